This is an optimization exercise on Yosys and OpenROAD, whose aim is small area and a short achievable clock period, not a production implementation. Function was checked by simulation only, so behaviour that the tests miss may differ from the original. The runs stand in the order in which they began. Some may have run side by side, so a run need not build on the results above it, and the first need not be the original design. Some runs may be left out. An edit can pass the tests and still lose a function that they never use. No driver is modelled on the clock port, so clocking that relies on it looks cheaper here than on a real chip.

==> design/flow/design.v <==
package sampler_pkg;
    localparam int N_CH       = 4;
    localparam int SAMPLE_W   = 14;
    localparam int CH_ID_W    = 2;
    localparam int CNT_W      = 8;
    localparam int FIFO_DEPTH = 16;
    localparam int FIFO_PTR_W = $clog2(FIFO_DEPTH);
    localparam int FIFO_CNT_W = FIFO_PTR_W + 1;      
    localparam int WORD_W     = 32;
    localparam int RSVD_W     = WORD_W - 2 - CH_ID_W - SAMPLE_W;
    typedef logic [SAMPLE_W-1:0] sample_t;
    typedef logic [CNT_W-1:0]    cnt_t;
    typedef struct packed {
        logic               first;       
        logic               rsvd_hi;     
        logic [CH_ID_W-1:0] ch_id;       
        logic [RSVD_W-1:0]  rsvd_lo;     
        sample_t            sample;      
    } out_word_t;
    typedef enum logic [1:0] {
        IDLE,
        DELAY,
        HIGH
    } pulse_state_t;
    typedef enum logic {
        WAIT_TRIG,
        RECORD
    } rx_state_t;
    typedef enum logic {
        TRIG_GATE,
        TRIG_THRESH
    } trig_src_t;
endpackage
`timescale 1ns/1ps
module pulse_gen (
    input  logic              ADC_ENC,
    input  logic              i_rst_n,
    input  logic              i_start,
    input  sampler_pkg::cnt_t i_delay,
    input  sampler_pkg::cnt_t i_width,
    output logic              o_pulse
);
    sampler_pkg::pulse_state_t state;
    sampler_pkg::cnt_t         cnt;           
    logic         start_q;
    logic         start_rise;
    assign start_rise = i_start & ~start_q;
    always_ff @(posedge ADC_ENC)
    begin
        if (!i_rst_n)
        begin
            state   <= sampler_pkg::IDLE;
            cnt     <= '0;
            start_q <= 1'b0;
            o_pulse <= 1'b0;
        end
        else
        begin
            start_q <= i_start;
            case (state)
                sampler_pkg::IDLE:
                begin
                    if (start_rise)
                    begin
                        state <= sampler_pkg::DELAY;
                        cnt   <= i_delay;    
                    end
                end
                sampler_pkg::DELAY:
                begin
                    if (cnt == '0)
                    begin
                        state   <= sampler_pkg::HIGH;
                        cnt     <= i_width - 1'b1;
                        o_pulse <= 1'b1;
                    end
                    else
                    begin
                        cnt <= cnt - 1'b1;
                    end
                end
                sampler_pkg::HIGH:
                begin
                    if (cnt == '0)
                    begin
                        state   <= sampler_pkg::IDLE;
                        o_pulse <= 1'b0;
                    end
                    else
                    begin
                        cnt <= cnt - 1'b1;
                    end
                end
                default:
                begin
                    state   <= sampler_pkg::IDLE;
                    o_pulse <= 1'b0;
                end
            endcase
        end
    end
endmodule
`timescale 1ns/1ps
module adc_trigger (
    input  logic                   ADC_ENC,
    input  logic                   i_rst_n,
    input  sampler_pkg::trig_src_t i_src,
    input  logic                   i_gate,
    input  sampler_pkg::sample_t   i_sample,
    input  sampler_pkg::sample_t   i_threshold,
    output logic                   o_trig
);
    logic gate_q;
    logic above;
    logic above_q;
    logic gate_evt;
    logic thresh_evt;
    assign above      = (i_sample > i_threshold);
    assign gate_evt   = i_gate & ~gate_q;        
    assign thresh_evt = above & ~above_q;        
    always_ff @(posedge ADC_ENC)
    begin
        above_q <= above;
    end
    always_ff @(posedge ADC_ENC)
    begin
        if (!i_rst_n)
        begin
            gate_q <= 1'b0;
            o_trig <= 1'b0;
        end
        else
        begin
            gate_q <= i_gate;
            o_trig <= (i_src == sampler_pkg::TRIG_GATE) ? gate_evt : thresh_evt;
        end
    end
endmodule
`timescale 1ns/1ps
module adc_channel_rx #(
    parameter int CH_ID = 0
) (
    input  logic                   ADC_ENC,
    input  logic                   i_rst_n,
    input  logic                   i_trig,
    input  sampler_pkg::sample_t   i_sample,
    input  sampler_pkg::cnt_t      i_rec_len,
    input  logic                   i_read,
    output logic                   o_empty,
    output sampler_pkg::out_word_t o_data,
    output logic                   o_lost
);
    sampler_pkg::rx_state_t             state;
    sampler_pkg::cnt_t                  rec_cnt;
    logic [sampler_pkg::WORD_W-1:0]     mem [0:sampler_pkg::FIFO_DEPTH-1];
    logic [sampler_pkg::FIFO_PTR_W-1:0] wr_ptr;
    logic [sampler_pkg::FIFO_PTR_W-1:0] rd_ptr;
    logic [sampler_pkg::FIFO_CNT_W-1:0] fill;
    sampler_pkg::out_word_t             wr_word;
    logic                  full;
    logic                  wr_req;
    logic                  do_wr;
    logic                  do_rd;
    assign full    = (fill == sampler_pkg::FIFO_CNT_W'(sampler_pkg::FIFO_DEPTH));
    assign o_empty = (fill == '0);
    assign o_data  = mem[rd_ptr];
    assign wr_req  = (state == sampler_pkg::RECORD);
    assign do_wr   = wr_req & ~full;
    assign do_rd   = i_read & ~o_empty;
    always_comb
    begin
        wr_word        = '0;
        wr_word.first  = (rec_cnt == '0);
        wr_word.ch_id  = sampler_pkg::CH_ID_W'(CH_ID);
        wr_word.sample = i_sample;
    end
    always_ff @(posedge ADC_ENC)
    begin
        if (!i_rst_n)
        begin
            state   <= sampler_pkg::WAIT_TRIG;
            rec_cnt <= '0;
        end
        else if (state == sampler_pkg::WAIT_TRIG)
        begin
            rec_cnt <= '0;
            if (i_trig)
                state <= sampler_pkg::RECORD;
        end
        else if (rec_cnt == i_rec_len - sampler_pkg::cnt_t'(1))
        begin
            state <= sampler_pkg::WAIT_TRIG;      
        end
        else
        begin
            rec_cnt <= rec_cnt + 1'b1;
        end
    end
    always_ff @(posedge ADC_ENC)
    begin
        if (do_wr)
            mem[wr_ptr] <= wr_word;
    end
    always_ff @(posedge ADC_ENC)
    begin
        if (!i_rst_n)
        begin
            wr_ptr <= '0;
            rd_ptr <= '0;
            fill   <= '0;
            o_lost <= 1'b0;
        end
        else
        begin
            if (do_wr)
                wr_ptr <= wr_ptr + 1'b1;     
            if (do_rd)
                rd_ptr <= rd_ptr + 1'b1;
            case ({do_wr, do_rd})
                2'b10:   fill <= fill + 1'b1;
                2'b01:   fill <= fill - 1'b1;
                default: fill <= fill;
            endcase
            if (wr_req && full)
                o_lost <= 1'b1;      
        end
    end
endmodule
`timescale 1ns/1ps
module rr_arbiter (
    input  logic                                        ADC_ENC,
    input  logic                                        i_rst_n,
    input  logic [sampler_pkg::N_CH-1:0]                i_ch_en,
    input  logic [sampler_pkg::N_CH-1:0]                i_empty,
    input  logic [sampler_pkg::N_CH-1:0][sampler_pkg::WORD_W-1:0] i_data,
    output logic [sampler_pkg::N_CH-1:0]                o_read,
    output logic                                        o_out_valid,
    output sampler_pkg::out_word_t                      o_out_data,
    input  logic                                        i_out_ready
);
    logic [sampler_pkg::N_CH-1:0]    req;
    logic [sampler_pkg::CH_ID_W-1:0] last_q;
    logic [sampler_pkg::CH_ID_W-1:0] cand;
    logic [sampler_pkg::CH_ID_W-1:0] gnt;
    logic               found;
    logic               can_load;
    logic               load;
    assign req      = i_ch_en & ~i_empty;
    assign can_load = ~o_out_valid | i_out_ready;    
    assign load     = found & can_load;
    always_comb
    begin
        cand  = last_q;
        gnt   = last_q;
        found = 1'b0;
        for (int off = sampler_pkg::N_CH; off >= 1; off--)
        begin
            cand = sampler_pkg::CH_ID_W'((int'(last_q) + off) % sampler_pkg::N_CH);
            if (req[cand])
            begin
                gnt   = cand;
                found = 1'b1;
            end
        end
    end
    always_comb
    begin
        o_read = '0;
        if (load)
            o_read[gnt] = 1'b1;
    end
    always_ff @(posedge ADC_ENC)
    begin
        if (!i_rst_n)
        begin
            last_q      <= '0;
            o_out_valid <= 1'b0;
        end
        else if (load)
        begin
            last_q      <= gnt;
            o_out_valid <= 1'b1;
        end
        else if (i_out_ready)
        begin
            o_out_valid <= 1'b0;
        end
    end
    always_ff @(posedge ADC_ENC)
    begin
        if (load)
            o_out_data <= i_data[gnt];   
    end
endmodule
`timescale 1ns/1ps
module ccpd_top (
    input  logic                                       ADC_ENC,
    input  logic                                       i_rst_n,
    input  logic                                       i_gate_start,
    input  sampler_pkg::cnt_t                          i_gate_delay,
    input  sampler_pkg::cnt_t                          i_gate_width,
    input  sampler_pkg::cnt_t                          i_inj_delay,
    input  sampler_pkg::cnt_t                          i_inj_width,
    input  sampler_pkg::cnt_t                          i_rec_len,
    input  sampler_pkg::trig_src_t                     i_trig_src,
    input  sampler_pkg::sample_t                       i_threshold,
    input  logic [sampler_pkg::N_CH-1:0][sampler_pkg::SAMPLE_W-1:0] i_adc_sample,
    input  logic [sampler_pkg::N_CH-1:0]               i_ch_en,
    input  logic                                       i_out_ready,
    output logic                                       o_ccpd_gate,
    output logic                                       o_ccpd_injection,
    output logic                                       o_out_valid,
    output sampler_pkg::out_word_t                     o_out_data,
    output logic [sampler_pkg::N_CH-1:0]               o_lost
);
    logic                   gate_pulse;
    logic                   adc_trig;
    logic [sampler_pkg::N_CH-1:0]        ch_empty;
    logic [sampler_pkg::N_CH-1:0]        ch_read;
    logic [sampler_pkg::N_CH-1:0][sampler_pkg::WORD_W-1:0] ch_data;
    assign o_ccpd_gate = gate_pulse;
    pulse_gen gate_gen (
        .ADC_ENC (ADC_ENC),
        .i_rst_n (i_rst_n),
        .i_start (i_gate_start),
        .i_delay (i_gate_delay),
        .i_width (i_gate_width),
        .o_pulse (gate_pulse)
    );
    pulse_gen inj_gen (
        .ADC_ENC (ADC_ENC),
        .i_rst_n (i_rst_n),
        .i_start (gate_pulse),       
        .i_delay (i_inj_delay),
        .i_width (i_inj_width),
        .o_pulse (o_ccpd_injection)
    );
    adc_trigger trig_unit (
        .ADC_ENC     (ADC_ENC),
        .i_rst_n     (i_rst_n),
        .i_src       (i_trig_src),
        .i_gate      (gate_pulse),
        .i_sample    (i_adc_sample[0]),      
        .i_threshold (i_threshold),
        .o_trig      (adc_trig)
    );
    for (genvar i = 0; i < sampler_pkg::N_CH; i++)
    begin : ch_gen
        adc_channel_rx #(
            .CH_ID (i)
        ) rx (
            .ADC_ENC   (ADC_ENC),
            .i_rst_n   (i_rst_n),
            .i_trig    (adc_trig),
            .i_sample  (i_adc_sample[i]),
            .i_rec_len (i_rec_len),
            .i_read    (ch_read[i]),
            .o_empty   (ch_empty[i]),
            .o_data    (ch_data[i]),
            .o_lost    (o_lost[i])
        );
    end
    rr_arbiter arbiter (
        .ADC_ENC     (ADC_ENC),
        .i_rst_n     (i_rst_n),
        .i_ch_en     (i_ch_en),
        .i_empty     (ch_empty),
        .i_data      (ch_data),
        .o_read      (ch_read),
        .o_out_valid (o_out_valid),
        .o_out_data  (o_out_data),
        .i_out_ready (i_out_ready)
    );
endmodule
==> design/flow/run.sh <==
#!/bin/bash
# synth_recipe.tcl (not shown) runs the flow's synth.tcl, then flattens the netlist and writes it again
# the make line also repeats each setting of config.mk as NAME=value (left out here)
make -C /OpenROAD-flow-scripts/flow DESIGN_CONFIG=/design/flow/config.mk WORK_HOME=/design/flow/orfs CLKGATE_MAP_FILE= SYNTH_SCRIPT=/design/flow/synth_recipe.tcl finish
==> design/flow/config.mk <==
export PLATFORM = sky130hd
export DESIGN_NAME = ccpd_top
export DESIGN_NICKNAME = ccpd_top
export VERILOG_FILES = /design/flow/design.v
export SDC_FILE = /design/flow/constraint.sdc
export NUM_CORES = 4
export LEC_CHECK = 0
export CAP_MARGIN = 20
export CORE_MARGIN = 2
export CORE_UTILIZATION = 40
export SLEW_MARGIN = 20
==> design/flow/constraint.sdc <==
create_clock -name core_clock -period 6.0 [get_ports {ADC_ENC}]
set_input_delay 1.2000 -clock core_clock [delete_from_list [all_inputs] [get_ports {ADC_ENC}]]
set_output_delay 1.2000 -clock core_clock [all_outputs]
set_load 0.01 [all_outputs]
==> results of run 1 <==
## sequential cells by signal, summed over array words and instances, names as in the netlist, named ones only
name and flops:
trig_unit.o_trig 1, ch_gen.rx.o_lost 4, ch_gen.rx.state 4, gate_gen.state 2, inj_gen.cnt 8, gate_gen.start_q 1, ch_gen.rx.mem 960, inj_gen.o_pulse 1
arbiter.o_out_data 17, inj_gen.state 2, trig_unit.above_q 1, ch_gen.rx.fill 20, trig_unit.gate_q 1, arbiter.last_q 2, ch_gen.rx.rd_ptr 16, ch_gen.rx.rec_cnt 32
arbiter.o_out_valid 1, ch_gen.rx.wr_ptr 16, gate_gen.cnt 8, gate_gen.o_pulse 1
## routing by layer
metal / up-vias / wire (µm) / track usage / part of all wire
met5: - / 55 / 0 / 0.00052
met4: 8 / 2059 / 0.04703 / 0.019
met3: 160 / 7232 / 0.03962 / 0.068
met2: 674 / 51940 / 0.2951 / 0.49
met1: 12510 / 45490 / 0.2493 / 0.43
li1: 10500 / - / - / -
## worst max-delay path, cell delays in order (launching register included)
cell,delay (ns)
dfxtp_1,0.39
or4_1,0.65
o21ai_0,0.35
and3_1,0.27
a211oi_4,0.06
nor3_2,0.58
ha_1,0.56
xor2_1,0.13
ha_1,0.30
o311a_1,0.32
and3_1,0.19
o311ai_0,0.31
o41ai_1,0.12
## placed cells by master, fill, tap and decap left out, types with 18 or more instances in the layout
cell | netlist | final
nor2b_1 | 22 | 22
edfxtp_1 | 977 | 977
mux4_2 | 300 | 300
clkinv_2 | 0 | 20
o21ai_0 | 32 | 32
xor2_1 | 44 | 44
nand4_1 | 22 | 22
nor2_1 | 209 | 209
clkbuf_16 | 0 | 114
xnor2_1 | 55 | 55
ha_1 | 67 | 67
nand3_1 | 18 | 18
buf_4 | 22 | 86
nand2_1 | 94 | 94
inv_1 | 62 | 61
xnor3_1 | 20 | 20
clkdlybuf4s50_1 | 0 | 142
clkinv_1 | 0 | 20
dfxtp_1 | 137 | 128
clkbuf_1 | 105 | 28
mux2i_1 | 30 | 30
a21oi_1 | 56 | 56
nor3_2 | 2 | 18
a211oi_1 | 26 | 26
## area by class of cell
class	count	area [µm²]
Multi-Input combinational cell	1222	13110
Sequential cell	1114	32100
Antenna cell	1	2.502
Clock buffer	151	3082
Tap cell	1512	1892
Fill cell	9564	61070
Clock inverter	60	565.5
Timing Repair Buffer	231	2122
Inverter	63	240.2
## worst min-delay path by stage
| stage | from | depth (start not counted) | to | slack [ns] |
|---|---|---|---|---|
| 3_3_place_gp | ch_gen[1].rx.o_lost | 2 | ch_gen[1].rx.o_lost | 0.46 |
| 5_1_grt | gate_gen.cnt[6] | 2 | gate_gen.cnt[6] | 0.51 |
| 3_5_place_dp | gate_gen.cnt[6] | 2 | gate_gen.cnt[6] | 0.47 |
| 2_1_floorplan | ch_gen[0].rx.o_lost | 2 | ch_gen[0].rx.o_lost | 0.44 |
| 4_1_cts | gate_gen.cnt[6] | 2 | gate_gen.cnt[6] | 0.48 |
| 6_report | gate_gen.cnt[6] | 2 | gate_gen.cnt[6] | 0.48 |
## stage by stage
| stage | cell area (µm²) | worst slack (ns) | util |
|---|---|---|---|
| 2_1_floorplan | 45990 | 1.804 | - |
| 3_3_place_gp | 49410 | 1.202 | 0.4327 |
| 3_5_place_dp | 49410 | 0.9625 | 0.4327 |
| 4_1_cts | 53060 | 1.684 | 0.4646 |
| 5_1_grt | 53110 | 1.337 | 0.4651 |
| 6_report | 53110 | 1.613 | 0.4651 |
## kinds of logic after synthesis
logic type,Yosys count,synth area share
AOI/OAI and AO/OA,202,0.02980
and+or+nand+nor,488,0.05110
adders and majority gates,67,0.01825
other,1,0.00008163
muxes,331,0.1539
DFF,1114,0.6984
xor gates and xnor gates,119,0.02868
buffers and inverters,217,0.01986
==> reports/results.ini, run 1 <==
[finish]
area_delta_synth_final_pct=15.63
fin_nets=2930
drive_above_1_share=0.2137
final_cell_count_no_fill=4354

[place]
numPlacedInstances=4139
numPortBuffers=142
dp_hpwl_um=65890
gp_congestion=0.8279

[global_route]
grt_pass1_wl_um=158300
gr-total-overflow=0
grt_max_degree=67
grt_usage=0.1816
grt_pass1_vias=24640
antenna_found_initial=4

[timing]
final-max-slew-violation-count=0
clock_skew_ns=0.02512
period_needed_ns=4.388
relSlewSlack=0.2170
post-route-period-util=0.7313
rsz0062_at_grt=no
setup_viol=0
max_freq_mhz=227.9
max_slew.worst_pin.slew_ns=1.168
holdWs_ns=0.4790
fin_tns_setup_ns=0
hold_viol_final=0

[detailed_routing]
drt-total-wl_um=106800
dr.pass1.iters=6
drt_iter0_drc=2190
drc=0
ant_nets=0
num_vias=23840
wire_per_inst_um=24.52
avgViaCountPerCell=5.476

[worst_setup_path]
rrSetupSlack_ns=1.61
worst_setup_path_start_kind=flip-flop
required_ns=6.55
critPathKind=reg -> reg
r2r-end=ch_gen[1].rx.fill[4]
ff2ff_path_depth=12
crit_end=ch_gen[1].rx.fill[4]
cp.arrival_ns=4.94
r2r_start=ch_gen[0].rx.fill[1]
crit_path_start=ch_gen[0].rx.fill[1]
endpoint_kind=flip-flop
cp_max_fo=15

[clock_network]
ctsLongestPathBuffers=3
cts_tree=done
cts_max_level=3
cts_resized=0
post_cts_buffers=0
numCtsBuffers=112
hold_buffers=0
cts.clk_slew.worst_paths_ns=0.06
cts.sinks=1114
cts_root_buf=clkbuf_16
clkLatencyLatePin_ns=0.69

[job]
drv_cap=0

[floorplanning]
fp.dieW_um=342.9
die_area_um2=117600
start_util=0.4023
dieHeight_um=342.9
rows=124
num_io_pins=158
core_um2=114200

[synth]
synth_top_area_share=0.6387
syn_area_per_cell_um2=18.09
synth_top_flop_cell=edfxtp_1
yosys.area.top_type=edfxtp_1
ys_warn_count=7
netlist_instances=2539
ys_top_cells_by_area=edfxtp_1 64%, mux4_2 15%, dfxtp_1 6.0%
synth_seq_cells=1114
seq_area_frac_synth=0.6984
synth.most_common_cell=edfxtp_1
synthTopCellsByCount=977 x edfxtp_1, 300 x mux4_2, 209 x nor2_1
async_flop_share=0
syn-cell-area_um2=45940
synth.distinct_cells=79
synth_edf_count=977

[min_path]
hp-class=reg -> reg

[status]
outcome=complete, no violations

Power of run 1 is not shown: the default activity estimate is doubtful for this run.
==> run 2, diff against run 1 <==
==> design/flow/design.v (replaced) <==
package sampler_pkg;
    localparam int N_CH       = 4;
    localparam int SAMPLE_W   = 14;
    localparam int CH_ID_W    = 2;
    localparam int CNT_W      = 8;
    localparam int FIFO_DEPTH = 16;
    localparam int FIFO_PTR_W = $clog2(FIFO_DEPTH);
    localparam int FIFO_CNT_W = FIFO_PTR_W + 1;      
    localparam int WORD_W     = 32;
    localparam int RSVD_W     = WORD_W - 2 - CH_ID_W - SAMPLE_W;
    localparam int ENTRY_W    = SAMPLE_W + 1;        
    typedef logic [SAMPLE_W-1:0] sample_t;
    typedef logic [CNT_W-1:0]    cnt_t;
    typedef struct packed {
        logic               first;       
        logic               rsvd_hi;     
        logic [CH_ID_W-1:0] ch_id;       
        logic [RSVD_W-1:0]  rsvd_lo;     
        sample_t            sample;      
    } out_word_t;
    typedef enum logic {
        TRIG_GATE,
        TRIG_THRESH
    } trig_src_t;
endpackage
`timescale 1ns/1ps
module pulse_gen (
    input  logic              ADC_ENC,
    input  logic              i_rst_n,
    input  logic              i_start_rise,
    input  sampler_pkg::cnt_t i_delay,
    input  sampler_pkg::cnt_t i_width,
    output logic              o_pulse
);
    logic              busy;         
    sampler_pkg::cnt_t cnt;          
    logic              cnt_hi_z;
    logic              cnt_z;
    logic              cnt_one;
    assign cnt_hi_z = (cnt[7:1] == '0);
    assign cnt_z    = cnt_hi_z & ~cnt[0];
    assign cnt_one  = cnt_hi_z &  cnt[0];
    always_ff @(posedge ADC_ENC)
    begin
        if (!i_rst_n)
        begin
            busy    <= 1'b0;
            o_pulse <= 1'b0;
        end
        else if (!busy)
        begin
            busy <= i_start_rise;
        end
        else if (!o_pulse)
        begin
            if (cnt_z)
                o_pulse <= 1'b1;
        end
        else if (cnt_one)
        begin
            busy    <= 1'b0;
            o_pulse <= 1'b0;
        end
    end
    always_ff @(posedge ADC_ENC)
    begin
        if (!busy)
            cnt <= i_delay;
        else if (!o_pulse && cnt_z)
            cnt <= i_width;
        else
            cnt <= cnt - 1'b1;
    end
endmodule
`timescale 1ns/1ps
module adc_trigger (
    input  logic                   ADC_ENC,
    input  logic                   i_rst_n,
    input  sampler_pkg::trig_src_t i_src,
    input  logic                   i_gate,
    input  logic                   i_gate_q,
    input  sampler_pkg::sample_t   i_sample,
    input  sampler_pkg::sample_t   i_threshold,
    output logic                   o_trig
);
    logic above;
    logic above_q;
    assign above = (i_sample > i_threshold);
    always_ff @(posedge ADC_ENC)
    begin
        above_q <= above;
    end
    always_ff @(posedge ADC_ENC)
    begin
        if (!i_rst_n)
            o_trig <= 1'b0;
        else if (i_src == sampler_pkg::TRIG_GATE)
            o_trig <= i_gate & ~i_gate_q;
        else
            o_trig <= above & ~above_q;
    end
endmodule
`timescale 1ns/1ps
module adc_channel_rx (
    input  logic                             ADC_ENC,
    input  logic                             i_rst_n,
    input  logic                             i_wr_req,
    input  logic [sampler_pkg::ENTRY_W-1:0]  i_word,
    input  logic                             i_ch_en,
    input  logic                             i_read,
    output logic                             o_req,
    output logic [sampler_pkg::ENTRY_W-1:0]  o_data,
    output logic                             o_lost
);
    logic [sampler_pkg::ENTRY_W-1:0]    mem [0:sampler_pkg::FIFO_DEPTH-1];
    logic [sampler_pkg::FIFO_PTR_W-1:0] wr_ptr;
    logic [sampler_pkg::FIFO_PTR_W-1:0] rd_ptr;
    logic [sampler_pkg::FIFO_CNT_W-1:0] fill;
    logic                               full;
    logic                               do_wr;
    logic                               ne_next;
    assign full   = fill[sampler_pkg::FIFO_PTR_W];      
    assign do_wr  = i_wr_req & ~full;
    assign o_data = mem[rd_ptr];
    assign ne_next = do_wr | (fill[sampler_pkg::FIFO_CNT_W-1:1] != '0) | (fill[0] & ~i_read);
    always_ff @(posedge ADC_ENC)
    begin
        if (do_wr)
            mem[wr_ptr] <= i_word;
    end
    always_ff @(posedge ADC_ENC)
    begin
        if (!i_rst_n)
        begin
            wr_ptr <= '0;
            rd_ptr <= '0;
            fill   <= '0;
            o_req  <= 1'b0;
            o_lost <= 1'b0;
        end
        else
        begin
            if (do_wr)
                wr_ptr <= wr_ptr + 1'b1;
            if (i_read)
                rd_ptr <= rd_ptr + 1'b1;
            case ({do_wr, i_read})
                2'b10:   fill <= fill + 1'b1;
                2'b01:   fill <= fill - 1'b1;
                default: fill <= fill;
            endcase
            o_req <= i_ch_en & ne_next;
            if (i_wr_req && full)
                o_lost <= 1'b1;      
        end
    end
endmodule
`timescale 1ns/1ps
module rr_arbiter (
    input  logic                                                   ADC_ENC,
    input  logic                                                   i_rst_n,
    input  logic [sampler_pkg::N_CH-1:0]                           i_req,
    input  logic [sampler_pkg::N_CH-1:0][sampler_pkg::ENTRY_W-1:0] i_data,
    output logic [sampler_pkg::N_CH-1:0]                           o_read,
    output logic                                                   o_out_valid,
    output sampler_pkg::out_word_t                                 o_out_data,
    input  logic                                                   i_out_ready
);
    logic [sampler_pkg::CH_ID_W-1:0] last_q;
    logic [sampler_pkg::N_CH-1:0]    gnt_oh;
    logic [sampler_pkg::CH_ID_W-1:0] gnt;
    logic [sampler_pkg::ENTRY_W-1:0] sel_data;
    logic [sampler_pkg::ENTRY_W-1:0] data_q;
    logic                            found;
    logic                            can_load;
    assign found    = |i_req;
    assign can_load = ~o_out_valid | i_out_ready;    
    always_comb
    begin
        logic [2*sampler_pkg::N_CH-1:0] req2;
        logic [2*sampler_pkg::N_CH-1:0] oh2;
        logic [sampler_pkg::N_CH-1:0]   rot;
        logic                           seen;
        req2 = {i_req, i_req};
        rot  = req2[last_q + 1 +: sampler_pkg::N_CH];    
        seen = 1'b0;
        oh2  = '0;
        for (int k = 0; k < sampler_pkg::N_CH; k++)
        begin
            oh2[last_q + 1 + k] = rot[k] & ~seen;
            seen = seen | rot[k];
        end
        gnt_oh = oh2[sampler_pkg::N_CH-1:0] | oh2[2*sampler_pkg::N_CH-1:sampler_pkg::N_CH];
    end
    always_comb
    begin
        gnt      = '0;
        sel_data = '0;
        for (int c = 0; c < sampler_pkg::N_CH; c++)
        begin
            if (gnt_oh[c])
            begin
                gnt      = gnt | sampler_pkg::CH_ID_W'(c);
                sel_data = sel_data | i_data[c];
            end
        end
    end
    assign o_read = can_load ? gnt_oh : '0;
    always_ff @(posedge ADC_ENC)
    begin
        if (!i_rst_n)
        begin
            last_q      <= '0;
            o_out_valid <= 1'b0;
        end
        else if (can_load)
        begin
            o_out_valid <= found;
            if (found)
                last_q <= gnt;
        end
    end
    always_ff @(posedge ADC_ENC)
    begin
        if (can_load)
            data_q <= sel_data;
    end
    always_comb
    begin
        o_out_data         = '0;
        o_out_data.first   = data_q[sampler_pkg::SAMPLE_W];
        o_out_data.ch_id   = last_q;
        o_out_data.sample  = data_q[sampler_pkg::SAMPLE_W-1:0];
    end
endmodule
`timescale 1ns/1ps
module ccpd_top (
    input  logic                                       ADC_ENC,
    input  logic                                       i_rst_n,
    input  logic                                       i_gate_start,
    input  sampler_pkg::cnt_t                          i_gate_delay,
    input  sampler_pkg::cnt_t                          i_gate_width,
    input  sampler_pkg::cnt_t                          i_inj_delay,
    input  sampler_pkg::cnt_t                          i_inj_width,
    input  sampler_pkg::cnt_t                          i_rec_len,
    input  sampler_pkg::trig_src_t                     i_trig_src,
    input  sampler_pkg::sample_t                       i_threshold,
    input  logic [sampler_pkg::N_CH-1:0][sampler_pkg::SAMPLE_W-1:0] i_adc_sample,
    input  logic [sampler_pkg::N_CH-1:0]               i_ch_en,
    input  logic                                       i_out_ready,
    output logic                                       o_ccpd_gate,
    output logic                                       o_ccpd_injection,
    output logic                                       o_out_valid,
    output sampler_pkg::out_word_t                     o_out_data,
    output logic [sampler_pkg::N_CH-1:0]               o_lost
);
    logic                   gate_pulse;
    logic                   gate_q;
    logic                   start_q;
    logic                   adc_trig;
    logic                   rec;
    logic                   first_q;
    sampler_pkg::cnt_t      rec_cnt;
    logic [sampler_pkg::N_CH-1:0]        ch_req;
    logic [sampler_pkg::N_CH-1:0]        ch_read;
    logic [sampler_pkg::N_CH-1:0][sampler_pkg::ENTRY_W-1:0] ch_data;
    assign o_ccpd_gate = gate_pulse;
    always_ff @(posedge ADC_ENC)
    begin
        if (!i_rst_n)
        begin
            start_q <= 1'b0;
            gate_q  <= 1'b0;
        end
        else
        begin
            start_q <= i_gate_start;
            gate_q  <= gate_pulse;
        end
    end
    pulse_gen gate_gen (
        .ADC_ENC      (ADC_ENC),
        .i_rst_n      (i_rst_n),
        .i_start_rise (i_gate_start & ~start_q),
        .i_delay      (i_gate_delay),
        .i_width      (i_gate_width),
        .o_pulse      (gate_pulse)
    );
    pulse_gen inj_gen (
        .ADC_ENC      (ADC_ENC),
        .i_rst_n      (i_rst_n),
        .i_start_rise (gate_pulse & ~gate_q),    
        .i_delay      (i_inj_delay),
        .i_width      (i_inj_width),
        .o_pulse      (o_ccpd_injection)
    );
    adc_trigger trig_unit (
        .ADC_ENC     (ADC_ENC),
        .i_rst_n     (i_rst_n),
        .i_src       (i_trig_src),
        .i_gate      (gate_pulse),
        .i_gate_q    (gate_q),
        .i_sample    (i_adc_sample[0]),      
        .i_threshold (i_threshold),
        .o_trig      (adc_trig)
    );
    always_ff @(posedge ADC_ENC)
    begin
        if (!i_rst_n)
            rec <= 1'b0;
        else if (!rec)
            rec <= adc_trig;
        else if (rec_cnt == sampler_pkg::cnt_t'(1))
            rec <= 1'b0;         
    end
    always_ff @(posedge ADC_ENC)
    begin
        first_q <= ~rec;         
        if (!rec)
            rec_cnt <= i_rec_len;
        else
            rec_cnt <= rec_cnt - 1'b1;
    end
    for (genvar i = 0; i < sampler_pkg::N_CH; i++)
    begin : ch_gen
        adc_channel_rx rx (
            .ADC_ENC  (ADC_ENC),
            .i_rst_n  (i_rst_n),
            .i_wr_req (rec),
            .i_word   ({first_q, i_adc_sample[i]}),
            .i_ch_en  (i_ch_en[i]),
            .i_read   (ch_read[i]),
            .o_req    (ch_req[i]),
            .o_data   (ch_data[i]),
            .o_lost   (o_lost[i])
        );
    end
    rr_arbiter arbiter (
        .ADC_ENC     (ADC_ENC),
        .i_rst_n     (i_rst_n),
        .i_req       (ch_req),
        .i_data      (ch_data),
        .o_read      (ch_read),
        .o_out_valid (o_out_valid),
        .o_out_data  (o_out_data),
        .i_out_ready (i_out_ready)
    );
endmodule
==> run 2 against run 1 <==
- utilization fell by 0.056 points
- fmax fell by 23%
- clock-buffer cell count rose by 8
- final area fell by 4.5%
- first-iteration DRC count fell by 4.7%
- clock skew fell by 0.00055 ns
- synthesized cell count fell by 9.0%
- area after synthesis fell by 3.9%
- highest routed layer unchanged
==> reports/results.ini, run 2 <==
[status]
outcome=complete, no violations

[worst_setup_path]
required_ns=6.62
cp_max_fo=18
critPathMaxStageDelay_ns=0.54
cp_slowest_cell=dfxtp_1
critPathKind=reg -> reg
cp_cell_sequence=buf_4, ha_1, inv_1, ha_1, nor3b_1, ha_1, nor3b_1, o211ai_2, nor4_2, a211oi_1, a21oi_2, ha_1, xor2_1, ha_1, o21a_1, o22a_1, a21oi_1, xor2_1, or3_1, a21oi_1
cp.arrival_ns=6.29
cpMostUsedCell=ha_1
endpoint_kind=flip-flop
worst_setup_path_start_kind=flip-flop

[synth]
syn_area_per_cell_um2=19.10
synth_edf_count=975
ys_warn_count=5
ys_top_cells_by_area=edfxtp_1 66%, mux4_2 15%, dfxtp_1 5.1%
yosys.area.top_type=edfxtp_1
syn-cell-area_um2=44130
synth_top_area_share=0.6634
synth.distinct_cells=80
netlist_instances=2311
synthTopCellsByCount=975 x edfxtp_1, 300 x mux4_2, 113 x dfxtp_1
synth.most_common_cell=edfxtp_1
seq_area_frac_synth=0.7146
async_flop_share=0
synth_top_flop_cell=edfxtp_1
synth_seq_cells=1088

[finish]
regMostFlops=ch_gen.rx.mem
drive_above_1_share=0.2160
final_cell_mix=975 x edfxtp_1, 300 x mux4_2, 141 x clkdlybuf4s50_1
largest_reg_flops=960
fillers=9053
layout_commonest_cell=edfxtp_1
area_delta_synth_final_pct=14.90
seq_area_um2=31560
top_regs=ch_gen.rx.mem: 960 flops, ch_gen.rx.fill: 20 flops
fin_nets=2672
multiInputGateArea_um2=11790

[detailed_routing]
wire_per_inst_um=24.92
num_vias=22130
ant_nets=0
avgViaCountPerCell=5.451
dr.pass1.iters=5
drt_iter0_drc=2088
drc=0
drt-total-wl_um=101200

[clock_network]
ctsLongestPathBuffers=3
clkLatencyLatePin_ns=0.70
cts.clk_slew.worst_paths_ns=0.06
cts.sinks=1088
cts_root_buf=clkbuf_16
post_cts_buffers=0
cts_resized=0
numCtsBuffers=111
cts_tree=done
cts_max_level=3
hold_buffers=0

[timing]
setup_viol=0
clock_skew_ns=0.02457
fin_tns_setup_ns=0
hold_viol_final=0
final-max-slew-violation-count=0
relSlewSlack=0.2221
max_slew.worst_pin.slew_ns=1.167
post-route-period-util=0.9440
rsz0062_at_grt=no
max_freq_mhz=176.6
period_needed_ns=5.664

[global_route]
grt_usage=0.1789
grt_max_degree=65
gr-total-overflow=0
antenna_found_initial=8
grt_pass1_wl_um=147800
grt_pass1_vias=22790

[place]
dp_hpwl_um=61170
gp_congestion=0.8091
numPortBuffers=142

[floorplanning]
dieHeight_um=336.2
rows=121
core_um2=109200
die_area_um2=113000
num_io_pins=158
start_util=0.4043
fp.dieW_um=336.2

[min_path]
hp-class=reg -> reg

[job]
drv_cap=0

-- run 2: kinds of logic (layout without fill, tap and decap cells) --
logic type,count (synthesis),count (layout),synth area share
AOI/OAI and AO/OA,205,205,0.02954
xor gates and xnor gates,48,48,0.009525
adders and majority gates,67,67,0.01899
buffers and inverters,192,450,0.02007
DFF,1088,1088,0.7146
muxes,332,332,0.1610
other,1,16,0.00008497
and+or+nand+nor,378,378,0.04618
-- run 2: metal layers --
layer  GRT usage  part of all wire
met3     0.04371             0.071
met4     0.04599             0.020
met2      0.2996              0.50
met1      0.2342              0.41
met5           0           0.00077
-- run 2: path summary, 6_finish.rpt --
| kind | start | to | slack (ns) | cells after the start |
|---|---|---|---|---|
| setup / recovery | arbiter.last_q[0] | ch_gen[2].rx.fill[4] | 0.34 | 20 |
| hold / removal | trig_unit.o_trig | rec | 0.47 | 2 |
| setup reg to reg | arbiter.last_q[0] | ch_gen[2].rx.fill[4] | 0.34 | 20 |
| hold reg to reg | trig_unit.o_trig | rec | 0.47 | 2 |
-- run 2: worst max-delay path: cells and delay by family, from the launching register on --
family | cells | cell delay (ns)
AO/OA/AOI/OAI | 7 | 1.43
XOR/XNOR | 2 | 0.22
adder cells (fa/ha/maj) | 5 | 1.63
buffers and inverters | 2 | 0.42
flip-flops | 1 | 0.54
AND/OR/NAND/NOR | 4 | 1.35
-- run 2: final cells by class --
cell class,instances,area share
antenna,1,0.00004934
clock buffer,159,0.06055
clock inverter,51,0.008315
inverter,52,0.003849
multi-input combinational,1045,0.2325
sequential,1088,0.6224
tap,1476,0.03642
timing repair buffer,188,0.03590
-- run 2: per-stage QoR --
step / cells / utilization / setup WS (ns) / hold WS [ns] / instance area (µm²)
CTS: 4054 / 0.4638 / 0.4676 / 0.4789 / 50620
detailed placement: 3844 / 0.4318 / 0.5098 / 0.4600 / 47130
global placement: 3843 / 0.4315 / 0.8563 / 0.4582 / 47100
global route: 4060 / 0.4646 / 0.06067 / 0.4951 / 50710
floorplan: 2325 / - / 1.143 / 0.4380 / 44190
finish: 4060 / 0.4646 / 0.3361 / 0.4724 / 50710
Power of run 2 is not shown: the default activity estimate is doubtful for this run.
==> run 3, diff against run 2 <==
--- a/design/flow/design.v
+++ b/design/flow/design.v
@@ -9,8 +9,31 @@
     localparam int WORD_W     = 32;
     localparam int RSVD_W     = WORD_W - 2 - CH_ID_W - SAMPLE_W;
     localparam int ENTRY_W    = SAMPLE_W + 1;        
+    localparam int OCC_W      = 9;                   
     typedef logic [SAMPLE_W-1:0] sample_t;
     typedef logic [CNT_W-1:0]    cnt_t;
+    typedef logic [OCC_W-1:0]    occ_t;
+    function automatic cnt_t cnt_dec(input cnt_t x);
+        cnt_t all_z;     
+        begin
+            all_z[0] = 1'b1;
+            for (int i = 1; i < CNT_W; i++)
+                all_z[i] = all_z[i-1] & ~x[i-1];
+            cnt_dec = x ^ all_z;
+        end
+    endfunction
+    function automatic logic occ_is(input occ_t j, input integer k);
+        begin
+            if (k == 0)
+                occ_is = ~j[0] & ~j[OCC_W-1];
+            else if (k < OCC_W)
+                occ_is = j[k-1] & ~j[k];
+            else if (k == OCC_W)
+                occ_is = j[OCC_W-1] & j[0];
+            else
+                occ_is = ~j[k-OCC_W-1] & j[k-OCC_W];
+        end
+    endfunction
     typedef struct packed {
         logic               first;       
         logic               rsvd_hi;     
@@ -69,7 +92,7 @@
         else if (!o_pulse && cnt_z)
             cnt <= i_width;
         else
-            cnt <= cnt - 1'b1;
+            cnt <= sampler_pkg::cnt_dec(cnt);
     end
 endmodule
 `timescale 1ns/1ps
@@ -113,42 +136,43 @@
     output logic                             o_lost
 );
     logic [sampler_pkg::ENTRY_W-1:0]    mem [0:sampler_pkg::FIFO_DEPTH-1];
-    logic [sampler_pkg::FIFO_PTR_W-1:0] wr_ptr;
-    logic [sampler_pkg::FIFO_PTR_W-1:0] rd_ptr;
-    logic [sampler_pkg::FIFO_CNT_W-1:0] fill;
+    sampler_pkg::occ_t                  occ;
     logic                               full;
     logic                               do_wr;
     logic                               ne_next;
-    assign full   = fill[sampler_pkg::FIFO_PTR_W];      
-    assign do_wr  = i_wr_req & ~full;
-    assign o_data = mem[rd_ptr];
-    assign ne_next = do_wr | (fill[sampler_pkg::FIFO_CNT_W-1:1] != '0) | (fill[0] & ~i_read);
+    assign full  = sampler_pkg::occ_is(occ, sampler_pkg::FIFO_DEPTH);
+    assign do_wr = i_wr_req & ~full;
+    always_comb
+    begin
+        o_data = '0;
+        for (int i = 0; i < sampler_pkg::FIFO_DEPTH; i++)
+            o_data = o_data | (mem[i] & {sampler_pkg::ENTRY_W{sampler_pkg::occ_is(occ, i + 1)}});
+    end
+    assign ne_next = do_wr | ~(sampler_pkg::occ_is(occ, 0) | sampler_pkg::occ_is(occ, 1))
+                   | (sampler_pkg::occ_is(occ, 1) & ~i_read);
     always_ff @(posedge ADC_ENC)
     begin
         if (do_wr)
-            mem[wr_ptr] <= i_word;
+        begin
+            mem[0] <= i_word;
+            for (int i = 1; i < sampler_pkg::FIFO_DEPTH; i++)
+                mem[i] <= mem[i-1];
+        end
     end
     always_ff @(posedge ADC_ENC)
     begin
         if (!i_rst_n)
         begin
-            wr_ptr <= '0;
-            rd_ptr <= '0;
-            fill   <= '0;
+            occ    <= '0;
             o_req  <= 1'b0;
             o_lost <= 1'b0;
         end
         else
         begin
-            if (do_wr)
-                wr_ptr <= wr_ptr + 1'b1;
-            if (i_read)
-                rd_ptr <= rd_ptr + 1'b1;
-            case ({do_wr, i_read})
-                2'b10:   fill <= fill + 1'b1;
-                2'b01:   fill <= fill - 1'b1;
-                default: fill <= fill;
-            endcase
+            if (do_wr && !i_read)
+                occ <= {occ[sampler_pkg::OCC_W-2:0], ~occ[sampler_pkg::OCC_W-1]};   
+            else if (i_read && !do_wr)
+                occ <= {~occ[0], occ[sampler_pkg::OCC_W-1:1]};                       
             o_req <= i_ch_en & ne_next;
             if (i_wr_req && full)
                 o_lost <= 1'b1;      
@@ -177,20 +201,20 @@
     assign can_load = ~o_out_valid | i_out_ready;    
     always_comb
     begin
-        logic [2*sampler_pkg::N_CH-1:0] req2;
-        logic [2*sampler_pkg::N_CH-1:0] oh2;
-        logic [sampler_pkg::N_CH-1:0]   rot;
-        logic                           seen;
-        req2 = {i_req, i_req};
-        rot  = req2[last_q + 1 +: sampler_pkg::N_CH];    
-        seen = 1'b0;
-        oh2  = '0;
-        for (int k = 0; k < sampler_pkg::N_CH; k++)
+        gnt_oh = '0;
+        for (int c = 0; c < sampler_pkg::N_CH; c++)
         begin
-            oh2[last_q + 1 + k] = rot[k] & ~seen;
-            seen = seen | rot[k];
+            logic blocked;
+            blocked = 1'b0;
+            for (int d = 1; d < sampler_pkg::N_CH; d++)
+                if (last_q == sampler_pkg::CH_ID_W'((c - d + sampler_pkg::N_CH) % sampler_pkg::N_CH))
+                    for (int e = 1; e < d; e++)
+                        blocked = blocked | i_req[(c - e + sampler_pkg::N_CH) % sampler_pkg::N_CH];
+            if (last_q == sampler_pkg::CH_ID_W'(c))
+                for (int e = 1; e < sampler_pkg::N_CH; e++)
+                    blocked = blocked | i_req[(c - e + sampler_pkg::N_CH) % sampler_pkg::N_CH];
+            gnt_oh[c] = i_req[c] & ~blocked;
         end
-        gnt_oh = oh2[sampler_pkg::N_CH-1:0] | oh2[2*sampler_pkg::N_CH-1:sampler_pkg::N_CH];
     end
     always_comb
     begin
@@ -199,10 +223,8 @@
         for (int c = 0; c < sampler_pkg::N_CH; c++)
         begin
             if (gnt_oh[c])
-            begin
-                gnt      = gnt | sampler_pkg::CH_ID_W'(c);
-                sel_data = sel_data | i_data[c];
-            end
+                gnt = gnt | sampler_pkg::CH_ID_W'(c);
+            sel_data = sel_data | (i_data[c] & {sampler_pkg::ENTRY_W{gnt_oh[c]}});
         end
     end
     assign o_read = can_load ? gnt_oh : '0;
@@ -319,7 +341,7 @@
         if (!rec)
             rec_cnt <= i_rec_len;
         else
-            rec_cnt <= rec_cnt - 1'b1;
+            rec_cnt <= sampler_pkg::cnt_dec(rec_cnt);
     end
     for (genvar i = 0; i < sampler_pkg::N_CH; i++)
     begin : ch_gen
==> run 3 against run 2 <==
- global-route usage is 2.5 points higher
- final area is 8.2% lower
- still clean
- fmax is 55% higher
- clock skew is 0.0040 ns higher
- via count is 9.4% higher
- register-to-register slack better by 2.4 ns
- critical path depth is 9 lower
- sequential share of layout area is 4.1 points higher
==> reports/results.ini, run 3 <==
[status]
outcome=complete, no violations

[clock_network]
hold_buffers=0
clkLatencyLatePin_ns=0.70
cts_resized=0
ctsLongestPathBuffers=3
cts_tree=done
numCtsBuffers=107
cts_max_level=3
cts.clk_slew.worst_paths_ns=0.06
cts.sinks=1056
cts_root_buf=clkbuf_16
post_cts_buffers=0

[finish]
multiInputGateArea_um2=8473
regMostFlops=ch_gen.rx.mem
layout_commonest_cell=edfxtp_1
largest_reg_flops=960
fin_nets=2734
fillers=8503
fin_util=0.4648
top_regs=ch_gen.rx.mem: 960 flops, ch_gen.rx.occ: 36 flops, arbiter.data_q: 15 flops
drive_above_1_share=0.09790
seq_area_um2=30900
area_delta_synth_final_pct=15.14
final_cell_mix=975 x edfxtp_1, 205 x a22oi_1, 142 x clkdlybuf4s50_1
n_antenna_cell=0

[detailed_routing]
drc=0
wire_per_inst_um=27.22
num_vias=24210
dr.pass1.iters=5
ant_nets=0
drt-total-wl_um=107900
avgViaCountPerCell=6.107
drt_iter0_drc=3210

[synth]
syn_area_per_cell_um2=16.63
synth_fa_ha_area_frac=0.01145
synth_top_flop_cell=edfxtp_1
synth_top_area_share=0.7242
async_flop_share=0
ys_top_cells_by_area=edfxtp_1 72%, dfxtp_1 4.0%, a22oi_1 3.8%
ys_warn_count=6
muxShareOfSynthArea=0.002321
yosys.area.top_type=edfxtp_1
synth-compound-area-share=0.1582
synth.distinct_cells=72
synth_comb_area_leader=compound AO/OA/AOI/OAI gates
synth_edf_count=975
netlist_instances=2431
syn-cell-area_um2=40430
synth-simple-area-share=0.03479
synthXorXnorAreaFrac=0.0006499
synth_seq_cells=1056
seq_area_frac_synth=0.7643
synth.most_common_cell=edfxtp_1
synthTopCellsByCount=975 x edfxtp_1, 205 x a22oi_1, 129 x a221oi_1

[place]
pre_cts_slack_ns=1.799
numPortBuffers=142
gp_congestion=0.8476
dp_hpwl_um=66280

[floorplanning]
die_area_um2=103600
rows=116
fp.dieW_um=321.9
num_io_pins=158
core_um2=100100
start_util=0.4037
dieHeight_um=321.9

[global_route]
grt_usage=0.2036
gr-total-overflow=0
antenna_found_initial=8
grt_pass1_vias=23580
grt_max_degree=176
grt_pass1_wl_um=156500

[min_path]
hp-class=reg -> reg

[timing]
rsz0062_at_grt=no
max_freq_mhz=274.2
setup_ws_ns=2.353
period_needed_ns=3.647
clock_skew_ns=0.02858
hold_viol_final=0
setup_viol=0
post-route-period-util=0.6079
max_slew.worst_pin.slew_ns=1.209
final-max-slew-violation-count=0
relSlewSlack=0.1925

[worst_setup_path]
cp.arrival_ns=4.21
required_ns=6.57
rrSetupSlack_ns=2.73
cp_max_fo=17
endpoint_kind=flip-flop
worst_setup_path_start_kind=input pin
critPathKind=in -> reg

[job]
drv_cap=0

## run 3: final timing paths
path	from	to	depth (start not counted)
worst max-delay path	i_out_ready	ch_gen[0].rx.occ[8]	11
worst min-delay path	ch_gen[0].rx.mem[10][10]	ch_gen[0].rx.mem[11][10]	0
worst max register to register	arbiter.o_out_valid	ch_gen[0].rx.occ[8]	10
worst min register to register	ch_gen[0].rx.mem[10][10]	ch_gen[0].rx.mem[11][10]	0
## run 3: critical path, cell delays in order
cell             delay (ns)
clkdlybuf4s50_1        0.40
nor2b_1                0.52
clkinv_1               0.59
buf_4                  0.37
nand2_1                0.09
ha_1                   0.51
nor2_1                 0.11
a21oi_1                0.14
nor2_1                 0.07
a21oi_1                0.15
nor2_1                 0.06
## run 3: through the flow
stage / hold WS, ns / TNS (ns) / area (µm²) / instances
after global placement: 0.4239 / 0 / 43160 / 3766
after CTS: 0.4351 / 0 / 46520 / 3963
after floorplan: 0.4180 / -834.95 / 40490 / 2445
after detailed placement: 0.4289 / 0 / 43160 / 3766
final: 0.4351 / 0 / 46550 / 3964
after global routing: 0.4473 / 0 / 46550 / 3964
## run 3: final cells by class
cell class                 count  share of cell area
timing repair buffer         195             0.04032
tap                         1298             0.03489
multi-input combinational   1137              0.1820
inverter                      81            0.006746
clock buffer                 133             0.06117
sequential                  1056              0.6638
clock inverter                64             0.01107
## run 3: routing by layer
| layer | wire length (µm) | part of all wire | vias to the layer above | global-route usage |
|---|---|---|---|---|
| li1 | - | - | 10340 | - |
| met1 | 44960 | 0.42 | 12280 | 0.2860 |
| met2 | 47300 | 0.44 | 1364 | 0.3017 |
| met3 | 11540 | 0.11 | 220 | 0.05527 |
| met4 | 4081 | 0.038 | 4 | 0.07726 |
| met5 | 27 | 0.00025 | - | 0 |
## run 3: cell families (layout without fill, tap and decap cells)
logic type / Yosys count / count (layout)
XOR/XNOR: 3 / 3
AO/OA/AOI/OAI: 806 / 806
adder cells (fa/ha/maj): 37 / 37
AND/OR/NAND/NOR: 267 / 267
flip-flops: 1056 / 1056
multiplexers: 9 / 9
buffers and inverters: 252 / 473
other: 1 / 15
Power of run 3 is not shown: the default activity estimate is doubtful for this run.
==> run 4, diff against run 3 <==
--- a/design/flow/config.mk
+++ b/design/flow/config.mk
@@ -7,5 +7,6 @@
 export LEC_CHECK = 0
 export CAP_MARGIN = 20
 export CORE_MARGIN = 2
-export CORE_UTILIZATION = 40
+export CORE_UTILIZATION = 60
+export SETUP_SLACK_MARGIN = 3.3
 export SLEW_MARGIN = 20
==> run 4 against run 3 <==
- cell count is 11% lower
- final area about the same
- clock skew fell by 0.012 ns
==> reports/results.ini, run 4 <==
[worst_setup_path]
cp_cell_sequence=clkdlybuf4s15_1
worst_setup_path_start_kind=flip-flop
cp_slowest_cell=edfxtp_1
cp_max_fo=1
cp.arrival_ns=1.48
worst-path-buf-inv=1
crit_family=flip-flops
required_ns=4.80
critPathKind=reg -> out
critPathMaxStageDelay_ns=0.53
endpoint_kind=output pin
rrSetupSlack_ns=3.33

[finish]
fin_area_um2=46530
regMostFlops=ch_gen.rx.mem
drive_above_1_share=0.1386
top_regs=ch_gen.rx.mem: 960 flops, ch_gen.rx.occ: 36 flops, arbiter.data_q: 15 flops
largest_reg_flops=960
fin_nets=2741
area_delta_synth_final_pct=15.10
multiInputGateArea_um2=8825
layout_commonest_cell=edfxtp_1
seq_area_um2=30940
fillers=4407
final_cell_mix=975 x edfxtp_1, 205 x a22oi_1, 129 x a221oi_1

[timing]
clock_skew_ns=0.01670
final-max-slew-violation-count=0
rsz0062_at_grt=yes
period_needed_ns=2.681
hold_viol_final=0
max_freq_mhz=373.0
post-route-period-util=0.4468
relSlewSlack=0.2850
setup_viol=0
holdWs_ns=0.4399
max_slew.worst_pin.slew_ns=1.072
fin_tns_setup_ns=0

[floorplanning]
core_um2=66920
fp.dieW_um=263.6
start_util=0.6041
num_io_pins=158
die_area_um2=69470
dieHeight_um=263.6
rows=95

[synth]
synth_top_area_share=0.7242
synthTopCellsByCount=975 x edfxtp_1, 205 x a22oi_1, 129 x a221oi_1
synth_edf_count=975
syn-cell-area_um2=40430
ys_warn_count=6
synth.most_common_cell=edfxtp_1
synth.distinct_cells=72
async_flop_share=0
yosys.area.top_type=edfxtp_1
syn_area_per_cell_um2=16.63
netlist_instances=2431
ys_top_cells_by_area=edfxtp_1 72%, dfxtp_1 4.0%, a22oi_1 3.8%
seq_area_frac_synth=0.7643
synth_top_flop_cell=edfxtp_1
synth_seq_cells=1056

[clock_network]
cts_max_level=3
cts_root_buf=clkbuf_16
cts.clk_slew.worst_paths_ns=0.07
cts_tree=done
cts.sinks=1056
numCtsBuffers=104
clkLatencyLatePin_ns=0.65
ctsLongestPathBuffers=3

[detailed_routing]
drc=0
dr.pass1.iters=6
wire_per_inst_um=29.50
drt-total-wl_um=104500
ant_nets=0
drt_iter0_drc=3631
avgViaCountPerCell=6.906
num_vias=24470

[status]
outcome=complete, no violations

[global_route]
grt_usage=0.2986
grt_max_degree=146
grt_pass1_vias=23720
gr-total-overflow=0
grt_pass1_wl_um=154500
antenna_found_initial=3

[place]
gp_congestion=0.8319
dp_hpwl_um=63860
dpl_cell_area_um2=42810
numPortBuffers=142

[min_path]
hp-class=reg -> reg

[job]
drv_cap=0

## run 4: stage by stage
stage                     setup WS (ns)  instances    util
final                             3.319       3544  0.6953
after global placement            2.392       3334  0.6397
after global routing              3.271       3543  0.6953
after CTS                         3.301       3534  0.6930
after detailed placement          2.393       3334  0.6397
after floorplan                  0.4838       2445       -
## run 4: logic make-up after synthesis
family,Yosys count,synth area share
compound gates,806,0.1582
fa+ha+maj,37,0.01145
mux,9,0.002321
xor+xnor,3,0.0006500
flops,1056,0.7643
other cells,1,0.00009276
simple gates,267,0.03479
buf+inv,252,0.02819
## run 4: routing by layer
metal	global-route usage	vias up	share of wire
met5	0	-	0.00012
met3	0.05481	168	0.10
met2	0.4498	1476	0.46
met1	0.4519	12470	0.41
li1	-	10360	-
met4	0.08386	2	0.022
## run 4: worst paths after layout
kind                                 from                       to  depth (start not counted)
setup / recovery        arbiter.data_q[1]            o_out_data[1]                          1
hold / removal    ch_gen[2].rx.mem[14][1]  ch_gen[2].rx.mem[15][1]                          0
setup reg to reg      ch_gen[1].rx.occ[3]       arbiter.data_q[10]                          5
hold reg to reg   ch_gen[2].rx.mem[14][1]  ch_gen[2].rx.mem[15][1]                          0
## run 4: layout make-up
cell class              instances  share of cell area
repair inverters                2           0.0002151
clock buffers                 128             0.06012
repair buffers                203             0.04275
flip-flops and latches       1056              0.6649
well taps                     873             0.02347
clock inverters                63             0.01135
diodes                          1          0.00005378
inverters                      81            0.007475
multi-input cells            1137              0.1896
## run 4: timing repair
action                                  CTS  global route
pin swaps                                 0             1
gates cloned                              2             1
endpoints found under the setup margin  631           321
hold buffers                              0             0
setup buffers                             7             8
resized for setup                        79            28
Power of run 4 is not shown: the default activity estimate is doubtful for this run.
==> run 5, diff against run 4 <==
==> design/flow/flow/run.sh (new file) <==
#!/bin/bash
# Standard ORFS layout, with plain buffers on the ports and resizing not
# limited to the same cell footprint.
set -euo pipefail
bash standard.sh MATCH_CELL_FOOTPRINT=0 \
    "BUFFER_PORTS_ARGS=-buffer_cell sky130_fd_sc_hd__buf_2" \
    finish > standard_flow.log 2>&1
==> design/flow/standard.sh (new file) <==
#!/bin/bash
# synth_recipe.tcl (not shown) runs the flow's synth.tcl, then flattens the netlist and writes it again
# the make line also repeats each setting of config.mk as NAME=value (left out here)
make -C /OpenROAD-flow-scripts/flow DESIGN_CONFIG=/design/flow/config.mk WORK_HOME=/design/flow/orfs CLKGATE_MAP_FILE= SYNTH_SCRIPT=/design/flow/synth_recipe.tcl "${@:-finish}"
--- a/design/flow/config.mk
+++ b/design/flow/config.mk
@@ -8,5 +8,5 @@
 export CAP_MARGIN = 20
 export CORE_MARGIN = 2
 export CORE_UTILIZATION = 60
-export SETUP_SLACK_MARGIN = 3.3
+export SETUP_SLACK_MARGIN = 3.6
 export SLEW_MARGIN = 20
removed: design/flow/run.sh
==> run 5 against run 4 <==
- sequential share of layout area is 0.31 points lower
- area after synthesis is the same
- utilization increased by 0.44 points
- first-iteration DRC count decreased by 2.6%
- via count rose by 0.29%
- register-to-register slack better by 0.29 ns
- wire length grew 1.6%
- clock-buffer cell count grew 20
- cell count increased by 1.2%
- largest cell class unchanged
- highest routed layer unchanged
==> reports/results.ini, run 5 <==
[finish]
final_cell_count_no_fill=3587
top_regs=ch_gen.rx.mem: 960 flops, ch_gen.rx.occ: 36 flops, arbiter.data_q: 15 flops
area_delta_synth_final_pct=15.82
largest_reg_flops=960
final_cell_mix=975 x edfxtp_1, 205 x a22oi_1, 136 x buf_2
layout_commonest_cell=edfxtp_1
fin_nets=2779
regMostFlops=ch_gen.rx.mem
drive_above_1_share=0.2228

[worst_setup_path]
cp.arrival_ns=1.34
critPathMaxStageDelay_ns=0.48
rrSetupSlack_ns=3.62
cp_slowest_cell=edfxtp_1
cp_cell_sequence=buf_2
endpoint_kind=output pin
cp_max_fo=1
ff2ff_path_depth=6
critPathKind=reg -> out
crit_family=flip-flops
worst-path-buf-inv=1
r2r-end=arbiter.data_q[8]
required_ns=4.80
r2r_start=ch_gen[3].rx.occ[2]
worst_setup_path_start_kind=flip-flop

[place]
numPortBuffers=142
dp_hpwl_um=63970
gp_congestion=0.8676
numPlacedInstances=3338

[floorplanning]
num_io_pins=158
rows=95
start_util=0.6041
dieHeight_um=263.6
fp.dieW_um=263.6
die_area_um2=69470
core_um2=66920

[timing]
max_slew.worst_pin.slew_ns=1.035
post-route-period-util=0.4237
clock_skew_ns=0.02228
final-max-slew-violation-count=0
rsz0062_at_grt=yes
relSlewSlack=0.3099
fin_tns_setup_ns=0
hold_viol_final=0
max_freq_mhz=393.4
period_needed_ns=2.542
holdWs_ns=0.4296
setup_viol=0

[global_route]
use_met3=0.05743
grt_pass1_vias=23710
grt_pass1_wl_um=156000
gr-total-overflow=0
antenna_found_initial=3
grt_max_degree=195
grt_most_used_layer=met2
use_met1=0.4531
grt_usage=0.3028
grt_use_met2=0.4634

[detailed_routing]
num_vias=24550
drt-total-wl_um=106300
drt_iter0_drc=3538
dr.pass1.iters=9
drc=0
wire_per_inst_um=29.62
ant_nets=0
avgViaCountPerCell=6.843

[min_path]
hold-path-endpoint=ch_gen[1].rx.mem[15][5]
hp-class=reg -> reg
hold_start=ch_gen[1].rx.mem[14][5]
hold_depth=0

[synth]
synth_seq_cells=1056
async_flop_share=0
synth_edf_count=975
syn-cell-area_um2=40430
synth_top_area_share=0.7242
seq_area_frac_synth=0.7643
yosys.area.top_type=edfxtp_1
synthTopCellsByCount=975 x edfxtp_1, 205 x a22oi_1, 129 x a221oi_1
synth_top_flop_cell=edfxtp_1
synth.distinct_cells=72
synth.most_common_cell=edfxtp_1
ys_warn_count=6
ys_top_cells_by_area=edfxtp_1 72%, dfxtp_1 4.0%, a22oi_1 3.8%
netlist_instances=2431
syn_area_per_cell_um2=16.63

[clock_network]
hold_buffers=0
cts_tree=done
cts.clk_slew.worst_paths_ns=0.06
cts_max_level=3
numCtsBuffers=105
ctsLongestPathBuffers=3
cts_root_buf=clkbuf_16
cts.sinks=1056
clkLatencyLatePin_ns=0.66

[status]
outcome=complete, no violations

[job]
drv_cap=0

run 5: cells by family after synthesis:
group,count (synthesis),synth area share
AO/OA/AOI/OAI,806,0.1582
XOR/XNOR,3,0.0006500
adder cells (fa/ha/maj),37,0.01145
buffers and inverters,252,0.02819
flip-flops,1056,0.7643
multiplexers,9,0.002321
other,1,0.00009276
AND/OR/NAND/NOR,267,0.03479
run 5: how the worst max path moves through the flow:
stage	startpoint	endpoint	slack, ns	depth (start not counted)
after detailed placement	i_out_ready	ch_gen[1].rx.occ[0]	2.05	8
after global placement	i_out_ready	ch_gen[1].rx.occ[0]	2.11	8
after CTS	arbiter.data_q[9]	o_out_data[9]	3.46	1
after global routing	arbiter.data_q[9]	o_out_data[9]	3.45	1
final	arbiter.data_q[12]	o_out_data[12]	3.46	1
after floorplan	ch_gen[0].rx.occ[7]	ch_gen[0].rx.occ[8]	0.54	11
run 5: final cells by class:
type	count	area, µm²
flip-flops and latches	1056	30990
fillers	4387	20100
multi-input cells	1137	9198
clock buffers	148	2964
repair buffers	239	1754
well taps	873	1092
clock inverters	47	421.7
inverters	81	380.4
repair inverters	3	17.52
diodes	3	7.507
run 5: stage by stage:
step	setup slack [ns]	util	area, µm²
2_1_floorplan	0.5401	-	40940
3_5_place_dp	2.053	0.6299	42150
3_3_place_gp	2.114	0.6299	42150
4_1_cts	3.459	0.6932	46390
5_1_grt	3.447	0.6996	46820
6_report	3.458	0.6997	46820
run 5: layer usage:
metal	part of all wire	routed length, µm
met1	0.42	44440
met2	0.47	49620
met3	0.093	9888
met4	0.022	2300
met5	0.000066	7
run 5: timing repair:
action / 4_1_cts / 5_1_grt
cloned: 4 / 0
pin swaps: 11 / 14
setup buffers: 35 / 12
endpoints found under the setup margin: 792 / 173
gates resized for setup: 156 / 70
Power of run 5 is not shown: the default activity estimate is doubtful for this run.
==> run 6, diff against run 5 <==
--- a/design/flow/config.mk
+++ b/design/flow/config.mk
@@ -8,5 +8,5 @@
 export CAP_MARGIN = 20
 export CORE_MARGIN = 2
 export CORE_UTILIZATION = 60
-export SETUP_SLACK_MARGIN = 3.6
+export SETUP_SLACK_MARGIN = 3.9
 export SLEW_MARGIN = 20
==> run 6 against run 5 <==
- still clean on timing, DRC and antenna
- via count increased by 4.4%
- final area increased by 6.1%
- sequential cell count unchanged
- worst hold slack improved by 0.0012 ns
==> reports/results.ini, run 6 <==
[timing]
period_needed_ns=2.532
max_slew.worst_pin.slew_ns=0.8064
setup_viol=0
hold_viol_final=0
fin_tns_setup_ns=0
holdWs_ns=0.4308
post-route-period-util=0.4221
rsz0062_at_grt=yes
clock_skew_ns=0.02974
relSlewSlack=0.4594
max_freq_mhz=394.9
final-max-slew-violation-count=0

[finish]
regMostFlops=ch_gen.rx.mem
top_regs=ch_gen.rx.mem: 960 flops, ch_gen.rx.occ: 36 flops, arbiter.data_q: 15 flops
final_cell_mix=975 x edfxtp_1, 200 x a22oi_1, 180 x buf_4
layout_commonest_cell=edfxtp_1
fin_nets=2949
largest_reg_flops=960
area_delta_synth_final_pct=22.90
fillers=4036
drive_above_1_share=0.3096

[min_path]
hold_depth=0
hold_start=ch_gen[2].rx.mem[11][7]
hp-class=reg -> reg
hold-path-endpoint=ch_gen[2].rx.mem[12][7]

[clock_network]
ctsLongestPathBuffers=3
cts_tree=done
hold_buffers=0
cts.clk_slew.worst_paths_ns=0.06
cts_root_buf=clkbuf_16
clkLatencyLatePin_ns=0.67
cts.sinks=1056
numCtsBuffers=105
cts_max_level=3

[global_route]
gr-total-overflow=0
grt_most_used_layer=met2
grt_usage=0.3151
grt_use_met2=0.4835
antenna_found_initial=7
grt_pass1_vias=24570
grt_max_degree=180
use_met3=0.07025
grt_pass1_wl_um=161700
use_met1=0.4562

[synth]
synth.most_common_cell=edfxtp_1
ys_warn_count=6
netlist_instances=2431
synthTopCellsByCount=975 x edfxtp_1, 205 x a22oi_1, 129 x a221oi_1
synth_top_area_share=0.7242
synth_top_flop_cell=edfxtp_1
synth_seq_cells=1056
yosys.area.top_type=edfxtp_1
synth_edf_count=975
syn_area_per_cell_um2=16.63
ys_top_cells_by_area=edfxtp_1 72%, dfxtp_1 4.0%, a22oi_1 3.8%
synth.distinct_cells=72
seq_area_frac_synth=0.7643
syn-cell-area_um2=40430
async_flop_share=0

[worst_setup_path]
r2r_start=ch_gen[2].rx.occ[4]
crit_family=flip-flops
cp_slowest_cell=edfxtp_1
ff2ff_path_depth=6
endpoint_kind=output pin
r2r-end=arbiter.data_q[5]
cp_cell_sequence=buf_2
cp.arrival_ns=1.33
rrSetupSlack_ns=3.53
required_ns=4.80
worst-path-buf-inv=1
worst_setup_path_start_kind=flip-flop
critPathMaxStageDelay_ns=0.47
critPathKind=reg -> out
crit_path_start=arbiter.data_q[10]
cp_max_fo=1

[place]
dp_hpwl_um=63970
gp_congestion=0.8676
numPortBuffers=142

[detailed_routing]
wire_per_inst_um=29.92
ant_nets=0
num_vias=25630
drc=0
drt_iter0_drc=3303
dr.pass1.iters=6
drt-total-wl_um=112400
avgViaCountPerCell=6.823

[job]
drv_cap=0

[floorplanning]
start_util=0.6041
num_io_pins=158
rows=95
die_area_um2=69470
core_um2=66920
dieHeight_um=263.6
fp.dieW_um=263.6

[status]
outcome=complete, no violations

run 6: final cells by class:
cell class | count | area [µm²] | share of cell area
Timing Repair Buffer | 407 | 3632 | 0.07310
Clock buffer | 148 | 2964 | 0.05966
Timing Repair inverter | 4 | 26.28 | 0.0005288
Inverter | 81 | 469.2 | 0.009443
Multi-Input combinational cell | 1138 | 10030 | 0.2019
Sequential cell | 1056 | 31040 | 0.6248
Clock inverter | 47 | 421.7 | 0.008487
Tap cell | 873 | 1092 | 0.02198
Antenna cell | 2 | 5.005 | 0.0001007
run 6: kinds of logic after synthesis:
kind of cell	synth area share
flip-flops	0.7643
multiplexers	0.002321
AND/OR/NAND/NOR	0.03479
buffers and inverters	0.02819
other	0.00009276
adder cells (fa/ha/maj)	0.01145
AO/OA/AOI/OAI	0.1582
XOR/XNOR	0.0006500
run 6: how the worst max path moves through the flow:
stage                                endpoint  slack, ns  cells after the start
after floorplan           ch_gen[0].rx.occ[8]       0.54                     11
final                          o_out_data[10]       3.47                      1
after global placement    ch_gen[1].rx.occ[0]       2.11                      8
after detailed placement  ch_gen[1].rx.occ[0]       2.05                      8
after CTS                       o_out_data[9]       3.46                      1
after global routing            o_out_data[9]       3.45                      1
run 6: per-stage QoR:
step | utilization | area [µm²] | std cells | worst slack (ns)
after floorplan | - | 40940 | 2445 | 0.5401
after global placement | 0.6299 | 42150 | 3338 | 2.114
after detailed placement | 0.6299 | 42150 | 3338 | 2.053
after CTS | 0.7246 | 48490 | 3675 | 3.459
after global routing | 0.7424 | 49680 | 3755 | 3.449
final | 0.7425 | 49690 | 3756 | 3.468
run 6: per-layer routing:
| layer | part of all wire | vias to the layer above |
|---|---|---|
| li1 | - | 10810 |
| met1 | 0.40 | 13090 |
| met2 | 0.47 | 1487 |
| met3 | 0.10 | 229 |
| met4 | 0.032 | 10 |
| met5 | 0.00048 | - |
run 6: what timing repair did:
item / CTS / global route
pin swaps: 69 / 70
endpoints found under the setup margin: 1052 / 682
setup buffers: 132 / 74
resized for setup: 434 / 106
cloned: 10 / 5
Power of run 6 is not shown: the default activity estimate is doubtful for this run.
==> run 7, diff against run 6 <==
--- a/design/flow/design.v
+++ b/design/flow/design.v
@@ -14,12 +14,46 @@
     typedef logic [CNT_W-1:0]    cnt_t;
     typedef logic [OCC_W-1:0]    occ_t;
     function automatic cnt_t cnt_dec(input cnt_t x);
-        cnt_t all_z;     
+        logic any_low;
         begin
-            all_z[0] = 1'b1;
-            for (int i = 1; i < CNT_W; i++)
-                all_z[i] = all_z[i-1] & ~x[i-1];
-            cnt_dec = x ^ all_z;
+            for (int i = 0; i < CNT_W; i++)
+            begin
+                any_low = 1'b0;
+                for (int k = 0; k < i; k++)
+                    any_low = any_low | x[k];
+                cnt_dec[i] = any_low ? x[i] : ~x[i];
+            end
+        end
+    endfunction
+    function automatic logic sample_gt(input sample_t a, input sample_t b);
+        logic [SAMPLE_W-1:0] gt;
+        logic [SAMPLE_W-1:0] lt;
+        int                  n;
+        begin
+            for (int i = 0; i < SAMPLE_W; i++)
+            begin
+                gt[i] = a[i] & ~b[i];
+                lt[i] = ~a[i] & b[i];
+            end
+            n = SAMPLE_W;
+            for (int step = 0; step < 4; step++)
+            begin
+                for (int i = 0; i < SAMPLE_W; i++)
+                begin
+                    if (2*i + 1 < n)
+                    begin
+                        gt[i] = gt[2*i+1] | (~lt[2*i+1] & gt[2*i]);
+                        lt[i] = lt[2*i+1] | (~gt[2*i+1] & lt[2*i]);
+                    end
+                    else if (2*i < n)
+                    begin
+                        gt[i] = gt[2*i];
+                        lt[i] = lt[2*i];
+                    end
+                end
+                n = (n + 1) / 2;
+            end
+            sample_gt = gt[0];
         end
     endfunction
     function automatic logic occ_is(input occ_t j, input integer k);
@@ -108,7 +142,7 @@
 );
     logic above;
     logic above_q;
-    assign above = (i_sample > i_threshold);
+    assign above = sampler_pkg::sample_gt(i_sample, i_threshold);
     always_ff @(posedge ADC_ENC)
     begin
         above_q <= above;
@@ -140,6 +174,10 @@
     logic                               full;
     logic                               do_wr;
     logic                               ne_next;
+    sampler_pkg::occ_t                  occ_more;
+    sampler_pkg::occ_t                  occ_less;
+    assign occ_more = {occ[sampler_pkg::OCC_W-2:0], ~occ[sampler_pkg::OCC_W-1]};    
+    assign occ_less = {~occ[0], occ[sampler_pkg::OCC_W-1:1]};                       
     assign full  = sampler_pkg::occ_is(occ, sampler_pkg::FIFO_DEPTH);
     assign do_wr = i_wr_req & ~full;
     always_comb
@@ -169,10 +207,10 @@
         end
         else
         begin
-            if (do_wr && !i_read)
-                occ <= {occ[sampler_pkg::OCC_W-2:0], ~occ[sampler_pkg::OCC_W-1]};   
-            else if (i_read && !do_wr)
-                occ <= {~occ[0], occ[sampler_pkg::OCC_W-1:1]};                       
+            if (i_read)
+                occ <= do_wr ? occ : occ_less;
+            else
+                occ <= do_wr ? occ_more : occ;
             o_req <= i_ch_en & ne_next;
             if (i_wr_req && full)
                 o_lost <= 1'b1;      
==> design/flow/flow/run.sh (replaced) <==
#!/bin/bash
# Standard ORFS layout, with plain buffers on the ports, resizing not
# limited to the same cell footprint, and larger clock sink clusters
# without dummy loads.
set -euo pipefail
bash standard.sh MATCH_CELL_FOOTPRINT=0 \
    "BUFFER_PORTS_ARGS=-buffer_cell sky130_fd_sc_hd__buf_2" \
    "CTS_ARGS=-sink_clustering_enable -repair_clock_nets -dont_use_dummy_load -sink_clustering_size 30 -sink_clustering_max_diameter 100" \
    finish > standard_flow.log 2>&1
--- a/design/flow/config.mk
+++ b/design/flow/config.mk
@@ -7,6 +7,6 @@
 export LEC_CHECK = 0
 export CAP_MARGIN = 20
 export CORE_MARGIN = 2
-export CORE_UTILIZATION = 60
-export SETUP_SLACK_MARGIN = 3.9
+export CORE_UTILIZATION = 70
+export SETUP_SLACK_MARGIN = 3.6
 export SLEW_MARGIN = 20
==> run 7 against run 6 <==
- critical endpoint is now o_out_data[11]
- cell count decreased by 12%
- sequential share of layout area increased by 8.8 points
- still clean
- register-to-register slack improved by 0.03 ns
- via count decreased by 3.6%
==> reports/results.ini, run 7 <==
[worst_setup_path]
worst_setup_path_start_kind=flip-flop
rrSetupSlack_ns=3.56
crit_family=flip-flops
cp.depth=1
critPathMaxStageDelay_ns=0.54
r2r-end=arbiter.data_q[4]
cp.arrival_ns=1.37
cp_max_fo=1
r2r_start=ch_gen[3].rx.occ[3]
critPathKind=reg -> out
cp_cell_sequence=buf_2
worst-path-buf-inv=1
ff2ff_path_depth=6
crit_path_start=arbiter.data_q[11]
required_ns=4.80
cp_slowest_cell=edfxtp_1
endpoint_kind=output pin
crit_end=o_out_data[11]

[timing]
clock_skew_ns=0.06734
hold_viol_final=0
relSlewSlack=0.2960
fin_tns_setup_ns=0
post-route-period-util=0.4284
setup_viol=0
final-max-slew-violation-count=0
max_freq_mhz=389.0
max_slew.worst_pin.slew_ns=1.054
rsz0062_at_grt=yes
period_needed_ns=2.571

[detailed_routing]
wire_per_inst_um=30.69
ant_nets=0
avgViaCountPerCell=7.446
dr.pass1.iters=7
drt-total-wl_um=101800
num_vias=24700
drt_iter0_drc=4465
drc=0

[clock_network]
numCtsBuffers=41
ctsLongestPathBuffers=3
cts_tree=done
cts_max_level=2
cts.clk_slew.worst_paths_ns=0.12
hold_buffers=0
clkLatencyLatePin_ns=0.62
cts_root_buf=clkbuf_16
cts.sinks=1056

[finish]
multiInputGateArea_um2=8538
final_cell_mix=996 x edfxtp_1, 332 x a22oi_1, 140 x buf_2
fillers=3206
area_delta_synth_final_pct=8.860
largest_reg_flops=960
drive_above_1_share=0.1679
fin_nets=2682
seq_area_um2=31170
top_regs=ch_gen.rx.mem: 960 flops, ch_gen.rx.occ: 36 flops, arbiter.data_q: 15 flops
regMostFlops=ch_gen.rx.mem
n_antenna_cell=0
layout_commonest_cell=edfxtp_1

[synth]
synth_top_area_share=0.7444
synth.distinct_cells=77
netlist_instances=2430
synth_top_flop_cell=edfxtp_1
yosys.area.top_type=edfxtp_1
synth_edf_count=996
async_flop_share=0
synth_seq_cells=1056
synthTopCellsByCount=996 x edfxtp_1, 335 x a22oi_1, 87 x nand2_1
synth.most_common_cell=edfxtp_1
ys_top_cells_by_area=edfxtp_1 74%, a22oi_1 6.3%, dfxtp_1 3.0%
syn-cell-area_um2=40180
syn_area_per_cell_um2=16.53
ys_warn_count=230
seq_area_frac_synth=0.7743

[global_route]
grt_pass1_vias=23420
grt_pass1_wl_um=150000
antenna_found_initial=2
gr-total-overflow=0
grt_max_degree=186
grt_usage=0.3395

[place]
gp_congestion=0.9259
numPortBuffers=142
dp_hpwl_um=63270

[floorplanning]
core_um2=56600
num_io_pins=158
die_area_um2=59330
fp.dieW_um=243.6
rows=87
dieHeight_um=243.6
start_util=0.7098

[min_path]
hp-class=reg -> reg
hold_start=ch_gen[1].rx.mem[13][12]

[job]
drv_cap=0

[status]
outcome=complete, no violations

==> run 7: cell count changes after synthesis, moves of 22 or more <==
| cell | delta |
|---|---|
| a211oi_1 | -67 |
| a221oi_1 | -47 |
| a22o_1 | -22 |
| a22oi_1 | +130 |
| a31oi_1 | -36 |
| ha_1 | -37 |
| nand2_1 | +58 |
| nor2b_1 | -28 |
| o21ai_0 | +28 |
| o221ai_1 | +22 |
| o22a_1 | -29 |
==> run 7: worst min path at each step <==
stage / cells after the start / slack (ns) / to
floorplan: 0 / 0.42 / ch_gen[2].rx.mem[11][12]
global placement: 0 / 0.43 / ch_gen[3].rx.mem[15][6]
detailed placement: 0 / 0.43 / ch_gen[0].rx.mem[4][12]
CTS: 0 / 0.39 / ch_gen[1].rx.mem[14][12]
global route: 0 / 0.39 / ch_gen[1].rx.mem[14][12]
finish: 0 / 0.38 / ch_gen[1].rx.mem[14][12]
==> run 7: layer usage <==
| metal | track usage | share of wire |
|---|---|---|
| met5 | 0 | 0.00021 |
| met4 | 0.1189 | 0.038 |
| met3 | 0.07050 | 0.13 |
| met2 | 0.5119 | 0.46 |
| met1 | 0.5042 | 0.37 |
==> run 7: cell families (layout without fill, tap and decap cells) <==
| group | Yosys count | after routing | synth area share |
|---|---|---|---|
| AO/OA/AOI/OAI | 834 | 834 | 0.1587 |
| adder cells (fa/ha/maj) | 7 | 7 | 0.001744 |
| AND/OR/NAND/NOR | 310 | 310 | 0.03940 |
| buffers and inverters | 218 | 335 | 0.02479 |
| XOR/XNOR | 3 | 3 | 0.0006541 |
| flip-flops | 1056 | 1056 | 0.7743 |
| other | 1 | 15 | 0.00009334 |
| multiplexers | 1 | 1 | 0.0002803 |
==> run 7: timing repair <==
item                                    CTS  global route
endpoints found under the setup margin  551           251
cloned                                    5             2
pin swaps                                11            15
setup buffers                            29            14
resized for setup                       132            57
==> run 7: area by class of cell <==
class                           count  share of cell area
Sequential cell                  1056              0.7128
Multi-Input combinational cell   1170              0.1952
Timing Repair Buffer              234             0.03748
Clock buffer                       41             0.02346
Tap cell                          756             0.02163
Inverter                           57            0.008897
Timing Repair inverter              3           0.0005436
==> run 7: metrics by stage <==
step	utilization	cell area [µm²]	setup WS, ns	cells	hold WS (ns)
2_1_floorplan	-	40340	1.388	2444	0.4180
3_3_place_gp	0.7344	41570	2.707	3226	0.4286
3_5_place_dp	0.7344	41570	2.652	3226	0.4338
4_1_cts	0.7659	43350	3.434	3301	0.3889
5_1_grt	0.7727	43740	3.425	3317	0.3901
6_report	0.7727	43740	3.429	3317	0.3810
Power of run 7 is not shown: the default activity estimate is doubtful for this run.
==> run 8, diff against run 7 <==
==> design/flow/flow/run.sh (replaced) <==
#!/bin/bash
# Standard ORFS layout, with plain buffers on the ports and resizing not
# limited to the same cell footprint.
set -euo pipefail
bash standard.sh MATCH_CELL_FOOTPRINT=0 \
    "BUFFER_PORTS_ARGS=-buffer_cell sky130_fd_sc_hd__buf_2" \
    finish > standard_flow.log 2>&1
==> run 8 against run 7 <==
- register-to-register slack got worse by 0.09 ns
- worst setup slack got worse by 0.033 ns
- cell count increased by 4.4%
- clock skew decreased by 0.047 ns
- clock-buffer cell count increased by 92
- die area unchanged
- critical path type unchanged
- utilization increased by 3.7 points
- highest routed layer unchanged
- sequential cell count unchanged
- sequential share of layout area decreased by 3.2 points
- global-route usage increased by 1.5 points
==> reports/results.ini, run 8 <==
[timing]
fin_tns_setup_ns=0
final-max-slew-violation-count=0
setup_viol=0
post-route-period-util=0.4339
rsz0062_at_grt=yes
period_needed_ns=2.603
relSlewSlack=0.2635
clock_skew_ns=0.02078
holdWs_ns=0.4336
max_slew.worst_pin.slew_ns=1.105
hold_viol_final=0
max_freq_mhz=384.2

[global_route]
gr-total-overflow=0
use_met3=0.08813
grt_max_degree=186
grt_usage=0.3544
grt_most_used_layer=met2
grt_pass1_vias=24350
antenna_found_initial=2
grt_use_met2=0.5298
use_met1=0.5131
grt_pass1_wl_um=155700

[synth]
netlist_instances=2430
synth_top_flop_cell=edfxtp_1
syn_area_per_cell_um2=16.53
synth.most_common_cell=edfxtp_1
ys_warn_count=230
synth.distinct_cells=77
seq_area_frac_synth=0.7743
async_flop_share=0
synth_edf_count=996
ys_top_cells_by_area=edfxtp_1 74%, a22oi_1 6.3%, dfxtp_1 3.0%
synth_top_area_share=0.7444
synthTopCellsByCount=996 x edfxtp_1, 335 x a22oi_1, 87 x nand2_1
yosys.area.top_type=edfxtp_1
syn-cell-area_um2=40180
synth_seq_cells=1056

[clock_network]
cts.clk_slew.worst_paths_ns=0.06
numCtsBuffers=101
cts.sinks=1056
cts_root_buf=clkbuf_16
cts_tree=done
clkLatencyLatePin_ns=0.67
ctsLongestPathBuffers=3
cts_max_level=3

[worst_setup_path]
critPathMaxStageDelay_ns=0.53
cp_slowest_cell=edfxtp_1
required_ns=4.80
worst-path-buf-inv=1
cp_max_fo=1
cp.arrival_ns=1.40
cp_cell_sequence=buf_2
crit_family=flip-flops
worst_setup_path_start_kind=flip-flop
r2r-end=arbiter.data_q[4]
endpoint_kind=output pin
critPathKind=reg -> out
ff2ff_path_depth=6
r2r_start=ch_gen[3].rx.occ[3]
rrSetupSlack_ns=3.47

[job]
drv_cap=0

[finish]
n_antenna_cell=0
top_regs=ch_gen.rx.mem: 960 flops, ch_gen.rx.occ: 36 flops, arbiter.data_q: 15 flops
regMostFlops=ch_gen.rx.mem
drive_above_1_share=0.1950
layout_commonest_cell=edfxtp_1
area_delta_synth_final_pct=14.10
multiInputGateArea_um2=8501
final_cell_mix=996 x edfxtp_1, 333 x a22oi_1, 140 x buf_2
fin_nets=2740
fillers=2920
fin_area_um2=45840
largest_reg_flops=960
seq_area_um2=31180

[floorplanning]
die_area_um2=59330
rows=87
start_util=0.7098
dieHeight_um=243.6
core_um2=56600
num_io_pins=158
fp.dieW_um=243.6

[place]
numPortBuffers=142
gp_congestion=0.9259
dp_hpwl_um=63270
dpl_cell_area_um2=41570

[detailed_routing]
num_vias=25360
drc=0
ant_nets=0
avgViaCountPerCell=7.323
wire_per_inst_um=30.48
drt-total-wl_um=105500
drt_iter0_drc=4469
dr.pass1.iters=7

[min_path]
hold-path-endpoint=ch_gen[0].rx.mem[11][9]
hold_depth=0
hold_start=ch_gen[0].rx.mem[10][9]
hp-class=reg -> reg

[status]
outcome=complete, no violations

run 8: cell counts after synthesis:
No cell type changed its count.
run 8: how the worst max path moves through the flow:
stage / startpoint / end / slack [ns] / cells after the start
2_1_floorplan: ch_gen[3].rx.occ[7] / ch_gen[3].rx.mem[0][0] / 1.39 / 3
3_3_place_gp: ch_gen[1].rx.occ[7] / ch_gen[1].rx.mem[10][2] / 2.71 / 4
3_5_place_dp: ch_gen[1].rx.occ[7] / ch_gen[1].rx.mem[10][2] / 2.65 / 4
4_1_cts: arbiter.data_q[11] / o_out_data[11] / 3.41 / 1
5_1_grt: arbiter.data_q[0] / o_out_data[0] / 3.39 / 1
6_report: arbiter.data_q[0] / o_out_data[0] / 3.40 / 1
run 8: metrics by stage:
stage	std cells	utilization	worst slack, ns
floorplan	2444	-	1.388
global placement	3226	0.7344	2.707
detailed placement	3226	0.7344	2.652
CTS	3448	0.8035	3.410
global route	3463	0.8098	3.392
finish	3463	0.8098	3.397
run 8: what timing repair did:
action	CTS	global route
cloned	5	2
hold buffers	0	0
pin swaps	12	18
endpoints found under the hold margin	0	0
setup buffers	28	13
setup endpoints to repair	550	250
gates resized for setup	132	59
run 8: cells by family after synthesis:
group                      after synthesis  synth area share
DFF                                   1056            0.7743
muxes                                    1         0.0002803
xor gates and xnor gates                 3         0.0006541
other                                    1        0.00009334
adders and majority gates                7          0.001744
and+or+nand+nor                        310           0.03940
AOI/OAI and AO/OA                      834            0.1587
buffers and inverters                  218           0.02479
run 8: final cells by class:
type | instances | area share
Sequential cell | 1056 | 0.6803
Multi-Input combinational cell | 1170 | 0.1854
Clock buffer | 133 | 0.06005
Timing Repair Buffer | 232 | 0.03567
Tap cell | 756 | 0.02063
Clock inverter | 56 | 0.009007
Inverter | 57 | 0.008380
Timing Repair inverter | 3 | 0.0005186
run 8: layer usage:
metal  part of all wire  wire (µm)
met5            0.00022         23
met4              0.043       4585
met3               0.14      14600
met2               0.46      48040
met1               0.36      38300
Power of run 8 is not shown: the default activity estimate is doubtful for this run.
==> run 9, diff against run 8 <==
--- a/design/flow/design.v
+++ b/design/flow/design.v
@@ -233,6 +233,7 @@
     logic [sampler_pkg::CH_ID_W-1:0] gnt;
     logic [sampler_pkg::ENTRY_W-1:0] sel_data;
     logic [sampler_pkg::ENTRY_W-1:0] data_q;
+    logic [sampler_pkg::ENTRY_W-1:0] data_h;
     logic                            found;
     logic                            can_load;
     assign found    = |i_req;
@@ -282,8 +283,12 @@
     end
     always_ff @(posedge ADC_ENC)
     begin
-        if (can_load)
-            data_q <= sel_data;
+        if (can_load && found)
+            data_h <= sel_data;
+    end
+    always_ff @(posedge ADC_ENC)
+    begin
+        data_q <= can_load ? sel_data : data_h;
     end
     always_comb
     begin
==> design/flow/flow/run.sh (replaced) <==
#!/bin/bash
# Standard ORFS layout, with plain buffers on the ports, resizing not
# limited to the same cell footprint, and larger clock sink clusters
# without dummy loads.
set -euo pipefail
bash standard.sh MATCH_CELL_FOOTPRINT=0 \
    "BUFFER_PORTS_ARGS=-buffer_cell sky130_fd_sc_hd__buf_2" \
    "CTS_ARGS=-sink_clustering_enable -repair_clock_nets -dont_use_dummy_load -sink_clustering_size 30 -sink_clustering_max_diameter 100" \
    finish > standard_flow.log 2>&1
--- a/design/flow/config.mk
+++ b/design/flow/config.mk
@@ -8,5 +8,5 @@
 export CAP_MARGIN = 20
 export CORE_MARGIN = 2
 export CORE_UTILIZATION = 70
-export SETUP_SLACK_MARGIN = 3.6
+export SETUP_SLACK_MARGIN = 3.7
 export SLEW_MARGIN = 20
==> run 9 against run 8 <==
- still clean
- worst setup slack worse by 0.055 ns
- sequential share of layout area shrank 1.0 points
- non-clock buffer count up 170
- cell count increased by 3.5%
- global-route usage grew 0.18 points
- synthesized cell count up 4.2%
- final area up 2.8%
- critical path depth is 7 higher
- wire length rose by 5.6%
- area after synthesis rose by 2.2%
- critical path type is now reg -> reg
- critical endpoint is now arbiter.data_h[0]
- highest routed layer unchanged
==> reports/results.ini, run 9 <==
[status]
outcome=complete, no violations

[timing]
relSlewSlack=0.3701
clock_skew_ns=0.05786
max_slew.worst_pin.slew_ns=0.9408
rsz0062_at_grt=yes
hold_viol_final=0
final-max-slew-violation-count=0
fin_tns_setup_ns=0
max_freq_mhz=376.2
setup_viol=0
post-route-period-util=0.4430
period_needed_ns=2.658

[synth]
synth_seq_cells=1071
synth_top_flop_cell=edfxtp_1
synth.distinct_cells=70
synth_top_area_share=0.7284
syn_area_per_cell_um2=16.21
netlist_instances=2533
async_flop_share=0
ys_top_cells_by_area=edfxtp_1 73%, a22oi_1 4.6%, dfxtp_1 3.7%
synth_edf_count=996
synth.most_common_cell=edfxtp_1
synthTopCellsByCount=996 x edfxtp_1, 250 x a22oi_1, 124 x a221oi_1
syn-cell-area_um2=41060
yosys.area.top_type=edfxtp_1
seq_area_frac_synth=0.7649
ys_warn_count=230

[detailed_routing]
drt_iter0_drc=4598
avgViaCountPerCell=7.404
drt-total-wl_um=111500
ant_nets=0
dr.pass1.iters=8
wire_per_inst_um=31.10
drc=0
num_vias=26540

[finish]
area_delta_synth_final_pct=14.78
final_cell_count_no_fill=3584
fin_nets=2939
final_cell_mix=996 x edfxtp_1, 230 x a22oi_1, 184 x buf_4
seq_area_um2=31570
multiInputGateArea_um2=9607
top_regs=ch_gen.rx.mem: 960 flops, ch_gen.rx.occ: 36 flops
largest_reg_flops=960
fillers=2885
regMostFlops=ch_gen.rx.mem
layout_commonest_cell=edfxtp_1
fin_util=0.8153
drive_above_1_share=0.2537

[clock_network]
cts.sinks=1071
clkLatencyLatePin_ns=0.64
cts_tree=done
numCtsBuffers=41
ctsLongestPathBuffers=3
cts_max_level=2
cts_root_buf=clkbuf_16
hold_buffers=0
cts.clk_slew.worst_paths_ns=0.12

[floorplanning]
num_io_pins=158
die_area_um2=60610
fp.dieW_um=246.2
dieHeight_um=246.2
start_util=0.7104
core_um2=57810
rows=88

[job]
drv_cap=0

[global_route]
grt_pass1_vias=24610
antenna_found_initial=1
grt_pass1_wl_um=158200
gr-total-overflow=0
grt_usage=0.3563
grt_max_degree=241

[place]
gp_congestion=0.8843
dp_hpwl_um=64470
numPlacedInstances=3329
numPortBuffers=142

[worst_setup_path]
critPathKind=reg -> reg
cp_slowest_cell=a2111o_1
required_ns=6.40
cp.arrival_ns=3.06
critPathMaxStageDelay_ns=0.50
worst_setup_path_start_kind=flip-flop
cpMostUsedCell=buf_4
cp_cell_sequence=buf_12, nor2b_4, buf_4, buf_4, a222oi_1, nand4_1, a2111o_1, buf_4
endpoint_kind=flip-flop
rrSetupSlack_ns=3.34
cp_max_fo=5

[min_path]
hp-class=reg -> reg

==> run 9: cell types whose count changed in the layout (fill, tap and decap cells not counted), sizes merged, moves of 18 or more <==
cell and change:
a221oi +41, a22oi -86, a31oi +27, buf +163, clkbuf -85, clkinv -41, inv -18, nand2b +19
nor2 -25, nor2b +61, o22a +23
==> run 9: critical path: cells and delay by family, from the launching register on <==
| kind | cells | cell delay, ns |
|---|---|---|
| compound gates | 2 | 0.92 |
| flops | 1 | 0.38 |
| buf+inv | 4 | 0.56 |
| simple gates | 2 | 0.54 |
==> run 9: layout make-up <==
type | count | share of cell area
Multi-Input combinational cell | 1242 | 0.2038
Clock buffer | 41 | 0.02177
Antenna cell | 1 | 0.00005309
Tap cell | 765 | 0.02031
Timing Repair Buffer | 402 | 0.07571
Sequential cell | 1071 | 0.6699
Inverter | 58 | 0.007831
Timing Repair inverter | 4 | 0.0005840
==> run 9: timing repair <==
item,4_1_cts,5_1_grt
setup endpoints to repair,834,544
setup buffers,136,63
gates resized for setup,344,90
pin swaps,41,52
gates cloned,8,5
endpoints found under the hold margin,0,0
==> run 9: cells by family after synthesis <==
kind of cell	share of synthesized area
AND/OR/NAND/NOR	0.04790
AO/OA/AOI/OAI	0.1583
buffers and inverters	0.02514
multiplexers	0.002285
other	0.00009132
flip-flops	0.7649
XOR/XNOR	0.0004267
adder cells (fa/ha/maj)	0.0009751
==> run 9: worst paths after layout <==
kind	startpoint	depth (start not counted)	endpoint
max	ch_gen[3].rx.occ[6]	8	arbiter.data_h[0]
min	ch_gen[2].rx.mem[10][0]	0	ch_gen[2].rx.mem[11][0]
max reg2reg	ch_gen[3].rx.occ[6]	8	arbiter.data_h[0]
min reg2reg	ch_gen[2].rx.mem[10][0]	0	ch_gen[2].rx.mem[11][0]
==> run 9: routing by layer <==
layer | vias to the layer above | track usage | share of wire
met5 | - | 0 | 0.00012
met4 | 2 | 0.1449 | 0.046
met3 | 302 | 0.07810 | 0.14
met2 | 2215 | 0.5260 | 0.46
met1 | 13100 | 0.5249 | 0.36
li1 | 10920 | - | -
==> run 9: through the flow <==
step / worst slack (ns) / hold WS [ns] / area [µm²]
final: 3.342 / 0.4199 / 47130
after global routing: 3.334 / 0.4402 / 47130
after CTS: 3.546 / 0.4200 / 46060
after detailed placement: 2.570 / 0.4230 / 42480
after global placement: 2.655 / 0.4203 / 42480
after floorplan: 0.6048 / 0.4180 / 41240
Power of run 9 is not shown: the default activity estimate is doubtful for this run.
==> run 10, diff against run 9 <==
==> design/flow/flow/run.sh (replaced) <==
#!/bin/bash
# Standard ORFS layout, with plain buffers on the ports, resizing not
# limited to the same cell footprint, and larger clock sink clusters
# without dummy loads.
set -euo pipefail
bash standard.sh MATCH_CELL_FOOTPRINT=0 \
    "BUFFER_PORTS_ARGS=-buffer_cell sky130_fd_sc_hd__buf_2" \
    "CTS_ARGS=-sink_clustering_enable -repair_clock_nets -dont_use_dummy_load -sink_clustering_size 20 -sink_clustering_max_diameter 80" \
    finish > standard_flow.log 2>&1
==> run 10 against run 9 <==
- register-to-register slack gained 0.07 ns
- clock skew decreased by 0.011 ns
- clock-buffer cell count rose by 18
- wire length up 1.0%
- synthesized cell count is the same
- worst setup slack better by 0.071 ns
- final area rose by 0.93%
- non-clock buffer count down 6
- area after synthesis unchanged
- cell count grew 0.42%
- first-iteration DRC count is 0.98% lower
- critical path type unchanged
==> reports/results.ini, run 10 <==
[place]
numPlacedInstances=3329
numPortBuffers=142
gp_congestion=0.8843
dpl_cell_area_um2=42480
dp_hpwl_um=64470

[synth]
synth.most_common_cell=edfxtp_1
syn_area_per_cell_um2=16.21
synth_top_flop_cell=edfxtp_1
synth_seq_cells=1071
synthXorXnorAreaFrac=0.0004266
synth_comb_area_leader=compound AO/OA/AOI/OAI gates
ys_warn_count=230
synth-compound-area-share=0.1583
synth-simple-area-share=0.04790
syn-cell-area_um2=41060
synthTopCellsByCount=996 x edfxtp_1, 250 x a22oi_1, 124 x a221oi_1
synth_fa_ha_area_frac=0.0009750
seq_area_frac_synth=0.7649
synth_edf_count=996
ys_top_cells_by_area=edfxtp_1 73%, a22oi_1 4.6%, dfxtp_1 3.7%
muxShareOfSynthArea=0.002285
yosys.area.top_type=edfxtp_1
synth_top_area_share=0.7284
netlist_instances=2533
async_flop_share=0
synth.distinct_cells=70

[worst_setup_path]
cp.arrival_ns=3.00
worst_setup_path_start_kind=flip-flop
endpoint_kind=flip-flop
critPathKind=reg -> reg
cp_max_fo=7
required_ns=6.42

[status]
outcome=complete, no violations

[detailed_routing]
ant_nets=0
num_vias=26710
avgViaCountPerCell=7.420
wire_per_inst_um=31.28
dr.pass1.iters=8
drt_iter0_drc=4553
drt-total-wl_um=112600
drc=0

[global_route]
grt_pass1_wl_um=157800
grt_pass1_vias=24760
gr-total-overflow=0
antenna_found_initial=4
grt_usage=0.3553
grt_max_degree=241

[timing]
period_needed_ns=2.588
setup_viol=0
final-max-slew-violation-count=0
relSlewSlack=0.4133
max_slew.worst_pin.slew_ns=0.8762
post-route-period-util=0.4313
clock_skew_ns=0.04653
max_freq_mhz=386.5
fin_tns_setup_ns=0
hold_viol_final=0
rsz0062_at_grt=yes

[finish]
fin_util=0.8229
top_regs=ch_gen.rx.mem: 960 flops, ch_gen.rx.occ: 36 flops
fin_area_um2=47570
regMostFlops=ch_gen.rx.mem
drive_above_1_share=0.2591
fin_nets=2954
final_cell_mix=996 x edfxtp_1, 233 x a22oi_1, 179 x buf_4
fillers=2818
layout_commonest_cell=edfxtp_1
final_cell_count_no_fill=3599
largest_reg_flops=960
area_delta_synth_final_pct=15.84

[clock_network]
cts_tree=done
cts.sinks=1071
cts_max_level=2
cts.clk_slew.worst_paths_ns=0.09
ctsLongestPathBuffers=3
cts_root_buf=clkbuf_16
numCtsBuffers=59
clkLatencyLatePin_ns=0.69

[floorplanning]
fp.dieW_um=246.2
start_util=0.7104
rows=88
dieHeight_um=246.2
num_io_pins=158
die_area_um2=60610
core_um2=57810

[job]
drv_cap=0

[min_path]
hp-class=reg -> reg

==> run 10: cell counts after synthesis <==
Identical to the previous run, type by type.
==> run 10: metrics by stage <==
step | setup slack (ns) | hold slack (ns)
after detailed placement | 2.570 | 0.4230
final | 3.412 | 0.4270
after floorplan | 0.6048 | 0.4180
after CTS | 3.554 | 0.4300
after global placement | 2.655 | 0.4203
after global routing | 3.474 | 0.4412
==> run 10: cells by family (layout without fill, tap and decap cells) <==
kind of cell               count (synthesis)  in the layout
other                                      1             16
adders and majority gates                  4              4
AOI/OAI and AO/OA                        839            839
muxes                                      8              8
DFF                                     1071           1071
and+or+nand+nor                          374            375
buffers and inverters                    234            519
xor gates and xnor gates                   2              2
==> run 10: layer usage <==
metal  share of wire  global-route usage
met5         0.00052                   0
met4           0.041              0.1357
met3            0.14             0.08595
met2            0.46              0.5242
met1            0.36              0.5221
==> run 10: repair_timing <==
action,4_1_cts,5_1_grt
gates cloned,7,10
gates resized for setup,294,136
setup endpoints to repair,811,571
setup buffers,120,72
hold buffers,0,0
pin swaps,24,53
==> run 10: area by class of cell <==
type,instances,area [µm²],share of cell area
multi-input combinational,1243,9589,0.2016
timing repair inverter,6,40.04,0.0008417
clock buffer,59,1476,0.03104
tap,765,957.2,0.02012
sequential,1071,31580,0.6639
inverter,58,360.3,0.007575
antenna,1,2.502,0.00005261
timing repair buffer,396,3565,0.07494
==> run 10: final timing paths <==
check	startpoint	endpoint	slack (ns)	depth (start not counted)
worst min register to register	ch_gen[2].rx.mem[14][2]	ch_gen[2].rx.mem[15][2]	0.43	0
worst min-delay path	ch_gen[2].rx.mem[14][2]	ch_gen[2].rx.mem[15][2]	0.43	0
worst max register to register	ch_gen[3].rx.occ[4]	arbiter.data_h[0]	3.41	7
worst max-delay path	ch_gen[3].rx.occ[4]	arbiter.data_h[0]	3.41	7
==> run 10: worst max-delay path, stage by stage, from the launching register on <==
cell and delay, ns:
dfxtp_4 0.38, clkinvlp_4 0.16, buf_4 0.14, nor2_2 0.07, a222oi_1 0.48, nand4_1 0.42, a2111o_1 0.54, buf_4 0.14
Power of run 10 is not shown: the default activity estimate is doubtful for this run.
==> run 11, diff against run 10 <==
--- a/design/flow/design.v
+++ b/design/flow/design.v
@@ -170,24 +170,23 @@
     output logic                             o_lost
 );
     logic [sampler_pkg::ENTRY_W-1:0]    mem [0:sampler_pkg::FIFO_DEPTH-1];
-    sampler_pkg::occ_t                  occ;
+    logic [sampler_pkg::FIFO_DEPTH:0]   occ;         
+    logic [sampler_pkg::FIFO_DEPTH:0]   occ_more;
+    logic [sampler_pkg::FIFO_DEPTH:0]   occ_less;
     logic                               full;
     logic                               do_wr;
     logic                               ne_next;
-    sampler_pkg::occ_t                  occ_more;
-    sampler_pkg::occ_t                  occ_less;
-    assign occ_more = {occ[sampler_pkg::OCC_W-2:0], ~occ[sampler_pkg::OCC_W-1]};    
-    assign occ_less = {~occ[0], occ[sampler_pkg::OCC_W-1:1]};                       
-    assign full  = sampler_pkg::occ_is(occ, sampler_pkg::FIFO_DEPTH);
-    assign do_wr = i_wr_req & ~full;
+    assign full     = occ[sampler_pkg::FIFO_DEPTH];
+    assign do_wr    = i_wr_req & ~full;
+    assign occ_more = {occ[sampler_pkg::FIFO_DEPTH-1:0], 1'b0};     
+    assign occ_less = {1'b0, occ[sampler_pkg::FIFO_DEPTH:1]};       
     always_comb
     begin
         o_data = '0;
         for (int i = 0; i < sampler_pkg::FIFO_DEPTH; i++)
-            o_data = o_data | (mem[i] & {sampler_pkg::ENTRY_W{sampler_pkg::occ_is(occ, i + 1)}});
+            o_data = o_data | (mem[i] & {sampler_pkg::ENTRY_W{occ[i + 1]}});
     end
-    assign ne_next = do_wr | ~(sampler_pkg::occ_is(occ, 0) | sampler_pkg::occ_is(occ, 1))
-                   | (sampler_pkg::occ_is(occ, 1) & ~i_read);
+    assign ne_next = do_wr | ~(occ[0] | (occ[1] & i_read));
     always_ff @(posedge ADC_ENC)
     begin
         if (do_wr)
@@ -201,7 +200,7 @@
     begin
         if (!i_rst_n)
         begin
-            occ    <= '0;
+            occ    <= (sampler_pkg::FIFO_DEPTH+1)'(1);
             o_req  <= 1'b0;
             o_lost <= 1'b0;
         end
==> run 11 against run 10 <==
- wire length decreased by 9.7%
- final area shrank 3.1%
- critical path type is now reg -> out
- critical endpoint is now o_out_data[29]
- via count decreased by 11%
- clock skew is 0.011 ns lower
- highest routed layer unchanged
- die area fell by 0.98%
- still clean on timing, DRC and antenna
- sequential cell count increased by 32
- worst setup slack better by 0.23 ns
==> reports/results.ini, run 11 <==
[global_route]
grt_pass1_wl_um=146100
antenna_found_initial=1
gr-total-overflow=0
grt_pass1_vias=22850
grt_max_degree=94
grt_usage=0.3330

[worst_setup_path]
crit_path_start=arbiter.last_q[1]
cp_slowest_cell=dfxtp_4
worst-path-buf-inv=1
critPathKind=reg -> out
r2r-end=arbiter.data_q[2]
endpoint_kind=output pin
cp.arrival_ns=1.16
rrSetupSlack_ns=3.66
cp_max_fo=2
cp_cell_sequence=buf_6
crit_family=flip-flops
ff2ff_path_depth=7
critPathMaxStageDelay_ns=0.37
worst_setup_path_start_kind=flip-flop
r2r_start=ch_gen[1].rx.occ[10]
required_ns=4.80

[detailed_routing]
ant_nets=0
wire_per_inst_um=31.31
avgViaCountPerCell=7.346
drt-total-wl_um=101700
dr.pass1.iters=5
drc=0
num_vias=23860
drt_iter0_drc=3587

[synth]
synth_seq_cells=1103
async_flop_share=0
syn-cell-area_um2=40650
synth_top_area_share=0.7357
ys_warn_count=230
synth.distinct_cells=62
ys_top_cells_by_area=edfxtp_1 74%, dfxtp_1 5.3%, a221oi_1 3.9%
seq_area_frac_synth=0.7884
synth.most_common_cell=edfxtp_1
netlist_instances=2336
synth_top_flop_cell=edfxtp_1
synthTopCellsByCount=996 x edfxtp_1, 181 x a221oi_1, 181 x a22o_1
syn_area_per_cell_um2=17.40
yosys.area.top_type=edfxtp_1
synth_edf_count=996

[finish]
layout_commonest_cell=edfxtp_1
fillers=2900
area_delta_synth_final_pct=13.39
drive_above_1_share=0.2501
n_antenna_cell=0
regMostFlops=ch_gen.rx.mem
multiInputGateArea_um2=9035
final_cell_count_no_fill=3248
seq_area_um2=32270
final_cell_mix=996 x edfxtp_1, 179 x a22o_1, 176 x a22oi_1
top_regs=ch_gen.rx.mem: 960 flops, ch_gen.rx.occ: 68 flops
fin_nets=2604
largest_reg_flops=960

[clock_network]
clkLatencyLatePin_ns=0.66
cts_root_buf=clkbuf_16
cts.clk_slew.worst_paths_ns=0.09
cts.sinks=1103
numCtsBuffers=61
cts_max_level=2
cts_tree=done
hold_buffers=0
ctsLongestPathBuffers=3

[timing]
rsz0062_at_grt=yes
max_slew.worst_pin.slew_ns=0.8273
relSlewSlack=0.4477
setup_viol=0
max_freq_mhz=423.8
clock_skew_ns=0.03594
period_needed_ns=2.359
hold_viol_final=0
fin_tns_setup_ns=0
final-max-slew-violation-count=0
holdWs_ns=0.4404
post-route-period-util=0.3932

[min_path]
hold-path-endpoint=ch_gen[0].rx.mem[4][10]
hp-class=reg -> reg
hold_depth=0
hold_start=ch_gen[0].rx.mem[3][10]

[place]
numPortBuffers=142
gp_congestion=0.8663
dp_hpwl_um=58970
numPlacedInstances=3120

[floorplanning]
start_util=0.7060
fp.dieW_um=245.0
core_um2=57590
die_area_um2=60020
num_io_pins=158
dieHeight_um=245.0
rows=88

[job]
drv_cap=0

[status]
outcome=complete, no violations

-- run 11: cell types whose count changed after synthesis, moves of 32 or more --
cell | previous run | this run
nor2b_1 | 100 | 6
a221oi_1 | 124 | 181
o21ai_0 | 61 | 26
o22a_1 | 51 | 0
a22o_1 | 62 | 181
dfxtp_1 | 75 | 107
a22oi_1 | 250 | 176
and3_1 | 2 | 60
nor2_1 | 62 | 26
-- run 11: what timing repair did --
action,4_1_cts,5_1_grt
setup endpoints to repair,876,247
cloned,2,2
resized for setup,252,187
setup buffers,27,35
pin swaps,21,59
-- run 11: layer usage --
metal  up-vias  GRT usage  part of all wire
li1       9942          -                 -
met1     12050     0.4861              0.38
met5         -          0           0.00013
met2      1650     0.4950              0.46
met4         2     0.1264             0.036
met3       218    0.08332              0.12
-- run 11: worst max path at each step --
stage	slack [ns]	end	cells past startpoint
4_1_cts	3.57	arbiter.data_q[2]	7
5_1_grt	3.61	o_out_data[8]	1
3_5_place_dp	2.73	ch_gen[1].rx.mem[0][2]	4
2_1_floorplan	0.67	ch_gen[3].rx.occ[10]	7
3_3_place_gp	2.83	ch_gen[3].rx.occ[1]	7
6_report	3.64	o_out_data[29]	1
-- run 11: per-stage QoR --
stage,utilization,instance area [µm²],setup WS (ns)
after floorplan,-,40830,0.6684
after global placement,0.7283,41940,2.834
after detailed placement,0.7283,41940,2.727
after CTS,0.7763,44700,3.568
after global routing,0.8005,46100,3.612
final,0.8005,46100,3.641
-- run 11: cells by family after synthesis --
logic type                 share of synthesized area
buffers and inverters                        0.02333
AOI/OAI and AO/OA                             0.1487
muxes                                       0.005725
xor gates and xnor gates                    0.001077
adders and majority gates                  0.0007387
other                                     0.00009224
and+or+nand+nor                              0.03189
DFF                                           0.7884
-- run 11: area by class of cell --
cell class,instances,area share
Tap cell,765,0.02076
Multi-Input combinational cell,1043,0.1960
Clock buffer,61,0.03311
Inverter,15,0.001330
Timing Repair Buffer,261,0.04867
Sequential cell,1103,0.7001
Power of run 11 is not shown: the default activity estimate is doubtful for this run.
==> run 12, diff against run 11 <==
--- a/design/flow/config.mk
+++ b/design/flow/config.mk
@@ -5,8 +5,9 @@
 export SDC_FILE = /design/flow/constraint.sdc
 export NUM_CORES = 4
 export LEC_CHECK = 0
+export ABC_CLOCK_PERIOD_IN_PS = 2400
 export CAP_MARGIN = 20
 export CORE_MARGIN = 2
 export CORE_UTILIZATION = 70
-export SETUP_SLACK_MARGIN = 3.7
+export SETUP_SLACK_MARGIN = 3.6
 export SLEW_MARGIN = 20
==> run 12 against run 11 <==
- still clean on timing, DRC and antenna
- non-clock buffer count fell by 26
- wire length is 2.4% lower
- sequential share of layout area up 1.9 points
- largest cell class unchanged
- highest routed layer unchanged
==> reports/results.ini, run 12 <==
[worst_setup_path]
r2r_start=ch_gen[0].rx.occ[5]
cp.arrival_ns=2.96
endpoint_kind=flip-flop
critPathMaxStageDelay_ns=0.52
cp_cell_sequence=a22o_1, a221oi_1, a31oi_1, or4_4, mux2_4
cp_max_fo=18
rrSetupSlack_ns=3.59
required_ns=6.55
cp_slowest_cell=or4_4
worst_setup_path_start_kind=flip-flop
critPathKind=reg -> reg
ff2ff_path_depth=5
r2r-end=arbiter.data_q[11]

[clock_network]
ctsLongestPathBuffers=3
cts_tree=done
numCtsBuffers=61
hold_buffers=0
cts.sinks=1103
cts_max_level=2
clkLatencyLatePin_ns=0.66
cts_root_buf=clkbuf_16
cts.clk_slew.worst_paths_ns=0.09

[synth]
netlist_instances=2336
synth_edf_count=996
syn_area_per_cell_um2=17.40
synth_top_area_share=0.7357
seq_area_frac_synth=0.7884
syn-cell-area_um2=40650
synth.distinct_cells=62
synth_seq_cells=1103
async_flop_share=0
yosys.area.top_type=edfxtp_1
synth_top_flop_cell=edfxtp_1
synth.most_common_cell=edfxtp_1
synthTopCellsByCount=996 x edfxtp_1, 181 x a221oi_1, 181 x a22o_1
ys_top_cells_by_area=edfxtp_1 74%, dfxtp_1 5.3%, a221oi_1 3.9%
ys_warn_count=230

[place]
gp_congestion=0.8663
numPlacedInstances=3120
dp_hpwl_um=58970
numPortBuffers=142

[timing]
holdWs_ns=0.4414
setup_viol=0
max_slew.worst_pin.slew_ns=1.138
rsz0062_at_grt=yes
max_freq_mhz=414.8
hold_viol_final=0
fin_tns_setup_ns=0
period_needed_ns=2.411
relSlewSlack=0.2411
final-max-slew-violation-count=0
clock_skew_ns=0.03742
post-route-period-util=0.4018

[global_route]
grt_pass1_wl_um=145300
grt_pass1_vias=22660
grt_max_degree=94
grt_usage=0.3305
antenna_found_initial=1
gr-total-overflow=0

[detailed_routing]
wire_per_inst_um=30.82
num_vias=23440
dr.pass1.iters=5
drt-total-wl_um=99290
ant_nets=0
drt_iter0_drc=3394
drc=0
avgViaCountPerCell=7.274

[floorplanning]
core_um2=57590
num_io_pins=158
dieHeight_um=245.0
start_util=0.7060
die_area_um2=60020
rows=88
fp.dieW_um=245.0

[finish]
layout_commonest_cell=edfxtp_1
area_delta_synth_final_pct=10.23
top_regs=ch_gen.rx.mem: 960 flops, ch_gen.rx.occ: 68 flops
final_cell_count_no_fill=3222
n_antenna_cell=0
largest_reg_flops=960
regMostFlops=ch_gen.rx.mem
drive_above_1_share=0.2055
fin_nets=2578
final_cell_mix=996 x edfxtp_1, 181 x a22o_1, 176 x a22oi_1

[min_path]
hold_start=ch_gen[0].rx.mem[3][10]
hold_depth=0
hp-class=reg -> reg
hold-path-endpoint=ch_gen[0].rx.mem[4][10]

[job]
drv_cap=0

[status]
outcome=complete, no violations

run 12: cell count changes in the layout (fill, tap and decap cells not counted), moves of 8 or more:
| cell | delta |
|---|---|
| a221oi_1 | +48 |
| a221oi_2 | -42 |
| buf_6 | -23 |
| dfxtp_4 | -21 |
| buf_2 | +16 |
| a31oi_4 | -15 |
| dfxtp_1 | +13 |
| a31oi_1 | +12 |
| buf_12 | -12 |
| and3_4 | -9 |
| and3_1 | +8 |
| dfxtp_2 | +8 |
run 12: worst max-delay path by stage:
stage | start | endpoint | slack (ns) | cells past startpoint
4_1_cts | arbiter.last_q[1] | o_out_data[29] | 3.60 | 1
2_1_floorplan | ch_gen[3].rx.occ[16] | ch_gen[3].rx.occ[10] | 0.67 | 7
6_report | ch_gen[0].rx.occ[5] | arbiter.data_q[11] | 3.59 | 5
5_1_grt | ch_gen[1].rx.occ[6] | arbiter.data_q[3] | 3.56 | 7
3_3_place_gp | i_out_ready | ch_gen[3].rx.occ[1] | 2.83 | 7
3_5_place_dp | rec | ch_gen[1].rx.mem[0][2] | 2.73 | 4
run 12: cells by family (layout without fill, tap and decap cells):
logic type               Yosys count  in the layout  synth area share
buffers and inverters            205            311           0.02333
AND/OR/NAND/NOR                  235            235           0.03189
multiplexers                      16             16          0.005725
flip-flops                      1103           1103            0.7884
AO/OA/AOI/OAI                    768            769            0.1487
adder cells (fa/ha/maj)            3              3         0.0007387
other                              1             15        0.00009224
XOR/XNOR                           5              5          0.001077
run 12: layout make-up:
cell class / instances / area (µm²)
clock buffer: 61 / 1526
fill: 3130 / 12770
inverter: 15 / 58.81
multi-input combinational: 1043 / 8357
sequential: 1103 / 32210
tap: 765 / 957.2
timing repair buffer: 235 / 1707
run 12: metal layers:
| layer | part of all wire | track usage | wire (µm) | vias to the layer above |
|---|---|---|---|---|
| met3 | 0.12 | 0.08539 | 11940 | 241 |
| met5 | 0.00013 | 0 | 13 | - |
| met4 | 0.040 | 0.1358 | 3963 | 2 |
| met1 | 0.38 | 0.4820 | 38200 | 11790 |
| met2 | 0.45 | 0.4847 | 45180 | 1523 |
| li1 | - | - | - | 9877 |
run 12: worst max-delay path, delay by kind of cell (launching register included):
kind	cells	cell delay, ns
AO/OA/AOI/OAI	3	1.00
flip-flops	1	0.51
multiplexers	1	0.28
AND/OR/NAND/NOR	1	0.52
run 12: repair_timing:
| action | 4_1_cts | 5_1_grt |
|---|---|---|
| resized for setup | 169 | 82 |
| pin swaps | 10 | 19 |
| cloned | 2 | 0 |
| setup endpoints to repair | 776 | 309 |
| setup buffers | 11 | 28 |
run 12: through the flow:
stage	cell area, µm²	util	worst slack, ns
detailed placement	41940	0.7283	2.727
global route	44810	0.7782	3.556
floorplan	40830	-	0.6684
global placement	41940	0.7283	2.834
CTS	44210	0.7678	3.596
finish	44810	0.7782	3.589
Power of run 12 is not shown: the default activity estimate is doubtful for this run.
==> run 13, diff against run 12 <==
==> design/flow/flow/run.sh (replaced) <==
#!/bin/bash
# Standard ORFS layout, with plain buffers on the ports, resizing not
# limited to the same cell footprint, and larger clock sink clusters
# without dummy loads.
set -euo pipefail
bash standard.sh MATCH_CELL_FOOTPRINT=0 \
    "BUFFER_PORTS_ARGS=-buffer_cell sky130_fd_sc_hd__buf_2" \
    "CTS_ARGS=-sink_clustering_enable -repair_clock_nets -dont_use_dummy_load -sink_clustering_size 25 -sink_clustering_max_diameter 80" \
    finish > standard_flow.log 2>&1
--- a/design/flow/config.mk
+++ b/design/flow/config.mk
@@ -9,5 +9,5 @@
 export CAP_MARGIN = 20
 export CORE_MARGIN = 2
 export CORE_UTILIZATION = 70
-export SETUP_SLACK_MARGIN = 3.6
+export SETUP_SLACK_MARGIN = 3.7
 export SLEW_MARGIN = 20
==> run 13 against run 12 <==
- clock skew rose by 0.0049 ns
- via count increased by 1.2%
- sequential share of layout area decreased by 1.2 points
- wire length up 1.9%
- worst setup slack improved by 0.050 ns
- die area did not move
- critical path type is now reg -> out
- global-route usage grew 0.18 points
- fmax grew 2.1%
- clock-buffer cell count down 11
- sequential cell count did not move
==> reports/results.ini, run 13 <==
[status]
outcome=complete, no violations

[worst_setup_path]
critPathMaxStageDelay_ns=0.39
critPathKind=reg -> out
worst-path-buf-inv=1
endpoint_kind=output pin
crit_family=flip-flops
required_ns=4.80
r2r_start=arbiter.last_q[1]
r2r-end=arbiter.data_q[12]
rrSetupSlack_ns=3.65
ff2ff_path_depth=9
cp_max_fo=6
worst_setup_path_start_kind=flip-flop
cp_slowest_cell=dfxtp_4
cp_cell_sequence=buf_6
cp.arrival_ns=1.16

[synth]
synth.distinct_cells=62
synthTopCellsByCount=996 x edfxtp_1, 181 x a221oi_1, 181 x a22o_1
seq_area_frac_synth=0.7884
synth_top_area_share=0.7357
syn-cell-area_um2=40650
async_flop_share=0
syn_area_per_cell_um2=17.40
synth_seq_cells=1103
ys_warn_count=230
yosys.area.top_type=edfxtp_1
netlist_instances=2336
synth_edf_count=996
ys_top_cells_by_area=edfxtp_1 74%, dfxtp_1 5.3%, a221oi_1 3.9%
synth.most_common_cell=edfxtp_1
synth_top_flop_cell=edfxtp_1

[floorplanning]
fp.dieW_um=245.0
rows=88
num_io_pins=158
die_area_um2=60020
dieHeight_um=245.0
core_um2=57590
start_util=0.7060

[clock_network]
hold_buffers=0
cts_tree=done
cts.clk_slew.worst_paths_ns=0.09
cts_root_buf=clkbuf_16
cts_max_level=2
cts.sinks=1103
numCtsBuffers=50
clkLatencyLatePin_ns=0.64
ctsLongestPathBuffers=3

[detailed_routing]
ant_nets=0
wire_per_inst_um=31.20
drt_iter0_drc=3577
num_vias=23720
drt-total-wl_um=101200
drc=0
dr_wl_met3_um=12190
wl_met1_um=38350
avgViaCountPerCell=7.313
dr.pass1.iters=6
met2WireLength_um=46590
top_layer_used=met5

[timing]
clock_skew_ns=0.04236
rsz0062_at_grt=yes
period_needed_ns=2.361
hold_viol_final=0
final-max-slew-violation-count=0
max_freq_mhz=423.6
setup_viol=0
post-route-period-util=0.3935
max_slew.worst_pin.slew_ns=0.8300
fin_tns_setup_ns=0
relSlewSlack=0.4459

[min_path]
hold_start=ch_gen[0].rx.mem[9][7]
hp-class=reg -> reg
hold-path-endpoint=ch_gen[0].rx.mem[10][7]
hold_depth=0

[place]
dp_hpwl_um=58970
numPortBuffers=142
gp_congestion=0.8663

[finish]
layout_commonest_cell=edfxtp_1
fin_nets=2599
largest_reg_flops=960
drive_above_1_share=0.2466
n_antenna_cell=0
regMostFlops=ch_gen.rx.mem
final_cell_mix=996 x edfxtp_1, 181 x a22o_1, 176 x a22oi_1
top_regs=ch_gen.rx.mem: 960 flops, ch_gen.rx.occ: 68 flops
area_delta_synth_final_pct=12.42

[global_route]
grt_pass1_vias=22770
grt_usage=0.3323
antenna_found_initial=4
grt_max_degree=94
grt_pass1_wl_um=146100
gr-total-overflow=0

[job]
drv_cap=0

-- run 13: cell counts after synthesis --
No cell type changed its count.
-- run 13: layout make-up --
cell class	instances	area [µm²]
clock buffer	50	1251
fill	2981	11890
inverter	15	61.31
multi-input combinational	1043	8966
sequential	1103	32280
tap	765	957.2
timing repair buffer	267	2182
-- run 13: how the worst max path moves through the flow --
| stage | startpoint | to | slack, ns | depth (start not counted) |
|---|---|---|---|---|
| 2_1_floorplan | ch_gen[3].rx.occ[16] | ch_gen[3].rx.occ[10] | 0.67 | 7 |
| 3_3_place_gp | i_out_ready | ch_gen[3].rx.occ[1] | 2.83 | 7 |
| 3_5_place_dp | rec | ch_gen[1].rx.mem[0][2] | 2.73 | 4 |
| 4_1_cts | arbiter.last_q[1] | o_out_data[29] | 3.62 | 1 |
| 5_1_grt | arbiter.last_q[1] | o_out_data[29] | 3.62 | 1 |
| 6_report | arbiter.last_q[1] | o_out_data[29] | 3.64 | 1 |
-- run 13: kinds of logic after synthesis --
logic type	Yosys count	synth area share
compound gates	768	0.1487
xor+xnor	5	0.001077
fa+ha+maj	3	0.0007387
buf+inv	205	0.02333
flops	1103	0.7884
mux	16	0.005725
other cells	1	0.00009224
simple gates	235	0.03189
-- run 13: repair_timing --
| item | in CTS | in global routing |
|---|---|---|
| gates cloned | 3 | 0 |
| setup buffers | 35 | 35 |
| pin swaps | 34 | 46 |
| setup endpoints to repair | 874 | 659 |
| resized for setup | 300 | 129 |
-- run 13: per-layer routing --
layer,vias up,global-route usage
li1,9928,-
met1,11920,0.4874
met2,1616,0.5028
met3,240,0.07249
met4,8,0.1187
met5,-,0
-- run 13: stage by stage --
step / cells / worst slack (ns) / util / hold WS [ns] / area (µm²)
global placement: 3120 / 2.834 / 0.7283 / 0.4295 / 41940
detailed placement: 3120 / 2.727 / 0.7283 / 0.4329 / 41940
finish: 3243 / 3.639 / 0.7936 / 0.4324 / 45700
global route: 3243 / 3.624 / 0.7936 / 0.4427 / 45700
CTS: 3208 / 3.623 / 0.7761 / 0.4353 / 44690
floorplan: 2350 / 0.6684 / - / 0.4267 / 40830
Power of run 13 is not shown: the default activity estimate is doubtful for this run.
==> run 14, diff against run 13 <==
--- a/design/flow/design.v
+++ b/design/flow/design.v
@@ -233,6 +233,7 @@
     logic [sampler_pkg::ENTRY_W-1:0] sel_data;
     logic [sampler_pkg::ENTRY_W-1:0] data_q;
     logic [sampler_pkg::ENTRY_W-1:0] data_h;
+    logic [sampler_pkg::ENTRY_W-1:0] next_data;
     logic                            found;
     logic                            can_load;
     assign found    = |i_req;
@@ -285,9 +286,15 @@
         if (can_load && found)
             data_h <= sel_data;
     end
+    always_comb
+    begin
+        next_data = data_h & {sampler_pkg::ENTRY_W{~can_load}};
+        for (int c = 0; c < sampler_pkg::N_CH; c++)
+            next_data = next_data | (i_data[c] & {sampler_pkg::ENTRY_W{o_read[c]}});
+    end
     always_ff @(posedge ADC_ENC)
     begin
-        data_q <= can_load ? sel_data : data_h;
+        data_q <= next_data;
     end
     always_comb
     begin
==> run 14 against run 13 <==
- wire length down 2.5%
- critical path type unchanged
- first-iteration DRC count increased by 2.1%
- worst hold slack better by 0.0090 ns
- register-to-register slack about the same
==> reports/results.ini, run 14 <==
[worst_setup_path]
critPathMaxStageDelay_ns=0.40
cp.arrival_ns=1.15
cp_cell_sequence=buf_6
critPathKind=reg -> out
cp.depth=1
rrSetupSlack_ns=3.66
r2r-end=arbiter.data_q[5]
cp_slowest_cell=dfxtp_4
endpoint_kind=output pin
crit_family=flip-flops
required_ns=4.80
worst-path-buf-inv=1
worst_setup_path_start_kind=flip-flop
ff2ff_path_depth=6
crit_path_start=arbiter.o_out_valid
crit_end=o_out_valid
cp_max_fo=3
r2r_start=ch_gen[2].rx.occ[2]

[floorplanning]
num_io_pins=158
core_um2=57590
rows=88
dieHeight_um=245.2
die_area_um2=60140
start_util=0.7073
fp.dieW_um=245.2

[synth]
syn-cell-area_um2=40730
seq_area_frac_synth=0.7869
ys_warn_count=230
syn_area_per_cell_um2=17.35
synth-simple-area-share=0.03345
synthTopCellsByCount=996 x edfxtp_1, 179 x a221oi_1, 176 x a22o_1
synthXorXnorAreaFrac=0.0006451
synth_edf_count=996
yosys.area.top_type=edfxtp_1
async_flop_share=0
synth-compound-area-share=0.1458
ys_top_cells_by_area=edfxtp_1 73%, dfxtp_1 5.3%, a221oi_1 3.8%
synth.distinct_cells=67
synth_top_area_share=0.7343
synth_fa_ha_area_frac=0.001474
synth_seq_cells=1103
muxShareOfSynthArea=0.005160
synth_comb_area_leader=compound AO/OA/AOI/OAI gates
netlist_instances=2348
synth.most_common_cell=edfxtp_1
synth_top_flop_cell=edfxtp_1

[clock_network]
cts_tree=done
numCtsBuffers=50
cts.sinks=1103
ctsLongestPathBuffers=3
cts_root_buf=clkbuf_16
cts_max_level=2
cts.clk_slew.worst_paths_ns=0.10
hold_buffers=0
clkLatencyLatePin_ns=0.64

[timing]
setup_viol=0
max_slew.worst_pin.slew_ns=1.079
post-route-period-util=0.3918
period_needed_ns=2.351
holdWs_ns=0.4413
relSlewSlack=0.2801
clock_skew_ns=0.04592
final-max-slew-violation-count=0
fin_tns_setup_ns=0
rsz0062_at_grt=yes
hold_viol_final=0
max_freq_mhz=425.4

[global_route]
gr-total-overflow=0
grt_pass1_wl_um=142900
grt_max_degree=147
grt_pass1_vias=22580
grt_usage=0.3240
antenna_found_initial=0

[finish]
multiInputGateArea_um2=8630
top_regs=ch_gen.rx.mem: 960 flops, ch_gen.rx.occ: 68 flops
area_delta_synth_final_pct=10.44
fin_nets=2575
final_cell_mix=996 x edfxtp_1, 175 x a22o_1, 149 x a22oi_1
drive_above_1_share=0.2245
regMostFlops=ch_gen.rx.mem
final_cell_count_no_fill=3220
layout_commonest_cell=edfxtp_1
seq_area_um2=32270
fillers=3109
largest_reg_flops=960

[status]
outcome=complete, no violations

[detailed_routing]
avgViaCountPerCell=7.330
ant_nets=0
drt_iter0_drc=3651
drc=0
dr.pass1.iters=6
drt-total-wl_um=98640
num_vias=23600
wire_per_inst_um=30.63

[min_path]
hp-class=reg -> reg

[job]
drv_cap=0

[place]
gp_congestion=0.8621
numPlacedInstances=3118
dp_hpwl_um=57840
numPortBuffers=142

-- run 14: cell count changes after synthesis, sizes merged, moves of 4 or more --
cell,before,now
nand3,2,19
o22a,1,13
o221ai,2,15
a21oi,79,55
o21ai,28,46
clkbuf,110,118
buf,80,76
a22oi,176,149
nor2,26,22
-- run 14: cells by family (layout without fill, tap and decap cells) --
group,Yosys count,in the layout
XOR/XNOR,3,3
multiplexers,16,16
flip-flops,1103,1103
buffers and inverters,211,301
adder cells (fa/ha/maj),6,6
AO/OA/AOI/OAI,757,757
other,1,16
AND/OR/NAND/NOR,251,253
-- run 14: final cells by class --
cell class,count,area share
Sequential cell,1103,0.7175
Multi-Input combinational cell,1050,0.1918
Timing Repair Buffer,234,0.04002
Clock buffer,50,0.02781
Tap cell,765,0.02128
Inverter,17,0.001530
Antenna cell,1,0.00005563
-- run 14: per-stage QoR --
step	area [µm²]	setup WS [ns]	utilization
6_report	44980	3.649	0.7812
5_1_grt	44980	3.621	0.7811
4_1_cts	44180	3.634	0.7673
3_5_place_dp	41840	2.573	0.7266
3_3_place_gp	41830	2.782	0.7264
2_1_floorplan	40900	0.4416	-
-- run 14: how the worst min path moves through the flow --
| stage | endpoint | slack [ns] | from | cells after the start |
|---|---|---|---|---|
| final | ch_gen[1].rx.mem[3][12] | 0.44 | ch_gen[1].rx.mem[2][12] | 0 |
| after CTS | ch_gen[1].rx.mem[3][12] | 0.44 | ch_gen[1].rx.mem[2][12] | 0 |
| after detailed placement | ch_gen[3].rx.mem[10][13] | 0.43 | ch_gen[3].rx.mem[9][13] | 0 |
| after global placement | ch_gen[0].rx.mem[5][1] | 0.43 | ch_gen[0].rx.mem[4][1] | 0 |
| after global routing | ch_gen[1].rx.mem[3][12] | 0.44 | ch_gen[1].rx.mem[2][12] | 0 |
| after floorplan | ch_gen[0].rx.mem[10][0] | 0.43 | ch_gen[0].rx.mem[9][0] | 0 |
-- run 14: worst register-to-register path: cells and delay by family, from the launching register on --
kind	cells	cell delay, ns
multiplexers	1	0.27
AO/OA/AOI/OAI	3	0.88
AND/OR/NAND/NOR	1	0.53
flip-flops	1	0.31
buffers and inverters	1	0.24
-- run 14: per-layer routing --
metal  global-route usage  up-vias  share of wire
met1               0.4839    11960           0.39
met4               0.1022        0          0.027
li1                     -     9904              -
met3              0.06385      177           0.11
met5                    0        -              0
met2               0.4920     1566           0.47
-- run 14: repair_timing --
item	4_1_cts	5_1_grt
gates cloned	2	0
gates resized for setup	262	99
pin swaps	20	27
setup endpoints to repair	752	496
setup buffers	11	38
Power of run 14 is not shown: the default activity estimate is doubtful for this run.
==> run 15, diff against run 14 <==
--- a/design/flow/config.mk
+++ b/design/flow/config.mk
@@ -9,5 +9,5 @@
 export CAP_MARGIN = 20
 export CORE_MARGIN = 2
 export CORE_UTILIZATION = 70
-export SETUP_SLACK_MARGIN = 3.7
+export SETUP_SLACK_MARGIN = 3.65
 export SLEW_MARGIN = 20
==> run 15 against run 14 <==
- synthesized cell count unchanged
- wire length down 0.75%
- non-clock buffer count down 19
- largest cell class unchanged
- highest routed layer is now met5
==> reports/results.ini, run 15 <==
[worst_setup_path]
required_ns=6.51
worst_setup_path_start_kind=flip-flop
r2r_start=ch_gen[2].rx.occ[7]
endpoint_kind=flip-flop
r2r-end=arbiter.data_q[9]
critPathKind=reg -> reg
rrSetupSlack_ns=3.63
cp_max_fo=12
ff2ff_path_depth=7
cp.arrival_ns=2.88

[detailed_routing]
dr.pass1.iters=6
drt_iter0_drc=3410
num_vias=23420
drt-total-wl_um=97900
wire_per_inst_um=30.59
drc=0
ant_nets=0
avgViaCountPerCell=7.318

[finish]
top_regs=ch_gen.rx.mem: 960 flops, ch_gen.rx.occ: 68 flops
final_cell_mix=996 x edfxtp_1, 176 x a22o_1, 149 x a22oi_1
area_delta_synth_final_pct=9.252
regMostFlops=ch_gen.rx.mem
largest_reg_flops=960
seq_area_um2=32250
n_antenna_cell=0
drive_above_1_share=0.2070
layout_commonest_cell=edfxtp_1
fillers=3200
fin_nets=2556
multiInputGateArea_um2=8424

[floorplanning]
die_area_um2=60140
rows=88
core_um2=57590
dieHeight_um=245.2
num_io_pins=158
start_util=0.7073
fp.dieW_um=245.2

[global_route]
grt_use_met2=0.4862
grt_pass1_vias=22470
grt_pass1_wl_um=142100
antenna_found_initial=3
grt_max_degree=147
grt_usage=0.3226
grt_most_used_layer=met2
use_met1=0.4819
gr-total-overflow=0
use_met3=0.06637

[clock_network]
cts.clk_slew.worst_paths_ns=0.10
cts_max_level=2
numCtsBuffers=50
ctsLongestPathBuffers=3
hold_buffers=0
cts_tree=done
cts.sinks=1103
clkLatencyLatePin_ns=0.64
cts_root_buf=clkbuf_16

[timing]
fin_tns_setup_ns=0
setup_viol=0
post-route-period-util=0.3954
hold_viol_final=0
final-max-slew-violation-count=0
clock_skew_ns=0.04791
rsz0062_at_grt=yes
max_freq_mhz=421.5
period_needed_ns=2.372
max_slew.worst_pin.slew_ns=1.085
relSlewSlack=0.2759

[place]
gp_congestion=0.8621
numPortBuffers=142
dp_hpwl_um=57840

[min_path]
hold_depth=0
hold-path-endpoint=ch_gen[1].rx.mem[3][12]
hold_start=ch_gen[1].rx.mem[2][12]
hp-class=reg -> reg

[synth]
synth_top_flop_cell=edfxtp_1
synth_seq_cells=1103
syn-cell-area_um2=40730
seq_area_frac_synth=0.7869
syn_area_per_cell_um2=17.35
ys_warn_count=230
synth.distinct_cells=67
yosys.area.top_type=edfxtp_1
synth.most_common_cell=edfxtp_1
async_flop_share=0
ys_top_cells_by_area=edfxtp_1 73%, dfxtp_1 5.3%, a221oi_1 3.8%
synthTopCellsByCount=996 x edfxtp_1, 179 x a221oi_1, 176 x a22o_1
synth_edf_count=996
synth_top_area_share=0.7343
netlist_instances=2348

[job]
drv_cap=0

[status]
outcome=complete, no violations

-- run 15: layer usage --
layer  part of all wire  wire length (µm)
met2               0.47             45750
met5            0.00036                35
met3               0.12             11330
met4              0.027              2686
met1               0.39             38100
-- run 15: cells by family after synthesis --
kind of cell    share of synthesized area
buf+inv                           0.02654
flops                              0.7869
mux                              0.005161
other cells                    0.00009206
fa+ha+maj                        0.001474
compound gates                     0.1458
simple gates                      0.03345
xor+xnor                        0.0006452
-- run 15: worst max-delay path by stage --
stage	from	end	slack [ns]	cells past startpoint
finish	ch_gen[2].rx.occ[7]	arbiter.data_q[9]	3.63	7
detailed placement	rec	ch_gen[1].rx.occ[8]	2.57	6
global route	ch_gen[0].rx.occ[7]	arbiter.data_q[1]	3.58	7
global placement	i_rst_n	trig_unit.o_trig	2.78	5
CTS	rec	ch_gen[0].rx.mem[10][1]	3.62	3
floorplan	ch_gen[1].rx.occ[16]	ch_gen[1].rx.occ[10]	0.44	7
-- run 15: final cells by class --
| cell class | instances | share of cell area |
|---|---|---|
| clock buffer | 50 | 0.02812 |
| timing repair buffer | 215 | 0.03484 |
| multi-input combinational | 1050 | 0.1893 |
| tap | 765 | 0.02151 |
| sequential | 1103 | 0.7247 |
| inverter | 17 | 0.001546 |
-- run 15: critical path: stages, from the launching register on --
cell      delay [ns]
dfxtp_4         0.40
buf_6           0.19
a22o_1          0.21
a221oi_1        0.19
and3_1          0.20
a31oi_2         0.23
or4_4           0.56
mux2_4          0.27
-- run 15: stage by stage --
step           setup slack [ns]  utilization  std cells  hold WS, ns  instance area, µm²
6_report                  3.628       0.7728       3200       0.4399               44500
5_1_grt                   3.580       0.7728       3200       0.4369               44500
4_1_cts                   3.617       0.7609       3176       0.4427               43820
3_5_place_dp              2.573       0.7266       3118       0.4339               41840
3_3_place_gp              2.782       0.7264       3118       0.4283               41830
2_1_floorplan            0.4416            -       2362       0.4267               40900
-- run 15: timing repair --
item                                    CTS  global route
setup buffers                             6            24
endpoints found under the setup margin  654           628
gates cloned                              2             0
pin swaps                                 8            22
resized for setup                       191            97
Power of run 15 is not shown: the default activity estimate is doubtful for this run.
==> run 16, diff against run 15 <==
--- a/design/flow/config.mk
+++ b/design/flow/config.mk
@@ -9,5 +9,5 @@
 export CAP_MARGIN = 20
 export CORE_MARGIN = 2
 export CORE_UTILIZATION = 70
-export SETUP_SLACK_MARGIN = 3.65
+export SETUP_SLACK_MARGIN = 3.8
 export SLEW_MARGIN = 20
==> run 16 against run 15 <==
- non-clock buffer count rose by 106
- fmax rose by 1.0%
- still clean
- global-route usage rose by 1.2 points
- critical endpoint is now o_out_valid
- worst setup slack improved by 0.024 ns
==> reports/results.ini, run 16 <==
[status]
outcome=complete, no violations

[clock_network]
cts.clk_slew.worst_paths_ns=0.10
clkLatencyLatePin_ns=0.64
ctsLongestPathBuffers=3
cts_tree=done
hold_buffers=0
cts.sinks=1103
numCtsBuffers=50
cts_max_level=2
cts_root_buf=clkbuf_16

[floorplanning]
rows=88
start_util=0.7073
core_um2=57590
num_io_pins=158
fp.dieW_um=245.2
dieHeight_um=245.2
die_area_um2=60140

[synth]
synthXorXnorAreaFrac=0.0006451
synth_top_area_share=0.7343
muxShareOfSynthArea=0.005160
synth_top_flop_cell=edfxtp_1
synth.most_common_cell=edfxtp_1
synth-compound-area-share=0.1458
ys_top_cells_by_area=edfxtp_1 73%, dfxtp_1 5.3%, a221oi_1 3.8%
netlist_instances=2348
yosys.area.top_type=edfxtp_1
seq_area_frac_synth=0.7869
synth.distinct_cells=67
synth_fa_ha_area_frac=0.001474
syn-cell-area_um2=40730
async_flop_share=0
synth-simple-area-share=0.03345
synth_edf_count=996
synthTopCellsByCount=996 x edfxtp_1, 179 x a221oi_1, 176 x a22o_1
synth_seq_cells=1103
synth_comb_area_leader=compound AO/OA/AOI/OAI gates
ys_warn_count=230
syn_area_per_cell_um2=17.35

[worst_setup_path]
endpoint_kind=output pin
cp_max_fo=3
crit_family=flip-flops
required_ns=4.80
cp_slowest_cell=dfxtp_4
cp.arrival_ns=1.15
worst_setup_path_start_kind=flip-flop
critPathKind=reg -> out
ff2ff_path_depth=6
critPathMaxStageDelay_ns=0.40
cp_cell_sequence=buf_6
worst-path-buf-inv=1
cp.depth=1

[detailed_routing]
num_vias=24380
dr.pass1.iters=6
drt_iter0_drc=3670
drc=0
ant_nets=0
drt-total-wl_um=104100
wire_per_inst_um=31.43
avgViaCountPerCell=7.362

[finish]
fin_nets=2668
final_cell_mix=996 x edfxtp_1, 175 x a22o_1, 149 x a22oi_1
top_regs=ch_gen.rx.mem: 960 flops, ch_gen.rx.occ: 68 flops
largest_reg_flops=960
final_cell_count_no_fill=3312
n_antenna_cell=0
layout_commonest_cell=edfxtp_1
area_delta_synth_final_pct=14.82
drive_above_1_share=0.2854
regMostFlops=ch_gen.rx.mem

[min_path]
hp-class=reg -> reg
hold_depth=0

[timing]
max_slew.worst_pin.slew_ns=1.091
relSlewSlack=0.2719
max_freq_mhz=425.9
post-route-period-util=0.3913
period_needed_ns=2.348
clock_skew_ns=0.04345
rsz0062_at_grt=yes
fin_tns_setup_ns=0
setup_viol=0
final-max-slew-violation-count=0
hold_viol_final=0

[place]
numPlacedInstances=3118
dp_hpwl_um=57840
gp_congestion=0.8621
numPortBuffers=142

[global_route]
grt_pass1_vias=23150
grt_pass1_wl_um=147400
antenna_found_initial=2
gr-total-overflow=0
grt_max_degree=147
grt_usage=0.3347

[job]
drv_cap=0

[run 16: path summary, 6_finish.rpt]
check	startpoint	end	slack [ns]
setup / recovery	arbiter.o_out_valid	o_out_valid	3.65
hold reg to reg	ch_gen[1].rx.mem[2][12]	ch_gen[1].rx.mem[3][12]	0.44
setup reg to reg	ch_gen[2].rx.o_req	arbiter.data_q[9]	3.69
hold / removal	ch_gen[1].rx.mem[2][12]	ch_gen[1].rx.mem[3][12]	0.44
[run 16: metal layers]
metal	routed length, µm	global-route usage	up-vias
met4	3225	0.1047	4
met5	19	0	-
li1	-	-	10110
met2	48830	0.5121	1742
met3	12770	0.07129	234
met1	39260	0.4926	12300
[run 16: layout make-up]
class	count	area, µm²
Sequential cell	1103	32300
Fill cell	2859	10820
Multi-Input combinational cell	1056	9437
Timing Repair Buffer	321	2753
Clock buffer	50	1251
Tap cell	765	957.2
Inverter	17	71.32
[run 16: logic make-up (layout without fill, tap and decap cells)]
kind of cell	count (synthesis)	count (layout)
DFF	1103	1103
AOI/OAI and AO/OA	757	757
and+or+nand+nor	251	259
buffers and inverters	211	388
muxes	16	16
adders and majority gates	6	6
xor gates and xnor gates	3	3
other	1	15
[run 16: repair_timing]
| item | CTS | global route |
|---|---|---|
| pin swaps | 52 | 68 |
| setup buffers | 82 | 47 |
| cloned | 5 | 10 |
| setup endpoints to repair | 856 | 480 |
| gates resized for setup | 372 | 152 |
[run 16: through the flow]
stage          setup slack (ns)  instance area, µm²  hold slack [ns]  utilization
4_1_cts                   3.634               45460           0.4427       0.7894
3_5_place_dp              2.573               41840           0.4339       0.7266
3_3_place_gp              2.782               41830           0.4283       0.7264
6_report                  3.652               46770           0.4373       0.8122
2_1_floorplan            0.4416               40900           0.4267            -
5_1_grt                   3.629               46770           0.4321       0.8122
Power of run 16 is not shown: the default activity estimate is doubtful for this run.
==> run 17, diff against run 16 <==
==> design/flow/flow/run.sh (replaced) <==
#!/bin/bash
# Standard ORFS layout, with plain buffers on the ports, resizing not
# limited to the same cell footprint, and larger clock sink clusters
# without dummy loads.
set -euo pipefail
bash standard.sh MATCH_CELL_FOOTPRINT=0 \
    "BUFFER_PORTS_ARGS=-buffer_cell sky130_fd_sc_hd__buf_2" \
    "CTS_ARGS=-sink_clustering_enable -repair_clock_nets -dont_use_dummy_load -sink_clustering_size 25 -sink_clustering_max_diameter 120" \
    finish > standard_flow.log 2>&1
--- a/design/flow/config.mk
+++ b/design/flow/config.mk
@@ -9,5 +9,5 @@
 export CAP_MARGIN = 20
 export CORE_MARGIN = 2
 export CORE_UTILIZATION = 70
-export SETUP_SLACK_MARGIN = 3.8
+export SETUP_SLACK_MARGIN = 3.7
 export SLEW_MARGIN = 20
==> run 17 against run 16 <==
- critical path depth grew 6
- largest cell class unchanged
- still clean
- critical endpoint is now arbiter.data_q[1]
- worst hold slack improved by 0.012 ns
- area after synthesis is the same
- critical path type is now reg -> reg
- final area is 3.8% lower
- wire length shrank 5.1%
- clock skew rose by 0.015 ns
- via count is 3.6% lower
- utilization is 3.1 points lower
- first-iteration DRC count increased by 0.76%
==> reports/results.ini, run 17 <==
[synth]
synth_edf_count=996
synth_fa_ha_area_frac=0.001474
async_flop_share=0
ys_warn_count=230
synthTopCellsByCount=996 x edfxtp_1, 179 x a221oi_1, 176 x a22o_1
yosys.area.top_type=edfxtp_1
synth.most_common_cell=edfxtp_1
muxShareOfSynthArea=0.005160
synth_top_flop_cell=edfxtp_1
syn_area_per_cell_um2=17.35
synth-compound-area-share=0.1458
synth.distinct_cells=67
seq_area_frac_synth=0.7869
ys_top_cells_by_area=edfxtp_1 73%, dfxtp_1 5.3%, a221oi_1 3.8%
netlist_instances=2348
synth_seq_cells=1103
synth-simple-area-share=0.03345
synthXorXnorAreaFrac=0.0006451
synth_top_area_share=0.7343
syn-cell-area_um2=40730
synth_comb_area_leader=compound AO/OA/AOI/OAI gates

[timing]
max_freq_mhz=417.7
rsz0062_at_grt=yes
post-route-period-util=0.3990
hold_viol_final=0
final-max-slew-violation-count=0
fin_tns_setup_ns=0
relSlewSlack=0.2709
max_slew.worst_pin.slew_ns=1.092
period_needed_ns=2.394
clock_skew_ns=0.05894
setup_viol=0

[min_path]
hp-class=reg -> reg
hold_start=ch_gen[0].rx.mem[9][1]

[global_route]
use_met3=0.06167
use_met1=0.4833
grt_pass1_wl_um=143100
antenna_found_initial=2
grt_pass1_vias=22680
gr-total-overflow=0
grt_use_met2=0.4929
grt_most_used_layer=met2
grt_max_degree=147
grt_usage=0.3242

[detailed_routing]
avgViaCountPerCell=7.317
drt_iter0_drc=3698
dr.pass1.iters=6
num_vias=23510
wire_per_inst_um=30.74
drc=0
drt-total-wl_um=98760
ant_nets=0

[clock_network]
ctsLongestPathBuffers=3
hold_buffers=0
numCtsBuffers=50
cts_root_buf=clkbuf_16
cts.sinks=1103
cts_tree=done
cts_max_level=2
cts.clk_slew.worst_paths_ns=0.10
clkLatencyLatePin_ns=0.63

[place]
numPortBuffers=142
dp_hpwl_um=57840
numPlacedInstances=3118
gp_congestion=0.8621

[worst_setup_path]
cp_max_fo=11
critPathKind=reg -> reg
worst-path-buf-inv=1
cp_slowest_cell=or4_4
critPathMaxStageDelay_ns=0.59
cp.arrival_ns=2.90
endpoint_kind=flip-flop
worst_setup_path_start_kind=flip-flop
cp_cell_sequence=buf_4, a22o_1, a221oi_1, and3_1, a31oi_1, or4_4, mux2_2
required_ns=6.51
r2r_start=ch_gen[0].rx.occ[12]
crit_path_start=ch_gen[0].rx.occ[12]
crit_family=simple AND/OR/NAND/NOR gates

[finish]
final_cell_count_no_fill=3213
area_delta_synth_final_pct=10.44
fin_nets=2568
top_regs=ch_gen.rx.mem: 960 flops, ch_gen.rx.occ: 68 flops
largest_reg_flops=960
layout_commonest_cell=edfxtp_1
regMostFlops=ch_gen.rx.mem
drive_above_1_share=0.2239
final_cell_mix=996 x edfxtp_1, 176 x a22o_1, 149 x a22oi_1

[floorplanning]
dieHeight_um=245.2
fp.dieW_um=245.2
num_io_pins=158
start_util=0.7073
die_area_um2=60140
core_um2=57590
rows=88

[status]
outcome=complete, no violations

[job]
drv_cap=0

## run 17: cell count changes in the layout (fill, tap and decap cells not counted), moves of 6 or more
| cell | delta |
|---|---|
| dfxtp_2 | +6 |
| a31oi_1 | +11 |
| dfxtp_4 | -10 |
| and3_4 | -12 |
| a221oi_1 | +52 |
| buf_12 | -14 |
| a221oi_2 | -49 |
| and3_1 | +8 |
| buf_4 | -77 |
| a31oi_4 | -16 |
## run 17: path summary, 6_finish.rpt
kind / to / slack, ns / depth (start not counted)
max: arbiter.data_q[1] / 3.61 / 7
min: ch_gen[0].rx.mem[10][1] / 0.45 / 0
max reg2reg: arbiter.data_q[1] / 3.61 / 7
min reg2reg: ch_gen[0].rx.mem[10][1] / 0.45 / 0
## run 17: repair_timing
| action | CTS | global route |
|---|---|---|
| endpoints found under the setup margin | 753 | 489 |
| pin swaps | 24 | 34 |
| cloned | 3 | 2 |
| gates resized for setup | 256 | 109 |
| setup buffers | 15 | 24 |
## run 17: per-layer routing
layer  routed length [µm]  vias to the layer above
li1                     -                     9878
met1                38740                    11870
met2                46160                     1573
met3                11060                      187
met4                 2786                        2
met5                   13                        -
## run 17: kinds of logic (layout without fill, tap and decap cells)
logic type | count (synthesis) | after routing
DFF | 1103 | 1103
muxes | 16 | 16
adders and majority gates | 6 | 6
buffers and inverters | 211 | 292
AOI/OAI and AO/OA | 757 | 757
xor gates and xnor gates | 3 | 3
other | 1 | 16
and+or+nand+nor | 251 | 255
## run 17: cell type report
| class | instances | area [µm²] |
|---|---|---|
| Timing Repair Buffer | 225 | 1748 |
| Multi-Input combinational cell | 1052 | 8690 |
| Antenna cell | 1 | 2.502 |
| Tap cell | 765 | 957.2 |
| Clock buffer | 50 | 1251 |
| Fill cell | 3138 | 12600 |
| Sequential cell | 1103 | 32270 |
| Inverter | 17 | 68.82 |
## run 17: through the flow
step	worst slack (ns)	utilization	hold WS, ns	cell area [µm²]
CTS	3.583	0.7675	0.4536	44200
detailed placement	2.573	0.7266	0.4339	41840
floorplan	0.4416	-	0.4267	40900
global placement	2.782	0.7264	0.4283	41830
finish	3.606	0.7812	0.4489	44990
global route	3.574	0.7812	0.4623	44990
Power of run 17 is not shown: the default activity estimate is doubtful for this run.
==> run 18, diff against run 17 <==
==> design/flow/flow/run.sh (replaced) <==
#!/bin/bash
# Standard ORFS layout, with plain buffers on the ports, resizing not
# limited to the same cell footprint, and larger clock sink clusters
# without dummy loads.
set -euo pipefail
bash standard.sh MATCH_CELL_FOOTPRINT=0 \
    "BUFFER_PORTS_ARGS=-buffer_cell sky130_fd_sc_hd__buf_2" \
    "CTS_ARGS=-sink_clustering_enable -repair_clock_nets -dont_use_dummy_load -sink_clustering_size 25 -sink_clustering_max_diameter 80" \
    finish > standard_flow.log 2>&1
--- a/design/flow/config.mk
+++ b/design/flow/config.mk
@@ -9,5 +9,6 @@
 export CAP_MARGIN = 20
 export CORE_MARGIN = 2
 export CORE_UTILIZATION = 70
+export PLACE_DENSITY = 0.8
 export SETUP_SLACK_MARGIN = 3.7
 export SLEW_MARGIN = 20
==> run 18 against run 17 <==
- still clean
- global-route usage fell by 0.25 points
- first-iteration DRC count rose by 13%
- critical path depth fell by 6
- sequential share of layout area fell by 0.16 points
- clock skew rose by 0.017 ns
- final area rose by 0.24%
==> reports/results.ini, run 18 <==
[finish]
layout_commonest_cell=edfxtp_1
top_regs=ch_gen.rx.mem: 960 flops, ch_gen.rx.occ: 68 flops
drive_above_1_share=0.2233
n_antenna_cell=0
largest_reg_flops=960
regMostFlops=ch_gen.rx.mem
area_delta_synth_final_pct=10.71
final_cell_mix=996 x edfxtp_1, 175 x a22o_1, 149 x a22oi_1
fillers=2924
fin_nets=2589

[worst_setup_path]
endpoint_kind=output pin
crit_end=o_out_data[3]
crit_path_start=arbiter.data_q[3]
required_ns=4.80
r2r-end=arbiter.data_q[13]
critPathMaxStageDelay_ns=0.38
rrSetupSlack_ns=3.66
cp_cell_sequence=buf_6
r2r_start=arbiter.last_q[1]
cp_slowest_cell=dfxtp_4
cp_max_fo=1
crit_family=flip-flops
worst_setup_path_start_kind=flip-flop
cp.depth=1
ff2ff_path_depth=9
critPathKind=reg -> out
worst-path-buf-inv=1
cp.arrival_ns=1.14

[timing]
max_freq_mhz=426.9
post-route-period-util=0.3904
period_needed_ns=2.342
hold_viol_final=0
final-max-slew-violation-count=0
relSlewSlack=0.2920
fin_tns_setup_ns=0
max_slew.worst_pin.slew_ns=1.062
clock_skew_ns=0.07615
rsz0062_at_grt=yes
setup_viol=0

[synth]
yosys.area.top_type=edfxtp_1
synth-simple-area-share=0.03345
synth.distinct_cells=67
synth_seq_cells=1103
netlist_instances=2348
muxShareOfSynthArea=0.005160
synthXorXnorAreaFrac=0.0006451
synth_edf_count=996
synth_fa_ha_area_frac=0.001474
synth_top_area_share=0.7343
syn_area_per_cell_um2=17.35
synthTopCellsByCount=996 x edfxtp_1, 179 x a221oi_1, 176 x a22o_1
synth_comb_area_leader=compound AO/OA/AOI/OAI gates
seq_area_frac_synth=0.7869
syn-cell-area_um2=40730
synth-compound-area-share=0.1458
synth.most_common_cell=edfxtp_1
ys_warn_count=230
async_flop_share=0
synth_top_flop_cell=edfxtp_1
ys_top_cells_by_area=edfxtp_1 73%, dfxtp_1 5.3%, a221oi_1 3.8%

[global_route]
grt_pass1_vias=22980
antenna_found_initial=3
gr-total-overflow=0
grt_usage=0.3217
grt_max_degree=128
grt_pass1_wl_um=142600

[floorplanning]
fp.dieW_um=245.2
die_area_um2=60140
start_util=0.7073
rows=88
num_io_pins=158
core_um2=57590
dieHeight_um=245.2

[place]
dp_hpwl_um=57180
numPortBuffers=142
gp_congestion=0.8813

[clock_network]
cts.clk_slew.worst_paths_ns=0.10
cts_tree=done
cts_max_level=2
numCtsBuffers=50
ctsLongestPathBuffers=3
cts.sinks=1103
clkLatencyLatePin_ns=0.64
cts_root_buf=clkbuf_16

[detailed_routing]
avgViaCountPerCell=7.424
drt-total-wl_um=100400
drc=0
drt_iter0_drc=4186
ant_nets=0
top_layer_used=met5
dr_wl_met3_um=12390
wl_met1_um=37180
met2WireLength_um=46640
wire_per_inst_um=31.04
num_vias=24000
dr.pass1.iters=8

[job]
drv_cap=0

[status]
outcome=complete, no violations

[min_path]
hp-class=reg -> reg

run 18: layout make-up:
type                    count  area [µm²]  area share
flip-flops and latches   1103       32280      0.7157
multi-input cells        1051        8538      0.1893
repair buffers            247        2004     0.04445
clock buffers              50        1251     0.02774
well taps                 765       957.2     0.02122
inverters                  17       68.82    0.001526
run 18: per-stage QoR:
step | instance area [µm²] | instances | utilization | setup slack [ns] | hold WS [ns]
floorplan | 40900 | 2362 | - | 0.4416 | 0.4267
global placement | 41780 | 3109 | 0.7255 | 2.796 | 0.4283
detailed placement | 41780 | 3109 | 0.7255 | 2.702 | 0.4347
CTS | 44090 | 3182 | 0.7657 | 3.642 | 0.3941
global route | 45100 | 3233 | 0.7831 | 3.582 | 0.3971
finish | 45100 | 3233 | 0.7831 | 3.658 | 0.3956
run 18: layer usage:
layer,global-route usage,vias up
met5,0,-
met4,0.1194,6
met3,0.07468,298
met2,0.4922,1785
met1,0.4610,11990
li1,-,9919
run 18: timing repair:
action / 4_1_cts / 5_1_grt
gates resized for setup: 239 / 100
hold buffers: 0 / 0
setup endpoints to repair: 706 / 302
cloned: 3 / 9
setup buffers: 20 / 42
pin swaps: 15 / 32
run 18: logic make-up (layout without fill, tap and decap cells):
| logic type | after synthesis | after routing |
|---|---|---|
| XOR/XNOR | 3 | 3 |
| AND/OR/NAND/NOR | 251 | 254 |
| multiplexers | 16 | 16 |
| other | 1 | 15 |
| flip-flops | 1103 | 1103 |
| adder cells (fa/ha/maj) | 6 | 6 |
| AO/OA/AOI/OAI | 757 | 757 |
| buffers and inverters | 211 | 314 |
run 18: how the worst min path moves through the flow:
stage / start / endpoint / depth (start not counted)
2_1_floorplan: ch_gen[0].rx.mem[9][0] / ch_gen[0].rx.mem[10][0] / 0
3_3_place_gp: ch_gen[1].rx.mem[12][5] / ch_gen[1].rx.mem[13][5] / 0
3_5_place_dp: ch_gen[0].rx.mem[11][12] / ch_gen[0].rx.mem[12][12] / 0
4_1_cts: ch_gen[1].rx.mem[13][10] / ch_gen[1].rx.mem[14][10] / 0
5_1_grt: ch_gen[1].rx.mem[13][10] / ch_gen[1].rx.mem[14][10] / 0
6_report: ch_gen[1].rx.mem[13][10] / ch_gen[1].rx.mem[14][10] / 0
Power of run 18 is not shown: the default activity estimate is doubtful for this run.
==> run 19, diff against run 18 <==
==> design/flow/config.mk (replaced) <==
export PLATFORM = sky130hd
export DESIGN_NAME = ccpd_top
export DESIGN_NICKNAME = ccpd_top
export VERILOG_FILES = /design/flow/design.v
export SDC_FILE = /design/flow/constraint.sdc
export NUM_CORES = 4
export LEC_CHECK = 0
export ABC_AREA = 1
export CAP_MARGIN = 20
export CORE_MARGIN = 2
export CORE_UTILIZATION = 70
export SETUP_SLACK_MARGIN = 3.7
export SLEW_MARGIN = 20
==> run 19 against run 18 <==
- still clean on timing, DRC and antenna
- via count increased by 13%
- worst hold slack improved by 0.038 ns
- sequential share of layout area decreased by 1.5 points
- clock-buffer cell count unchanged
- critical path type unchanged
==> reports/results.ini, run 19 <==
[worst_setup_path]
critPathKind=reg -> out
cp_cell_sequence=buf_6
endpoint_kind=output pin
crit_family=flip-flops
cp_slowest_cell=dfxtp_4
cp.arrival_ns=1.15
critPathMaxStageDelay_ns=0.40
cp_max_fo=1
worst_setup_path_start_kind=flip-flop
required_ns=4.80
worst-path-buf-inv=1

[finish]
final_cell_mix=1,119 x nand2_1, 996 x edfxtp_1, 268 x nor2_1
layout_commonest_cell=nand2_1
regMostFlops=ch_gen.rx.mem
fillers=3751
drive_above_1_share=0.09729
top_regs=ch_gen.rx.mem: 960 flops, ch_gen.rx.occ: 68 flops
largest_reg_flops=960
area_delta_synth_final_pct=7.662
fin_nets=3657

[detailed_routing]
drt-total-wl_um=100100
drt_iter0_drc=3220
avgViaCountPerCell=6.290
wire_per_inst_um=23.18
dr.pass1.iters=6
num_vias=27170
drc=0
ant_nets=0

[global_route]
grt_pass1_vias=25750
gr-total-overflow=0
grt_pass1_wl_um=149200
antenna_found_initial=1
grt_usage=0.3146
grt_max_degree=198

[synth]
synth.most_common_cell=nand2_1
synth_edf_count=996
synth_seq_cells=1103
syn-cell-area_um2=42590
yosys.area.top_type=edfxtp_1
async_flop_share=0
seq_area_frac_synth=0.7526
syn_area_per_cell_um2=12.31
synth_top_area_share=0.7023
synthTopCellsByCount=1,123 x nand2_1, 996 x edfxtp_1, 276 x nor2_1
netlist_instances=3460
synth_top_flop_cell=edfxtp_1
synth.distinct_cells=46
ys_top_cells_by_area=edfxtp_1 70%, nand2_1 9.9%, dfxtp_1 5.0%
ys_warn_count=230

[clock_network]
clkLatencyLatePin_ns=0.64
numCtsBuffers=50
cts.sinks=1103
hold_buffers=0
cts_root_buf=clkbuf_16
cts_tree=done
ctsLongestPathBuffers=3
cts.clk_slew.worst_paths_ns=0.10
cts_max_level=2

[timing]
max_slew.worst_pin.slew_ns=1.195
rsz0062_at_grt=yes
hold_viol_final=0
period_needed_ns=2.348
final-max-slew-violation-count=0
setup_viol=0
post-route-period-util=0.3913
max_freq_mhz=425.9
clock_skew_ns=0.04192
relSlewSlack=0.2025
fin_tns_setup_ns=0

[place]
gp_congestion=0.8883
dp_hpwl_um=60990
numPortBuffers=142

[job]
drv_cap=0

[floorplanning]
start_util=0.7069
fp.dieW_um=250.7
num_io_pins=158
dieHeight_um=250.7
die_area_um2=62830
core_um2=60250
rows=90

[status]
outcome=complete, no violations

[min_path]
hp-class=reg -> reg

==> run 19: cell count changes in the layout (fill, tap and decap cells not counted), moves of 59 or more <==
cell      previous run  this run
a221oi_1           140        22
a22o_1             175        49
a22oi_1            149        14
dfxtp_1             24        83
inv_1               15       126
nand2_1             87      1119
nand3_1             17       100
nand4_1              0       172
nor2_1              15       268
==> run 19: cell type report <==
type	count	area, µm²	share of cell area
Sequential cell	1103	32110	0.7004
Multi-Input combinational cell	2041	9425	0.2056
Timing Repair Buffer	205	1550	0.03381
Clock buffer	50	1251	0.02729
Tap cell	782	978.4	0.02134
Inverter	136	524.3	0.01143
Timing Repair inverter	1	5.005	0.0001092
Antenna cell	1	2.502	0.00005458
==> run 19: layer usage <==
layer / routed length, µm / share of wire / GRT usage
met4: 3808 / 0.038 / 0.1174
met1: 40090 / 0.40 / 0.4576
met3: 10200 / 0.10 / 0.05684
met2: 46020 / 0.46 / 0.4856
met5: 0 / 0 / 0
==> run 19: kinds of logic (layout without fill, tap and decap cells) <==
| kind of cell | after synthesis | in the layout | share of synthesized area |
|---|---|---|---|
| AND/OR/NAND/NOR | 1735 | 1736 | 0.1705 |
| flip-flops | 1103 | 1103 | 0.7526 |
| buffers and inverters | 332 | 392 | 0.03229 |
| AO/OA/AOI/OAI | 289 | 290 | 0.04451 |
| other | 1 | 16 | 0.00008805 |
==> run 19: path summary, 6_finish.rpt <==
kind,start,end,slack (ns),depth (start not counted)
hold reg to reg,ch_gen[2].rx.mem[7][3],ch_gen[2].rx.mem[8][3],0.43,0
setup / recovery,arbiter.data_q[0],o_out_data[0],3.65,1
hold / removal,ch_gen[2].rx.mem[7][3],ch_gen[2].rx.mem[8][3],0.43,0
setup reg to reg,ch_gen[0].rx.occ[7],arbiter.data_q[13],3.77,8
==> run 19: per-stage QoR <==
stage | util | std cells | instance area (µm²) | hold slack (ns) | setup WS [ns]
after global placement | 0.7279 | 4233 | 43850 | 0.4287 | 2.781
after detailed placement | 0.7281 | 4233 | 43860 | 0.4318 | 2.692
final | 0.7611 | 4319 | 45850 | 0.4337 | 3.652
after global routing | 0.7611 | 4319 | 45850 | 0.4354 | 3.634
after floorplan | - | 3474 | 42760 | 0.4267 | 0.7077
after CTS | 0.7584 | 4311 | 45690 | 0.4325 | 3.606
==> run 19: timing repair <==
item | in CTS | in global routing
setup buffers | 21 | 5
endpoints found under the setup margin | 1038 | 689
pin swaps | 2 | 0
cloned | 7 | 2
gates resized for setup | 91 | 19
Power of run 19 is not shown: the default activity estimate is doubtful for this run.
==> run 20, diff against run 19 <==
--- a/design/flow/config.mk
+++ b/design/flow/config.mk
@@ -5,9 +5,9 @@
 export SDC_FILE = /design/flow/constraint.sdc
 export NUM_CORES = 4
 export LEC_CHECK = 0
-export ABC_AREA = 1
+export ABC_CLOCK_PERIOD_IN_PS = 2400
 export CAP_MARGIN = 20
 export CORE_MARGIN = 2
-export CORE_UTILIZATION = 70
+export CORE_UTILIZATION = 65
 export SETUP_SLACK_MARGIN = 3.7
 export SLEW_MARGIN = 20
==> run 20 against run 19 <==
- synthesized cell count down 32%
- via count down 14%
- first-iteration DRC count up 8.1%
- largest cell class unchanged
- global-route usage down 1.2 points
- sequential share of layout area up 0.69 points
- cell count down 23%
- worst setup slack worse by 0.041 ns
==> reports/results.ini, run 20 <==
[clock_network]
cts_tree=done
ctsLongestPathBuffers=3
numCtsBuffers=50
clkLatencyLatePin_ns=0.64
cts_root_buf=clkbuf_16
cts.clk_slew.worst_paths_ns=0.10
hold_buffers=0
cts_max_level=2
cts.sinks=1103

[timing]
rsz0062_at_grt=yes
max_freq_mhz=418.6
period_needed_ns=2.389
clock_skew_ns=0.02778
fin_tns_setup_ns=0
max_slew.worst_pin.slew_ns=1.075
hold_viol_final=0
final-max-slew-violation-count=0
post-route-period-util=0.3982
relSlewSlack=0.2834
setup_viol=0

[synth]
seq_area_frac_synth=0.7869
synth.distinct_cells=67
synth_top_area_share=0.7343
async_flop_share=0
synth-compound-area-share=0.1458
yosys.area.top_type=edfxtp_1
synth_edf_count=996
syn-cell-area_um2=40730
synth_top_flop_cell=edfxtp_1
synth_seq_cells=1103
synthTopCellsByCount=996 x edfxtp_1, 179 x a221oi_1, 176 x a22o_1
synth_fa_ha_area_frac=0.001474
ys_warn_count=230
synth.most_common_cell=edfxtp_1
synth_comb_area_leader=compound AO/OA/AOI/OAI gates
ys_top_cells_by_area=edfxtp_1 73%, dfxtp_1 5.3%, a221oi_1 3.8%
muxShareOfSynthArea=0.005160
synth-simple-area-share=0.03345
syn_area_per_cell_um2=17.35
netlist_instances=2348
synthXorXnorAreaFrac=0.0006451

[finish]
final_cell_mix=996 x edfxtp_1, 175 x a22o_1, 149 x a22oi_1
fin_nets=2608
largest_reg_flops=960
regMostFlops=ch_gen.rx.mem
fin_area_um2=45580
area_delta_synth_final_pct=11.90
layout_commonest_cell=edfxtp_1
n_antenna_cell=0
drive_above_1_share=0.2392
top_regs=ch_gen.rx.mem: 960 flops, ch_gen.rx.occ: 68 flops
final_cell_count_no_fill=3324

[worst_setup_path]
critPathKind=reg -> reg
cp.arrival_ns=2.91
required_ns=6.52
endpoint_kind=flip-flop
worst_setup_path_start_kind=flip-flop
cp_max_fo=8

[global_route]
grt_max_degree=182
grt_pass1_wl_um=142900
gr-total-overflow=0
antenna_found_initial=3
grt_usage=0.3021
grt_pass1_vias=22410

[place]
numPortBuffers=142
dp_hpwl_um=57380
dpl_cell_area_um2=42020
numPlacedInstances=3205
gp_congestion=0.8367

[detailed_routing]
wire_per_inst_um=29.78
dr.pass1.iters=6
ant_nets=0
num_vias=23430
drt-total-wl_um=98980
drt_iter0_drc=3482
drc=0
avgViaCountPerCell=7.050

[floorplanning]
dieHeight_um=254.3
fp.dieW_um=254.3
die_area_um2=64680
rows=91
num_io_pins=158
start_util=0.6588
core_um2=61830

[status]
outcome=complete, no violations

[min_path]
hp-class=reg -> reg

[job]
drv_cap=0

==> run 20: through the flow <==
step	worst slack [ns]	utilization	hold slack, ns
final	3.611	0.7373	0.4300
after global routing	3.588	0.7373	0.4429
after CTS	3.632	0.7227	0.4374
after detailed placement	2.641	0.6797	0.4334
after global placement	2.796	0.6797	0.4289
after floorplan	0.4416	-	0.4267
==> run 20: layer usage <==
metal,global-route usage,share of wire
met5,0,0.0012
met4,0.08319,0.027
met3,0.05603,0.10
met2,0.4554,0.46
met1,0.4605,0.41
==> run 20: path summary, 6_finish.rpt <==
check | startpoint | end | slack, ns | cells after the start
hold / removal | ch_gen[1].rx.mem[2][2] | ch_gen[1].rx.mem[3][2] | 0.43 | 0
setup reg to reg | ch_gen[2].rx.occ[15] | arbiter.data_q[8] | 3.61 | 7
setup / recovery | ch_gen[2].rx.occ[15] | arbiter.data_q[8] | 3.61 | 7
hold reg to reg | ch_gen[1].rx.mem[2][2] | ch_gen[1].rx.mem[3][2] | 0.43 | 0
==> run 20: area by class of cell <==
cell class / instances / area [µm²]
timing repair buffer: 268 / 2246
fill: 3728 / 16240
multi-input combinational: 1049 / 8730
inverter: 17 / 68.82
sequential: 1103 / 32240
tap: 837 / 1047
clock buffer: 50 / 1251
==> run 20: repair_timing <==
action | 4_1_cts | 5_1_grt
setup endpoints to repair | 886 | 266
setup buffers | 26 | 40
resized for setup | 293 | 105
pin swaps | 28 | 41
gates cloned | 1 | 2
hold endpoints to repair | 0 | 0
==> run 20: logic make-up after synthesis <==
logic type | Yosys count
muxes | 16
xor gates and xnor gates | 3
DFF | 1103
AOI/OAI and AO/OA | 757
buffers and inverters | 211
adders and majority gates | 6
and+or+nand+nor | 251
other | 1
==> run 20: worst max-delay path, cell delays in order (launching register included) <==
cell and delay, ns:
dfxtp_2 0.34, buf_12 0.14, buf_4 0.14, buf_4 0.14, a221oi_1 0.47, a31oi_4 0.23
or4_4 0.52, mux2_4 0.27
Power of run 20 is not shown: the default activity estimate is doubtful for this run.

separate check: timing with driven ports:
The flow's constraints put no driver on any port. The routed layouts listed below were extracted and timed again, unchanged, in two steps. Step 1 assumes that a clkbuf_16 drives the clock port and a buf_2 every other input. Step 2 moves the port delays by t, midway between the first and last clock arrival at a register: inputs arrive t later, outputs are due t later. That takes back most of the time a late clock gives input paths. Slacks: ideal ports / drivers / drivers and shift; pairs: ideal ports / drivers.
run	t, ns	slack for setup (ns)	hold WS [ns]	worst setup path at the end	pins driven straight from the clock port
run 1	0.748	1.613 / 1.613 / 0.926	0.479 / 0.479 / 0.479	input to register	1
run 2	0.753	0.336 / 0.336 / 0.336	0.472 / 0.472 / 0.472	register to register	1
run 3	0.752	2.353 / 2.393 / 1.641	0.435 / 0.435 / 0.435	input to register	1
run 4	0.713	3.319 / 3.255 / 2.699	0.440 / 0.440 / 0.440	input to register	1
run 5	0.721	3.458 / 3.392 / 2.967	0.430 / 0.430 / 0.430	input to register	1
run 6	0.725	3.468 / 3.400 / 3.176	0.431 / 0.431 / 0.431	input to register	1
run 7	0.655	3.429 / 3.364 / 3.129	0.381 / 0.381 / 0.381	input to register	1
run 8	0.728	3.397 / 3.332 / 3.047	0.434 / 0.434 / 0.434	input to register	1
run 9	0.685	3.342 / 3.342 / 3.085	0.420 / 0.420 / 0.420	input to register	1
run 10	0.726	3.412 / 3.412 / 3.069	0.427 / 0.427 / 0.427	input to register	1
run 11	0.710	3.641 / 3.573 / 3.133	0.440 / 0.440 / 0.440	input to register	1
run 12	0.712	3.589 / 3.539 / 3.006	0.441 / 0.441 / 0.441	input to register	1
run 13	0.686	3.639 / 3.571 / 3.175	0.432 / 0.432 / 0.432	input to register	1
run 14	0.676	3.649 / 3.587 / 3.151	0.441 / 0.441 / 0.441	input to register	1
run 15	0.679	3.628 / 3.591 / 3.210	0.440 / 0.440 / 0.440	input to register	1
run 16	0.677	3.652 / 3.590 / 3.153	0.437 / 0.437 / 0.437	input to register	1
run 17	0.665	3.606 / 3.568 / 3.189	0.449 / 0.449 / 0.449	input to register	1
run 18	0.666	3.658 / 3.595 / 3.221	0.396 / 0.396 / 0.396	input to register	1
run 19	0.690	3.652 / 3.583 / 3.117	0.434 / 0.434 / 0.434	input to register	1
run 20	0.688	3.611 / 3.609 / 3.175	0.430 / 0.430 / 0.430	input to register	1
After both steps every run listed still meets setup and hold. The setup slack of run 3, which loses most, moves by +0.040 ns with the drivers and by -0.712 ns with both steps.
